From an optimization exercise on the open Yosys and OpenROAD flow, aimed at small area, a short achievable clock period and few clock cycles; shortcuts taken in it are not production practice. Function was checked by simulation only, so behaviour that the tests miss may differ from the original. Runs are listed by start time; runs that overlapped did not see each other's results, and the first one shown may already differ from the original design. The series may have gaps, and a smaller design here may also do less where the tests do not look. Power is estimated from default activity; no workload was simulated.

==> design.v <==
`timescale 1ns / 1ps
`default_nettype none
package otsu_pkg;
  localparam int LEVEL_BITS = 8;
  localparam int QUEUE_DEPTH = 2;
  typedef struct packed {
    logic [LEVEL_BITS-1:0] bin;
    logic                  last;
  } otsu_item_t;
endpackage
`default_nettype wire
`timescale 1ns / 1ps
`default_nettype none
module otsu_mul #(
  parameter int A_W = 157,
  parameter int B_W = 56
) (
  input  wire logic           clk_i,
  input  wire logic           rst_ni,
  input  wire logic           start_i,
  input  wire logic [A_W-1:0] a_i,
  input  wire logic [B_W-1:0] b_i,
  output logic                done_o,
  output logic [A_W-1:0]      prod_o
);
  logic [A_W-1:0] a_q, acc_q;
  logic [B_W-1:0] b_q;
  logic           busy_q, done_q;
  assign done_o = done_q;
  assign prod_o = acc_q;
  always_ff @(posedge clk_i or negedge rst_ni) begin
    if (!rst_ni) begin
      busy_q <= 1'b0;
      done_q <= 1'b0;
    end else begin
      done_q <= 1'b0;
      if (start_i) begin
        busy_q <= 1'b1;
      end else if (busy_q && b_q == '0) begin
        busy_q <= 1'b0;
        done_q <= 1'b1;
      end
    end
  end
  always_ff @(posedge clk_i) begin
    if (start_i) begin
      a_q   <= a_i;
      b_q   <= b_i;
      acc_q <= '0;
    end else if (busy_q && b_q != '0) begin
      if (b_q[0]) begin
        acc_q <= acc_q + a_q;
      end
      a_q <= a_q << 1;
      b_q <= b_q >> 1;
    end
  end
endmodule
`default_nettype wire
`timescale 1ns / 1ps
`default_nettype none
module otsu_front #(
  parameter int LEVELS = 256
) (
  input  wire logic                  in_valid_i,
  output logic                       in_stall_o,
  input  wire logic [otsu_pkg::LEVEL_BITS-1:0] pixel_i,
  input  wire logic                  last_pixel_i,
  input  wire logic                  q_full_i,
  output logic                       q_push_o,
  output otsu_pkg::otsu_item_t                 q_item_o
);
  logic over;
  assign over = {1'b0, pixel_i} >= (otsu_pkg::LEVEL_BITS + 1)'(LEVELS);
  assign in_stall_o    = q_full_i;
  assign q_push_o      = in_valid_i & ~q_full_i;
  assign q_item_o.bin  = over ? otsu_pkg::LEVEL_BITS'(LEVELS - 1) : pixel_i;
  assign q_item_o.last = last_pixel_i;
endmodule
`default_nettype wire
`timescale 1ns / 1ps
`default_nettype none
module otsu_queue (
  input  wire logic       clk_i,
  input  wire logic       rst_ni,
  input  wire logic       push_i,
  input  wire otsu_pkg::otsu_item_t item_i,
  output logic            full_o,
  input  wire logic       pop_i,
  output logic            valid_o,
  output otsu_pkg::otsu_item_t      item_o
);
  localparam int PTR_W = $clog2(otsu_pkg::QUEUE_DEPTH);
  localparam int CNT_W = $clog2(otsu_pkg::QUEUE_DEPTH + 1);
  logic [otsu_pkg::LEVEL_BITS:0] slot_q [otsu_pkg::QUEUE_DEPTH];
  logic [PTR_W-1:0]   wr_ptr_q, wr_ptr_d;
  logic [PTR_W-1:0]   rd_ptr_q, rd_ptr_d;
  logic [CNT_W-1:0]   cnt_q, cnt_d;
  assign full_o  = cnt_q == CNT_W'(otsu_pkg::QUEUE_DEPTH);
  assign valid_o = cnt_q != '0;
  assign item_o  = slot_q[rd_ptr_q];
  always_comb begin
    wr_ptr_d = wr_ptr_q;
    rd_ptr_d = rd_ptr_q;
    cnt_d    = cnt_q;
    if (push_i) begin
      wr_ptr_d = (wr_ptr_q == PTR_W'(otsu_pkg::QUEUE_DEPTH - 1)) ? '0 : wr_ptr_q + 1'b1;
    end
    if (pop_i) begin
      rd_ptr_d = (rd_ptr_q == PTR_W'(otsu_pkg::QUEUE_DEPTH - 1)) ? '0 : rd_ptr_q + 1'b1;
    end
    if (push_i && !pop_i) begin
      cnt_d = cnt_q + 1'b1;
    end else if (pop_i && !push_i) begin
      cnt_d = cnt_q - 1'b1;
    end
  end
  always_ff @(posedge clk_i or negedge rst_ni) begin
    if (!rst_ni) begin
      wr_ptr_q <= '0;
      rd_ptr_q <= '0;
      cnt_q    <= '0;
    end else begin
      wr_ptr_q <= wr_ptr_d;
      rd_ptr_q <= rd_ptr_d;
      cnt_q    <= cnt_d;
    end
  end
  always_ff @(posedge clk_i) begin
    if (push_i) begin
      slot_q[wr_ptr_q] <= item_i;
    end
  end
endmodule
`default_nettype wire
`timescale 1ns / 1ps
`default_nettype none
module otsu_back #(
  parameter int LEVELS     = 256,
  parameter int COUNT_BITS = 20
) (
  input  wire logic                  clk_i,
  input  wire logic                  rst_ni,
  input  wire logic                  q_valid_i,
  input  wire otsu_pkg::otsu_item_t            q_item_i,
  output logic                       q_pop_o,
  output logic                       out_valid_o,
  input  wire logic                  out_stall_i,
  output logic [otsu_pkg::LEVEL_BITS-1:0]      threshold_o
);
  localparam int IDX_W  = $clog2(LEVELS);
  localparam int N_W    = COUNT_BITS + otsu_pkg::LEVEL_BITS;
  localparam int S_W    = COUNT_BITS + 2 * otsu_pkg::LEVEL_BITS;
  localparam int SQ_W   = 2 * S_W;
  localparam int NUM_W  = SQ_W + N_W + 1;
  localparam int DEN_W  = 2 * N_W;
  localparam int PROD_W = NUM_W + DEN_W;
  typedef enum logic [13:0] {
    ST_IDLE     = 14'b00000000000001,
    ST_INC      = 14'b00000000000010,
    ST_SUM_RD   = 14'b00000000000100,
    ST_SUM_ACC  = 14'b00000000001000,
    ST_SCAN_RD  = 14'b00000000010000,
    ST_SCAN_ACC = 14'b00000000100000,
    ST_M_S0     = 14'b00000001000000,
    ST_M_A      = 14'b00000010000000,
    ST_M_S1     = 14'b00000100000000,
    ST_M_B      = 14'b00001000000000,
    ST_M_DEN    = 14'b00010000000000,
    ST_M_L      = 14'b00100000000000,
    ST_M_R      = 14'b01000000000000,
    ST_DONE     = 14'b10000000000000
  } otsu_state_e;
  otsu_state_e state_q, state_d;
  logic [COUNT_BITS-1:0] hist_mem [LEVELS];
  logic [LEVELS-1:0]     vld_q;
  logic [COUNT_BITS-1:0] rd_data_q;
  logic                  rd_vld_q;
  logic                  rd_en, wr_en;
  logic [IDX_W-1:0]      rd_addr;
  logic [COUNT_BITS-1:0] cnt, cnt_inc;
  logic [IDX_W-1:0]      addr_q, k_q;
  logic                  last_q, issued_q;
  logic [N_W-1:0]        ntot_q, n0_q, n1, m0, m1;
  logic [S_W-1:0]        stot_q, s0_q, s1;
  logic [SQ_W-1:0]       sq_q;
  logic [NUM_W-1:0]      numa_q, num_q, best_num_q;
  logic [DEN_W-1:0]      den_q, best_den_q;
  logic [PROD_W-1:0]     lhs_q;
  logic [IDX_W-1:0]      best_level_q;
  logic                  out_valid_q;
  logic [otsu_pkg::LEVEL_BITS-1:0] thr_q;
  logic                  mul_start, mul_done, in_mul;
  logic [PROD_W-1:0]     mul_a, mul_prod;
  logic [DEN_W-1:0]      mul_b;
  otsu_mul #(.A_W(PROD_W), .B_W(DEN_W)) u_mul (
    .clk_i   (clk_i),
    .rst_ni  (rst_ni),
    .start_i (mul_start),
    .a_i     (mul_a),
    .b_i     (mul_b),
    .done_o  (mul_done),
    .prod_o  (mul_prod)
  );
  assign cnt     = rd_vld_q ? rd_data_q : '0;
  assign cnt_inc = (cnt == '1) ? cnt : cnt + 1'b1;
  assign n1      = ntot_q - n0_q;
  assign s1      = stot_q - s0_q;
  assign m0      = (n0_q == '0) ? N_W'(1) : n0_q;
  assign m1      = (n1 == '0) ? N_W'(1) : n1;
  assign q_pop_o = (state_q == ST_IDLE) && q_valid_i;
  assign rd_addr = (state_q == ST_IDLE) ? q_item_i.bin[IDX_W-1:0] : k_q;
  assign rd_en   = q_pop_o || state_q == ST_SUM_RD || state_q == ST_SCAN_RD;
  assign wr_en   = state_q == ST_INC;
  assign in_mul    = state_q == ST_M_S0 || state_q == ST_M_A || state_q == ST_M_S1 ||
                     state_q == ST_M_B || state_q == ST_M_DEN || state_q == ST_M_L ||
                     state_q == ST_M_R;
  assign mul_start = in_mul && !issued_q;
  always_comb begin
    mul_a = '0;
    mul_b = '0;
    case (state_q)
      ST_M_S0:  begin mul_a = PROD_W'(s0_q);       mul_b = DEN_W'(s0_q);  end
      ST_M_A:   begin mul_a = PROD_W'(sq_q);       mul_b = DEN_W'(m1);    end
      ST_M_S1:  begin mul_a = PROD_W'(s1);         mul_b = DEN_W'(s1);    end
      ST_M_B:   begin mul_a = PROD_W'(sq_q);       mul_b = DEN_W'(m0);    end
      ST_M_DEN: begin mul_a = PROD_W'(m0);         mul_b = DEN_W'(m1);    end
      ST_M_L:   begin mul_a = PROD_W'(num_q);      mul_b = best_den_q;    end
      ST_M_R:   begin mul_a = PROD_W'(best_num_q); mul_b = den_q;         end
      default:  begin mul_a = '0;                  mul_b = '0;            end
    endcase
  end
  always_comb begin
    state_d = state_q;
    case (state_q)
      ST_IDLE:     if (q_valid_i) state_d = ST_INC;
      ST_INC:      state_d = last_q ? ST_SUM_RD : ST_IDLE;
      ST_SUM_RD:   state_d = ST_SUM_ACC;
      ST_SUM_ACC:  state_d = (k_q == IDX_W'(LEVELS - 1)) ? ST_SCAN_RD : ST_SUM_RD;
      ST_SCAN_RD:  state_d = ST_SCAN_ACC;
      ST_SCAN_ACC: state_d = ST_M_S0;
      ST_M_S0:     if (issued_q && mul_done) state_d = ST_M_A;
      ST_M_A:      if (issued_q && mul_done) state_d = ST_M_S1;
      ST_M_S1:     if (issued_q && mul_done) state_d = ST_M_B;
      ST_M_B:      if (issued_q && mul_done) state_d = ST_M_DEN;
      ST_M_DEN:    if (issued_q && mul_done) state_d = ST_M_L;
      ST_M_L:      if (issued_q && mul_done) state_d = ST_M_R;
      ST_M_R: begin
        if (issued_q && mul_done) begin
          state_d = (k_q == IDX_W'(LEVELS - 1)) ? ST_DONE : ST_SCAN_RD;
        end
      end
      ST_DONE:     if (!out_valid_q || !out_stall_i) state_d = ST_IDLE;
      default:     state_d = ST_IDLE;
    endcase
  end
  always_ff @(posedge clk_i) begin
    if (rd_en) begin
      rd_data_q <= hist_mem[rd_addr];
    end
    if (wr_en) begin
      hist_mem[addr_q] <= cnt_inc;
    end
  end
  always_ff @(posedge clk_i or negedge rst_ni) begin
    if (!rst_ni) begin
      state_q     <= ST_IDLE;
      vld_q       <= '0;
      rd_vld_q    <= 1'b0;
      issued_q    <= 1'b0;
      out_valid_q <= 1'b0;
      k_q         <= '0;
    end else begin
      state_q <= state_d;
      if (rd_en) begin
        rd_vld_q <= vld_q[rd_addr];
      end
      if (wr_en) begin
        vld_q[addr_q] <= 1'b1;
      end
      if (mul_start) begin
        issued_q <= 1'b1;
      end else if (mul_done) begin
        issued_q <= 1'b0;
      end
      if (out_valid_q && !out_stall_i && state_q != ST_DONE) begin
        out_valid_q <= 1'b0;
      end
      case (state_q)
        ST_INC:     k_q <= '0;
        ST_SUM_ACC: k_q <= (k_q == IDX_W'(LEVELS - 1)) ? '0 : k_q + 1'b1;
        ST_M_R:     if (issued_q && mul_done) k_q <= k_q + 1'b1;
        ST_DONE: begin
          if (!out_valid_q || !out_stall_i) begin
            out_valid_q <= 1'b1;
            vld_q       <= '0;
          end
        end
        default: ;
      endcase
    end
  end
  always_ff @(posedge clk_i) begin
    case (state_q)
      ST_IDLE: begin
        addr_q <= q_item_i.bin[IDX_W-1:0];
        last_q <= q_item_i.last;
      end
      ST_INC: begin
        ntot_q     <= '0;
        stot_q     <= '0;
        n0_q       <= '0;
        s0_q       <= '0;
        best_num_q <= '0;
        best_den_q <= DEN_W'(1);
      end
      ST_SUM_ACC: begin
        ntot_q <= ntot_q + N_W'(cnt);
        stot_q <= stot_q + S_W'(cnt) * S_W'(k_q);
      end
      ST_SCAN_ACC: begin
        n0_q <= n0_q + N_W'(cnt);
        s0_q <= s0_q + S_W'(cnt) * S_W'(k_q);
      end
      ST_M_S0:  if (issued_q && mul_done) sq_q   <= mul_prod[SQ_W-1:0];
      ST_M_A:   if (issued_q && mul_done) numa_q <= mul_prod[NUM_W-1:0];
      ST_M_S1:  if (issued_q && mul_done) sq_q   <= mul_prod[SQ_W-1:0];
      ST_M_B:   if (issued_q && mul_done) num_q  <= numa_q + mul_prod[NUM_W-1:0];
      ST_M_DEN: if (issued_q && mul_done) den_q  <= mul_prod[DEN_W-1:0];
      ST_M_L:   if (issued_q && mul_done) lhs_q  <= mul_prod;
      ST_M_R: begin
        if (issued_q && mul_done && (k_q == '0 || lhs_q > mul_prod)) begin
          best_num_q   <= num_q;
          best_den_q   <= den_q;
          best_level_q <= k_q;
        end
      end
      ST_DONE: begin
        if (!out_valid_q || !out_stall_i) begin
          thr_q <= otsu_pkg::LEVEL_BITS'(best_level_q);
        end
      end
      default: ;
    endcase
  end
  assign out_valid_o = out_valid_q;
  assign threshold_o = thr_q;
endmodule
`default_nettype wire
`timescale 1ns / 1ps
`default_nettype none
module otsu_threshold_finder_top #(
  parameter int LEVELS     = 256,
  parameter int COUNT_BITS = 20
) (
  input  wire logic                  clk_i,
  input  wire logic                  rst_ni,
  input  wire logic                  in_valid_i,
  output logic                       in_stall_o,
  input  wire logic [otsu_pkg::LEVEL_BITS-1:0] pixel_i,
  input  wire logic                  last_pixel_i,
  output logic                       out_valid_o,
  input  wire logic                  out_stall_i,
  output logic [otsu_pkg::LEVEL_BITS-1:0]      threshold_o
);
  logic       q_full, q_push, q_pop, q_valid;
  otsu_pkg::otsu_item_t push_item, pop_item;
  otsu_front #(.LEVELS(LEVELS)) u_front (
    .in_valid_i   (in_valid_i),
    .in_stall_o   (in_stall_o),
    .pixel_i      (pixel_i),
    .last_pixel_i (last_pixel_i),
    .q_full_i     (q_full),
    .q_push_o     (q_push),
    .q_item_o     (push_item)
  );
  otsu_queue u_queue (
    .clk_i   (clk_i),
    .rst_ni  (rst_ni),
    .push_i  (q_push),
    .item_i  (push_item),
    .full_o  (q_full),
    .pop_i   (q_pop),
    .valid_o (q_valid),
    .item_o  (pop_item)
  );
  otsu_back #(.LEVELS(LEVELS), .COUNT_BITS(COUNT_BITS)) u_back (
    .clk_i       (clk_i),
    .rst_ni      (rst_ni),
    .q_valid_i   (q_valid),
    .q_item_i    (pop_item),
    .q_pop_o     (q_pop),
    .out_valid_o (out_valid_o),
    .out_stall_i (out_stall_i),
    .threshold_o (threshold_o)
  );
endmodule
`default_nettype wire
==> run.sh <==
#!/bin/bash
# synth_recipe.tcl (not shown) runs the flow's synth.tcl, then flattens the netlist and writes it again
# the make line also repeats each setting of config.mk as NAME=value (left out here)
make -C /OpenROAD-flow-scripts/flow DESIGN_CONFIG=/design/flow/config.mk WORK_HOME=/design/flow/orfs CLKGATE_MAP_FILE= SYNTH_SCRIPT=/design/flow/synth_recipe.tcl finish
==> config.mk <==
export PLATFORM = sky130hd
export DESIGN_NAME = otsu_threshold_finder_top
export DESIGN_NICKNAME = otsu_threshold_finder_top
export VERILOG_FILES = /design/flow/design.v
export SDC_FILE = /design/flow/constraint.sdc
export NUM_CORES = 4
export LEC_CHECK = 0
export CAP_MARGIN = 20
export CELL_PAD_IN_SITES_DETAIL_PLACEMENT = 1
export CELL_PAD_IN_SITES_GLOBAL_PLACEMENT = 2
export CORE_MARGIN = 2
export CORE_UTILIZATION = 30
export PLACE_DENSITY = 0.4
export SLEW_MARGIN = 20
export SYNTH_MEMORY_MAX_BITS = 8192
==> constraint.sdc <==
create_clock -name core_clock -period 12.0 [get_ports {clk_i}]
set_input_delay 2.4000 -clock core_clock [delete_from_list [all_inputs] [get_ports {clk_i}]]
set_output_delay 2.4000 -clock core_clock [all_outputs]
set_load 0.01 [all_outputs]
==> results.yml, run 1 <==
sta:
  max_slew_margin_pct: 16.45
  rsz0062_at_grt: "no"
  post-route-period-util_pct: 80.79
  final-setup-viol-count: 0
  fmax_mhz: 103.1
  setup-tns-final_ns: 0
  hold_viol: 0
  clock_skew_ns: 0.07574
  worstMarginPinSlew_ns: 1.253
  slew_viol_final: 0
  timing.final.crit_period_ns: 9.695
floorplan:
  pin_count: 23
  num_rows: 362
  design.core.area_mm2: 0.9725
  die_y_um: 992.0
  die_area_mm2: 0.9840
  fp.dieW_um: 992.0
  initial_utilization_pct: 30.11
power:
  vdd_drop_max_uv: 208.9
  p_leak_nw: 121.4
  seqPwrFrac_pct: 34.0
  p_int_w: 0.04861
  clockPowerShare_pct: 28.6
  p_comb_share_pct: 37.4
  p_sw_share_pct: 41.78
  p_per_area_mw_per_mm2: 247.6
  power_switching_w: 0.03488
  power_w: 0.08350
clock_network:
  clk_pin_slew_ns: 0.06
  cts_inserted_buffers: 821
  clockRootBuffer: "clkbuf_16"
  cts_resized: 0
  cts.sinks: 6612
  cts_buffer_depth: 5
  h-tree-depth: 6
  clock_latency_ns: 1.13
  hold_buffers: 0
  cts_tree: "done"
  post-cts-setup-buffers: 0
synth:
  synth_comb_area_leader: "simple AND/OR/NAND/NOR gates"
  synth.distinct_cells: 91
  synth-seq-cells: 6612
  synth_warnings: 3
  syn_nets: 26200
  yosysTopAreaCellShare_pct: 63.25
  ys_top_cells_by_count: "edfxtp_1, nand2_1, a21oi_1, nor2_1, clkbuf_1"
  synthXorXnorAreaFrac_pct: 1.325
  synth-simple-area-share_pct: 14.35
  synth_ff_type: "edfxtp_1"
  synth_edf_count: 6168
  avgSynthCellArea_um2: 11.51
  synth_mux_area_share_pct: 0.3705
  synthTopCellsByArea: "edfxtp_1, nand2_1, a21oi_1"
  synthesis.area_mm2: 0.2928
  async_flop_share_pct: 4.341
  netlist_instances: 25440
  yosys.area_share.adder_pct: 3.485
  synth_compound_area_share_pct: 11.03
  synth.most_common_cell: "edfxtp_1"
  yosys.area.top_type: "edfxtp_1"
  seq_area_frac_synth_pct: 66.78
worst_setup_path:
  start_kind: "register"
  critPathKind: "register to register"
  cp_slowest_stage_delay_ns: 0.74
  arrival_ns: 10.49
  cp-end-kind: "register"
  cp.required_ns: 12.79
  cp_max_fo: 39
  crit_path_top_delay_cell: "o41ai_1"
outcome:
  outcome: "timing/DRC/antenna clean"
cells_and_area:
  final_area_mm2: 0.3372
  drive_above_1_share_pct: 8.660
  final_cells: 39070
  area_growth_pct: 15.14
  final_nets: 26220
drt:
  drt_iter0_drc: 14840
  via_count: 203000
  ant_nets: 0
  firstDrtPassIters: 8
  viasPerCell: 5.198
  wl_mm: 1200
  routedWlPerCell_um: 30.73
  drc: 0
grt:
  antenna_found_initial: 78
  grt_use_met2_pct: 40.28
  overflow: 0
  use_met1_pct: 33.27
  grt_start_max_net_pins: 183
  met3_usage_pct: 2.411
  busiest_layer: "met2"
  grt_pass1_vias: 208700
  grt_pass1_wl_mm: 1685
  track_usage_pct: 23.86
placement:
  place.gp.congestion: 0.7794
  dpl.cell_count: 37550
  dpl_cell_area_mm2: 0.3120
  port_buffers: 22
  dpl.hpwl_mm: 740.0
run:
  maxCapViolCount: 0
hold_path:
  hold_class: "register to register"
[cell usage in the layout (no fill, tap or decap), types with 62 or more instances in the layout]
cell type  Yosys  layout
nand2_1     6006    5976
xnor2_1      283     276
buf_4          1     602
dfxtp_1      157     157
and2_1       268     264
nand4_1      229     229
a21boi_0      86      72
clkbuf_16      0     830
ha_1         630     630
o21bai_1     101     101
clkinv_2       0     110
buf_12         0      87
clkinv_1       2     183
nor2_4         0     138
mux2i_1       96      92
xor2_1       160     153
fa_1         116     116
or3_1        230     230
a21oi_1     3342    3338
edfxtp_1    6168    6168
nand2b_1      82      81
nor4_1        66      62
a222oi_1      77      77
a21o_1       280     279
nor2_2         0     136
o32ai_1       81      81
inv_1        453     453
nand3_1      395     392
o21ai_0      687     673
clkbuf_1    1003     221
nor2b_1       98      97
a22oi_1      142     142
and3_1       250     248
a221oi_1     142     124
o31ai_1       72      72
a31oi_1      222     211
dfrtp_1      286     284
nor3_1       552     528
nor2_1      1683    1409
[state kept, by name, indices dropped and copies added (netlist names), 36 cells and up]
| name | count |
|---|---|
| u_back.best_den_q | 56 |
| u_back.best_num_q | 101 |
| u_back.den_q | 56 |
| u_back.hist_mem | 5120 |
| u_back.lhs_q | 157 |
| u_back.num_q | 101 |
| u_back.numa_q | 101 |
| u_back.s0_q | 36 |
| u_back.sq_q | 72 |
| u_back.stot_q | 36 |
| u_back.u_mul.a_q | 157 |
| u_back.u_mul.acc_q | 157 |
| u_back.u_mul.b_q | 56 |
| u_back.vld_q | 256 |
[per-stage QoR]
stage	hold WS, ns	util (%)	setup slack (ns)
floorplan	0.4003	-	0.5776
global placement	0.4143	32.04	2.054
detailed placement	0.4331	32.08	2.308
CTS	0.4354	34.65	2.274
global route	0.4590	34.66	1.716
finish	0.4313	34.67	2.305
[path summary, 6_finish.rpt]
check	startpoint	to	slack, ns	depth (start not counted)
max in group asynchronous	rst_ni	u_back.vld_q[137]	8.33	3
max	u_back.rd_vld_q	u_back.s0_q[34]	2.30	32
min	u_back.u_mul.acc_q[156]	u_back.lhs_q[156]	0.43	0
min in group asynchronous	rst_ni	u_back.vld_q[245]	1.35	1
max reg2reg	u_back.rd_vld_q	u_back.s0_q[34]	2.30	32
min reg2reg	u_back.u_mul.acc_q[156]	u_back.lhs_q[156]	0.43	0
[cells by family after synthesis]
family / Yosys count
fa+ha+maj: 746
mux: 107
flops: 6612
buf+inv: 1983
xor+xnor: 443
compound gates: 5586
simple gates: 9959
[power by group through the flow]
stage / logic (W) / registers (W) / clock network, W
final: 0.0313 / 0.0284 / 0.0239
after global routing: 0.0338 / 0.0284 / 0.0254
after CTS: 0.0321 / 0.0284 / 0.0246
after detailed placement: 0.0320 / 0.0288 / 0
after global placement: 0.0317 / 0.0288 / 0
after floorplan: 0.0157 / 0.0292 / 0
[layout make-up]
cell class                       count  area [um2]
Tap cell                         12920       16170
Timing Repair Buffer               725        6734
Fill cell                       103600      635300
Multi-Input combinational cell   16840       91920
Sequential cell                   6612      195500
Antenna cell                        47       117.6
Inverter                           455        1708
Clock buffer                      1079       21980
Clock inverter                     384        2975
[per-layer routing]
metal	vias up	share of wire (%)
met5	-	0
met4	0	2.4
met3	1175	3.5
met2	3489	48
met1	106500	46
li1	91910	-
[critical path, delay by kind of cell (launching register included)]
kind                     cells  cell delay (ns)
buffers and inverters        3             0.15
XOR/XNOR                     2             0.35
AND/OR/NAND/NOR              7             1.80
AO/OA/AOI/OAI               14             3.77
flip-flops                   1             0.71
adder cells (fa/ha/maj)      6             2.60
Testbench counts, summed over its fixed seeds: cycles 1,366,623.
==> inputs of run 2 (changes only) <==
==> design.v (replaced) <==
`timescale 1ns / 1ps
`default_nettype none
package otsu_pkg;
  localparam int LEVEL_BITS = 8;
  localparam int QUEUE_DEPTH = 2;
  typedef struct packed {
    logic [LEVEL_BITS-1:0] bin;
    logic                  last;
  } otsu_item_t;
endpackage
`default_nettype wire
`timescale 1ns / 1ps
`default_nettype none
module otsu_mul #(
  parameter int TAG_W = 3
) (
  input  wire logic             clk_i,
  input  wire logic             rst_ni,
  input  wire logic [19:0]      a_i,
  input  wire logic [19:0]      b_i,
  input  wire logic [TAG_W-1:0] tag_i,
  output logic      [39:0]      p_o,
  output logic      [TAG_W-1:0] tag_o
);
  logic [29:0]      lo_q, hi_q;
  logic [39:0]      p_q;
  logic [TAG_W-1:0] t1_q, t2_q;
  always_ff @(posedge clk_i) begin
    lo_q <= a_i * b_i[9:0];
    hi_q <= a_i * b_i[19:10];
    p_q  <= {10'b0, lo_q} + {hi_q, 10'b0};
  end
  always_ff @(posedge clk_i or negedge rst_ni) begin
    if (!rst_ni) begin
      t1_q <= '0;
      t2_q <= '0;
    end else begin
      t1_q <= tag_i;
      t2_q <= t1_q;
    end
  end
  assign p_o   = p_q;
  assign tag_o = t2_q;
endmodule
`default_nettype wire
`timescale 1ns / 1ps
`default_nettype none
module otsu_back (
  input  wire logic        clk_i,
  input  wire logic        rst_ni,
  input  wire logic        go_i,
  input  wire logic [27:0] ntot_i,
  input  wire logic [35:0] stot_i,
  output logic      [7:0]  raddr_o,
  input  wire logic [19:0] rdata_i,
  output logic             active_o,
  output logic             done_o,
  output logic      [7:0]  res_o,
  input  wire logic        ack_i
);
  function automatic logic [25:0] norm62(input logic [61:0] x);
    logic [5:0]  pos;
    logic [61:0] sh;
    pos = '0;
    for (int i = 0; i < 62; i++) if (x[i]) pos = 6'(i);
    sh = x << (6'd61 - pos);
    norm62 = {pos, sh[61:42]};
  endfunction
  logic        active_q;
  logic [8:0]  kf_q;
  logic        hv_q;
  logic [19:0] h_q;
  logic [7:0]  hk_q;
  logic        consume, fetch;
  typedef enum logic [2:0] {EX_RUN, EX_DIG, EX_ACC, EX_HOLD, EX_END} ex_e;
  ex_e ex_q;
  logic signed [36:0] tau_q;
  logic signed [63:0] e_q;
  logic signed [57:0] p_q;
  logic [27:0]        n0_q;
  logic signed [29:0] g_q;
  logic [19:0]        hrem_q;
  logic [1:0]         dig_q;
  logic [7:0]         exk_q;
  logic signed [41:0] ppe_q;
  logic signed [34:0] ppp_q;
  logic               ppv_q;
  logic [1:0]         ppsh_q;
  logic        fl_busy_q;
  logic [2:0]  fo_q;
  logic [61:0] us_q;
  logic        uz_q;
  logic [55:0] ps_q;
  logic [7:0]  ks_q;
  logic [19:0] dm_q, pm_q, wm_q, rm_q;
  logic [5:0]  de_q, pe_q;
  logic [6:0]  we_q;
  logic [7:0]  re_q;
  logic [61:0] bu_q;
  logic        buz_q;
  logic [55:0] bp_q;
  logic [19:0] bwm_q, bpm_q;
  logic [6:0]  bwe_q;
  logic [5:0]  bpe_q;
  logic [7:0]  bk_q;
  logic               fb_q;
  logic               fbcol_end_q;
  logic [1:0]         fbw_q;
  logic [3:0]         col_q;
  logic               side_q;
  logic [1:0]         fi_q, fl_q, ph_q;
  logic signed [71:0] acc_q;
  logic               nz_q;
  logic [19:0]        ahi_q;
  logic [19:0] mul_a, mul_b;
  logic [2:0]  mul_tag, mtag;
  logic [39:0] prod;
  otsu_mul #(.TAG_W(3)) u_mul (
    .clk_i  (clk_i),
    .rst_ni (rst_ni),
    .a_i    (mul_a),
    .b_i    (mul_b),
    .tag_i  (mul_tag),
    .p_o    (prod),
    .tag_o  (mtag)
  );
  assign raddr_o  = kf_q[7:0];
  assign active_o = active_q;
  assign fetch    = active_q && !kf_q[8] && (!hv_q || consume);
  logic handoff, fl_free, ex_hold;
  assign consume = active_q && hv_q && ex_q == EX_RUN;
  assign ex_hold = ex_q == EX_HOLD;
  logic [25:0] ne, np;
  assign ne = norm62(e_q[61:0]);
  assign np = norm62({6'b0, p_q[55:0]});
  logic [19:0] prod_m;
  logic        prod_t;
  assign prod_t = prod[39];
  assign prod_m = prod_t ? prod[39:20] : prod[38:19];
  logic [6:0]  wen_e;
  logic [7:0]  le;
  logic signed [8:0] ediff;
  logic [20:0] lm2, rm2;
  logic [21:0] lthr, rthr;
  logic        f_gt, f_lt, f_amb, dec_gt, fl_dec;
  assign wen_e = {de_q, 1'b0} + 7'(prod_t);
  assign le    = 8'(we_q) + 8'(bpe_q) + 8'(prod_t);
  assign ediff = signed'({1'b0, le}) - signed'({1'b0, re_q});
  assign lm2   = (ediff == 9'sd1)  ? {prod_m, 1'b0} : {1'b0, prod_m};
  assign rm2   = (ediff == -9'sd1) ? {rm_q, 1'b0}   : {1'b0, rm_q};
  assign rthr  = 22'(rm2) + 22'(rm2[20:16]) + 22'd1;
  assign lthr  = 22'(lm2) + 22'(lm2[20:16]) + 22'd1;
  always_comb begin
    f_gt = 1'b0;
    f_lt = 1'b0;
    if (ediff >= 9'sd2) begin
      f_gt = 1'b1;
    end else if (ediff <= -9'sd2) begin
      f_lt = 1'b1;
    end else begin
      f_gt = 22'(lm2) >= rthr;
      f_lt = 22'(rm2) >= lthr;
    end
  end
  assign fl_dec = fl_busy_q && !fb_q && fo_q == 3'd4;
  assign f_amb  = fl_dec && !uz_q && !buz_q && !f_gt && !f_lt;
  logic fb_fin, fb_gt;
  assign fb_fin = fb_q && col_q == 4'd9;
  assign fb_gt  = (!acc_q[71] && acc_q != '0) || (acc_q == '0 && nz_q);
  assign dec_gt  = fl_dec ? (!uz_q && (buz_q || f_gt)) : (fb_fin && fb_gt);
  assign fl_free = !fl_busy_q || (fl_dec && !f_amb) || fb_fin;
  assign handoff = ex_hold && fl_free;
  logic [79:0] fx;
  logic [59:0] fp;
  logic signed [3:0] fj;
  logic        fvalid;
  logic [19:0] xi, xj, pl;
  assign fx     = side_q ? {18'b0, bu_q} : {18'b0, us_q};
  assign fp     = side_q ? {4'b0, ps_q} : {4'b0, bp_q};
  assign fj     = 4'(col_q) - 4'(fi_q) - 4'(fl_q);
  assign fvalid = fj >= 0 && fj <= 3;
  assign xi     = fx[20*fi_q +: 20];
  assign xj     = fx[20*fj[1:0] +: 20];
  assign pl     = fp[20*fl_q +: 20];
  always_comb begin
    mul_a   = '0;
    mul_b   = '0;
    mul_tag = '0;
    if (fb_q) begin
      if (!fbcol_end_q) begin
        case (ph_q)
          2'd0: begin mul_a = xi; mul_b = xj; end
          2'd2: begin mul_a = prod[19:0]; mul_b = pl; mul_tag = {1'b1, 1'b0, side_q}; end
          2'd3: begin mul_a = ahi_q; mul_b = pl; mul_tag = {1'b1, 1'b1, side_q}; end
          default: ;
        endcase
      end
    end else if (fl_busy_q) begin
      case (fo_q)
        3'd0: begin mul_a = dm_q;   mul_b = dm_q; end
        3'd1: begin mul_a = bwm_q;  mul_b = pm_q; end
        3'd2: begin mul_a = prod_m; mul_b = bpm_q; end
        default: ;
      endcase
    end
  end
  logic last_bin_done;
  assign last_bin_done = ex_q == EX_END && !fl_busy_q;
  assign done_o = active_q && last_bin_done;
  assign res_o  = bk_q;
  always_ff @(posedge clk_i or negedge rst_ni) begin
    if (!rst_ni) begin
      active_q  <= 1'b0;
      kf_q      <= '0;
      hv_q      <= 1'b0;
      ex_q      <= EX_END;
      ppv_q     <= 1'b0;
      fl_busy_q <= 1'b0;
      fo_q      <= '0;
      fb_q      <= 1'b0;
    end else begin
      if (go_i) begin
        active_q  <= 1'b1;
        kf_q      <= '0;
        hv_q      <= 1'b0;
        ex_q      <= EX_RUN;
        ppv_q     <= 1'b0;
        fl_busy_q <= 1'b0;
        fb_q      <= 1'b0;
      end else begin
        if (ack_i) active_q <= 1'b0;
        if (consume) hv_q <= 1'b0;
        if (fetch) begin
          hv_q <= 1'b1;
          kf_q <= kf_q + 1'b1;
        end
        ppv_q <= ex_q == EX_DIG;
        case (ex_q)
          EX_RUN: begin
            if (hv_q) begin
              if (h_q == '0) begin
                if (hk_q == 8'd255) ex_q <= EX_END;
              end else begin
                ex_q <= EX_DIG;
              end
            end
          end
          EX_DIG:  if (hrem_q[19:5] == '0) ex_q <= EX_ACC;
          EX_ACC:  ex_q <= EX_HOLD;
          EX_HOLD: if (handoff) ex_q <= (exk_q == 8'd255) ? EX_END : EX_RUN;
          default: ;
        endcase
        if (fb_fin) fb_q <= 1'b0;
        if (handoff) begin
          fl_busy_q <= 1'b1;
          fo_q      <= '0;
        end else if (fl_busy_q && !fb_q) begin
          if (fl_dec) begin
            if (f_amb) fb_q <= 1'b1;
            else fl_busy_q <= 1'b0;
          end else begin
            fo_q <= fo_q + 1'b1;
          end
        end else if (fb_fin) begin
          fl_busy_q <= 1'b0;
        end
      end
    end
  end
  always_ff @(posedge clk_i) begin
    if (fetch) begin
      h_q  <= rdata_i;
      hk_q <= kf_q[7:0];
    end
    if (go_i) begin
      tau_q <= signed'({1'b0, stot_i});
      e_q   <= '0;
      p_q   <= '0;
      n0_q  <= '0;
    end else begin
      if (ppv_q) begin
        e_q <= e_q + (64'(ppe_q) <<< (5 * ppsh_q));
        p_q <= p_q + (58'(ppp_q) <<< (5 * ppsh_q));
      end
      case (ex_q)
        EX_RUN: begin
          if (hv_q) begin
            if (h_q == '0) begin
              tau_q <= tau_q - signed'({9'b0, ntot_i});
            end else begin
              g_q    <= signed'({2'b0, ntot_i}) - signed'({1'b0, n0_q, 1'b0}) - signed'({10'b0, h_q});
              n0_q   <= n0_q + 28'(h_q);
              hrem_q <= h_q;
              dig_q  <= '0;
              exk_q  <= hk_q;
            end
          end
        end
        EX_DIG: begin
          ppe_q  <= tau_q * signed'({1'b0, hrem_q[4:0]});
          ppp_q  <= g_q * signed'({1'b0, hrem_q[4:0]});
          ppsh_q <= dig_q;
          hrem_q <= hrem_q >> 5;
          dig_q  <= dig_q + 1'b1;
        end
        EX_ACC: begin
          tau_q <= tau_q - signed'({9'b0, ntot_i});
        end
        default: ;
      endcase
    end
  end
  always_ff @(posedge clk_i) begin
    if (go_i) begin
      buz_q <= 1'b1;
      bk_q  <= '0;
    end else begin
      if (handoff) begin
        us_q <= e_q[61:0];
        uz_q <= e_q == '0;
        ps_q <= p_q[55:0];
        ks_q <= exk_q;
        de_q <= ne[25:20];
        dm_q <= ne[19:0];
        pe_q <= np[25:20];
        pm_q <= np[19:0];
      end
      if (fl_busy_q && !fb_q && fo_q == 3'd2) begin
        wm_q <= prod_m;
        we_q <= wen_e;
      end
      if (fl_busy_q && !fb_q && fo_q == 3'd3) begin
        rm_q <= prod_m;
        re_q <= 8'(bwe_q) + 8'(pe_q) + 8'(prod_t);
      end
      if ((fl_dec || fb_fin) && dec_gt) begin
        bu_q  <= us_q;
        buz_q <= 1'b0;
        bp_q  <= ps_q;
        bwm_q <= wm_q;
        bwe_q <= we_q;
        bpm_q <= pm_q;
        bpe_q <= pe_q;
        bk_q  <= ks_q;
      end
    end
  end
  logic fb_start;
  assign fb_start = fl_dec && f_amb;
  always_ff @(posedge clk_i or negedge rst_ni) begin
    if (!rst_ni) begin
      fbcol_end_q <= 1'b0;
      fbw_q       <= '0;
      col_q       <= '0;
      side_q      <= 1'b0;
      fi_q        <= '0;
      fl_q        <= '0;
      ph_q        <= '0;
    end else if (fb_start) begin
      fbcol_end_q <= 1'b0;
      fbw_q       <= '0;
      col_q       <= '0;
      side_q      <= 1'b0;
      fi_q        <= '0;
      fl_q        <= '0;
      ph_q        <= '0;
    end else if (fb_q && !fb_fin) begin
      if (fbcol_end_q) begin
        fbw_q <= fbw_q + 1'b1;
        if (fbw_q == 2'd2) begin
          fbcol_end_q <= 1'b0;
          fbw_q       <= '0;
          col_q       <= col_q + 1'b1;
        end
      end else if (fvalid && ph_q != 2'd3) begin
        ph_q <= ph_q + 1'b1;
      end else begin
        ph_q <= '0;
        if (fl_q != 2'd2) begin
          fl_q <= fl_q + 1'b1;
        end else begin
          fl_q <= '0;
          if (fi_q != 2'd3) begin
            fi_q <= fi_q + 1'b1;
          end else begin
            fi_q <= '0;
            side_q <= ~side_q;
            if (side_q) fbcol_end_q <= 1'b1;
          end
        end
      end
    end
  end
  always_ff @(posedge clk_i) begin
    if (fb_start) begin
      acc_q <= '0;
      nz_q  <= 1'b0;
    end else begin
      if (fb_q && !fbcol_end_q && ph_q == 2'd2) ahi_q <= prod[39:20];
      if (fb_q && fbcol_end_q && fbw_q == 2'd2) begin
        nz_q  <= nz_q | (acc_q[19:0] != '0);
        acc_q <= acc_q >>> 20;
      end else if (mtag[2]) begin
        if (mtag[0]) acc_q <= acc_q - (72'(prod) << (mtag[1] ? 20 : 0));
        else         acc_q <= acc_q + (72'(prod) << (mtag[1] ? 20 : 0));
      end
    end
  end
endmodule
`default_nettype wire
`timescale 1ns / 1ps
`default_nettype none
module otsu_threshold_finder_top #(
  parameter int LEVELS     = 256,
  parameter int COUNT_BITS = 20
) (
  input  wire logic                  clk_i,
  input  wire logic                  rst_ni,
  input  wire logic                  in_valid_i,
  output logic                       in_stall_o,
  input  wire logic [otsu_pkg::LEVEL_BITS-1:0] pixel_i,
  input  wire logic                  last_pixel_i,
  output logic                       out_valid_o,
  input  wire logic                  out_stall_i,
  output logic [otsu_pkg::LEVEL_BITS-1:0]      threshold_o
);
  localparam int CW = 20;
  logic [255:0][CW-1:0] hist_q;
  logic          in_stall_q, clr_q;
  logic          v0_q, last0_q, v1_q, last1_q, go_q;
  logic [7:0]    p0_q, p1_q;
  logic [CW-1:0] r1_q, rd, wdata;
  logic          inc;
  logic [27:0]   ntot_q;
  logic [35:0]   stot_q;
  logic [7:0]    raddr, s_raddr, s_res;
  logic          s_active, s_done, s_ack;
  logic          out_valid_q;
  logic [7:0]    thr_q;
  logic          take;
  assign take = in_valid_i & ~in_stall_q;
  always_ff @(posedge clk_i or negedge rst_ni) begin
    if (!rst_ni) begin
      v0_q       <= 1'b0;
      v1_q       <= 1'b0;
      go_q       <= 1'b0;
      in_stall_q <= 1'b0;
      clr_q      <= 1'b1;
    end else begin
      v0_q  <= take;
      v1_q  <= v0_q;
      go_q  <= v1_q & last1_q;
      clr_q <= s_ack;
      if (take && last_pixel_i) begin
        in_stall_q <= 1'b1;
      end else if (s_ack) begin
        in_stall_q <= 1'b0;
      end
    end
  end
  always_ff @(posedge clk_i) begin
    if (take) begin
      p0_q    <= pixel_i;
      last0_q <= last_pixel_i;
    end
    p1_q    <= p0_q;
    last1_q <= last0_q;
    r1_q    <= (v1_q && p1_q == p0_q) ? wdata : rd;
  end
  assign inc   = r1_q != '1;
  assign wdata = inc ? r1_q + 1'b1 : r1_q;
  always_ff @(posedge clk_i) begin
    if (clr_q) begin
      ntot_q <= '0;
      stot_q <= '0;
    end else if (v1_q && inc) begin
      ntot_q <= ntot_q + 1'b1;
      stot_q <= stot_q + 36'(p1_q);
    end
  end
  always_ff @(posedge clk_i) begin
    for (int w = 0; w < 256; w++) begin
      if (clr_q || (v1_q && p1_q == 8'(w))) begin
        hist_q[w] <= clr_q ? '0 : wdata;
      end
    end
  end
  assign raddr = s_active ? s_raddr : p0_q;
  logic [CW-1:0] m1 [64];
  logic [CW-1:0] m2 [16];
  logic [CW-1:0] m3 [4];
  for (genvar i = 0; i < 64; i++) begin : g_m1
    always_comb begin
      case (raddr[1:0])
        2'd0:    m1[i] = hist_q[4*i];
        2'd1:    m1[i] = hist_q[4*i+1];
        2'd2:    m1[i] = hist_q[4*i+2];
        default: m1[i] = hist_q[4*i+3];
      endcase
    end
  end
  for (genvar i = 0; i < 16; i++) begin : g_m2
    always_comb begin
      case (raddr[3:2])
        2'd0:    m2[i] = m1[4*i];
        2'd1:    m2[i] = m1[4*i+1];
        2'd2:    m2[i] = m1[4*i+2];
        default: m2[i] = m1[4*i+3];
      endcase
    end
  end
  for (genvar i = 0; i < 4; i++) begin : g_m3
    always_comb begin
      case (raddr[5:4])
        2'd0:    m3[i] = m2[4*i];
        2'd1:    m3[i] = m2[4*i+1];
        2'd2:    m3[i] = m2[4*i+2];
        default: m3[i] = m2[4*i+3];
      endcase
    end
  end
  always_comb begin
    case (raddr[7:6])
      2'd0:    rd = m3[0];
      2'd1:    rd = m3[1];
      2'd2:    rd = m3[2];
      default: rd = m3[3];
    endcase
  end
  otsu_back u_back (
    .clk_i    (clk_i),
    .rst_ni   (rst_ni),
    .go_i     (go_q),
    .ntot_i   (ntot_q),
    .stot_i   (stot_q),
    .raddr_o  (s_raddr),
    .rdata_i  (rd),
    .active_o (s_active),
    .done_o   (s_done),
    .res_o    (s_res),
    .ack_i    (s_ack)
  );
  assign s_ack = s_done && (!out_valid_q || !out_stall_i);
  always_ff @(posedge clk_i or negedge rst_ni) begin
    if (!rst_ni) begin
      out_valid_q <= 1'b0;
    end else if (s_ack) begin
      out_valid_q <= 1'b1;
    end else if (!out_stall_i) begin
      out_valid_q <= 1'b0;
    end
  end
  always_ff @(posedge clk_i) begin
    if (s_ack) begin
      thr_q <= s_res;
    end
  end
  assign in_stall_o  = in_stall_q;
  assign out_valid_o = out_valid_q;
  assign threshold_o = thr_q;
endmodule
`default_nettype wire
--- a/config.mk
+++ b/config.mk
@@ -7,2 +7,3 @@
 export LEC_CHECK = 0
+export ABC_CLOCK_PERIOD_IN_PS = 4000
 export CAP_MARGIN = 20
==> run 2 against run 1 <==
Still clean on timing, DRC and antenna. Sequential cell count decreased by 377. Register-to-register slack got worse by 0.62 ns. Synthesized cell count decreased by 10%. Utilization increased by 0.077 points. Area after synthesis decreased by 1.1%. Sequential share of layout area decreased by 3.3 points. Combinational power increased by 66%. Sequential power increased by 11%. First-iteration DRC count decreased by 2.3%. Worst hold slack got worse by 0.11 ns. Global-route usage increased by 0.99 points. Largest cell class unchanged. Highest routed layer is now met5.
==> results.yml, run 2 <==
sta:
  setup_ws_ns: 1.684
  hold_viol: 0
  rsz0062_at_grt: "no"
  slew_viol_final: 0
  post-route-period-util_pct: 85.97
  final-setup-viol-count: 0
  setup-tns-final_ns: 0
  holdWs_ns: 0.3236
  worstMarginPinSlew_ns: 1.294
  clock_skew_ns: 0.1254
  timing.final.crit_period_ns: 10.32
  max_slew_margin_pct: 13.72
  fmax_mhz: 96.93
placement:
  dpl.cell_count: 35080
  place.gp.congestion: 0.7926
  port_buffers: 22
  dpl.hpwl_mm: 800.5
  pre_cts_slack_ns: 1.484
cells_and_area:
  final_nets: 24210
  regMostFlops: "hist_q"
  drive_above_1_share_pct: 10.92
  area_growth_pct: 15.36
  final_cells: 36510
  top_regs: "hist_q (5120), u_back.acc_q (72), u_back.e_q (64)"
  final_common_cell: "edfxtp_1"
  largest_reg_flops: 5120
  final.fill_count: 100900
  mostFrequentLayoutCells: "edfxtp_1, nand2_1, a31oi_1"
worst_setup_path:
  path_common_cell: "fa_1"
  r2r_slack_ns: 1.68
  worst_r2r_endpoint: "u_back.u_mul.hi_q[29]"
  arrival_ns: 11.29
  cp_max_fo: 24
  cp.required_ns: 12.98
  start_kind: "register"
  cp-end-kind: "register"
  crit_path_top_delay_cell: "dfrtp_1"
  cp_slowest_stage_delay_ns: 0.59
  reg2reg_depth: 30
  critPathKind: "register to register"
  r2r-start: "u_back.fi_q[0]"
synth:
  avgSynthCellArea_um2: 12.70
  synthTopCellsByArea: "edfxtp_1, nand2_1, fa_1"
  synthesis.area_mm2: 0.2895
  synth-seq-cells: 6235
  netlist_instances: 22790
  synth_edf_count: 5765
  yosys.area.top_type: "edfxtp_1"
  async_flop_share_pct: 0.7378
  yosysTopAreaCellShare_pct: 59.79
  synth.distinct_cells: 95
  ys_top_cells_by_count: "edfxtp_1, nand2_1, a31oi_1, clkbuf_1, o221ai_1"
  seq_area_frac_synth_pct: 63.12
  synth.most_common_cell: "edfxtp_1"
  synth_ff_type: "edfxtp_1"
  synth_warnings: 6
  syn_nets: 24000
power:
  p_comb_share_pct: 49.1
  p_sw_share_pct: 45.11
  p_leak_nw: 115.9
  power_switching_w: 0.04772
  vdd_drop_max_uv: 241.6
  p_int_w: 0.05807
  seqPwrFrac_pct: 29.7
  power_w: 0.1058
  clockPowerShare_pct: 21.3
  p_per_area_mw_per_mm2: 316.7
floorplan:
  design.core.area_mm2: 0.9612
  pin_count: 23
  initial_utilization_pct: 30.12
  num_rows: 360
  die_y_um: 986.4
  fp.dieW_um: 986.4
  die_area_mm2: 0.9730
grt:
  grt_pass1_vias: 205500
  grt_start_max_net_pins: 150
  overflow: 0
  antenna_found_initial: 76
  grt_pass1_wl_mm: 1724
  track_usage_pct: 24.85
hold_path:
  hold_start: "u_back.u_mul.lo_q[1]"
  holdPathStages: 0
  holdPathEnd: "u_back.u_mul.p_q[1]"
  hold_class: "register to register"
drt:
  routedWlPerCell_um: 33.88
  wl_mm: 1237
  via_count: 199200
  viasPerCell: 5.457
  firstDrtPassIters: 9
  ant_nets: 0
  drt_iter0_drc: 14500
  drc: 0
clock_network:
  cts_resized: 0
  cts_inserted_buffers: 766
  hold_buffers: 0
  h-tree-depth: 6
  post-cts-setup-buffers: 0
  clock_latency_ns: 1.14
  cts.sinks: 6235
  cts_tree: "done"
  clockRootBuffer: "clkbuf_16"
  clk_pin_slew_ns: 0.06
  cts_buffer_depth: 5
run:
  maxCapViolCount: 0
outcome:
  outcome: "timing/DRC/antenna clean"
[run 2: cell count changes after synthesis, moves of 253 or more]
cell / previous run / this run
a21oi_1: 3342 / 824
nand2_1: 6006 / 3618
o221ai_1: 11 / 1070
a31oi_1: 222 / 1204
nor2_1: 1683 / 1060
fa_1: 116 / 524
edfxtp_1: 6168 / 5765
mux2i_1: 96 / 470
inv_1: 453 / 768
dfxtp_1: 157 / 424
nor3_1: 552 / 290
o22ai_1: 49 / 302
[run 2: cells by family after synthesis]
kind of cell,Yosys count,synth area share (%)
adder cells (fa/ha/maj),1194,6.519
multiplexers,701,3.115
flip-flops,6235,63.12
AO/OA/AOI/OAI,5480,13.06
AND/OR/NAND/NOR,6352,9.510
buffers and inverters,2274,2.999
XOR/XNOR,554,1.676
[run 2: final cells by class]
| type | count | area, um2 | area share, % |
|---|---|---|---|
| multi-input combinational | 14280 | 100400 | 30.05 |
| timing repair buffer | 943 | 8195 | 2.454 |
| clock buffer | 988 | 20300 | 6.078 |
| clock inverter | 391 | 3274 | 0.9803 |
| inverter | 771 | 2894 | 0.8665 |
| sequential | 6235 | 182800 | 54.72 |
| antenna | 50 | 125.1 | 0.03746 |
| tap | 12850 | 16080 | 4.814 |
[run 2: worst max-delay path by stage]
| stage | startpoint | to | cells after the start |
|---|---|---|---|
| 3_3_place_gp | u_back.fi_q[0] | u_back.u_mul.hi_q[29] | 31 |
| 6_report | u_back.fi_q[0] | u_back.u_mul.hi_q[29] | 30 |
| 4_1_cts | u_back.bpe_q[1] | u_back.dm_q[9] | 36 |
| 3_5_place_dp | u_back.bpe_q[1] | u_back.us_q[55] | 36 |
| 5_1_grt | u_back.bpe_q[0] | u_back.us_q[53] | 37 |
| 2_1_floorplan | u_back.u_mul.p_q[39] | u_back.bp_q[0] | 37 |
[run 2: power groups by stage]
| stage | logic, W | registers (W) | clock network [W] |
|---|---|---|---|
| 2_1_floorplan | 0.0300 | 0.0313 | 0 |
| 3_3_place_gp | 0.0529 | 0.0319 | 0 |
| 3_5_place_dp | 0.0528 | 0.0318 | 0 |
| 4_1_cts | 0.0532 | 0.0314 | 0.0231 |
| 5_1_grt | 0.0565 | 0.0315 | 0.0238 |
| 6_report | 0.0519 | 0.0314 | 0.0225 |
[run 2: per-stage QoR]
step	cell area, um2	utilization (%)
after floorplan	289500	-
after global placement	309900	32.24
after detailed placement	310200	32.27
after CTS	333800	34.72
after global routing	333900	34.74
final	334000	34.75
[run 2: critical path, delay by kind of cell, from the launching register on]
kind                       cells  cell delay, ns
xor gates and xnor gates       2            0.72
and+or+nand+nor                7            1.58
adders and majority gates      8            3.64
DFF                            1            0.59
AOI/OAI and AO/OA              9            2.34
buffers and inverters          3            0.79
muxes                          1            0.55
[run 2: metal layers]
metal	vias up	part of all wire, %	track usage [%]
met1	107200	45	34.11
li1	87280	-	-
met2	3581	49	42.73
met4	8	2.4	5.762
met5	-	0.0037	0
met3	1199	3.1	2.174
Testbench counts for the RTL of run 2, summed over its fixed seeds: cycles 304,858.
==> inputs of run 3 (changes only) <==
==> design.v (replaced) <==
`timescale 1ns / 1ps
`default_nettype none
package otsu_pkg;
  localparam int LEVEL_BITS = 8;
  localparam int QUEUE_DEPTH = 2;
  typedef struct packed {
    logic [LEVEL_BITS-1:0] bin;
    logic                  last;
  } otsu_item_t;
endpackage
`default_nettype wire
`timescale 1ns / 1ps
`default_nettype none
module otsu_mul #(
  parameter int TAG_W = 3
) (
  input  wire logic             clk_i,
  input  wire logic             rst_ni,
  input  wire logic [19:0]      a_i,
  input  wire logic [19:0]      b_i,
  input  wire logic [TAG_W-1:0] tag_i,
  output logic      [39:0]      p_o,
  output logic      [TAG_W-1:0] tag_o
);
  logic [29:0]      lo_q, hi_q;
  logic [39:0]      p_q;
  logic [TAG_W-1:0] t1_q, t2_q;
  always_ff @(posedge clk_i) begin
    lo_q <= a_i * b_i[9:0];
    hi_q <= a_i * b_i[19:10];
    p_q  <= {10'b0, lo_q} + {hi_q, 10'b0};
  end
  always_ff @(posedge clk_i or negedge rst_ni) begin
    if (!rst_ni) begin
      t1_q <= '0;
      t2_q <= '0;
    end else begin
      t1_q <= tag_i;
      t2_q <= t1_q;
    end
  end
  assign p_o   = p_q;
  assign tag_o = t2_q;
endmodule
`default_nettype wire
`timescale 1ns / 1ps
`default_nettype none
module otsu_back (
  input  wire logic        clk_i,
  input  wire logic        rst_ni,
  input  wire logic        go_i,
  input  wire logic [27:0] ntot_i,
  input  wire logic [35:0] stot_i,
  output logic             addr_ld_o,
  output logic      [7:0]  addr_o,
  input  wire logic [19:0] rdata_i,
  output logic             active_o,
  output logic             done_o,
  output logic      [7:0]  res_o,
  input  wire logic        ack_i
);
  function automatic logic [25:0] norm62(input logic [61:0] x);
    logic [5:0]  pos;
    logic [61:0] sh;
    pos = '0;
    for (int i = 0; i < 62; i++) if (x[i]) pos = 6'(i);
    sh = x << (6'd61 - pos);
    norm62 = {pos, sh[61:42]};
  endfunction
  logic        active_q;
  logic [8:0]  kf_q;
  logic        hv_q;
  logic [19:0] h_q;
  logic [7:0]  hk_q;
  logic        consume, fetch;
  assign active_o  = active_q;
  assign fetch     = active_q && !kf_q[8] && (!hv_q || consume);
  assign addr_ld_o = go_i || fetch;
  assign addr_o    = go_i ? 8'd0 : kf_q[7:0] + 8'd1;
  typedef enum logic [1:0] {DG_IDLE, DG_DIG, DG_ACC, DG_NORM} dg_e;
  dg_e dg_q;
  logic signed [36:0] tau_q;
  logic signed [63:0] e_q;
  logic signed [57:0] p_q;
  logic [27:0]        n0_q;
  logic signed [29:0] g_q;
  logic [19:0]        hrem_q;
  logic [1:0]         dig_q;
  logic               su_v_q, scan_end_q;
  logic [7:0]         su_k_q, dk_q;
  logic signed [41:0] ppe_q;
  logic signed [34:0] ppp_q;
  logic               ppv_q;
  logic [1:0]         ppsh_q;
  logic        x_v_q, xz_q;
  logic [7:0]  xk_q;
  logic [19:0] xdm_q, xpm_q;
  logic [5:0]  xde_q, xpe_q;
  logic front_en, dig_start, handoff;
  assign front_en  = !su_v_q && dg_q != DG_DIG && !scan_end_q;
  assign consume   = active_q && hv_q && front_en;
  assign dig_start = su_v_q && dg_q == DG_IDLE && (!x_v_q || handoff);
  logic [25:0] ne, np;
  assign ne = norm62(e_q[61:0]);
  assign np = norm62({6'b0, p_q[55:0]});
  logic [61:0] bu_q [2];
  logic [55:0] bp_q [2];
  logic [19:0] bwm_q [2];
  logic [6:0]  bwe_q [2];
  logic [19:0] bpm_q [2];
  logic [5:0]  bpe_q [2];
  logic [7:0]  bk_q [2];
  logic        bz_q [2];
  logic        ptr_q;
  logic        fl_busy_q, apply_q, gt_q, amb_q;
  logic [2:0]  fo_q;
  logic [19:0] rm_q;
  logic [7:0]  re_q, lbase_q;
  logic        fb_q;
  logic apply_flip, fl_ready, ptr_nx, cand;
  assign apply_flip = apply_q && !amb_q && gt_q;
  assign fl_ready   = (!fl_busy_q && !apply_q && !fb_q) || (apply_q && !amb_q);
  assign ptr_nx     = ptr_q ^ apply_flip;
  assign handoff    = x_v_q && fl_ready;
  assign cand       = ~ptr_q;
  logic [19:0] mul_a, mul_b;
  logic [2:0]  mul_tag, mtag;
  logic [39:0] prod;
  otsu_mul #(.TAG_W(3)) u_mul (
    .clk_i  (clk_i),
    .rst_ni (rst_ni),
    .a_i    (mul_a),
    .b_i    (mul_b),
    .tag_i  (mul_tag),
    .p_o    (prod),
    .tag_o  (mtag)
  );
  logic [19:0] prod_m;
  logic        prod_t;
  assign prod_t = prod[39];
  assign prod_m = prod_t ? prod[39:20] : prod[38:19];
  logic [7:0]        le;
  logic signed [8:0] ediff;
  logic [20:0]       lm2, rm2;
  logic [21:0]       lthr, rthr;
  logic              f_gt, f_lt;
  assign le    = lbase_q + 8'(prod_t);
  assign ediff = signed'({1'b0, le}) - signed'({1'b0, re_q});
  assign lm2   = (ediff == 9'sd1)  ? {prod_m, 1'b0} : {1'b0, prod_m};
  assign rm2   = (ediff == -9'sd1) ? {rm_q, 1'b0}   : {1'b0, rm_q};
  assign rthr  = 22'(rm2) + 22'(rm2[20:16]) + 22'd1;
  assign lthr  = 22'(lm2) + 22'(lm2[20:16]) + 22'd1;
  always_comb begin
    if (ediff >= 9'sd2) begin
      f_gt = 1'b1;
      f_lt = 1'b0;
    end else if (ediff <= -9'sd2) begin
      f_gt = 1'b0;
      f_lt = 1'b1;
    end else begin
      f_gt = 22'(lm2) >= rthr;
      f_lt = 22'(rm2) >= lthr;
    end
  end
  logic        fbe_q;             
  logic [1:0]  fbw_q;
  logic [3:0]  col_q, cmax_q;
  logic        side_q;
  logic [1:0]  fi_q, fl_q, imax_q, lmax_q;
  logic [2:0]  ph_q;
  logic signed [71:0] acc_q;
  logic        nz_q;
  logic [19:0] xa_q, xb_q, pq_q, ahi_q;
  logic        tneg_q;
  logic        fb_fin, fb_gt, fb_start;
  assign fb_start = apply_q && amb_q;
  assign fb_fin   = fb_q && col_q == cmax_q + 4'd1;
  assign fb_gt    = (!acc_q[71] && acc_q != '0) || (acc_q == '0 && nz_q);
  logic [79:0] fx;
  logic [59:0] fp;
  logic [3:0]  fj;
  logic [19:0] lxi, lxj, lpl;
  logic        fvalid;
  assign fx     = {18'b0, bu_q[ptr_q ^ ~side_q]};
  assign fp     = {4'b0, bp_q[ptr_q ^ side_q]};
  assign fj     = col_q - 4'(fi_q) - 4'(fl_q);
  assign lxi    = fx[20*fi_q +: 20];
  assign lxj    = fx[20*fj[1:0] +: 20];
  assign lpl    = fp[20*fl_q +: 20];
  assign fvalid = !fj[3] && fj[2:0] <= 3'd3 && lxi != '0 && lxj != '0 && lpl != '0;
  logic [61:0] uor;
  logic [55:0] por;
  logic [1:0]  imax_c, lmax_c;
  assign uor    = bu_q[0] | bu_q[1];
  assign por    = bp_q[0] | bp_q[1];
  assign imax_c = (uor[61:60] != '0) ? 2'd3 : (uor[59:40] != '0) ? 2'd2 :
                  (uor[39:20] != '0) ? 2'd1 : 2'd0;
  assign lmax_c = (por[55:40] != '0) ? 2'd2 : (por[39:20] != '0) ? 2'd1 : 2'd0;
  always_comb begin
    mul_a   = '0;
    mul_b   = '0;
    mul_tag = '0;
    if (fb_q) begin
      case (ph_q)
        3'd1: begin mul_a = xa_q; mul_b = xb_q; end
        3'd3: begin mul_a = prod[19:0]; mul_b = pq_q; mul_tag = {1'b1, 1'b0, tneg_q}; end
        3'd4: begin mul_a = ahi_q; mul_b = pq_q; mul_tag = {1'b1, 1'b1, tneg_q}; end
        default: ;
      endcase
    end else if (handoff) begin
      mul_a = xdm_q;
      mul_b = xdm_q;
    end else if (fl_busy_q) begin
      case (fo_q)
        3'd1: begin mul_a = bwm_q[ptr_q]; mul_b = bpm_q[cand]; end
        3'd2: begin mul_a = prod_m; mul_b = bpm_q[ptr_q]; end
        default: ;
      endcase
    end
  end
  logic idle_all;
  assign idle_all = scan_end_q && !su_v_q && dg_q == DG_IDLE && !x_v_q &&
                    !fl_busy_q && !apply_q && !fb_q;
  assign done_o   = active_q && idle_all;
  assign res_o    = bk_q[ptr_q];
  always_ff @(posedge clk_i or negedge rst_ni) begin
    if (!rst_ni) begin
      active_q   <= 1'b0;
      kf_q       <= '0;
      hv_q       <= 1'b0;
      su_v_q     <= 1'b0;
      scan_end_q <= 1'b1;
      dg_q       <= DG_IDLE;
      ppv_q      <= 1'b0;
      x_v_q      <= 1'b0;
      fl_busy_q  <= 1'b0;
      apply_q    <= 1'b0;
      fo_q       <= '0;
      fb_q       <= 1'b0;
      ptr_q      <= 1'b0;
    end else if (go_i) begin
      active_q   <= 1'b1;
      kf_q       <= '0;
      hv_q       <= 1'b0;
      su_v_q     <= 1'b0;
      scan_end_q <= 1'b0;
      dg_q       <= DG_IDLE;
      ppv_q      <= 1'b0;
      x_v_q      <= 1'b0;
      fl_busy_q  <= 1'b0;
      apply_q    <= 1'b0;
      fo_q       <= '0;
      fb_q       <= 1'b0;
      ptr_q      <= 1'b0;
    end else begin
      if (ack_i) active_q <= 1'b0;
      if (consume) hv_q <= 1'b0;
      if (fetch) begin
        hv_q <= 1'b1;
        kf_q <= kf_q + 1'b1;
      end
      if (consume) begin
        if (hk_q == 8'd255) scan_end_q <= 1'b1;
        if (h_q != '0) su_v_q <= 1'b1;
      end
      if (dig_start) su_v_q <= 1'b0;
      ppv_q <= dg_q == DG_DIG;
      case (dg_q)
        DG_IDLE: if (dig_start) dg_q <= DG_DIG;
        DG_DIG:  if (hrem_q[19:5] == '0) dg_q <= DG_ACC;
        DG_ACC:  dg_q <= DG_NORM;
        default: dg_q <= DG_IDLE;
      endcase
      if (dg_q == DG_NORM) x_v_q <= 1'b1;
      else if (handoff) x_v_q <= 1'b0;
      apply_q <= fl_busy_q && fo_q == 3'd4;
      if (handoff) begin
        fl_busy_q <= 1'b1;
        fo_q      <= 3'd1;
      end else if (fl_busy_q) begin
        if (fo_q == 3'd4) fl_busy_q <= 1'b0;
        else fo_q <= fo_q + 1'b1;
      end
      if (apply_flip) ptr_q <= ~ptr_q;
      if (fb_start) fb_q <= 1'b1;
      if (fb_fin) begin
        fb_q <= 1'b0;
        if (fb_gt) ptr_q <= ~ptr_q;
      end
    end
  end
  always_ff @(posedge clk_i) begin
    if (fetch) begin
      h_q  <= rdata_i;
      hk_q <= kf_q[7:0];
    end
    if (go_i) begin
      tau_q <= signed'({1'b0, stot_i});
      e_q   <= '0;
      p_q   <= '0;
      n0_q  <= '0;
    end else begin
      if (ppv_q) begin
        e_q <= e_q + (64'(ppe_q) <<< (5 * ppsh_q));
        p_q <= p_q + (58'(ppp_q) <<< (5 * ppsh_q));
      end
      if (consume) begin
        if (h_q == '0) begin
          tau_q <= tau_q - signed'({9'b0, ntot_i});
        end else begin
          g_q    <= signed'({2'b0, ntot_i}) - signed'({1'b0, n0_q, 1'b0}) - signed'({10'b0, h_q});
          n0_q   <= n0_q + 28'(h_q);
          hrem_q <= h_q;
          su_k_q <= hk_q;
        end
      end
      if (dig_start) begin
        dig_q <= '0;
        dk_q  <= su_k_q;
      end
      if (dg_q == DG_DIG) begin
        ppe_q  <= tau_q * signed'({1'b0, hrem_q[4:0]});
        ppp_q  <= g_q * signed'({1'b0, hrem_q[4:0]});
        ppsh_q <= dig_q;
        hrem_q <= hrem_q >> 5;
        dig_q  <= dig_q + 1'b1;
        if (hrem_q[19:5] == '0) tau_q <= tau_q - signed'({9'b0, ntot_i});
      end
      if (dg_q == DG_NORM) begin
        xz_q  <= e_q == '0;
        xk_q  <= dk_q;
        xde_q <= ne[25:20];
        xdm_q <= ne[19:0];
        xpe_q <= np[25:20];
        xpm_q <= np[19:0];
      end
    end
  end
  always_ff @(posedge clk_i) begin
    if (go_i) begin
      bz_q[0] <= 1'b1;
      bk_q[0] <= '0;
    end else begin
      if (handoff) begin
        bu_q[~ptr_nx]  <= e_q[61:0];
        bp_q[~ptr_nx]  <= p_q[55:0];
        bpm_q[~ptr_nx] <= xpm_q;
        bpe_q[~ptr_nx] <= xpe_q;
        bk_q[~ptr_nx]  <= xk_q;
        bz_q[~ptr_nx]  <= xz_q;
        bwe_q[~ptr_nx] <= {xde_q, 1'b0};
      end
      if (fl_busy_q && fo_q == 3'd2) begin
        bwm_q[cand] <= prod_m;
        bwe_q[cand] <= bwe_q[cand] + 7'(prod_t);
      end
      if (fl_busy_q && fo_q == 3'd3) begin
        rm_q    <= prod_m;
        re_q    <= 8'(bwe_q[ptr_q]) + 8'(bpe_q[cand]) + 8'(prod_t);
        lbase_q <= 8'(bwe_q[cand]) + 8'(bpe_q[ptr_q]);
      end
      if (fl_busy_q && fo_q == 3'd4) begin
        gt_q  <= !bz_q[cand] && (bz_q[ptr_q] || f_gt);
        amb_q <= !bz_q[cand] && !bz_q[ptr_q] && !f_gt && !f_lt;
      end
    end
  end
  logic [1:0] nfl, nfi;
  logic       nside, ncol_end;
  always_comb begin
    nfl      = fl_q;
    nfi      = fi_q;
    nside    = side_q;
    ncol_end = 1'b0;
    if (fl_q != lmax_q) begin
      nfl = fl_q + 1'b1;
    end else begin
      nfl = '0;
      if (fi_q != imax_q) begin
        nfi = fi_q + 1'b1;
      end else begin
        nfi      = '0;
        nside    = ~side_q;
        ncol_end = side_q;
      end
    end
  end
  logic fb_adv;
  assign fb_adv = fb_q && !fb_fin && !fbe_q && ((ph_q == 3'd0 && !fvalid) || ph_q == 3'd4);
  always_ff @(posedge clk_i or negedge rst_ni) begin
    if (!rst_ni) begin
      imax_q <= '0;
      lmax_q <= '0;
      cmax_q <= '0;
      fbe_q  <= 1'b0;
      fbw_q  <= '0;
      col_q  <= '0;
      side_q <= 1'b0;
      fi_q   <= '0;
      fl_q   <= '0;
      ph_q   <= '0;
    end else if (fb_start) begin
      imax_q <= imax_c;
      lmax_q <= lmax_c;
      cmax_q <= {1'b0, imax_c, 1'b0} + {2'b0, lmax_c};
      fbe_q  <= 1'b0;
      fbw_q  <= '0;
      col_q  <= '0;
      side_q <= 1'b0;
      fi_q   <= '0;
      fl_q   <= '0;
      ph_q   <= '0;
    end else if (fb_q && !fb_fin) begin
      if (fbe_q) begin
        fbw_q <= fbw_q + 1'b1;
        if (fbw_q == 2'd2) begin
          fbe_q <= 1'b0;
          fbw_q <= '0;
          col_q <= col_q + 1'b1;
        end
      end else if (fb_adv) begin
        ph_q   <= '0;
        fl_q   <= nfl;
        fi_q   <= nfi;
        side_q <= nside;
        fbe_q  <= ncol_end;
      end else begin
        ph_q <= ph_q + 1'b1;
      end
    end
  end
  always_ff @(posedge clk_i) begin
    if (fb_start) begin
      acc_q <= '0;
      nz_q  <= 1'b0;
    end else begin
      if (fb_q && !fbe_q && ph_q == 3'd0) begin
        xa_q   <= lxi;
        xb_q   <= lxj;
        pq_q   <= lpl;
        tneg_q <= side_q;
      end
      if (fb_q && !fbe_q && ph_q == 3'd3) ahi_q <= prod[39:20];
      if (fb_q && fbe_q && fbw_q == 2'd2) begin
        nz_q  <= nz_q | (acc_q[19:0] != '0);
        acc_q <= acc_q >>> 20;
      end else if (mtag[2]) begin
        if (mtag[0]) acc_q <= acc_q - (72'(prod) << (mtag[1] ? 20 : 0));
        else         acc_q <= acc_q + (72'(prod) << (mtag[1] ? 20 : 0));
      end
    end
  end
endmodule
`default_nettype wire
`timescale 1ns / 1ps
`default_nettype none
module otsu_threshold_finder_top #(
  parameter int LEVELS     = 256,
  parameter int COUNT_BITS = 20
) (
  input  wire logic                  clk_i,
  input  wire logic                  rst_ni,
  input  wire logic                  in_valid_i,
  output logic                       in_stall_o,
  input  wire logic [otsu_pkg::LEVEL_BITS-1:0] pixel_i,
  input  wire logic                  last_pixel_i,
  output logic                       out_valid_o,
  input  wire logic                  out_stall_i,
  output logic [otsu_pkg::LEVEL_BITS-1:0]      threshold_o
);
  localparam int CW = 20;
  logic [255:0][CW-1:0] hist_q;
  logic          in_stall_q, clr_q;
  logic          v0_q, last0_q, v1_q, last1_q, go_q;
  logic [7:0]    p0_q, p1_q;
  logic [CW-1:0] r1_q, rd, wdata;
  logic          inc;
  logic [27:0]   ntot_q;
  logic [35:0]   stot_q;
  logic [7:0]    raddr, s_addr, s_res;
  logic          s_addr_ld;
  logic          s_active, s_done, s_ack;
  logic          out_valid_q;
  logic [7:0]    thr_q;
  logic          take;
  assign take = in_valid_i & ~in_stall_q;
  always_ff @(posedge clk_i or negedge rst_ni) begin
    if (!rst_ni) begin
      v0_q       <= 1'b0;
      v1_q       <= 1'b0;
      go_q       <= 1'b0;
      in_stall_q <= 1'b0;
      clr_q      <= 1'b1;
    end else begin
      v0_q  <= take;
      v1_q  <= v0_q;
      go_q  <= v1_q & last1_q;
      clr_q <= s_ack;
      if (take && last_pixel_i) begin
        in_stall_q <= 1'b1;
      end else if (s_ack) begin
        in_stall_q <= 1'b0;
      end
    end
  end
  always_ff @(posedge clk_i) begin
    if (take) begin
      p0_q    <= pixel_i;
      last0_q <= last_pixel_i;
    end else if (s_addr_ld) begin
      p0_q    <= s_addr;
    end
    p1_q    <= p0_q;
    last1_q <= last0_q;
    r1_q    <= (v1_q && p1_q == p0_q) ? wdata : rd;
  end
  assign inc   = r1_q != '1;
  assign wdata = inc ? r1_q + 1'b1 : r1_q;
  always_ff @(posedge clk_i) begin
    if (clr_q) begin
      ntot_q <= '0;
      stot_q <= '0;
    end else if (v1_q && inc) begin
      ntot_q <= ntot_q + 1'b1;
      stot_q <= stot_q + 36'(p1_q);
    end
  end
  always_ff @(posedge clk_i) begin
    for (int w = 0; w < 256; w++) begin
      if (clr_q || (v1_q && p1_q == 8'(w))) begin
        hist_q[w] <= clr_q ? '0 : wdata;
      end
    end
  end
  assign raddr = p0_q;
  logic [CW-1:0] m1 [64];
  logic [CW-1:0] m2 [16];
  logic [CW-1:0] m3 [4];
  for (genvar i = 0; i < 64; i++) begin : g_m1
    always_comb begin
      case (raddr[1:0])
        2'd0:    m1[i] = hist_q[4*i];
        2'd1:    m1[i] = hist_q[4*i+1];
        2'd2:    m1[i] = hist_q[4*i+2];
        default: m1[i] = hist_q[4*i+3];
      endcase
    end
  end
  for (genvar i = 0; i < 16; i++) begin : g_m2
    always_comb begin
      case (raddr[3:2])
        2'd0:    m2[i] = m1[4*i];
        2'd1:    m2[i] = m1[4*i+1];
        2'd2:    m2[i] = m1[4*i+2];
        default: m2[i] = m1[4*i+3];
      endcase
    end
  end
  for (genvar i = 0; i < 4; i++) begin : g_m3
    always_comb begin
      case (raddr[5:4])
        2'd0:    m3[i] = m2[4*i];
        2'd1:    m3[i] = m2[4*i+1];
        2'd2:    m3[i] = m2[4*i+2];
        default: m3[i] = m2[4*i+3];
      endcase
    end
  end
  always_comb begin
    case (raddr[7:6])
      2'd0:    rd = m3[0];
      2'd1:    rd = m3[1];
      2'd2:    rd = m3[2];
      default: rd = m3[3];
    endcase
  end
  otsu_back u_back (
    .clk_i    (clk_i),
    .rst_ni   (rst_ni),
    .go_i     (go_q),
    .ntot_i   (ntot_q),
    .stot_i   (stot_q),
    .addr_ld_o(s_addr_ld),
    .addr_o   (s_addr),
    .rdata_i  (rd),
    .active_o (s_active),
    .done_o   (s_done),
    .res_o    (s_res),
    .ack_i    (s_ack)
  );
  assign s_ack = s_done && (!out_valid_q || !out_stall_i);
  always_ff @(posedge clk_i or negedge rst_ni) begin
    if (!rst_ni) begin
      out_valid_q <= 1'b0;
    end else if (s_ack) begin
      out_valid_q <= 1'b1;
    end else if (!out_stall_i) begin
      out_valid_q <= 1'b0;
    end
  end
  always_ff @(posedge clk_i) begin
    if (s_ack) begin
      thr_q <= s_res;
    end
  end
  assign in_stall_o  = in_stall_q;
  assign out_valid_o = out_valid_q;
  assign threshold_o = thr_q;
endmodule
`default_nettype wire
--- a/config.mk
+++ b/config.mk
@@ -14,2 +14,3 @@
 export PLACE_DENSITY = 0.4
+export SETUP_SLACK_MARGIN = 5
 export SLEW_MARGIN = 20
==> run 3 against run 2 <==
Via count is 13% lower. Fmax up 36%. Setup slack better by 2.7 ns. Combinational power increased by 11%. Power is 6.9% higher. Count of clock-buffer cells in the layout grew 24. Die area up 2.5%. Clock power is 2% higher. Highest routed layer unchanged.
==> results.yml, run 3 <==
outcome:
  outcome: "timing/DRC/antenna clean"
cells_and_area:
  area_growth_pct: 16.68
  mostFrequentLayoutCells: "edfxtp_1, mux4_2, nand2_1"
  top_regs: "hist_q (5120), u_back.bu_q (124), u_back.bp_q (112)"
  final_nets: 20770
  final_area_mm2: 0.3462
  drive_above_1_share_pct: 21.56
  final_common_cell: "edfxtp_1"
  final.fill_count: 99300
  regMostFlops: "hist_q"
  largest_reg_flops: 5120
floorplan:
  die_area_mm2: 0.9971
  design.core.area_mm2: 0.9869
  num_rows: 365
  initial_utilization_pct: 30.07
  die_y_um: 998.5
  fp.dieW_um: 998.5
  pin_count: 23
clock_network:
  cts_inserted_buffers: 772
  cts.sinks: 6361
  clk_pin_slew_ns: 0.06
  hold_buffers: 0
  cts_tree: "done"
  clockRootBuffer: "clkbuf_16"
  cts_buffer_depth: 5
  clock_latency_ns: 1.10
  h-tree-depth: 6
drt:
  drt_iter0_drc: 12160
  wl_mm: 1105
  routedWlPerCell_um: 33.05
  via_count: 172500
  viasPerCell: 5.161
  ant_nets: 0
  firstDrtPassIters: 7
  drc: 0
placement:
  port_buffers: 22
  place.gp.congestion: 0.7729
  dpl_cell_area_mm2: 0.3169
  dpl.hpwl_mm: 735.9
synth:
  syn_nets: 19940
  async_flop_share_pct: 0.9118
  synthesis.area_mm2: 0.2967
  yosysTopAreaCellShare_pct: 59.22
  synth-seq-cells: 6361
  synthTopCellsByArea: "edfxtp_1, mux4_2, fa_1"
  synth_edf_count: 5852
  synth_ff_type: "edfxtp_1"
  synth.distinct_cells: 124
  seq_area_frac_synth_pct: 62.76
  synth_warnings: 6
  yosys.area.top_type: "edfxtp_1"
  avgSynthCellArea_um2: 15.84
  ys_top_cells_by_count: "edfxtp_1, mux4_2, nand2_1, nor2_1, a21oi_1"
  synth.most_common_cell: "edfxtp_1"
  netlist_instances: 18730
sta:
  fmax_mhz: 131.9
  worstMarginPinSlew_ns: 1.302
  timing.final.crit_period_ns: 7.583
  holdWs_ns: 0.3244
  slew_viol_final: 0
  setup-tns-final_ns: 0
  hold_viol: 0
  rsz0062_at_grt: "yes"
  final-setup-viol-count: 0
  post-route-period-util_pct: 63.19
  max_slew_margin_pct: 13.21
  clock_skew_ns: 0.1088
worst_setup_path:
  arrival_ns: 8.51
  cp_slowest_stage_delay_ns: 0.58
  r2r_slack_ns: 4.42
  cp-end-kind: "register"
  path_common_cell: "fa_1"
  critPathTopFamily: "adder cells"
  critPathLaunch: "u_back.fo_q[1]"
  reg2reg_depth: 33
  crit_buf_inv: 8
  crit_path_end: "u_back.u_mul.lo_q[29]"
  worst_r2r_endpoint: "u_back.u_mul.lo_q[29]"
  crit_path_top_delay_cell: "fa_1"
  cp.required_ns: 12.93
  cp_num_cells: 33
  cp_max_fo: 6
  r2r-start: "u_back.fo_q[1]"
  critPathKind: "register to register"
  start_kind: "register"
grt:
  overflow: 0
  grt_pass1_wl_mm: 1542
  antenna_found_initial: 79
  grt_start_max_net_pins: 144
  track_usage_pct: 21.81
  grt_pass1_vias: 183400
power:
  p_per_area_mw_per_mm2: 326.5
  p_leak_nw: 120.1
  vdd_drop_max_uv: 418.6
  power_w: 0.1130
hold_path:
  hold_class: "register to register"
run:
  maxCapViolCount: 0
## run 3: final cells by class
| class | instances | area, um2 | area share [%] |
|---|---|---|---|
| Timing Repair Buffer | 1002 | 9429 | 2.723 |
| Sequential cell | 6361 | 186200 | 53.79 |
| Clock buffer | 1012 | 20570 | 5.940 |
| Multi-Input combinational cell | 10650 | 106800 | 30.84 |
| Tap cell | 13210 | 16530 | 4.775 |
| Clock inverter | 397 | 3707 | 1.071 |
| Inverter | 767 | 2888 | 0.8341 |
| Antenna cell | 33 | 82.58 | 0.02385 |
## run 3: how the worst min path moves through the flow
stage | startpoint | end | slack [ns] | depth (start not counted)
final | u_back.u_mul.lo_q[0] | u_back.u_mul.p_q[0] | 0.32 | 0
after detailed placement | u_back.u_mul.lo_q[4] | u_back.u_mul.p_q[4] | 0.31 | 0
after global routing | u_back.u_mul.lo_q[1] | u_back.u_mul.p_q[1] | 0.33 | 0
after CTS | u_back.u_mul.lo_q[1] | u_back.u_mul.p_q[1] | 0.31 | 0
after floorplan | u_back.u_mul.lo_q[0] | u_back.u_mul.p_q[0] | 0.31 | 0
after global placement | u_back.u_mul.lo_q[7] | u_back.u_mul.p_q[7] | 0.31 | 0
## run 3: cells by family (layout without fill, tap and decap cells)
| family | count (synthesis) | count (layout) | share of synthesized area [%] |
|---|---|---|---|
| buf+inv | 1726 | 3178 | 2.328 |
| xor+xnor | 571 | 571 | 1.693 |
| flops | 6361 | 6361 | 62.76 |
| mux | 2397 | 2397 | 14.89 |
| fa+ha+maj | 1202 | 1202 | 6.382 |
| compound gates | 2885 | 2887 | 6.349 |
| simple gates | 3586 | 3589 | 5.600 |
| other cells | 0 | 33 | 0 |
## run 3: repair_timing
item                       CTS  global route
gates cloned                23             4
gates resized for setup    351           161
setup buffers              155            58
pin swaps                   87           102
setup endpoints to repair   71            39
## run 3: metrics by stage
step	utilization, %	setup WS [ns]	instances
after floorplan	-	2.800	18730
after global placement	32.10	2.322	31740
after detailed placement	32.11	2.320	31750
after CTS	34.94	4.411	33330
after global routing	35.07	4.093	33400
final	35.08	4.417	33430
## run 3: power breakdown
group	leakage, nW	switching [W]	internal (W)
clock	11.8	0.00973	0.0132
sequential	57.4	0.00244	0.0300
combinational	50.8	0.0366	0.0211
## run 3: layer usage
layer  GRT usage, %  vias to the layer above  share of wire [%]
met2          35.79                     2800                 47
met3          2.342                      954                3.5
met1          31.87                    94080                 48
li1               -                    74710                  -
met4          3.397                        2                1.6
met5              0                        -            0.00063
Testbench counts for the RTL of run 3, summed over its fixed seeds: cycles 299,761.
==> inputs of run 4 (changes only) <==
--- a/design.v
+++ b/design.v
@@ -24,9 +24,49 @@
 );
-  logic [29:0]      lo_q, hi_q;
+  function automatic logic [59:0] csa10(input logic [19:0] a, input logic [9:0] b);
+    logic [29:0] r [10];
+    logic [29:0] s1 [7];
+    logic [29:0] s2 [5];
+    logic [29:0] s3 [4];
+    logic [29:0] s4 [3];
+    logic [29:0] s5 [2];
+    for (int k = 0; k < 10; k++) r[k] = b[k] ? (30'(a) << k) : '0;
+    s1[0] = r[0] ^ r[1] ^ r[2];
+    s1[1] = ((r[0] & r[1]) | (r[0] & r[2]) | (r[1] & r[2])) << 1;
+    s1[2] = r[3] ^ r[4] ^ r[5];
+    s1[3] = ((r[3] & r[4]) | (r[3] & r[5]) | (r[4] & r[5])) << 1;
+    s1[4] = r[6] ^ r[7] ^ r[8];
+    s1[5] = ((r[6] & r[7]) | (r[6] & r[8]) | (r[7] & r[8])) << 1;
+    s1[6] = r[9];
+    s2[0] = s1[0] ^ s1[1] ^ s1[2];
+    s2[1] = ((s1[0] & s1[1]) | (s1[0] & s1[2]) | (s1[1] & s1[2])) << 1;
+    s2[2] = s1[3] ^ s1[4] ^ s1[5];
+    s2[3] = ((s1[3] & s1[4]) | (s1[3] & s1[5]) | (s1[4] & s1[5])) << 1;
+    s2[4] = s1[6];
+    s3[0] = s2[0] ^ s2[1] ^ s2[2];
+    s3[1] = ((s2[0] & s2[1]) | (s2[0] & s2[2]) | (s2[1] & s2[2])) << 1;
+    s3[2] = s2[3];
+    s3[3] = s2[4];
+    s4[0] = s3[0] ^ s3[1] ^ s3[2];
+    s4[1] = ((s3[0] & s3[1]) | (s3[0] & s3[2]) | (s3[1] & s3[2])) << 1;
+    s4[2] = s3[3];
+    s5[0] = s4[0] ^ s4[1] ^ s4[2];
+    s5[1] = ((s4[0] & s4[1]) | (s4[0] & s4[2]) | (s4[1] & s4[2])) << 1;
+    csa10 = {s5[1], s5[0]};
+  endfunction
+  logic [59:0]      lo_q, hi_q;
   logic [39:0]      p_q;
   logic [TAG_W-1:0] t1_q, t2_q;
+  logic [39:0] r0, r1, r2, r3, m0, m1, n0, n1;
+  assign r0 = 40'(lo_q[29:0]);
+  assign r1 = 40'(lo_q[59:30]);
+  assign r2 = {hi_q[29:0], 10'b0};
+  assign r3 = {hi_q[59:30], 10'b0};
+  assign m0 = r0 ^ r1 ^ r2;
+  assign m1 = ((r0 & r1) | (r0 & r2) | (r1 & r2)) << 1;
+  assign n0 = m0 ^ m1 ^ r3;
+  assign n1 = ((m0 & m1) | (m0 & r3) | (m1 & r3)) << 1;
   always_ff @(posedge clk_i) begin
-    lo_q <= a_i * b_i[9:0];
-    hi_q <= a_i * b_i[19:10];
-    p_q  <= {10'b0, lo_q} + {hi_q, 10'b0};
+    lo_q <= csa10(a_i, b_i[9:0]);
+    hi_q <= csa10(a_i, b_i[19:10]);
+    p_q  <= n0 + n1;
   end
@@ -79,4 +119,2 @@
   assign addr_o    = go_i ? 8'd0 : kf_q[7:0] + 8'd1;
-  typedef enum logic [1:0] {DG_IDLE, DG_DIG, DG_ACC, DG_NORM} dg_e;
-  dg_e dg_q;
   logic signed [36:0] tau_q;
@@ -84,12 +122,19 @@
   logic signed [57:0] p_q;
-  logic [27:0]        n0_q;
-  logic signed [29:0] g_q;
+  logic signed [29:0] m_q;              
+  logic signed [29:0] g_q;              
   logic [19:0]        hrem_q;
   logic [1:0]         dig_q;
-  logic               su_v_q, scan_end_q;
-  logic [7:0]         su_k_q, dk_q;
+  logic               dig_q_v, scan_end_q;
+  logic [7:0]         dk_q;
   logic signed [41:0] ppe_q;
   logic signed [34:0] ppp_q;
-  logic               ppv_q;
+  logic               ppv_q, ppl_q;
   logic [1:0]         ppsh_q;
+  logic [7:0]         ppk_q;
+  logic signed [63:0] ae_q;
+  logic signed [57:0] ap_q;
+  logic               av_q, al_q;
+  logic [7:0]         ak_q;
+  logic               nv_q;
+  logic [7:0]         nk_q;
   logic        x_v_q, xz_q;
@@ -98,6 +143,6 @@
   logic [5:0]  xde_q, xpe_q;
-  logic front_en, dig_start, handoff;
-  assign front_en  = !su_v_q && dg_q != DG_DIG && !scan_end_q;
-  assign consume   = active_q && hv_q && front_en;
-  assign dig_start = su_v_q && dg_q == DG_IDLE && (!x_v_q || handoff);
+  logic dstall, front_en, handoff;
+  assign dstall   = av_q && x_v_q && !handoff;
+  assign front_en = !dig_q_v && !scan_end_q && !dstall;
+  assign consume  = active_q && hv_q && front_en;
   logic [25:0] ne, np;
@@ -116,4 +161,2 @@
   logic [2:0]  fo_q;
-  logic [19:0] rm_q;
-  logic [7:0]  re_q, lbase_q;
   logic        fb_q;
@@ -141,25 +184,28 @@
   assign prod_m = prod_t ? prod[39:20] : prod[38:19];
-  logic [7:0]        le;
-  logic signed [8:0] ediff;
-  logic [20:0]       lm2, rm2;
-  logic [21:0]       lthr, rthr;
-  logic              f_gt, f_lt;
-  assign le    = lbase_q + 8'(prod_t);
-  assign ediff = signed'({1'b0, le}) - signed'({1'b0, re_q});
-  assign lm2   = (ediff == 9'sd1)  ? {prod_m, 1'b0} : {1'b0, prod_m};
-  assign rm2   = (ediff == -9'sd1) ? {rm_q, 1'b0}   : {1'b0, rm_q};
-  assign rthr  = 22'(rm2) + 22'(rm2[20:16]) + 22'd1;
-  assign lthr  = 22'(lm2) + 22'(lm2[20:16]) + 22'd1;
-  always_comb begin
-    if (ediff >= 9'sd2) begin
-      f_gt = 1'b1;
-      f_lt = 1'b0;
-    end else if (ediff <= -9'sd2) begin
-      f_gt = 1'b0;
-      f_lt = 1'b1;
-    end else begin
-      f_gt = 22'(lm2) >= rthr;
-      f_lt = 22'(rm2) >= lthr;
-    end
-  end
+  localparam logic [2:0] C_LT = 3'd0, C_M1 = 3'd1, C_Z = 3'd2, C_P1 = 3'd3, C_GT = 3'd4;
+  function automatic logic [2:0] eclass(input logic signed [9:0] d);
+    if (d >= 10'sd2)       eclass = C_GT;
+    else if (d == 10'sd1)  eclass = C_P1;
+    else if (d == 10'sd0)  eclass = C_Z;
+    else if (d == -10'sd1) eclass = C_M1;
+    else                   eclass = C_LT;
+  endfunction
+  logic [7:0]        re_c, lb_c;
+  logic signed [9:0] ed0;
+  logic [21:0]       r1x;
+  assign re_c = 8'(bwe_q[ptr_q]) + 8'(bpe_q[cand]) + 8'(prod_t);
+  assign lb_c = 8'(bwe_q[cand]) + 8'(bpe_q[ptr_q]);
+  assign ed0  = signed'({2'b0, lb_c}) - signed'({2'b0, re_c});
+  assign r1x  = {2'b0, prod_m};
+  logic [2:0]  cls0_q, cls1_q;
+  logic [21:0] thi_q, tlo_q;
+  logic [2:0]  cls;
+  logic [22:0] lx, thi, tlo;
+  logic        f_gt, f_lt;
+  assign cls = prod_t ? cls1_q : cls0_q;
+  assign lx  = (cls == C_P1) ? {2'b0, prod_m, 1'b0} : {3'b0, prod_m};
+  assign thi = (cls == C_M1) ? {thi_q, 1'b0} : {1'b0, thi_q};
+  assign tlo = (cls == C_M1) ? {tlo_q, 1'b0} : {1'b0, tlo_q};
+  assign f_gt = cls == C_GT || (cls != C_LT && lx >= thi);
+  assign f_lt = cls == C_LT || (cls != C_GT && lx <= tlo);
   logic        fbe_q;             
@@ -221,3 +267,3 @@
   logic idle_all;
-  assign idle_all = scan_end_q && !su_v_q && dg_q == DG_IDLE && !x_v_q &&
+  assign idle_all = scan_end_q && !dig_q_v && !ppv_q && !av_q && !nv_q && !x_v_q &&
                     !fl_busy_q && !apply_q && !fb_q;
@@ -230,6 +276,7 @@
       hv_q       <= 1'b0;
-      su_v_q     <= 1'b0;
       scan_end_q <= 1'b1;
-      dg_q       <= DG_IDLE;
+      dig_q_v    <= 1'b0;
       ppv_q      <= 1'b0;
+      av_q       <= 1'b0;
+      nv_q       <= 1'b0;
       x_v_q      <= 1'b0;
@@ -244,6 +291,7 @@
       hv_q       <= 1'b0;
-      su_v_q     <= 1'b0;
       scan_end_q <= 1'b0;
-      dg_q       <= DG_IDLE;
+      dig_q_v    <= 1'b0;
       ppv_q      <= 1'b0;
+      av_q       <= 1'b0;
+      nv_q       <= 1'b0;
       x_v_q      <= 1'b0;
@@ -261,15 +309,11 @@
       end
-      if (consume) begin
-        if (hk_q == 8'd255) scan_end_q <= 1'b1;
-        if (h_q != '0) su_v_q <= 1'b1;
+      if (consume && hk_q == 8'd255) scan_end_q <= 1'b1;
+      if (!dstall) begin
+        if (consume && h_q != '0) dig_q_v <= 1'b1;
+        else if (dig_q_v && hrem_q[19:5] == '0) dig_q_v <= 1'b0;
+        ppv_q <= dig_q_v;
+        av_q  <= ppv_q;
+        nv_q  <= av_q && al_q;
       end
-      if (dig_start) su_v_q <= 1'b0;
-      ppv_q <= dg_q == DG_DIG;
-      case (dg_q)
-        DG_IDLE: if (dig_start) dg_q <= DG_DIG;
-        DG_DIG:  if (hrem_q[19:5] == '0) dg_q <= DG_ACC;
-        DG_ACC:  dg_q <= DG_NORM;
-        default: dg_q <= DG_IDLE;
-      endcase
-      if (dg_q == DG_NORM) x_v_q <= 1'b1;
+      if (nv_q) x_v_q <= 1'b1;
       else if (handoff) x_v_q <= 1'b0;
@@ -298,10 +342,6 @@
       tau_q <= signed'({1'b0, stot_i});
+      m_q   <= signed'({2'b0, ntot_i});
       e_q   <= '0;
       p_q   <= '0;
-      n0_q  <= '0;
-    end else begin
-      if (ppv_q) begin
-        e_q <= e_q + (64'(ppe_q) <<< (5 * ppsh_q));
-        p_q <= p_q + (58'(ppp_q) <<< (5 * ppsh_q));
-      end
+    end else if (!dstall) begin
       if (consume) begin
@@ -310,13 +350,10 @@
         end else begin
-          g_q    <= signed'({2'b0, ntot_i}) - signed'({1'b0, n0_q, 1'b0}) - signed'({10'b0, h_q});
-          n0_q   <= n0_q + 28'(h_q);
+          g_q    <= m_q - signed'({10'b0, h_q});
+          m_q    <= m_q - signed'({9'b0, h_q, 1'b0});
           hrem_q <= h_q;
-          su_k_q <= hk_q;
+          dig_q  <= '0;
+          dk_q   <= hk_q;
         end
       end
-      if (dig_start) begin
-        dig_q <= '0;
-        dk_q  <= su_k_q;
-      end
-      if (dg_q == DG_DIG) begin
+      if (dig_q_v) begin
         ppe_q  <= tau_q * signed'({1'b0, hrem_q[4:0]});
@@ -324,2 +361,4 @@
         ppsh_q <= dig_q;
+        ppl_q  <= hrem_q[19:5] == '0;
+        ppk_q  <= dk_q;
         hrem_q <= hrem_q >> 5;
@@ -328,10 +367,21 @@
       end
-      if (dg_q == DG_NORM) begin
-        xz_q  <= e_q == '0;
-        xk_q  <= dk_q;
-        xde_q <= ne[25:20];
-        xdm_q <= ne[19:0];
-        xpe_q <= np[25:20];
-        xpm_q <= np[19:0];
-      end
+      if (ppv_q) begin
+        ae_q <= 64'(ppe_q) <<< (5 * ppsh_q);
+        ap_q <= 58'(ppp_q) <<< (5 * ppsh_q);
+        al_q <= ppl_q;
+        ak_q <= ppk_q;
+      end
+      if (av_q) begin
+        e_q <= e_q + ae_q;
+        p_q <= p_q + ap_q;
+        nk_q <= ak_q;
+      end
+    end
+    if (nv_q) begin
+      xz_q  <= e_q == '0;
+      xk_q  <= nk_q;
+      xde_q <= ne[25:20];
+      xdm_q <= ne[19:0];
+      xpe_q <= np[25:20];
+      xpm_q <= np[19:0];
     end
@@ -357,5 +407,6 @@
       if (fl_busy_q && fo_q == 3'd3) begin
-        rm_q    <= prod_m;
-        re_q    <= 8'(bwe_q[ptr_q]) + 8'(bpe_q[cand]) + 8'(prod_t);
-        lbase_q <= 8'(bwe_q[cand]) + 8'(bpe_q[ptr_q]);
+        cls0_q <= eclass(ed0);
+        cls1_q <= eclass(ed0 + 10'sd1);
+        thi_q  <= r1x + 22'(r1x[21:16]) + 22'd1;
+        tlo_q  <= r1x - 22'(r1x[21:16]) - 22'd1;
       end
@@ -432,2 +483,9 @@
   always_ff @(posedge clk_i) begin
+    if (fb_q && !fbe_q && ph_q == 3'd0) begin
+      xa_q   <= lxi;
+      xb_q   <= lxj;
+      pq_q   <= lpl;
+      tneg_q <= side_q;
+    end
+    if (fb_q && !fbe_q && ph_q == 3'd3) ahi_q <= prod[39:20];
     if (fb_start) begin
@@ -435,17 +493,8 @@
       nz_q  <= 1'b0;
-    end else begin
-      if (fb_q && !fbe_q && ph_q == 3'd0) begin
-        xa_q   <= lxi;
-        xb_q   <= lxj;
-        pq_q   <= lpl;
-        tneg_q <= side_q;
-      end
-      if (fb_q && !fbe_q && ph_q == 3'd3) ahi_q <= prod[39:20];
-      if (fb_q && fbe_q && fbw_q == 2'd2) begin
-        nz_q  <= nz_q | (acc_q[19:0] != '0);
-        acc_q <= acc_q >>> 20;
-      end else if (mtag[2]) begin
-        if (mtag[0]) acc_q <= acc_q - (72'(prod) << (mtag[1] ? 20 : 0));
-        else         acc_q <= acc_q + (72'(prod) << (mtag[1] ? 20 : 0));
-      end
+    end else if (fb_q && fbe_q && fbw_q == 2'd2) begin
+      nz_q  <= nz_q | (acc_q[19:0] != '0);
+      acc_q <= acc_q >>> 20;
+    end else if (mtag[2]) begin
+      if (mtag[0]) acc_q <= acc_q - (72'(prod) << (mtag[1] ? 20 : 0));
+      else         acc_q <= acc_q + (72'(prod) << (mtag[1] ? 20 : 0));
     end
@@ -473,6 +522,6 @@
   logic          in_stall_q, clr_q;
-  logic          v0_q, last0_q, v1_q, last1_q, go_q;
-  logic [7:0]    p0_q, p1_q;
-  logic [CW-1:0] r1_q, rd, wdata;
-  logic          inc;
+  logic          v0_q, last0_q, v1_q, last1_q, v2_q, last2_q, go_q;
+  logic [7:0]    p0_q, p1_q, p2_q;
+  logic [CW-1:0] r1_q, rd, wdata, w2_q;
+  logic          inc, inc2_q;
   logic [27:0]   ntot_q;
@@ -490,2 +539,3 @@
       v1_q       <= 1'b0;
+      v2_q       <= 1'b0;
       go_q       <= 1'b0;
@@ -496,3 +546,4 @@
       v1_q  <= v0_q;
-      go_q  <= v1_q & last1_q;
+      v2_q  <= v1_q;
+      go_q  <= v2_q & last2_q;
       clr_q <= s_ack;
@@ -514,3 +565,13 @@
     last1_q <= last0_q;
-    r1_q    <= (v1_q && p1_q == p0_q) ? wdata : rd;
+    if (v1_q && p1_q == p0_q) begin
+      r1_q <= wdata;
+    end else if (v2_q && p2_q == p0_q) begin
+      r1_q <= w2_q;
+    end else begin
+      r1_q <= rd;
+    end
+    p2_q    <= p1_q;
+    last2_q <= last1_q;
+    w2_q    <= wdata;
+    inc2_q  <= inc;
   end
@@ -522,5 +583,5 @@
       stot_q <= '0;
-    end else if (v1_q && inc) begin
+    end else if (v2_q && inc2_q) begin
       ntot_q <= ntot_q + 1'b1;
-      stot_q <= stot_q + 36'(p1_q);
+      stot_q <= stot_q + 36'(p2_q);
     end
@@ -529,4 +590,4 @@
     for (int w = 0; w < 256; w++) begin
-      if (clr_q || (v1_q && p1_q == 8'(w))) begin
-        hist_q[w] <= clr_q ? '0 : wdata;
+      if (clr_q || (v2_q && p2_q == 8'(w))) begin
+        hist_q[w] <= clr_q ? '0 : w2_q;
       end
@@ -535,42 +596,15 @@
   assign raddr = p0_q;
-  logic [CW-1:0] m1 [64];
-  logic [CW-1:0] m2 [16];
-  logic [CW-1:0] m3 [4];
-  for (genvar i = 0; i < 64; i++) begin : g_m1
-    always_comb begin
-      case (raddr[1:0])
-        2'd0:    m1[i] = hist_q[4*i];
-        2'd1:    m1[i] = hist_q[4*i+1];
-        2'd2:    m1[i] = hist_q[4*i+2];
-        default: m1[i] = hist_q[4*i+3];
-      endcase
-    end
-  end
-  for (genvar i = 0; i < 16; i++) begin : g_m2
-    always_comb begin
-      case (raddr[3:2])
-        2'd0:    m2[i] = m1[4*i];
-        2'd1:    m2[i] = m1[4*i+1];
-        2'd2:    m2[i] = m1[4*i+2];
-        default: m2[i] = m1[4*i+3];
-      endcase
-    end
-  end
-  for (genvar i = 0; i < 4; i++) begin : g_m3
-    always_comb begin
-      case (raddr[5:4])
-        2'd0:    m3[i] = m2[4*i];
-        2'd1:    m3[i] = m2[4*i+1];
-        2'd2:    m3[i] = m2[4*i+2];
-        default: m3[i] = m2[4*i+3];
-      endcase
-    end
-  end
+  logic [15:0]   dlo, dhi;
+  logic [CW-1:0] grp [16];
   always_comb begin
-    case (raddr[7:6])
-      2'd0:    rd = m3[0];
-      2'd1:    rd = m3[1];
-      2'd2:    rd = m3[2];
-      default: rd = m3[3];
-    endcase
+    for (int i = 0; i < 16; i++) begin
+      dlo[i] = raddr[3:0] == 4'(i);
+      dhi[i] = raddr[7:4] == 4'(i);
+    end
+    for (int j = 0; j < 16; j++) begin
+      grp[j] = '0;
+      for (int i = 0; i < 16; i++) grp[j] = grp[j] | (hist_q[16*j+i] & {CW{dlo[i]}});
+    end
+    rd = '0;
+    for (int j = 0; j < 16; j++) rd = rd | (grp[j] & {CW{dhi[j]}});
   end
==> flow/run.sh (new file) <==
#!/bin/bash
set -euo pipefail
MARGIN=7
sed "s|\"\${@:-finish}\"|SETUP_SLACK_MARGIN=${MARGIN} \"\${@:-finish}\"|" standard.sh > standard_margin.sh
grep -q "SETUP_SLACK_MARGIN=${MARGIN}" standard_margin.sh
bash standard_margin.sh > flow_make.log 2>&1
test -f out/final.def
==> standard.sh (new file) <==
#!/bin/bash
# synth_recipe.tcl (not shown) runs the flow's synth.tcl, then flattens the netlist and writes it again
# the make line also repeats each setting of config.mk as NAME=value (left out here)
make -C /OpenROAD-flow-scripts/flow DESIGN_CONFIG=/design/flow/config.mk WORK_HOME=/design/flow/orfs CLKGATE_MAP_FILE= SYNTH_SCRIPT=/design/flow/synth_recipe.tcl "${@:-finish}"
--- a/config.mk
+++ b/config.mk
@@ -12,5 +12,4 @@
 export CORE_MARGIN = 2
-export CORE_UTILIZATION = 30
-export PLACE_DENSITY = 0.4
-export SETUP_SLACK_MARGIN = 5
+export CORE_UTILIZATION = 40
+export PLACE_DENSITY = 0.5
 export SLEW_MARGIN = 20
removed: run.sh
==> run 4 against run 3 <==
Still clean on timing, DRC and antenna. Clock power shrank 4%. Sequential cell count grew 217. Sequential power grew 4%. Count of clock-buffer cells in the layout shrank 81. Sequential share of layout area grew 2.8 points. Die area shrank 27%. Combinational power shrank 9.0%. Largest power group unchanged.
==> results.yml, run 4 <==
power:
  p_leak_nw: 117.6
  vdd_drop_max_uv: 283.5
  p_int_w: 0.06216
  clockPowerShare_pct: 20.3
  power_switching_w: 0.04592
  p_comb_share_pct: 48.6
  p_per_area_mw_per_mm2: 317.6
  p_sw_share_pct: 42.49
  seqPwrFrac_pct: 31.2
cells_and_area:
  final_common_cell: "edfxtp_1"
  final_cells: 31150
  largest_reg_flops: 5120
  area.sequential_mm2: 0.1927
  final_nets: 22150
  final_area_mm2: 0.3402
  final_core_util_pct: 47.11
  area_growth_pct: 17.33
  final.fill_count: 70160
  regMostFlops: "hist_q"
  top_regs: "hist_q (5120), u_back.bu_q (124), u_back.bp_q (112)"
  drive_above_1_share_pct: 17.18
  mostFrequentLayoutCells: "edfxtp_1, a22oi_1, nand2_1"
  multi_input_area_mm2: 0.09687
worst_setup_path:
  cp-end-kind: "register"
  critPathLaunch: "u_back.fo_q[1]"
  cp_max_fo: 5
  reg2reg_depth: 22
  critPathKind: "register to register"
  r2r_slack_ns: 6.61
  crit_path_cell_trace: "buf_6 > ha_4 > nor2b_4 > buf_12 > buf_16 > buf_12 > a221oi_4 > a21oi_4 > a221oi_4 > buf_12 > a31o_4 > buf_12 > buf_16 > buf_6 > nor2_4 > fa_2 > fa_1 > inv_1 > fa_2 > inv_1 > fa_1 > fa_2"
  crit_path_top_delay_cell: "fa_1"
  cp_num_cells: 22
  start_kind: "register"
  crit_path_end: "u_back.u_mul.lo_q[10]"
  cp_slowest_stage_delay_ns: 0.55
  path_common_cell: "buf_12"
  critPathTopFamily: "adder cells"
  cp.required_ns: 12.96
  worst_r2r_endpoint: "u_back.u_mul.lo_q[10]"
  arrival_ns: 6.36
  r2r-start: "u_back.fo_q[1]"
  crit_buf_inv: 10
synth:
  synth_ff_type: "edfxtp_1"
  yosysTopAreaCellShare_pct: 62.69
  netlist_instances: 20120
  async_flop_share_pct: 0.8969
  synth_warnings: 16
  avgSynthCellArea_um2: 14.41
  synthTopCellsByArea: "edfxtp_1, fa_1, dfxtp_1"
  synth-seq-cells: 6578
  syn_nets: 21310
  synth_edf_count: 6054
  synth.most_common_cell: "edfxtp_1"
  synthesis.area_mm2: 0.2900
  seq_area_frac_synth_pct: 66.41
  yosys.area.top_type: "edfxtp_1"
  ys_top_cells_by_count: "edfxtp_1, nor2_1, nand2_1, a22oi_1, a221oi_1"
  synth.distinct_cells: 104
clock_network:
  cts_tree: "done"
  h-tree-depth: 6
  clock_latency_ns: 1.17
  clk_pin_slew_ns: 0.06
  hold_buffers: 0
  clockRootBuffer: "clkbuf_16"
  cts.sinks: 6578
  cts_inserted_buffers: 725
  cts_buffer_depth: 4
placement:
  port_buffers: 22
  dpl_cell_area_mm2: 0.3056
  dpl.hpwl_mm: 717.1
  place.gp.congestion: 0.8626
  dpl.cell_count: 29310
sta:
  setup-tns-final_ns: 0
  hold_viol: 0
  final-setup-viol-count: 0
  max_slew_margin_pct: 5.173
  worstMarginPinSlew_ns: 1.422
  post-route-period-util_pct: 44.95
  slew_viol_final: 0
  timing.final.crit_period_ns: 5.394
  holdWs_ns: 0.3242
  clock_skew_ns: 0.09009
  fmax_mhz: 185.4
  rsz0062_at_grt: "yes"
grt:
  antenna_found_initial: 72
  overflow: 0
  grt_pass1_vias: 194100
  track_usage_pct: 31.27
  grt_start_max_net_pins: 197
  grt_pass1_wl_mm: 1611
drt:
  drt_iter0_drc: 19490
  drc: 0
  routedWlPerCell_um: 37.71
  via_count: 191600
  viasPerCell: 6.152
  ant_nets: 0
  wl_mm: 1175
  firstDrtPassIters: 6
floorplan:
  initial_utilization_pct: 40.15
  die_y_um: 855.4
  die_area_mm2: 0.7318
  fp.dieW_um: 855.4
  pin_count: 23
  design.core.area_mm2: 0.7222
  num_rows: 312
outcome:
  outcome: "timing/DRC/antenna clean"
run:
  maxCapViolCount: 0
hold_path:
  hold_class: "register to register"
## run 4: metrics by stage
step           power [W]  setup slack, ns
2_1_floorplan    0.05934            6.133
3_3_place_gp     0.07820            4.853
3_5_place_dp     0.07852            4.819
4_1_cts           0.1057            6.678
5_1_grt           0.1129            6.509
6_report          0.1081            6.606
## run 4: power groups by stage
stage	Clock (W)	Combinational [W]	Sequential, W
after global placement	0	0.0442	0.0340
after global routing	0.0230	0.0562	0.0337
final	0.0219	0.0525	0.0337
after CTS	0.0222	0.0500	0.0336
after detailed placement	0	0.0445	0.0341
after floorplan	0	0.0270	0.0324
## run 4: area by class of cell
cell class | count | share of cell area, %
antenna | 14 | 0.01030
clock inverter | 391 | 1.010
clock buffer | 931 | 5.712
timing repair buffer | 1254 | 3.811
tap | 9577 | 3.522
multi-input combinational | 11660 | 28.47
inverter | 749 | 0.8436
sequential | 6578 | 56.62
## run 4: timing repair
action | CTS | global route
setup endpoints to repair | 325 | 236
gates cloned | 44 | 13
gates resized for setup | 851 | 572
setup buffers | 326 | 127
pin swaps | 287 | 344
endpoints found under the hold margin | 0 | 0
## run 4: how the worst min path moves through the flow
| stage | from | endpoint | cells after the start |
|---|---|---|---|
| after floorplan | last1_q | last2_q | 0 |
| final | u_back.u_mul.lo_q[5] | u_back.u_mul.p_q[5] | 0 |
| after CTS | u_back.u_mul.lo_q[5] | u_back.u_mul.p_q[5] | 0 |
| after global routing | last1_q | last2_q | 0 |
| after detailed placement | u_back.u_mul.lo_q[0] | u_back.u_mul.p_q[0] | 0 |
| after global placement | u_back.u_mul.lo_q[0] | u_back.u_mul.p_q[0] | 0 |
## run 4: kinds of logic after synthesis
family / share of synthesized area, %
simple gates: 6.537
mux: 3.018
xor+xnor: 1.669
compound gates: 13.39
fa+ha+maj: 6.483
other cells: 0.001293
buf+inv: 2.490
flops: 66.41
## run 4: worst register-to-register path, cell delays in order, from the launching register on
cell and delay [ns]:
dfrtp_1 0.43, buf_6 0.15, ha_4 0.16, nor2b_4 0.14
buf_12 0.15, buf_16 0.14, buf_12 0.13, a221oi_4 0.27
a21oi_4 0.11, a221oi_4 0.34, buf_12 0.15, a31o_4 0.12
buf_12 0.16, buf_16 0.16, buf_6 0.12, nor2_4 0.03
fa_2 0.37, fa_1 0.55, inv_1 0.06, fa_2 0.55
inv_1 0.05, fa_1 0.49, fa_2 0.42
## run 4: per-layer routing
metal | global-route usage (%) | part of all wire [%] | up-vias
li1 | - | - | 80660
met1 | 43.19 | 43 | 103100
met2 | 50.72 | 47 | 6291
met3 | 3.948 | 5.6 | 1590
met4 | 11.90 | 4.7 | 30
met5 | 0 | 0.017 | -
Testbench counts for the RTL of run 4, summed over its fixed seeds: cycles 299,713.
==> inputs of run 5 (changes only) <==
--- a/design.v
+++ b/design.v
@@ -55,5 +55,6 @@
   endfunction
+  logic [19:0]      a_q, b_q;
   logic [59:0]      lo_q, hi_q;
   logic [39:0]      p_q;
-  logic [TAG_W-1:0] t1_q, t2_q;
+  logic [TAG_W-1:0] t0_q, t1_q, t2_q;
   logic [39:0] r0, r1, r2, r3, m0, m1, n0, n1;
@@ -68,4 +69,6 @@
   always_ff @(posedge clk_i) begin
-    lo_q <= csa10(a_i, b_i[9:0]);
-    hi_q <= csa10(a_i, b_i[19:10]);
+    a_q  <= a_i;
+    b_q  <= b_i;
+    lo_q <= csa10(a_q, b_q[9:0]);
+    hi_q <= csa10(a_q, b_q[19:10]);
     p_q  <= n0 + n1;
@@ -74,2 +77,3 @@
     if (!rst_ni) begin
+      t0_q <= '0;
       t1_q <= '0;
@@ -77,3 +81,4 @@
     end else begin
-      t1_q <= tag_i;
+      t0_q <= tag_i;
+      t1_q <= t0_q;
       t2_q <= t1_q;
@@ -101,9 +106,36 @@
 );
-  function automatic logic [25:0] norm62(input logic [61:0] x);
-    logic [5:0]  pos;
+  function automatic logic [5:0] lead62(input logic [61:0] x);
+    lead62 = '0;
+    for (int i = 0; i < 62; i++) if (x[i]) lead62 = 6'(i);
+  endfunction
+  function automatic logic [19:0] mant62(input logic [61:0] x, input logic [5:0] pos);
     logic [61:0] sh;
-    pos = '0;
-    for (int i = 0; i < 62; i++) if (x[i]) pos = 6'(i);
     sh = x << (6'd61 - pos);
-    norm62 = {pos, sh[61:42]};
+    mant62 = sh[61:42];
+  endfunction
+  function automatic logic [83:0] csa5x42(input logic [41:0] x, input logic [4:0] d);
+    logic [41:0] r0, r1, r2, r3, r4, s1, c1, s2, c2;
+    r0 = d[0] ? x        : '0;
+    r1 = d[1] ? x << 1   : '0;
+    r2 = d[2] ? x << 2   : '0;
+    r3 = d[3] ? x << 3   : '0;
+    r4 = d[4] ? x << 4   : '0;
+    s1 = r0 ^ r1 ^ r2;
+    c1 = ((r0 & r1) | (r0 & r2) | (r1 & r2)) << 1;
+    s2 = s1 ^ c1 ^ r3;
+    c2 = ((s1 & c1) | (s1 & r3) | (c1 & r3)) << 1;
+    csa5x42 = {s2 ^ c2 ^ r4, ((s2 & c2) | (s2 & r4) | (c2 & r4)) << 1};
+  endfunction
+  function automatic logic [69:0] csa5x35(input logic [34:0] x, input logic [4:0] d);
+    logic [34:0] r0, r1, r2, r3, r4, s1, c1, s2, c2;
+    r0 = d[0] ? x        : '0;
+    r1 = d[1] ? x << 1   : '0;
+    r2 = d[2] ? x << 2   : '0;
+    r3 = d[3] ? x << 3   : '0;
+    r4 = d[4] ? x << 4   : '0;
+    s1 = r0 ^ r1 ^ r2;
+    c1 = ((r0 & r1) | (r0 & r2) | (r1 & r2)) << 1;
+    s2 = s1 ^ c1 ^ r3;
+    c2 = ((s1 & c1) | (s1 & r3) | (c1 & r3)) << 1;
+    csa5x35 = {s2 ^ c2 ^ r4, ((s2 & c2) | (s2 & r4) | (c2 & r4)) << 1};
   endfunction
@@ -122,10 +154,10 @@
   logic signed [57:0] p_q;
-  logic signed [29:0] m_q;              
-  logic signed [29:0] g_q;              
+  logic signed [29:0] m_q;
+  logic signed [29:0] g_q;
   logic [19:0]        hrem_q;
   logic [1:0]         dig_q;
-  logic               dig_q_v, scan_end_q;
+  logic               dig_v_q, scan_end_q;
   logic [7:0]         dk_q;
-  logic signed [41:0] ppe_q;
-  logic signed [34:0] ppp_q;
+  logic [83:0]        ppe_q;            
+  logic [69:0]        ppp_q;            
   logic               ppv_q, ppl_q;
@@ -139,13 +171,16 @@
   logic [7:0]         nk_q;
-  logic        x_v_q, xz_q;
+  logic        x_v_q, xn_v_q, xz_q;
   logic [7:0]  xk_q;
+  logic [61:0] xe_q;
+  logic [55:0] xp_q;
   logic [19:0] xdm_q, xpm_q;
   logic [5:0]  xde_q, xpe_q;
-  logic dstall, front_en, handoff;
-  assign dstall   = av_q && x_v_q && !handoff;
-  assign front_en = !dig_q_v && !scan_end_q && !dstall;
+  logic bank_ld, dstall, front_en;
+  assign dstall   = nv_q && x_v_q && !bank_ld;
+  assign front_en = !dig_v_q && !scan_end_q && !dstall;
   assign consume  = active_q && hv_q && front_en;
-  logic [25:0] ne, np;
-  assign ne = norm62(e_q[61:0]);
-  assign np = norm62({6'b0, p_q[55:0]});
+  logic [41:0] pe_sum;
+  logic [34:0] pp_sum;
+  assign pe_sum = ppe_q[83:42] + ppe_q[41:0];
+  assign pp_sum = ppp_q[69:35] + ppp_q[34:0];
   logic [61:0] bu_q [2];
@@ -159,11 +194,14 @@
   logic        ptr_q;
-  logic        fl_busy_q, apply_q, gt_q, amb_q;
-  logic [2:0]  fo_q;
+  logic        cand;
+  assign cand = ~ptr_q;
+  logic [2:0]  ph_f_q;
+  logic        dec_q, amb_q;
+  logic        w_iss_q, wcur_v_q;
+  logic [1:0]  w_cnt_q;
+  logic [19:0] wcur_m_q;
+  logic [6:0]  wcur_e_q;
+  logic [7:0]  lb_q, rb_q;
+  logic [2:0]  cls0_q, cls1_q;
+  logic [21:0] thi_q, tlo_q;
   logic        fb_q;
-  logic apply_flip, fl_ready, ptr_nx, cand;
-  assign apply_flip = apply_q && !amb_q && gt_q;
-  assign fl_ready   = (!fl_busy_q && !apply_q && !fb_q) || (apply_q && !amb_q);
-  assign ptr_nx     = ptr_q ^ apply_flip;
-  assign handoff    = x_v_q && fl_ready;
-  assign cand       = ~ptr_q;
   logic [19:0] mul_a, mul_b;
@@ -184,2 +222,11 @@
   assign prod_m = prod_t ? prod[39:20] : prod[38:19];
+  logic abort, st_ok, w_issue;
+  assign abort   = dec_q && amb_q;
+  assign bank_ld = ph_f_q == 3'd1 && !abort;
+  assign st_ok   = xn_v_q && w_iss_q && w_cnt_q >= 2'd2;
+  assign w_issue = xn_v_q && !w_iss_q && !fb_q && !bank_ld && ph_f_q != 3'd2;
+  logic [19:0] wld_m;
+  logic [6:0]  wld_e;
+  assign wld_m = wcur_v_q ? wcur_m_q : prod_m;
+  assign wld_e = wcur_v_q ? wcur_e_q : {xde_q, 1'b0} + 7'(prod_t);
   localparam logic [2:0] C_LT = 3'd0, C_M1 = 3'd1, C_Z = 3'd2, C_P1 = 3'd3, C_GT = 3'd4;
@@ -192,22 +239,19 @@
   endfunction
-  logic [7:0]        re_c, lb_c;
   logic signed [9:0] ed0;
   logic [21:0]       r1x;
-  assign re_c = 8'(bwe_q[ptr_q]) + 8'(bpe_q[cand]) + 8'(prod_t);
-  assign lb_c = 8'(bwe_q[cand]) + 8'(bpe_q[ptr_q]);
-  assign ed0  = signed'({2'b0, lb_c}) - signed'({2'b0, re_c});
-  assign r1x  = {2'b0, prod_m};
-  logic [2:0]  cls0_q, cls1_q;
-  logic [21:0] thi_q, tlo_q;
+  assign ed0 = signed'({2'b0, lb_q}) - signed'({2'b0, rb_q}) - signed'(10'(prod_t));
+  assign r1x = {2'b0, prod_m};
   logic [2:0]  cls;
   logic [22:0] lx, thi, tlo;
-  logic        f_gt, f_lt;
-  assign cls = prod_t ? cls1_q : cls0_q;
-  assign lx  = (cls == C_P1) ? {2'b0, prod_m, 1'b0} : {3'b0, prod_m};
-  assign thi = (cls == C_M1) ? {thi_q, 1'b0} : {1'b0, thi_q};
-  assign tlo = (cls == C_M1) ? {tlo_q, 1'b0} : {1'b0, tlo_q};
-  assign f_gt = cls == C_GT || (cls != C_LT && lx >= thi);
-  assign f_lt = cls == C_LT || (cls != C_GT && lx <= tlo);
-  logic        fbe_q;             
-  logic [1:0]  fbw_q;
+  logic        f_gt, f_lt, d_gt, d_amb;
+  assign cls   = prod_t ? cls1_q : cls0_q;
+  assign lx    = (cls == C_P1) ? {2'b0, prod_m, 1'b0} : {3'b0, prod_m};
+  assign thi   = (cls == C_M1) ? {thi_q, 1'b0} : {1'b0, thi_q};
+  assign tlo   = (cls == C_M1) ? {tlo_q, 1'b0} : {1'b0, tlo_q};
+  assign f_gt  = cls == C_GT || (cls != C_LT && lx >= thi);
+  assign f_lt  = cls == C_LT || (cls != C_GT && lx <= tlo);
+  assign d_gt  = !bz_q[cand] && (bz_q[ptr_q] || f_gt);
+  assign d_amb = !bz_q[cand] && !bz_q[ptr_q] && !f_gt && !f_lt;
+  logic        fbe_q;
+  logic [2:0]  fbw_q;
   logic [3:0]  col_q, cmax_q;
@@ -215,9 +259,9 @@
   logic [1:0]  fi_q, fl_q, imax_q, lmax_q;
-  logic [2:0]  ph_q;
-  logic signed [71:0] acc_q;
+  logic [2:0]  fph_q;
+  logic signed [71:0] acc_q, add_q;
+  logic        add_v_q;
   logic        nz_q;
-  logic [19:0] xa_q, xb_q, pq_q, ahi_q;
-  logic        tneg_q;
+  logic [19:0] ahi_q;
   logic        fb_fin, fb_gt, fb_start;
-  assign fb_start = apply_q && amb_q;
+  assign fb_start = abort;
   assign fb_fin   = fb_q && col_q == cmax_q + 4'd1;
@@ -235,3 +279,3 @@
   assign lpl    = fp[20*fl_q +: 20];
-  assign fvalid = !fj[3] && fj[2:0] <= 3'd3 && lxi != '0 && lxj != '0 && lpl != '0;
+  assign fvalid = !fj[3] && fj[2:0] <= 3'd3;
   logic [61:0] uor;
@@ -249,17 +293,22 @@
     if (fb_q) begin
-      case (ph_q)
-        3'd1: begin mul_a = xa_q; mul_b = xb_q; end
-        3'd3: begin mul_a = prod[19:0]; mul_b = pq_q; mul_tag = {1'b1, 1'b0, tneg_q}; end
-        3'd4: begin mul_a = ahi_q; mul_b = pq_q; mul_tag = {1'b1, 1'b1, tneg_q}; end
-        default: ;
-      endcase
-    end else if (handoff) begin
-      mul_a = xdm_q;
-      mul_b = xdm_q;
-    end else if (fl_busy_q) begin
-      case (fo_q)
-        3'd1: begin mul_a = bwm_q[ptr_q]; mul_b = bpm_q[cand]; end
-        3'd2: begin mul_a = prod_m; mul_b = bpm_q[ptr_q]; end
-        default: ;
-      endcase
+      if (!fbe_q && !fb_fin) begin
+        case (fph_q)
+          3'd0: begin mul_a = lxi; mul_b = lxj; end
+          3'd3: begin mul_a = prod[19:0]; mul_b = lpl; mul_tag = {1'b1, 1'b0, side_q}; end
+          3'd4: begin mul_a = ahi_q; mul_b = lpl; mul_tag = {1'b1, 1'b1, side_q}; end
+          default: ;
+        endcase
+      end
+    end else if (bank_ld) begin
+      mul_a   = bwm_q[ptr_q];
+      mul_b   = xpm_q;
+      mul_tag = 3'd2;
+    end else if (ph_f_q == 3'd2) begin
+      mul_a   = bwm_q[cand];
+      mul_b   = bpm_q[ptr_q];
+      mul_tag = 3'd3;
+    end else if (w_issue) begin
+      mul_a   = xdm_q;
+      mul_b   = xdm_q;
+      mul_tag = 3'd1;
     end
@@ -267,4 +316,4 @@
   logic idle_all;
-  assign idle_all = scan_end_q && !dig_q_v && !ppv_q && !av_q && !nv_q && !x_v_q &&
-                    !fl_busy_q && !apply_q && !fb_q;
+  assign idle_all = scan_end_q && !dig_v_q && !ppv_q && !av_q && !nv_q && !x_v_q &&
+                    ph_f_q == 3'd0 && !fb_q && !abort;
   assign done_o   = active_q && idle_all;
@@ -277,3 +326,3 @@
       scan_end_q <= 1'b1;
-      dig_q_v    <= 1'b0;
+      dig_v_q    <= 1'b0;
       ppv_q      <= 1'b0;
@@ -282,5 +331,9 @@
       x_v_q      <= 1'b0;
-      fl_busy_q  <= 1'b0;
-      apply_q    <= 1'b0;
-      fo_q       <= '0;
+      xn_v_q     <= 1'b0;
+      w_iss_q    <= 1'b0;
+      w_cnt_q    <= '0;
+      wcur_v_q   <= 1'b0;
+      ph_f_q     <= '0;
+      dec_q      <= 1'b0;
+      amb_q      <= 1'b0;
       fb_q       <= 1'b0;
@@ -292,3 +345,3 @@
       scan_end_q <= 1'b0;
-      dig_q_v    <= 1'b0;
+      dig_v_q    <= 1'b0;
       ppv_q      <= 1'b0;
@@ -297,5 +350,9 @@
       x_v_q      <= 1'b0;
-      fl_busy_q  <= 1'b0;
-      apply_q    <= 1'b0;
-      fo_q       <= '0;
+      xn_v_q     <= 1'b0;
+      w_iss_q    <= 1'b0;
+      w_cnt_q    <= '0;
+      wcur_v_q   <= 1'b0;
+      ph_f_q     <= '0;
+      dec_q      <= 1'b0;
+      amb_q      <= 1'b0;
       fb_q       <= 1'b0;
@@ -311,5 +368,5 @@
       if (!dstall) begin
-        if (consume && h_q != '0) dig_q_v <= 1'b1;
-        else if (dig_q_v && hrem_q[19:5] == '0) dig_q_v <= 1'b0;
-        ppv_q <= dig_q_v;
+        if (consume && h_q != '0) dig_v_q <= 1'b1;
+        else if (dig_v_q && hrem_q[19:5] == '0) dig_v_q <= 1'b0;
+        ppv_q <= dig_v_q;
         av_q  <= ppv_q;
@@ -317,13 +374,34 @@
       end
-      if (nv_q) x_v_q <= 1'b1;
-      else if (handoff) x_v_q <= 1'b0;
-      apply_q <= fl_busy_q && fo_q == 3'd4;
-      if (handoff) begin
-        fl_busy_q <= 1'b1;
-        fo_q      <= 3'd1;
-      end else if (fl_busy_q) begin
-        if (fo_q == 3'd4) fl_busy_q <= 1'b0;
-        else fo_q <= fo_q + 1'b1;
+      if (nv_q && !dstall) begin
+        x_v_q  <= 1'b1;
+        xn_v_q <= 1'b0;
+      end else if (bank_ld) begin
+        x_v_q  <= 1'b0;
+        xn_v_q <= 1'b0;
+      end else if (x_v_q) begin
+        xn_v_q <= 1'b1;
+      end
+      if (bank_ld) begin
+        w_iss_q  <= 1'b0;
+        w_cnt_q  <= '0;
+        wcur_v_q <= 1'b0;
+      end else begin
+        if (w_issue) begin
+          w_iss_q <= 1'b1;
+          w_cnt_q <= 2'd1;
+        end else if (w_iss_q && w_cnt_q != 2'd3) begin
+          w_cnt_q <= w_cnt_q + 1'b1;
+        end
+        if (mtag == 3'd1) wcur_v_q <= 1'b1;
       end
-      if (apply_flip) ptr_q <= ~ptr_q;
+      dec_q <= ph_f_q == 3'd5;
+      if (ph_f_q == 3'd5) amb_q <= d_amb;
+      else if (abort) amb_q <= 1'b0;
+      case (ph_f_q)
+        3'd0:    if (st_ok && !fb_q && !abort) ph_f_q <= 3'd1;
+        3'd1:    ph_f_q <= abort ? 3'd0 : 3'd2;
+        3'd5:    ph_f_q <= st_ok ? 3'd1 : 3'd0;
+        default: ph_f_q <= ph_f_q + 1'b1;
+      endcase
+      if (ph_f_q == 3'd5 && d_gt) ptr_q <= ~ptr_q;
       if (fb_start) fb_q <= 1'b1;
@@ -357,5 +435,5 @@
       end
-      if (dig_q_v) begin
-        ppe_q  <= tau_q * signed'({1'b0, hrem_q[4:0]});
-        ppp_q  <= g_q * signed'({1'b0, hrem_q[4:0]});
+      if (dig_v_q) begin
+        ppe_q  <= csa5x42(42'(tau_q), hrem_q[4:0]);
+        ppp_q  <= csa5x35(35'(g_q), hrem_q[4:0]);
         ppsh_q <= dig_q;
@@ -368,4 +446,4 @@
       if (ppv_q) begin
-        ae_q <= 64'(ppe_q) <<< (5 * ppsh_q);
-        ap_q <= 58'(ppp_q) <<< (5 * ppsh_q);
+        ae_q <= 64'(signed'(pe_sum)) <<< (5 * ppsh_q);
+        ap_q <= 58'(signed'(pp_sum)) <<< (5 * ppsh_q);
         al_q <= ppl_q;
@@ -374,4 +452,4 @@
       if (av_q) begin
-        e_q <= e_q + ae_q;
-        p_q <= p_q + ap_q;
+        e_q  <= e_q + ae_q;
+        p_q  <= p_q + ap_q;
         nk_q <= ak_q;
@@ -379,9 +457,17 @@
     end
-    if (nv_q) begin
+    if (nv_q && !dstall) begin
       xz_q  <= e_q == '0;
       xk_q  <= nk_q;
-      xde_q <= ne[25:20];
-      xdm_q <= ne[19:0];
-      xpe_q <= np[25:20];
-      xpm_q <= np[19:0];
+      xe_q  <= e_q[61:0];
+      xp_q  <= p_q[55:0];
+      xde_q <= lead62(e_q[61:0]);
+      xpe_q <= lead62({6'b0, p_q[55:0]});
+    end
+    if (x_v_q && !xn_v_q) begin
+      xdm_q <= mant62(xe_q, xde_q);
+      xpm_q <= mant62({6'b0, xp_q}, xpe_q);
+    end
+    if (mtag == 3'd1) begin
+      wcur_m_q <= prod_m;
+      wcur_e_q <= {xde_q, 1'b0} + 7'(prod_t);
     end
@@ -393,16 +479,17 @@
     end else begin
-      if (handoff) begin
-        bu_q[~ptr_nx]  <= e_q[61:0];
-        bp_q[~ptr_nx]  <= p_q[55:0];
-        bpm_q[~ptr_nx] <= xpm_q;
-        bpe_q[~ptr_nx] <= xpe_q;
-        bk_q[~ptr_nx]  <= xk_q;
-        bz_q[~ptr_nx]  <= xz_q;
-        bwe_q[~ptr_nx] <= {xde_q, 1'b0};
-      end
-      if (fl_busy_q && fo_q == 3'd2) begin
-        bwm_q[cand] <= prod_m;
-        bwe_q[cand] <= bwe_q[cand] + 7'(prod_t);
+      if (bank_ld) begin
+        bu_q[cand]  <= xe_q;
+        bp_q[cand]  <= xp_q;
+        bpm_q[cand] <= xpm_q;
+        bpe_q[cand] <= xpe_q;
+        bk_q[cand]  <= xk_q;
+        bz_q[cand]  <= xz_q;
+        bwm_q[cand] <= wld_m;
+        bwe_q[cand] <= wld_e;
+      end
+      if (ph_f_q == 3'd2) begin
+        lb_q <= 8'(bwe_q[cand]) + 8'(bpe_q[ptr_q]);
+        rb_q <= 8'(bwe_q[ptr_q]) + 8'(bpe_q[cand]);
       end
-      if (fl_busy_q && fo_q == 3'd3) begin
+      if (ph_f_q == 3'd4) begin
         cls0_q <= eclass(ed0);
@@ -412,6 +499,2 @@
       end
-      if (fl_busy_q && fo_q == 3'd4) begin
-        gt_q  <= !bz_q[cand] && (bz_q[ptr_q] || f_gt);
-        amb_q <= !bz_q[cand] && !bz_q[ptr_q] && !f_gt && !f_lt;
-      end
     end
@@ -439,3 +522,3 @@
   logic fb_adv;
-  assign fb_adv = fb_q && !fb_fin && !fbe_q && ((ph_q == 3'd0 && !fvalid) || ph_q == 3'd4);
+  assign fb_adv = fb_q && !fb_fin && !fbe_q && ((fph_q == 3'd0 && !fvalid) || fph_q == 3'd4);
   always_ff @(posedge clk_i or negedge rst_ni) begin
@@ -451,3 +534,3 @@
       fl_q   <= '0;
-      ph_q   <= '0;
+      fph_q  <= '0;
     end else if (fb_start) begin
@@ -462,3 +545,3 @@
       fl_q   <= '0;
-      ph_q   <= '0;
+      fph_q  <= '0;
     end else if (fb_q && !fb_fin) begin
@@ -466,3 +549,3 @@
         fbw_q <= fbw_q + 1'b1;
-        if (fbw_q == 2'd2) begin
+        if (fbw_q == 3'd4) begin
           fbe_q <= 1'b0;
@@ -472,3 +555,3 @@
       end else if (fb_adv) begin
-        ph_q   <= '0;
+        fph_q  <= '0;
         fl_q   <= nfl;
@@ -478,3 +561,3 @@
       end else begin
-        ph_q <= ph_q + 1'b1;
+        fph_q <= fph_q + 1'b1;
       end
@@ -482,10 +565,13 @@
   end
-  always_ff @(posedge clk_i) begin
-    if (fb_q && !fbe_q && ph_q == 3'd0) begin
-      xa_q   <= lxi;
-      xb_q   <= lxj;
-      pq_q   <= lpl;
-      tneg_q <= side_q;
+  always_ff @(posedge clk_i or negedge rst_ni) begin
+    if (!rst_ni) begin
+      add_v_q <= 1'b0;
+    end else begin
+      add_v_q <= mtag[2];
     end
-    if (fb_q && !fbe_q && ph_q == 3'd3) ahi_q <= prod[39:20];
+  end
+  always_ff @(posedge clk_i) begin
+    if (fb_q && !fbe_q && fph_q == 3'd3) ahi_q <= prod[39:20];
+    if (mtag[0]) add_q <= -(72'(prod) << (mtag[1] ? 20 : 0));
+    else         add_q <= 72'(prod) << (mtag[1] ? 20 : 0);
     if (fb_start) begin
@@ -493,8 +579,7 @@
       nz_q  <= 1'b0;
-    end else if (fb_q && fbe_q && fbw_q == 2'd2) begin
+    end else if (fb_q && fbe_q && fbw_q == 3'd4) begin
       nz_q  <= nz_q | (acc_q[19:0] != '0);
       acc_q <= acc_q >>> 20;
-    end else if (mtag[2]) begin
-      if (mtag[0]) acc_q <= acc_q - (72'(prod) << (mtag[1] ? 20 : 0));
-      else         acc_q <= acc_q + (72'(prod) << (mtag[1] ? 20 : 0));
+    end else if (add_v_q) begin
+      acc_q <= acc_q + add_q;
     end
--- a/flow/run.sh
+++ b/flow/run.sh
@@ -2,3 +2,3 @@
 set -euo pipefail
-MARGIN=7
+MARGIN=8
 sed "s|\"\${@:-finish}\"|SETUP_SLACK_MARGIN=${MARGIN} \"\${@:-finish}\"|" standard.sh > standard_margin.sh
--- a/config.mk
+++ b/config.mk
@@ -13,2 +13,4 @@
 export CORE_UTILIZATION = 40
+export CTS_CLUSTER_DIAMETER = 100
+export CTS_CLUSTER_SIZE = 20
 export PLACE_DENSITY = 0.5
==> run 5 against run 4 <==
Worst hold slack gained 0.0066 ns. Combinational power shrank 19%. Largest power group unchanged. Non-clock buffer count shrank 158. Synthesized cell count grew 1.8%. Global-route usage shrank 1.0 points. Via count grew 0.39%. Clock skew grew 0.016 ns. Clock power shrank 33%. Routed wire length grew 1.4%. Register-to-register slack gained 1.2 ns. Setup slack gained 1.2 ns. Area after synthesis grew 2.5%. Critical endpoint is now u_back.u_mul.p_q[39].
==> results.yml, run 5 <==
drt:
  routed.top_layer: "met5"
  viasPerCell: 6.190
  drc: 0
  wl_met2_mm: 542.2
  firstDrtPassIters: 6
  drt_iter0_drc: 22160
  met3_length_mm: 78.46
  wl_met1_mm: 516.7
  ant_nets: 0
  via_count: 192400
  routedWlPerCell_um: 38.32
  wl_mm: 1191
worst_setup_path:
  cp_slowest_stage_delay_ns: 0.57
  reg2reg_depth: 15
  worst_r2r_endpoint: "u_back.u_mul.p_q[39]"
  cp_num_cells: 15
  crit_path_cell_trace: "fa_1 > fa_2 > ha_4 > o21a_1 > o21a_1 > o2bb2ai_2 > a211o_1 > a21oi_4 > or3_4 > o21ai_2 > o32a_1 > a211o_1 > o2111ai_2 > a21oi_2 > xnor2_2"
  r2r-start: "u_back.u_mul.hi_q[6]"
  crit_path_end: "u_back.u_mul.p_q[39]"
  critPathKind: "register to register"
  crit_buf_inv: 0
  crit_path_top_delay_cell: "fa_1"
  critPathTopFamily: "compound AO/OA/AOI/OAI gates"
  start_kind: "register"
  critPathLaunch: "u_back.u_mul.hi_q[6]"
  r2r_slack_ns: 7.78
  cp.required_ns: 12.92
  cp_max_fo: 5
  arrival_ns: 5.14
  cp-end-kind: "register"
clock_network:
  hold_buffers: 0
  clock_latency_ns: 1.15
  cts_tree: "done"
  clockRootBuffer: "clkbuf_16"
  cts_inserted_buffers: 398
  clk_pin_slew_ns: 0.10
  h-tree-depth: 5
  cts_buffer_depth: 4
  cts.sinks: 6865
power:
  clockPowerShare_pct: 16.0
  seqPwrFrac_pct: 38.0
  power_switching_w: 0.03922
  power_w: 0.09193
  p_int_w: 0.05271
  p_leak_nw: 114.7
  p_sw_share_pct: 42.67
  p_comb_share_pct: 46.0
  p_per_area_mw_per_mm2: 274.9
  vdd_drop_max_uv: 228.2
floorplan:
  die_y_um: 866.2
  die_area_mm2: 0.7503
  fp.dieW_um: 866.2
  pin_count: 23
  design.core.area_mm2: 0.7405
  initial_utilization_pct: 40.15
  num_rows: 316
cells_and_area:
  drive_above_1_share_pct: 12.84
  largest_reg_flops: 5120
  regMostFlops: "hist_q"
  mostFrequentLayoutCells: "edfxtp_1, a22oi_1, nand2_1"
  final_nets: 21920
  final_common_cell: "edfxtp_1"
  area_growth_pct: 12.45
  top_regs: "hist_q (5120), u_back.bu_q (124), u_back.bp_q (112)"
synth:
  synth_edf_count: 6219
  avgSynthCellArea_um2: 14.52
  synth_ff_type: "edfxtp_1"
  ys_top_cells_by_count: "edfxtp_1, a22oi_1, nand2_1, clkbuf_1, nor2_1"
  synth_warnings: 16
  synth-seq-cells: 6865
  netlist_instances: 20490
  synthesis.area_mm2: 0.2974
  synth.most_common_cell: "edfxtp_1"
  synth.distinct_cells: 121
  async_flop_share_pct: 1.005
  synthTopCellsByArea: "edfxtp_1, dfxtp_1, fa_1"
  yosys.area.top_type: "edfxtp_1"
  syn_nets: 21590
  seq_area_frac_synth_pct: 67.27
  yosysTopAreaCellShare_pct: 62.80
run:
  maxCapViolCount: 0
sta:
  rsz0062_at_grt: "yes"
  clock_skew_ns: 0.1061
  fmax_mhz: 237.1
  hold_viol: 0
  slew_viol_final: 0
  setup-tns-final_ns: 0
  timing.final.crit_period_ns: 4.217
  final-setup-viol-count: 0
  worstMarginPinSlew_ns: 1.356
  post-route-period-util_pct: 35.14
  max_slew_margin_pct: 9.611
outcome:
  outcome: "timing/DRC/antenna clean"
placement:
  dpl.hpwl_mm: 715.4
  port_buffers: 22
  place.gp.congestion: 0.8621
hold_path:
  hold_class: "register to register"
  holdPathStages: 0
grt:
  track_usage_pct: 30.27
  overflow: 0
  antenna_found_initial: 99
  grt_pass1_vias: 191000
  grt_start_max_net_pins: 206
  grt_pass1_wl_mm: 1601
## run 5: changes by cell type after synthesis, sizes merged, moves of 91 or more
cell	change
a21oi	+130
a221oi	-97
a22o	-91
a22oi	+167
and2	+360
dfxtp	+112
edfxtp	+165
nor2	-232
## run 5: metal layers
layer | track usage [%] | up-vias
met3 | 3.927 | 1346
met1 | 43.04 | 103900
li1 | - | 80280
met5 | 0 | -
met2 | 47.74 | 6872
met4 | 11.27 | 16
## run 5: stage by stage
step | area [um2] | setup WS, ns | utilization [%] | std cells | hold WS, ns
final | 334400 | 7.783 | 45.15 | 31080 | 0.3308
after global routing | 334300 | 7.667 | 45.15 | 31060 | 0.3523
after CTS | 329600 | 7.705 | 44.51 | 30680 | 0.3345
after detailed placement | 313400 | 6.248 | 42.32 | 29930 | 0.3135
after global placement | 313100 | 6.284 | 42.28 | 29920 | 0.3102
after floorplan | 297600 | 6.454 | - | 20490 | 0.3096
## run 5: worst min-delay path by stage
stage / startpoint / endpoint / slack [ns]
after detailed placement: u_back.u_mul.lo_q[5] / u_back.u_mul.p_q[5] / 0.31
after CTS: last1_q / last2_q / 0.33
after floorplan: last1_q / last2_q / 0.31
after global routing: last1_q / last2_q / 0.35
final: last1_q / last2_q / 0.33
after global placement: u_back.u_mul.lo_q[0] / u_back.u_mul.p_q[0] / 0.31
## run 5: final cells by class
type / count / area (um2)
Antenna cell: 216 / 540.5
Timing Repair Buffer: 1096 / 11620
Timing Repair inverter: 1 / 5.005
Sequential cell: 6865 / 200100
Inverter: 798 / 3032
Multi-Input combinational cell: 11650 / 95250
Clock inverter: 68 / 890.9
Tap cell: 9858 / 12330
Fill cell: 72210 / 406200
Clock buffer: 527 / 10620
## run 5: logic make-up (layout without fill, tap and decap cells)
kind of cell	count (synthesis)	count (layout)	share of synthesized area (%)
flops	6865	6865	67.27
compound gates	5403	5403	13.21
simple gates	3957	3958	6.682
buf+inv	1971	2490	2.536
fa+ha+maj	1094	1094	5.986
mux	640	640	2.679
xor+xnor	555	555	1.635
other cells	1	217	0.001261
## run 5: power by group through the flow
stage / Clock [W] / Sequential, W / Combinational, W
floorplan: 0 / 0.0340 / 0.0228
global placement: 0 / 0.0355 / 0.0382
detailed placement: 0 / 0.0355 / 0.0387
CTS: 0.0149 / 0.0349 / 0.0406
global route: 0.0157 / 0.0351 / 0.0456
finish: 0.0147 / 0.0349 / 0.0423
## run 5: timing repair
action                                 in CTS  in global routing
setup buffers                             117                143
setup endpoints to repair                2320                459
resized for setup                         543                429
endpoints found under the hold margin       0                  0
gates cloned                               41                 34
pin swaps                                  82                158
Testbench counts for the RTL of run 5, summed over its fixed seeds: cycles 300,295.
==> inputs of run 6 (changes only) <==
--- a/flow/run.sh
+++ b/flow/run.sh
@@ -2,3 +2,3 @@
 set -euo pipefail
-MARGIN=8
+MARGIN=7.8
 sed "s|\"\${@:-finish}\"|SETUP_SLACK_MARGIN=${MARGIN} \"\${@:-finish}\"|" standard.sh > standard_margin.sh
--- a/config.mk
+++ b/config.mk
@@ -12,6 +12,6 @@
 export CORE_MARGIN = 2
-export CORE_UTILIZATION = 40
+export CORE_UTILIZATION = 45
 export CTS_CLUSTER_DIAMETER = 100
 export CTS_CLUSTER_SIZE = 20
-export PLACE_DENSITY = 0.5
+export PLACE_DENSITY = 0.55
 export SLEW_MARGIN = 20
==> run 6 against run 5 <==
Fmax decreased by 4.1%. Sequential power barely moved. First-iteration DRC count is 2.9% higher. Worst hold slack got worse by 0.024 ns. Register-to-register slack worse by 0.18 ns. Critical endpoint is now r1_q[13]. Largest cell class unchanged. Largest power group unchanged.
==> results.yml, run 6 <==
sta:
  max_slew_margin_pct: 3.098
  final-setup-viol-count: 0
  rsz0062_at_grt: "yes"
  worstMarginPinSlew_ns: 1.454
  timing.final.crit_period_ns: 4.397
  post-route-period-util_pct: 36.64
  clock_skew_ns: 0.07907
  fmax_mhz: 227.4
  slew_viol_final: 0
  hold_viol: 0
  setup-tns-final_ns: 0
synth:
  avgSynthCellArea_um2: 14.52
  synth.most_common_cell: "edfxtp_1"
  synthesis.area_mm2: 0.2974
  ys_top_cells_by_count: "edfxtp_1, a22oi_1, nand2_1, clkbuf_1, nor2_1"
  async_flop_share_pct: 1.005
  synth_warnings: 16
  netlist_instances: 20490
  synth.distinct_cells: 121
  synth_edf_count: 6219
  seq_area_frac_synth_pct: 67.27
  synthTopCellsByArea: "edfxtp_1, dfxtp_1, fa_1"
  synth-seq-cells: 6865
  yosysTopAreaCellShare_pct: 62.80
  syn_nets: 21590
  yosys.area.top_type: "edfxtp_1"
  synth_ff_type: "edfxtp_1"
grt:
  grt_pass1_wl_mm: 1526
  overflow: 0
  track_usage_pct: 32.14
  grt_pass1_vias: 190900
  grt_start_max_net_pins: 209
  antenna_found_initial: 75
worst_setup_path:
  arrival_ns: 5.42
  start_kind: "register"
  r2r-start: "p0_q[2]"
  cp.required_ns: 13.02
  crit_path_top_delay_cell: "a31oi_2"
  path_common_cell: "buf_4"
  reg2reg_depth: 13
  critPathLaunch: "p0_q[2]"
  crit_path_cell_trace: "buf_4 > nand2b_2 > nor2_4 > buf_12 > buf_6 > a22o_1 > a221oi_1 > a31oi_2 > nor4_1 > buf_4 > nand3_1 > mux2i_1 > o21ai_0"
  cp_slowest_stage_delay_ns: 0.97
  critPathKind: "register to register"
  cp_max_fo: 84
  cp-end-kind: "register"
cells_and_area:
  final_cells: 29620
  area.sequential_mm2: 0.2001
  multi_input_area_mm2: 0.09341
  regMostFlops: "hist_q"
  final_common_cell: "edfxtp_1"
  final.fill_count: 63160
  final_nets: 21720
  area_growth_pct: 10.13
  largest_reg_flops: 5120
  mostFrequentLayoutCells: "edfxtp_1, a22oi_1, nand2_1"
  top_regs: "hist_q (5120), u_back.bu_q (124), u_back.bp_q (112)"
  drive_above_1_share_pct: 10.83
clock_network:
  cts_buffer_depth: 4
  cts.sinks: 6865
  cts_tree: "done"
  clockRootBuffer: "clkbuf_16"
  hold_buffers: 0
  clock_latency_ns: 1.11
  h-tree-depth: 5
  clk_pin_slew_ns: 0.09
  cts_inserted_buffers: 390
drt:
  firstDrtPassIters: 6
  viasPerCell: 6.421
  routedWlPerCell_um: 37.17
  drt_iter0_drc: 22800
  drc: 0
  via_count: 190200
  wl_mm: 1101
  ant_nets: 0
placement:
  dpl.cell_count: 28800
  dpl.hpwl_mm: 680.0
  port_buffers: 22
  place.gp.congestion: 0.9040
power:
  p_per_area_mw_per_mm2: 271.9
  p_leak_nw: 112.8
  vdd_drop_max_uv: 241.3
floorplan:
  die_y_um: 816.9
  die_area_mm2: 0.6673
  pin_count: 23
  initial_utilization_pct: 45.16
  design.core.area_mm2: 0.6585
  num_rows: 298
  fp.dieW_um: 816.9
hold_path:
  hold_class: "register to register"
  hold_start: "u_back.u_mul.t1_q[1]"
  holdPathStages: 0
run:
  maxCapViolCount: 0
outcome:
  outcome: "timing/DRC/antenna clean"
run 6: cell count changes in the layout (fill, tap and decap cells not counted), sizes merged:
cell	before	now
buf	1015	871
diode	216	113
clkbuf	563	541
bufbuf	34	14
clkinv	41	27
clkdlybuf4s15	0	8
clkinvlp	8	4
bufinv	5	3
inv	813	815
nor2	806	807
nor2b	121	120
run 6: cell families after synthesis:
group | share of synthesized area [%]
buffers and inverters | 2.536
multiplexers | 2.679
XOR/XNOR | 1.635
other | 0.001261
AO/OA/AOI/OAI | 13.21
flip-flops | 67.27
AND/OR/NAND/NOR | 6.682
adder cells (fa/ha/maj) | 5.986
run 6: critical path: cells and delay by family, from the launching register on:
family | cells | cell delay (ns)
mux | 1 | 0.07
buf+inv | 4 | 1.50
simple gates | 4 | 0.72
compound gates | 4 | 1.40
flops | 1 | 0.47
run 6: final timing paths:
check / end / slack (ns)
worst max-delay path: r1_q[13] / 7.60
worst min-delay path: u_back.u_mul.t2_q[1] / 0.31
worst max register to register: r1_q[13] / 7.60
worst min register to register: u_back.u_mul.t2_q[1] / 0.31
max in group asynchronous: go_q / 9.32
min in group asynchronous: u_back.u_mul.t2_q[1] / 1.20
run 6: per-layer routing:
layer | vias to the layer above | GRT usage, % | routed length, um
met5 | - | 0 | 142
met4 | 22 | 12.15 | 50370
met3 | 1393 | 5.089 | 85620
met2 | 7591 | 50.10 | 497600
met1 | 101400 | 45.69 | 467300
li1 | 79770 | - | -
run 6: final cells by class:
cell class | instances | share of cell area [%]
sequential | 6865 | 61.10
multi-input combinational | 11650 | 28.53
tap | 8700 | 3.324
clock buffer | 533 | 3.206
timing repair buffer | 912 | 2.632
inverter | 798 | 0.9212
clock inverter | 51 | 0.2079
antenna | 113 | 0.08635
run 6: metrics by stage:
stage / power (W) / area, um2 / hold slack, ns / util [%] / setup slack, ns
finish: 0.08903 / 327500 / 0.3065 / 49.73 / 7.603
global route: 0.09355 / 327400 / 0.3099 / 49.72 / 7.651
floorplan: 0.05681 / 297600 / 0.3096 / - / 6.454
detailed placement: 0.07330 / 311800 / 0.3132 / 47.35 / 6.448
CTS: 0.08849 / 325500 / 0.3120 / 49.43 / 7.662
global placement: 0.07270 / 311500 / 0.3135 / 47.30 / 6.268
run 6: repair_timing:
action / CTS / global route
endpoints found under the hold margin: 0 / 0
setup buffers: 57 / 44
gates cloned: 16 / 7
setup endpoints to repair: 173 / 170
gates resized for setup: 324 / 208
pin swaps: 45 / 43
run 6: power breakdown:
part | internal [W] | total (W) | leakage [nW] | switching [W]
clock network | 0.00623 | 0.0143 | 5.39 | 0.00810
registers | 0.0322 | 0.0349 | 62.5 | 0.00267
logic | 0.0131 | 0.0398 | 44.9 | 0.0267
total | 0.0516 | 0.0890 | 113 | 0.0375
==> inputs of run 7 (changes only) <==
--- a/design.v
+++ b/design.v
@@ -68,2 +68,7 @@
   assign n1 = ((m0 & m1) | (m0 & r3) | (m1 & r3)) << 1;
+  logic [19:0] lo20, hi0, hi1;
+  logic        c20;
+  assign {c20, lo20} = {1'b0, n0[19:0]} + {1'b0, n1[19:0]};
+  assign hi0 = n0[39:20] + n1[39:20];
+  assign hi1 = n0[39:20] + n1[39:20] + 20'd1;
   always_ff @(posedge clk_i) begin
@@ -73,3 +78,3 @@
     hi_q <= csa10(a_q, b_q[19:10]);
-    p_q  <= n0 + n1;
+    p_q  <= {c20 ? hi1 : hi0, lo20};
   end
@@ -240,5 +245,8 @@
   logic signed [9:0] ed0;
-  logic [21:0]       r1x;
-  assign ed0 = signed'({2'b0, lb_q}) - signed'({2'b0, rb_q}) - signed'(10'(prod_t));
-  assign r1x = {2'b0, prod_m};
+  logic [21:0]       rxa, rxb, thi_c, tlo_c;
+  assign ed0   = signed'({2'b0, lb_q}) - signed'({2'b0, rb_q}) - signed'(10'(prod_t));
+  assign rxa   = {2'b0, prod[39:20]};
+  assign rxb   = {2'b0, prod[38:19]};
+  assign thi_c = prod_t ? rxa + 22'(rxa[21:16]) + 22'd1 : rxb + 22'(rxb[21:16]) + 22'd1;
+  assign tlo_c = prod_t ? rxa - 22'(rxa[21:16]) - 22'd1 : rxb - 22'(rxb[21:16]) - 22'd1;
   logic [2:0]  cls;
@@ -496,4 +504,4 @@
         cls1_q <= eclass(ed0 + 10'sd1);
-        thi_q  <= r1x + 22'(r1x[21:16]) + 22'd1;
-        tlo_q  <= r1x - 22'(r1x[21:16]) - 22'd1;
+        thi_q  <= thi_c;
+        tlo_q  <= tlo_c;
       end
--- a/flow/run.sh
+++ b/flow/run.sh
@@ -2,3 +2,3 @@
 set -euo pipefail
-MARGIN=7.8
+MARGIN=8
 sed "s|\"\${@:-finish}\"|SETUP_SLACK_MARGIN=${MARGIN} \"\${@:-finish}\"|" standard.sh > standard_margin.sh
--- a/config.mk
+++ b/config.mk
@@ -12,6 +12,6 @@
 export CORE_MARGIN = 2
-export CORE_UTILIZATION = 45
+export CORE_UTILIZATION = 40
 export CTS_CLUSTER_DIAMETER = 100
 export CTS_CLUSTER_SIZE = 20
-export PLACE_DENSITY = 0.55
+export PLACE_DENSITY = 0.5
 export SLEW_MARGIN = 20
==> run 7 against run 6 <==
Critical path type unchanged. Sequential share of layout area is 2.5 points lower. Critical endpoint is now r1_q[11]. Largest cell class unchanged. Fmax down 9.4%. Register-to-register slack worse by 0.46 ns. First-iteration DRC count rose by 5.3%. Synthesized cell count up 1.4%. Die area increased by 13%. Routed wire length is 14% higher. Clock skew up 0.0074 ns. Area after synthesis is 0.70% higher. Still clean. Power grew 5.3%. Worst hold slack better by 0.020 ns. Via count grew 4.5%.
==> results.yml, run 7 <==
synth:
  synth_comb_area_leader: "compound AO/OA/AOI/OAI gates"
  synth.distinct_cells: 99
  yosysTopAreaCellShare_pct: 62.38
  yosys.area.top_type: "edfxtp_1"
  netlist_instances: 20770
  synth_edf_count: 6220
  yosys.area_share.adder_pct: 5.978
  synth_warnings: 16
  avgSynthCellArea_um2: 14.41
  synthesis.area_mm2: 0.2994
  ys_top_cells_by_count: "edfxtp_1, a22oi_1, nand2_1, clkbuf_1, a221oi_1"
  synth-seq-cells: 6866
  synth-simple-area-share_pct: 6.859
  synth.most_common_cell: "edfxtp_1"
  synthTopCellsByArea: "edfxtp_1, dfxtp_1, fa_1"
  syn_nets: 21890
  synthXorXnorAreaFrac_pct: 1.777
  async_flop_share_pct: 1.005
  seq_area_frac_synth_pct: 66.81
  synth_compound_area_share_pct: 13.10
  synth_mux_area_share_pct: 2.938
  synth_ff_type: "edfxtp_1"
cells_and_area:
  final_nets: 22540
  final_common_cell: "edfxtp_1"
  final.fill_count: 72760
  area.sequential_mm2: 0.2001
  top_regs: "hist_q (5120), u_back.bu_q (124), u_back.bp_q (112)"
  mostFrequentLayoutCells: "edfxtp_1, a22oi_1, nand2_1"
  final_core_util_pct: 45.82
  drive_above_1_share_pct: 14.38
  multi_input_area_mm2: 0.09721
  area_growth_pct: 14.10
  largest_reg_flops: 5120
  regMostFlops: "hist_q"
clock_network:
  h-tree-depth: 5
  hold_buffers: 0
  clock_latency_ns: 1.13
  cts_tree: "done"
  clk_pin_slew_ns: 0.09
  cts.sinks: 6866
  cts_inserted_buffers: 397
  clockRootBuffer: "clkbuf_16"
  cts_buffer_depth: 4
floorplan:
  initial_utilization_pct: 40.16
  die_y_um: 869.2
  num_rows: 317
  pin_count: 23
  fp.dieW_um: 869.2
  die_area_mm2: 0.7555
  design.core.area_mm2: 0.7457
grt:
  grt_start_max_net_pins: 193
  track_usage_pct: 31.82
  overflow: 0
  grt_pass1_vias: 195700
  grt_pass1_wl_mm: 1679
  antenna_found_initial: 120
sta:
  rsz0062_at_grt: "yes"
  fmax_mhz: 206.0
  timing.final.crit_period_ns: 4.855
  hold_viol: 0
  worstMarginPinSlew_ns: 1.243
  slew_viol_final: 0
  setup-tns-final_ns: 0
  final-setup-viol-count: 0
  clock_skew_ns: 0.08648
  max_slew_margin_pct: 17.10
  post-route-period-util_pct: 40.46
worst_setup_path:
  arrival_ns: 5.87
  start_kind: "register"
  critPathKind: "register to register"
  cp-end-kind: "register"
  cp_max_fo: 65
  cp.required_ns: 13.02
power:
  p_per_area_mw_per_mm2: 274.5
  power_w: 0.09378
  vdd_drop_max_uv: 226.9
  p_leak_nw: 119.5
drt:
  routedWlPerCell_um: 39.60
  via_count: 198800
  firstDrtPassIters: 6
  viasPerCell: 6.281
  ant_nets: 0
  drc: 0
  wl_mm: 1254
  drt_iter0_drc: 24000
outcome:
  outcome: "timing/DRC/antenna clean"
run:
  maxCapViolCount: 0
hold_path:
  hold_class: "register to register"
placement:
  dpl.hpwl_mm: 742.5
  place.gp.congestion: 0.8601
  port_buffers: 22
==> run 7: cell count changes after synthesis, sizes merged, moves of 44 or more <==
cell	change
o21ai	+198
nand3	+193
and3	-186
a31oi	-174
nand4	+142
nor2	-67
o22ai	-63
mux2	+54
a221oi	+48
a22o	+44
==> run 7: cell type report <==
class,instances,share of cell area [%]
Antenna cell,152,0.1113
Clock buffer,526,3.093
Clock inverter,65,0.2424
Inverter,785,0.8753
Multi-Input combinational cell,11930,28.45
Sequential cell,6866,58.57
Tap cell,9889,3.622
Timing Repair Buffer,1443,5.026
Timing Repair inverter,1,0.001465
==> run 7: final timing paths <==
| kind | from | endpoint | slack [ns] | cells after the start |
|---|---|---|---|---|
| hold / removal | last0_q | last1_q | 0.33 | 0 |
| min in group asynchronous | rst_ni | u_back.lmax_q[0] | 1.28 | 1 |
| setup / recovery | p0_q[0] | r1_q[11] | 7.15 | 15 |
| max in group asynchronous | rst_ni | go_q | 9.56 | 2 |
| hold reg to reg | last0_q | last1_q | 0.33 | 0 |
| setup reg to reg | p0_q[0] | r1_q[11] | 7.15 | 15 |
==> run 7: metrics by stage <==
| stage | worst slack, ns | area [um2] | cells | hold slack [ns] |
|---|---|---|---|---|
| after detailed placement | 5.856 | 315800 | 30270 | 0.3143 |
| final | 7.145 | 341700 | 31660 | 0.3268 |
| after global routing | 7.229 | 341600 | 31620 | 0.3234 |
| after global placement | 5.318 | 315300 | 30250 | 0.3114 |
| after floorplan | 6.455 | 299600 | 20770 | 0.3096 |
| after CTS | 7.381 | 336100 | 31220 | 0.3148 |
==> run 7: cells by family (layout without fill, tap and decap cells) <==
| kind of cell | after synthesis | count (layout) |
|---|---|---|
| muxes | 718 | 718 |
| AOI/OAI and AO/OA | 5412 | 5414 |
| xor gates and xnor gates | 606 | 606 |
| DFF | 6866 | 6866 |
| adders and majority gates | 1100 | 1100 |
| buffers and inverters | 1983 | 2820 |
| other | 1 | 153 |
| and+or+nand+nor | 4088 | 4092 |
==> run 7: worst max-delay path, stage by stage, from the launching register on <==
cell and delay (ns):
edfxtp_1 0.43, buf_12 0.16, buf_12 0.14, nor4_2 0.09
buf_12 0.22, buf_16 0.34, a22o_1 0.20, a221oi_1 0.26
nand4_1 0.16, a22o_4 0.35, a221oi_4 0.26, buf_6 0.19
nand4_1 0.57, or3_4 0.62, mux2_4 0.27, mux2_4 0.25
==> run 7: report_power, final <==
part / total, W / switching (W) / internal [W]
logic: 0.0442 / 0.0290 / 0.0152
clock network: 0.0147 / 0.00836 / 0.00632
registers: 0.0349 / 0.00271 / 0.0322
==> run 7: what timing repair did <==
| action | CTS | global route |
|---|---|---|
| endpoints found under the setup margin | 1066 | 348 |
| gates resized for setup | 884 | 477 |
| hold endpoints to repair | 0 | 0 |
| pin swaps | 201 | 238 |
| cloned | 105 | 42 |
| setup buffers | 251 | 243 |
==> run 7: per-layer routing <==
metal  GRT usage, %  vias to the layer above  part of all wire, %
met5              0                        -                0.023
met4          12.21                       44                  4.6
met3          4.076                     1582                  7.0
met2          50.71                     7833                   46
met1          44.65                   107300                   42
li1               -                    82120                    -
Testbench counts for the RTL of run 7, summed over its fixed seeds: cycles 300,295.

## afterwards: timing with drivers on the ports
No port has a modelled driver above. Below, the same layouts with a new extraction and two added sets of constraints.
Step 1: set_driving_cell puts a clkbuf_16 on clk_i and a buf_2 on each other input, an assumption about the parent block.
Step 2 adds t to the input delays and takes it off the output delays; t is the mean of the earliest and latest rising clock arrival at the registers after step 1. Input paths then give back, and output paths get back, about the clock's delay inside the block.
Slacks: no drivers / after step 1 / after step 2; pairs: no drivers / after step 1.
run | t, ns | slack for setup (ns) | hold slack, ns | pins driven straight from the clock port
run 1 | 1.238 | 2.305 / 2.305 / 2.305 | 0.431 / 0.431 / 0.431 | 1
run 2 | 1.224 | 1.684 / 1.684 / 1.684 | 0.324 / 0.324 / 0.324 | 1
run 3 | 1.191 | 4.417 / 4.417 / 4.417 | 0.324 / 0.324 / 0.324 | 1
run 4 | 1.272 | 6.606 / 6.606 / 6.606 | 0.324 / 0.324 / 0.324 | 1
run 5 | 1.243 | 7.783 / 7.740 / 7.380 | 0.331 / 0.331 / 0.331 | 1
run 6 | 1.221 | 7.603 / 7.603 / 7.603 | 0.307 / 0.307 / 0.307 | 1
run 7 | 1.239 | 7.145 / 7.145 / 7.145 | 0.327 / 0.327 / 0.327 | 1
After both steps setup and hold are still met in every run listed. The setup slack of run 5, which loses most, moves by -0.043 ns with the drivers and by -0.403 ns with both steps.
